From an optimization exercise on the open Yosys and OpenROAD flow, aimed at small area; shortcuts taken in it are not production practice.
RTL that was checked went through simulation tests only; none was proved equivalent to the original.
The runs stand in the order in which they began. Some may have run side by side, so a run need not build on the results above it, and the first need not be the original design.
The series may have gaps, and a smaller design here may also do less where the tests do not look.
For run 12, only the layout was checked, not whether the RTL still works.

<file path="design/flow/run.sh">
#!/bin/bash
# synth_recipe.tcl (not shown) runs the flow's synth.tcl, then flattens the netlist and writes it again
# the make line also repeats each setting of config.mk as NAME=value (left out here)
make -C /OpenROAD-flow-scripts/flow DESIGN_CONFIG=/design/flow/config.mk WORK_HOME=/design/flow/orfs CLKGATE_MAP_FILE= SYNTH_SCRIPT=/design/flow/synth_recipe.tcl finish
</file>
<file path="design/flow/config.mk">
export PLATFORM = sky130hd
export DESIGN_NAME = fc_neuron_16
export DESIGN_NICKNAME = fc_neuron_16
export VERILOG_FILES = /design/flow/design.v
export SDC_FILE = /design/flow/constraint.sdc
export NUM_CORES = 4
export LEC_CHECK = 0
export CAP_MARGIN = 20
export CORE_MARGIN = 2
export CORE_UTILIZATION = 40
export SLEW_MARGIN = 20
</file>
<file path="design/flow/constraint.sdc">
create_clock -name core_clock -period 8.0 [get_ports {clk}]
set_input_delay 1.6000 -clock core_clock [delete_from_list [all_inputs] [get_ports {clk}]]
set_output_delay 1.6000 -clock core_clock [all_outputs]
set_load 0.01 [all_outputs]
</file>
<file path="design/flow/design.v">
package fc_pkg;
	localparam int N_INPUTS = 16;
	localparam int TREE_LEVELS = 4;
	localparam int FRAC_BITS_DATA = 8;
	localparam int FRAC_BITS_COEF = 14;
	localparam int DATA_W = 16;
	localparam int PROD_W = 32;
	localparam int SUM1_W = 33;
	localparam int SUM2_W = 34;
	localparam int SUM3_W = 35;
	localparam int ACC_W = 36;
	localparam logic [N_INPUTS*DATA_W-1:0] DEFAULT_WEIGHTS = {
		16'sd1024,
		16'sd5965,
		-16'sd4694,
		-16'sd8744,
		16'sd1165,
		-16'sd5718,
		16'sd2704,
		16'sd5514,
		-16'sd2894,
		16'sd3877,
		-16'sd4107,
		-16'sd8317,
		16'sd7672,
		16'sd2434,
		-16'sd8224,
		16'sd1672
	};
	localparam logic [DATA_W-1:0] DEFAULT_BIAS = 16'sd7;
endpackage
`timescale 1ns/100ps
module tree_level #(
	parameter int OPERAND_W = 16,
	parameter int SUM_W = 17,
	parameter int N_OPERANDS = 2
) (
	input logic clk,
	input logic rst,
	input logic valid_in,
	input logic [N_OPERANDS*OPERAND_W-1:0] operands,
	output logic valid_out,
	output logic [N_OPERANDS/2*SUM_W-1:0] sums
);
	localparam int N_SUMS = N_OPERANDS / 2;
	logic [N_SUMS*SUM_W-1:0] pair_sum;
	always_comb
	begin
		for (int i = 0; i < N_SUMS; i++)
		begin
			pair_sum[SUM_W*i +: SUM_W] = SUM_W'($signed(operands[OPERAND_W*(2*i) +: OPERAND_W]))
				+ SUM_W'($signed(operands[OPERAND_W*(2*i+1) +: OPERAND_W]));
		end
	end
	always_ff @(posedge clk)
	begin
		if (rst)
		begin
			valid_out <= 1'b0;
		end
		else
		begin
			valid_out <= valid_in;
		end
	end
	always_ff @(posedge clk)
	begin
		if (valid_in)
		begin
			sums <= pair_sum;
		end
	end
endmodule
`timescale 1ns/100ps
module weight_multiply #(
	parameter logic [fc_pkg::N_INPUTS*fc_pkg::DATA_W-1:0] WEIGHTS = fc_pkg::DEFAULT_WEIGHTS
) (
	input logic clk,
	input logic rst,
	input logic valid_in,
	input logic [fc_pkg::N_INPUTS*fc_pkg::DATA_W-1:0] data_in,
	output logic products_valid,
	output logic [fc_pkg::N_INPUTS*fc_pkg::PROD_W-1:0] products
);
	localparam int N = fc_pkg::N_INPUTS;
	localparam int DW = fc_pkg::DATA_W;
	localparam int PW = fc_pkg::PROD_W;
	logic [N*PW-1:0] prod_d;
	logic [N*PW-1:0] prod_q;
	logic valid_q;
	always_comb
	begin
		for (int i = 0; i < N; i++)
		begin
			prod_d[PW*i +: PW] = PW'($signed(data_in[DW*i +: DW])) * PW'($signed(WEIGHTS[DW*i +: DW]));
		end
	end
	always_ff @(posedge clk)
	begin
		if (rst)
		begin
			valid_q <= 1'b0;
		end
		else
		begin
			valid_q <= valid_in;
		end
	end
	always_ff @(posedge clk)
	begin
		if (valid_in)
		begin
			prod_q <= prod_d;
		end
	end
	assign products_valid = valid_q;
	assign products = prod_q;
endmodule
`timescale 1ns/100ps
module adder_tree (
	input logic clk,
	input logic rst,
	input logic products_valid,
	input logic [fc_pkg::N_INPUTS*fc_pkg::PROD_W-1:0] products,
	output logic total_valid,
	output logic [fc_pkg::ACC_W-1:0] total
);
	localparam int N = fc_pkg::N_INPUTS;
	logic [fc_pkg::TREE_LEVELS:0] level_valid;
	logic [N/2*fc_pkg::SUM1_W-1:0] sum1;
	logic [N/4*fc_pkg::SUM2_W-1:0] sum2;
	logic [N/8*fc_pkg::SUM3_W-1:0] sum3;
	logic [N/16*fc_pkg::ACC_W-1:0] sum4;
	assign level_valid[0] = products_valid;
	tree_level #(
		.OPERAND_W(fc_pkg::PROD_W),
		.SUM_W(fc_pkg::SUM1_W),
		.N_OPERANDS(N)
	) u_level1 (
		.clk(clk),
		.rst(rst),
		.valid_in(level_valid[0]),
		.operands(products),
		.valid_out(level_valid[1]),
		.sums(sum1)
	);
	tree_level #(
		.OPERAND_W(fc_pkg::SUM1_W),
		.SUM_W(fc_pkg::SUM2_W),
		.N_OPERANDS(N/2)
	) u_level2 (
		.clk(clk),
		.rst(rst),
		.valid_in(level_valid[1]),
		.operands(sum1),
		.valid_out(level_valid[2]),
		.sums(sum2)
	);
	tree_level #(
		.OPERAND_W(fc_pkg::SUM2_W),
		.SUM_W(fc_pkg::SUM3_W),
		.N_OPERANDS(N/4)
	) u_level3 (
		.clk(clk),
		.rst(rst),
		.valid_in(level_valid[2]),
		.operands(sum2),
		.valid_out(level_valid[3]),
		.sums(sum3)
	);
	tree_level #(
		.OPERAND_W(fc_pkg::SUM3_W),
		.SUM_W(fc_pkg::ACC_W),
		.N_OPERANDS(N/8)
	) u_level4 (
		.clk(clk),
		.rst(rst),
		.valid_in(level_valid[3]),
		.operands(sum3),
		.valid_out(level_valid[4]),
		.sums(sum4)
	);
	assign total_valid = level_valid[fc_pkg::TREE_LEVELS];
	assign total = sum4;
endmodule
`timescale 1ns/100ps
module bias_output #(
	parameter logic [fc_pkg::DATA_W-1:0] BIAS = fc_pkg::DEFAULT_BIAS
) (
	input logic clk,
	input logic rst,
	input logic total_valid,
	input logic [fc_pkg::ACC_W-1:0] total,
	output logic [fc_pkg::DATA_W-1:0] data_out,
	output logic valid_out
);
	localparam int AW = fc_pkg::ACC_W;
	localparam int PROD_FRAC = fc_pkg::FRAC_BITS_DATA + fc_pkg::FRAC_BITS_COEF;
	localparam int ALIGN = PROD_FRAC - fc_pkg::FRAC_BITS_DATA;
	localparam logic signed [AW-1:0] OUT_MAX = 36'sd32767;
	localparam logic signed [AW-1:0] OUT_MIN = -36'sd32768;
	logic signed [AW-1:0] bias_aligned;
	logic signed [AW-1:0] biased;
	logic signed [AW-1:0] rounded;
	logic signed [AW-1:0] shifted;
	logic [fc_pkg::DATA_W-1:0] result;
	always_comb
	begin
		bias_aligned = AW'($signed(BIAS)) <<< ALIGN;
		biased = $signed(total) + bias_aligned;
		rounded = biased + (AW'(1) <<< (ALIGN - 1));
		shifted = rounded >>> ALIGN;
		if (shifted > OUT_MAX)
		begin
			result = OUT_MAX[fc_pkg::DATA_W-1:0];
		end
		else if (shifted < OUT_MIN)
		begin
			result = OUT_MIN[fc_pkg::DATA_W-1:0];
		end
		else
		begin
			result = shifted[fc_pkg::DATA_W-1:0];
		end
	end
	always_ff @(posedge clk)
	begin
		if (rst)
		begin
			valid_out <= 1'b0;
		end
		else
		begin
			valid_out <= total_valid;
		end
	end
	always_ff @(posedge clk)
	begin
		if (total_valid)
		begin
			data_out <= result;
		end
	end
endmodule
`timescale 1ns/100ps
module fc_neuron_16 #(
	parameter logic [fc_pkg::N_INPUTS*fc_pkg::DATA_W-1:0] WEIGHTS = fc_pkg::DEFAULT_WEIGHTS,
	parameter logic [fc_pkg::DATA_W-1:0] BIAS = fc_pkg::DEFAULT_BIAS
) (
	input logic clk,
	input logic rst,
	input logic valid_in,
	input logic [fc_pkg::N_INPUTS*fc_pkg::DATA_W-1:0] data_in,
	output logic [fc_pkg::DATA_W-1:0] data_out,
	output logic valid_out
);
	logic products_valid;
	logic [fc_pkg::N_INPUTS*fc_pkg::PROD_W-1:0] products;
	logic total_valid;
	logic [fc_pkg::ACC_W-1:0] total;
	weight_multiply #(
		.WEIGHTS(WEIGHTS)
	) u_multiply (
		.clk(clk),
		.rst(rst),
		.valid_in(valid_in),
		.data_in(data_in),
		.products_valid(products_valid),
		.products(products)
	);
	adder_tree u_tree (
		.clk(clk),
		.rst(rst),
		.products_valid(products_valid),
		.products(products),
		.total_valid(total_valid),
		.total(total)
	);
	bias_output #(
		.BIAS(BIAS)
	) u_output (
		.clk(clk),
		.rst(rst),
		.total_valid(total_valid),
		.total(total),
		.data_out(data_out),
		.valid_out(valid_out)
	);
endmodule
</file>
==> metrics.yaml, run 1 <==
outcome:
  outcome: "no timing/DRC/antenna violations"
place:
  place_area_mm2: 0.1152
  port_buffers: 275
  dp_hpwl_um: 216900
  globalplace.congestion: 0.9140
sta:
  tightest_slew_ps: 1072
  fin_crit_ps: 7233
  setup_violations: 0
  slew_headroom: 0.2856
  finalMaxSlewViolations: 0
  skew_ps: 27.54
  final.setup.tns_ps: 0
  hold_viol: 0
  max_freq_ghz: 0.1383
  fin_crit_sh: 0.9041
  rsz0062_at_grt: "false"
final_layout:
  register_area_mm2: 0.02836
  fillCellCount: 24930
  area_growth_pct: 10.78
  multi_input_comb_area_mm2: 0.07124
  fin_nets: 13720
  final_area_mm2: 0.1190
  drive_gt1_frac: 0.03745
floorplan:
  ioPinCount: 276
  die_h_um: 522.2
  initial_core_util: 0.4016
  dieArea_mm2: 0.2727
  rows: 190
  core_mm2: 0.2674
  die_w_um: 522.2
synthesis:
  synthMostInstantiatedCell: "inv_1"
  synth_area_leaders: "edfxtp_1, ha_1, fa_1, inv_1, xnor2_1"
  synth-edff-count: 940
  async_reset_ff_frac: 0
  syn_nets: 13270
  synth_top_flop_cell: "edfxtp_1"
  ys_warn_count: 6
  syn_area_mm2: 0.1074
  ys_top_cells_by_count: "inv_1, ha_1, fa_1"
  syn_area_per_cell_um2: 10.67
  synth-seq-cells: 946
  synth.yosys.seq_area_share: 0.2639
  yosysTopAreaCellShare: 0.2628
  netlist.top_cell.by_area: "edfxtp_1"
  syn_inst: 10060
  synth_cell_type_count: 100
critical_path:
  path_max_fanout: 6
  crit_chain: "clkdlybuf4s50_1, inv_1, fa_1, inv_1, fa_1, fa_1, fa_1, fa_1, ha_1, ha_1, and3_1, a31oi_1, o211ai_1, nor2b_1, a221oi_1, a21oi_1, nor2b_1, a2111oi_2, a21oi_1, xor2_1"
  cp.required_ps: 8460
  cp_common_cell: "fa_1"
  max_stage_delay_ps: 630
  crit_slowest_cell: "clkdlybuf4s50_1"
  end_kind: "flop"
  critPathTopFamily: "adder cells"
  critPathKind: "in2reg"
  cp-start-kind: "input port"
  cp_data_arrival_time_ps: 7690
  critPathBufInv: 3
clock_tree:
  post_cts_resize_count: 0
  cts_made_buffers: 111
  htreeDepth: 3
  cts_root_buffer: "clkbuf_16"
  clk_pin_slew_worst_paths_ps: 60
  cts_tree: "built"
  cts_setup_buffers: 0
  insertion_delay_ps: 750
  ctsHoldBuffers: 0
  cts_buffer_depth: 3
  cts.sinks: 946
drt:
  ant_nets: 0
  drtIter0Drc: 4355
  wl_met2_um: 113400
  drt-met1-wl_um: 128000
  drc: 0
  firstDrtPassIters: 8
  wirelength_um: 256300
  vias: 71540
  top_layer_used: "met5"
  wl_per_cell_um: 18.09
  viasPerCell: 5.049
  wl_met3_um: 11200
global_routing:
  grt.overflow.total: 0
  grt_max_degree: 130
  antenna_found_initial: 28
  grt_first_pass_wirelength_um: 405100
  grt_use_total: 0.1879
  grt_pass1_vias: 73010
run:
  drv_cap: 0
hold_path:
  hp-class: "reg2reg"
==> kinds of logic after synthesis <==
family / share of synthesized area
adder cells (fa/ha/maj): 0.4202
buffers and inverters: 0.07296
AO/OA/AOI/OAI: 0.1063
AND/OR/NAND/NOR: 0.06933
flip-flops: 0.2639
XOR/XNOR: 0.06409
multiplexers: 0.003215
==> metrics by stage <==
step / cells / setup WS (ps) / utilization / hold WS [ps]
finish: 14170 / 767.0 / 0.4450 / 417.3
global route: 14160 / 407.9 / 0.4449 / 425.1
CTS: 14150 / 812.0 / 0.4448 / 419.4
detailed placement: 13950 / 17.59 / 0.4307 / 405.2
global placement: 13950 / 64.63 / 0.4307 / 401.0
floorplan: 10060 / 1032 / - / 400.3
==> routing by layer <==
metal	global-route usage	vias to the layer above
met3	0.02073	221
met2	0.2940	1224
met5	0	-
li1	-	34950
met4	0.03235	20
met1	0.2820	35120
==> worst paths after layout <==
check                         start                         to  slack, ps  cells past startpoint
max                     data_in[86]     u_multiply.prod_q[191]        770                     20
min reg2reg  u_multiply.prod_q[455]  u_tree.u_level1.sums[238]        420                      0
min          u_multiply.prod_q[455]  u_tree.u_level1.sums[238]        420                      0
max reg2reg  u_multiply.prod_q[260]  u_tree.u_level1.sums[160]       3810                     13
==> cells in the final DEF (no fill, tap or decap), types with 18 or more instances in the layout <==
master           instances
inv_1                 2056
ha_1                  1857
fa_1                  1094
edfxtp_1               940
xnor2_1                587
a21oi_1                531
nor2_1                 460
o21ai_0                291
nand2_1                280
clkdlybuf4s50_1        272
a21o_1                 258
xor2_1                 199
nor3_1                 136
nand3_1                133
o21a_1                 111
clkbuf_16              111
nor2b_1                105
nand2b_1               101
buf_4                   83
and3_1                  82
o21bai_1                72
a211oi_1                64
a31oi_1                 63
or2_2                   51
or3_1                   47
o211ai_1                31
o31ai_1                 30
and2_1                  28
nand4_1                 26
o21ai_1                 24
a31o_2                  23
mux2i_1                 21
a21boi_0                20
clkinv_2                20
clkbuf_1                19
a211o_1                 18
clkinv_1                18
==> state kept, by name, summed over array words and instances, names as in the netlist <==
| name | cells |
|---|---|
| u_multiply.prod_q | 438 |
| u_tree.u_level1.sums | 258 |
| u_tree.u_level2.sums | 135 |
| u_tree.u_level3.sums | 70 |
| u_tree.u_level4.sums | 23 |
| u_output.data_out | 16 |
| u_multiply.valid_q | 1 |
| u_output.valid_out | 1 |
| u_tree.u_level1.valid_out | 1 |
| u_tree.u_level2.valid_out | 1 |
| u_tree.u_level3.valid_out | 1 |
| u_tree.u_level4.valid_out | 1 |
==> layout make-up <==
class,instances,share of cell area
clock buffer,132,0.02417
tap,3552,0.03735
multi-input combinational,7029,0.5986
sequential,946,0.2383
inverter,2058,0.06492
antenna,14,0.0002944
timing repair buffer,361,0.02883
clock inverter,75,0.007518
Power of run 1 is not shown: the default activity estimate is doubtful for this run.
--- run 2: outline of the changes from run 1 ---
design/flow/design.v: 289 -> 2540 lines; modules unchanged: 0
  fc_neuron_16: edited, 44 -> 2498 lines, shown in part
  full_add: new, 10 lines
  removed: tree_level, weight_multiply, adder_tree, bias_output
  code outside the modules changed too, not shown
==> module fc_neuron_16, changes in run 2, first 61 of 2537 lines <==
@@ -1,5 +1,2 @@
-module fc_neuron_16 #(
-	parameter logic [fc_pkg::N_INPUTS*fc_pkg::DATA_W-1:0] WEIGHTS = fc_pkg::DEFAULT_WEIGHTS,
-	parameter logic [fc_pkg::DATA_W-1:0] BIAS = fc_pkg::DEFAULT_BIAS
-) (
+module fc_neuron_16 (
 	input logic clk,
@@ -7,38 +4,2495 @@
 	input logic valid_in,
-	input logic [fc_pkg::N_INPUTS*fc_pkg::DATA_W-1:0] data_in,
-	output logic [fc_pkg::DATA_W-1:0] data_out,
+	input logic [255:0] data_in,
+	output logic [15:0] data_out,
 	output logic valid_out
 );
-	logic products_valid;
-	logic [fc_pkg::N_INPUTS*fc_pkg::PROD_W-1:0] products;
-	logic total_valid;
-	logic [fc_pkg::ACC_W-1:0] total;
-	weight_multiply #(
-		.WEIGHTS(WEIGHTS)
-	) u_multiply (
-		.clk(clk),
-		.rst(rst),
-		.valid_in(valid_in),
-		.data_in(data_in),
-		.products_valid(products_valid),
-		.products(products)
-	);
-	adder_tree u_tree (
-		.clk(clk),
-		.rst(rst),
-		.products_valid(products_valid),
-		.products(products),
-		.total_valid(total_valid),
-		.total(total)
-	);
-	bias_output #(
-		.BIAS(BIAS)
-	) u_output (
-		.clk(clk),
-		.rst(rst),
-		.total_valid(total_valid),
-		.total(total),
-		.data_out(data_out),
-		.valid_out(valid_out)
-	);
+	wire n1 = data_in[80] ^ data_in[64];
+	wire n2 = data_in[80] | ~data_in[64];
+	wire fs1, fc1;
+	full_add u_fa1 (.a(data_in[96]), .b(data_in[176]), .c(data_in[224]), .s(fs1), .co(fc1));
+	wire fs2, fc2;
+	full_add u_fa2 (.a(data_in[32]), .b(data_in[81]), .c(data_in[97]), .s(fs2), .co(fc2));
+	wire fs3, fc3;
+	full_add u_fa3 (.a(data_in[112]), .b(data_in[128]), .c(data_in[160]), .s(fs3), .co(fc3));
+	wire fs4, fc4;
+	full_add u_fa4 (.a(data_in[177]), .b(data_in[208]), .c(data_in[225]), .s(fs4), .co(fc4));
+	wire fs5, fc5;
+	full_add u_fa5 (.a(n2), .b(fc1), .c(fs2), .s(fs5), .co(fc5));
+	wire n3 = ~data_in[65];
+	wire fs6, fc6;
==> module full_add as of run 2 <==
module full_add (
	input logic a,
	input logic b,
	input logic c,
	output logic s,
	output logic co
);
	assign s = a ^ b ^ c;
	assign co = (a & b) | (a & c) | (b & c);
endmodule
--- a/design/flow/config.mk
+++ b/design/flow/config.mk
@@ -11 +11,2 @@
 export SLEW_MARGIN = 20
+export SYNTH_HIERARCHICAL = 1
==> run 2 against run 1 <==
  * Core utilization up 8.0 points
  * Cell area fell by 72%
  * Maximum frequency shrank 8.7%
  * Via count decreased by 77%
  * Die area decreased by 76%
  * Global-route usage increased by 24 points
  * Synthesized cell count fell by 85%
  * Routed wire length shrank 48%
  * Worst hold slack lost 10 ps
  * Sequential share of layout area down 20 points
  * Sequential cell count fell by 877
  * First-iteration DRC count fell by 61%
  * Critical path type unchanged
==> metrics.yaml, run 2 <==
floorplan:
  die_w_um: 255.3
  core_mm2: 0.06274
  ioPinCount: 276
  rows: 92
  die_h_um: 255.3
  dieArea_mm2: 0.06519
  initial_core_util: 0.4027
synthesis:
  syn_area_per_cell_um2: 17.07
  syn_area_mm2: 0.02527
  async_reset_ff_frac: 0
  synth_top_flop_cell: "dfxtp_1"
  ys_top_cells_by_count: "fa_1, inv_1, dfxtp_1"
  netlist.top_cell.by_area: "fa_1"
  synth-edff-count: 0
  syn_nets: 2873
  syn_inst: 1480
  synth.yosys.seq_area_share: 0.05467
  synthMostInstantiatedCell: "fa_1"
  ys_warn_count: 7
  synth_area_leaders: "fa_1, dfxtp_1, inv_1, ha_1, a21oi_2"
  synth-seq-cells: 69
  synth_cell_type_count: 43
  yosysTopAreaCellShare: 0.8724
sta:
  final.setup.tns_ps: 0
  tightest_slew_ps: 909.3
  slew_headroom: 0.3932
  max_freq_ghz: 0.1262
  setup_ws_ps: 73.84
  fin_crit_ps: 7926
  skew_ps: 41.24
  hold_viol: 0
  setup_violations: 0
  fin_crit_sh: 0.9908
  rsz0062_at_grt: "false"
  finalMaxSlewViolations: 0
global_routing:
  grt_pass1_vias: 20220
  grt_max_degree: 16
  grt_first_pass_wirelength_um: 176700
  grt.overflow.total: 0
  antenna_found_initial: 2
  grt_use_total: 0.4267
hold_path:
  holdPathStages: 1
  hp-class: "reg2reg"
place:
  globalplace.congestion: 1.132
  dp_hpwl_um: 125300
  place_area_mm2: 0.03249
  port_buffers: 275
  place_worst_setup_slack_ps: -682.7
critical_path:
  path_max_fanout: 4
  cp.required_ps: 8240
  r2r_cells: 10
  cp-start-kind: "input port"
  critPathKind: "in2reg"
  end_kind: "flop"
  cp_data_arrival_time_ps: 8170
clock_tree:
  cts_root_buffer: "clkbuf_16"
  insertion_delay_ps: 410
  ctsHoldBuffers: 0
  cts_buffer_depth: 2
  clk_pin_slew_worst_paths_ps: 100
  cts_tree: "built"
  cts.sinks: 69
  htreeDepth: 3
  cts_made_buffers: 9
drt:
  wirelength_um: 132300
  vias: 16550
  wl_per_cell_um: 43.90
  drtIter0Drc: 1684
  firstDrtPassIters: 5
  viasPerCell: 5.490
  drc: 0
  ant_nets: 0
final_layout:
  layout_common_cells: "fa_1, buf_4, clkdlybuf4s50_1"
  fin_nets: 3556
  max_flop_register: "data_out"
  final_area_mm2: 0.03291
  area_growth_pct: 30.26
  drive_gt1_frac: 0.2126
  final_common_cell: "fa_1"
  largest_reg_flops: 16
  final_util: 0.5246
run:
  drv_cap: 0
outcome:
  outcome: "no timing/DRC/antenna violations"
## run 2: repair_timing
| item | CTS | global route |
|---|---|---|
| setup buffers | 0 | 3 |
| resized for setup | 29 | 21 |
| hold endpoints to repair | 0 | 0 |
| setup endpoints to repair | 2 | 2 |
| pin swaps | 14 | 10 |
## run 2: logic make-up after synthesis
| kind of cell | Yosys count | synth area share |
|---|---|---|
| AO/OA/AOI/OAI | 50 | 0.01689 |
| XOR/XNOR | 12 | 0.004160 |
| adder cells (fa/ha/maj) | 1134 | 0.8887 |
| buffers and inverters | 182 | 0.02763 |
| flip-flops | 69 | 0.05467 |
| AND/OR/NAND/NOR | 33 | 0.007924 |
## run 2: final timing paths
| path | from | end | slack (ps) |
|---|---|---|---|
| min reg2reg | valid_q | valid_out | 410 |
| max | data_in[162] | cs0_20_q | 70 |
| min | valid_q | valid_out | 410 |
| max reg2reg | cs1_5_q | data_out[0] | 4120 |
## run 2: critical path, stage by stage
cell and delay (ps):
clkdlybuf4s50_1 650, buf_4 250, buf_12 130, fa_1 440, fa_1 520, fa_1 410, fa_1 440, fa_1 520
fa_1 560, fa_1 590, fa_1 430, fa_1 470, fa_2 380, fa_2 340, fa_1 420
## run 2: layout make-up
| type | count | area [um2] |
|---|---|---|
| antenna | 1 | 2.502 |
| clock buffer | 10 | 239.0 |
| clock inverter | 6 | 47.55 |
| fill | 5271 | 29820 |
| inverter | 180 | 675.6 |
| multi-input combinational | 1229 | 23240 |
| sequential | 69 | 1381 |
| tap | 846 | 1059 |
| timing repair buffer | 674 | 6270 |
## run 2: metal layers
layer  routed length (um)  vias up  global-route usage  share of wire
met3                 9242      388             0.06925          0.070
met2                62630     1125              0.6708           0.47
li1                     -     5766                   -              -
met5                    0        -                   0              0
met1                44950     9274              0.5084           0.34
met4                15520        0              0.3877           0.12
## run 2: stage by stage
step,std cells,hold slack [ps]
floorplan,1480,413.8
global placement,2995,422.3
detailed placement,2995,445.2
CTS,3011,421.3
global route,3015,437.0
finish,3015,406.9
## run 2: modules after synthesis (local to each module, per instance)
module / cells inside / times used / area [um2]
fc_neuron_16: 379 / 1 / 3224
full_add: 1 / 1101 / 20.02
Power of run 2 is left out: the tool's default activity adds up to more than one toggle a clock period on the data nets, which glitch-free logic cannot reach.
--- run 3: outline of the changes from run 2 ---
design/flow/design.v: 2540 -> 2263 lines; modules unchanged: 1
  fc_neuron_16: edited, 2498 -> 2212 lines, shown in part
  half_add: new, 9 lines
==> module fc_neuron_16, changes in run 3, first 34 of 3751 lines <==
@@ -8,2413 +8,2141 @@
 );
-	wire n1 = data_in[80] ^ data_in[64];
-	wire n2 = data_in[80] | ~data_in[64];
+	wire hs1, hc1;
+	half_add u_ha1 (.a(data_in[32]), .b(data_in[160]), .s(hs1), .co(hc1));
 	wire fs1, fc1;
-	full_add u_fa1 (.a(data_in[96]), .b(data_in[176]), .c(data_in[224]), .s(fs1), .co(fc1));
+	full_add u_fa1 (.a(data_in[33]), .b(data_in[161]), .c(hc1), .s(fs1), .co(fc1));
 	wire fs2, fc2;
-	full_add u_fa2 (.a(data_in[32]), .b(data_in[81]), .c(data_in[97]), .s(fs2), .co(fc2));
+	full_add u_fa2 (.a(data_in[34]), .b(data_in[162]), .c(fc1), .s(fs2), .co(fc2));
 	wire fs3, fc3;
-	full_add u_fa3 (.a(data_in[112]), .b(data_in[128]), .c(data_in[160]), .s(fs3), .co(fc3));
+	full_add u_fa3 (.a(data_in[35]), .b(data_in[163]), .c(fc2), .s(fs3), .co(fc3));
+	wire hs2, hc2;
+	half_add u_ha2 (.a(data_in[36]), .b(data_in[164]), .s(hs2), .co(hc2));
 	wire fs4, fc4;
-	full_add u_fa4 (.a(data_in[177]), .b(data_in[208]), .c(data_in[225]), .s(fs4), .co(fc4));
+	full_add u_fa4 (.a(data_in[37]), .b(data_in[165]), .c(hc2), .s(fs4), .co(fc4));
 	wire fs5, fc5;
-	full_add u_fa5 (.a(n2), .b(fc1), .c(fs2), .s(fs5), .co(fc5));
-	wire n3 = ~data_in[65];
+	full_add u_fa5 (.a(data_in[38]), .b(data_in[166]), .c(fc4), .s(fs5), .co(fc5));
 	wire fs6, fc6;
-	full_add u_fa6 (.a(n3), .b(fs3), .c(fs4), .s(fs6), .co(fc6));
+	full_add u_fa6 (.a(data_in[39]), .b(data_in[167]), .c(fc5), .s(fs6), .co(fc6));
+	wire hs3, hc3;
+	half_add u_ha3 (.a(data_in[40]), .b(data_in[168]), .s(hs3), .co(hc3));
 	wire fs7, fc7;
-	full_add u_fa7 (.a(data_in[33]), .b(data_in[64]), .c(data_in[82]), .s(fs7), .co(fc7));
+	full_add u_fa7 (.a(data_in[41]), .b(data_in[169]), .c(hc3), .s(fs7), .co(fc7));
 	wire fs8, fc8;
-	full_add u_fa8 (.a(data_in[80]), .b(data_in[98]), .c(data_in[96]), .s(fs8), .co(fc8));
==> module half_add as of run 3 <==
module half_add (
	input logic a,
	input logic b,
	output logic s,
	output logic co
);
	assign s = a ^ b;
	assign co = a & b;
endmodule
==> run 3 against run 2 <==
  * Still clean on timing, DRC and antenna
  * Cell area shrank 14%
  * Worst hold slack improved by 45 ps
  * Core utilization rose by 0.65 points
  * Die area down 14%
  * Worst setup slack better by 6.3 ps
  * Cell count is 11% lower
  * Critical path depth is 3 higher
  * Clock skew shrank 37 ps
  * Critical path type unchanged
==> metrics.yaml, run 3 <==
critical_path:
  critPathKind: "in2reg"
  cp-start-kind: "input port"
  path_max_fanout: 2
  end_kind: "flop"
  cp.required_ps: 8170
  r2r_cells: 12
  cp_data_arrival_time_ps: 8090
floorplan:
  initial_core_util: 0.4027
  die_w_um: 236.3
  core_mm2: 0.05360
  rows: 85
  ioPinCount: 276
  die_h_um: 236.3
  dieArea_mm2: 0.05584
sta:
  max_freq_ghz: 0.1263
  hold_viol: 0
  fin_crit_ps: 7920
  finalMaxSlewViolations: 0
  fin_crit_sh: 0.9900
  slew_headroom: 0.2883
  final.setup.tns_ps: 0
  skew_ps: 4.141
  setup_violations: 0
  tightest_slew_ps: 1064
synthesis:
  syn_inst: 1356
  netlist.top_cell.by_area: "fa_1"
  synth-seq-cells: 50
  yosysTopAreaCellShare: 0.8393
  ys_warn_count: 7
  synth.yosys.seq_area_share: 0.04637
  ys_top_cells_by_count: "fa_1, inv_1, ha_1"
  syn_area_per_cell_um2: 15.92
  synth_cell_type_count: 47
  synth_top_flop_cell: "dfxtp_1"
  async_reset_ff_frac: 0
  synth-edff-count: 0
  syn_area_mm2: 0.02159
  synthMostInstantiatedCell: "fa_1"
  syn_nets: 2585
  synth_area_leaders: "fa_1, dfxtp_1, ha_1, inv_1, a221oi_1"
drt:
  wirelength_um: 96980
  vias: 14260
  firstDrtPassIters: 5
  viasPerCell: 5.297
  drtIter0Drc: 1058
  drc: 0
  wl_per_cell_um: 36.02
  ant_nets: 0
global_routing:
  grt.overflow.total: 0
  grt_first_pass_wirelength_um: 131900
  grt_pass1_vias: 17370
  grt_use_total: 0.3598
  grt_max_degree: 14
  antenna_found_initial: 1
hold_path:
  hp-class: "reg2reg"
  holdPathStages: 1
final_layout:
  drive_gt1_frac: 0.2090
  fin_nets: 3224
  layout_common_cells: "fa_1, buf_4, clkdlybuf4s50_1"
  final_cells: 2692
  max_flop_register: "data_out"
  area_growth_pct: 31.87
  fillCellCount: 4591
  final_common_cell: "fa_1"
  largest_reg_flops: 16
clock_tree:
  insertion_delay_ps: 290
  cts_root_buffer: "clkbuf_16"
  cts_tree: "built"
  htreeDepth: 2
  cts_made_buffers: 5
  cts.sinks: 50
  cts_buffer_depth: 2
  clk_pin_slew_worst_paths_ps: 60
run:
  drv_cap: 0
place:
  placedCellCount: 2683
  dp_hpwl_um: 93970
  port_buffers: 275
  globalplace.congestion: 1.080
outcome:
  outcome: "no timing/DRC/antenna violations"
run 3: cell count changes in the layout (fill, tap and decap cells not counted), moves of 5 or more:
cell | previous run | this run
fa_2 | 20 | 38
fa_1 | 1081 | 867
nand3_1 | 2 | 13
nor2_1 | 3 | 18
a21oi_2 | 9 | 0
inv_1 | 179 | 199
a221oi_1 | 0 | 9
dfxtp_1 | 69 | 50
buf_12 | 38 | 23
o21ai_1 | 0 | 5
ha_1 | 33 | 59
buf_4 | 354 | 335
run 3: per-module statistics from Yosys (local to each module, per instance):
module / area, um2 / flip-flops and latches / copies in the design / cells inside
half_add: 12.51 / 0 / 51 / 1
fc_neuron_16: 2850 / 50 / 1 / 401
full_add: 20.02 / 0 / 904 / 1
run 3: critical path, cell delays in order:
cell and delay [ps]:
clkdlybuf4s50_1 600, ha_2 400, fa_1 530, fa_1 460
fa_2 370, fa_1 400, inv_1 90, fa_1 430
fa_1 490, inv_1 50, fa_1 500, inv_1 60
fa_1 480, inv_1 50, fa_1 380, fa_1 390
fa_1 390, fa_1 420
run 3: cell type report:
type | count | area, um2 | share of cell area
multi-input cells | 1103 | 19950 | 0.7008
inverters | 200 | 750.7 | 0.02637
well taps | 696 | 870.8 | 0.03059
flip-flops and latches | 50 | 1001 | 0.03516
repair buffers | 635 | 5759 | 0.2023
clock buffers | 7 | 132.6 | 0.004659
diodes | 1 | 2.502 | 0.00008791
run 3: timing repair:
item                       CTS  global route
setup buffers                0             1
gates cloned                 0             0
pin swaps                    0             7
gates resized for setup     17            51
hold buffers                 0             0
setup endpoints to repair    4             5
run 3: path summary, 6_finish.rpt:
path | from | end | slack [ps]
max | data_in[101] | s1_23_0_q | 80
min | valid_q | valid_out | 450
max reg2reg | s1_13_1_q | data_out[9] | 4050
min reg2reg | valid_q | valid_out | 450
run 3: metrics by stage:
| step | hold slack, ps | area [um2] | util | setup slack (ps) |
|---|---|---|---|---|
| detailed placement | 445.9 | 28170 | 0.5255 | -468.1 |
| floorplan | 413.8 | 21590 | - | 479.5 |
| global placement | 432.5 | 28170 | 0.5255 | -470.0 |
| finish | 451.5 | 28460 | 0.5310 | 80.09 |
| CTS | 455.1 | 28300 | 0.5280 | 1.335 |
| global route | 477.9 | 28460 | 0.5310 | -3.952 |
run 3: routing by layer:
metal | global-route usage | routed length, um | share of wire | up-vias
li1 | - | - | - | 5365
met1 | 0.4307 | 34700 | 0.36 | 7965
met2 | 0.6133 | 48860 | 0.50 | 711
met3 | 0.06624 | 6198 | 0.064 | 219
met4 | 0.2056 | 7224 | 0.074 | 0
met5 | 0 | 0 | 0 | -
run 3: cell families (layout without fill, tap and decap cells):
group,Yosys count,count (layout),share of synthesized area
mux,1,1,0.0005216
simple gates,65,65,0.01611
compound gates,52,52,0.01780
other cells,0,1,0
buf+inv,203,842,0.03600
fa+ha+maj,972,972,0.8779
flops,50,50,0.04637
xor+xnor,13,13,0.005275
Power of run 3 is left out for the same reason.
==> inputs of run 4 (changes only) <==
--- a/design/flow/config.mk
+++ b/design/flow/config.mk
@@ -10,2 +10,3 @@
 export CORE_UTILIZATION = 40
+export GPL_TIMING_DRIVEN = 0
 export SLEW_MARGIN = 20
==> run 4 against run 3 <==
  * First-iteration DRC count shrank 2.9%
  * Cell count shrank 12%
  * Largest cell class unchanged
  * Via count shrank 9.3%
  * Maximum frequency grew 0.40%
  * Cell area shrank 8.9%
  * Die area is the same
  * Sequential cell count is the same
  * Still clean
  * Clock skew grew 2.7 ps
  * Highest routed layer unchanged
  * Synthesized cell count is the same
  * Register-to-register slack gained 420 ps
  * Synthesized area is the same
==> metrics.yaml, run 4 <==
outcome:
  outcome: "no timing/DRC/antenna violations"
synthesis:
  synthMostInstantiatedCell: "fa_1"
  synth_cell_type_count: 47
  syn_nets: 2585
  ys_top_cells_by_count: "fa_1, inv_1, ha_1"
  netlist.top_cell.by_area: "fa_1"
  synthMuxAreaShare: 0.0005217
  synth_area_leaders: "fa_1, dfxtp_1, ha_1, inv_1, a221oi_1"
  synth-seq-cells: 50
  syn_area_per_cell_um2: 15.92
  async_reset_ff_frac: 0
  yosysTopAreaCellShare: 0.8393
  synth_top_flop_cell: "dfxtp_1"
  ys_warn_count: 7
  synth_xor_xnor_area_share: 0.005275
  synth-edff-count: 0
  syn_inst: 1356
  synth-compound-area-share: 0.01780
  synth.yosys.seq_area_share: 0.04637
  synth_comb_area_leader: "adder cells"
  syn_area_mm2: 0.02159
  synth_fa_ha_area_frac: 0.8779
  synthSimpleGateAreaFrac: 0.01611
place:
  placedCellCount: 2327
  place_area_mm2: 0.02521
  place_worst_setup_slack_ps: -847.0
  port_buffers: 275
  dp_hpwl_um: 87100
  globalplace.congestion: 1.043
critical_path:
  r2r_cells: 14
  critPathKind: "in2reg"
  crit_chain: "dlygate4sd2_1, fa_1, fa_1, fa_1, fa_1, fa_1, fa_1, fa_1, inv_1, fa_1, inv_1, fa_1, fa_1, fa_1, fa_1"
  path_max_fanout: 3
  critPathBufInv: 3
  cp_data_arrival_time_ps: 8070
  critPathTopFamily: "adder cells"
  end_kind: "flop"
  crit_slowest_cell: "dlygate4sd2_1"
  cp.required_ps: 8180
  cp_common_cell: "fa_1"
  cp.depth: 15
  max_stage_delay_ps: 620
  cp-start-kind: "input port"
final_layout:
  final_common_cell: "fa_1"
  final_area_mm2: 0.02594
  layout_common_cells: "fa_1, inv_1, clkdlybuf4s50_1"
  largest_reg_flops: 16
  max_flop_register: "data_out"
  fillCellCount: 4726
  final_util: 0.4839
  area_growth_pct: 20.17
  antenna_cells: 0
  drive_gt1_frac: 0.08283
  register_area_mm2: 0.001001
  multi_input_comb_area_mm2: 0.02008
  fin_nets: 2894
  final_cells: 2362
drt:
  wl_per_cell_um: 38.81
  firstDrtPassIters: 5
  drtIter0Drc: 1027
  drc: 0
  vias: 12930
  viasPerCell: 5.473
  wirelength_um: 91680
  ant_nets: 0
clock_tree:
  cts_root_buffer: "clkbuf_16"
  insertion_delay_ps: 300
  cts_made_buffers: 5
  cts_buffer_depth: 2
  ctsHoldBuffers: 0
  cts.sinks: 50
  clk_pin_slew_worst_paths_ps: 70
  cts_tree: "built"
  htreeDepth: 2
floorplan:
  rows: 85
  ioPinCount: 276
  die_h_um: 236.3
  die_w_um: 236.3
  dieArea_mm2: 0.05584
  core_mm2: 0.05360
  initial_core_util: 0.4027
global_routing:
  grt_first_pass_wirelength_um: 125200
  grt_max_degree: 19
  grt_pass1_vias: 15910
  grt_use_total: 0.3431
  antenna_found_initial: 0
  grt.overflow.total: 0
sta:
  skew_ps: 6.867
  setup_violations: 0
  fin_crit_sh: 0.9861
  setup_ws_ps: 111.2
  hold_viol: 0
  max_freq_ghz: 0.1268
  fin_crit_ps: 7889
  slew_headroom: 0.5177
  tightest_slew_ps: 723.4
  finalMaxSlewViolations: 0
hold_path:
  holdPathStages: 1
  hp-class: "reg2reg"
run:
  drv_cap: 0
==> run 4: metal layers <==
layer	vias to the layer above	GRT usage	part of all wire
li1	4695	-	-
met1	7337	0.4079	0.35
met2	660	0.5897	0.51
met3	236	0.06343	0.065
met4	0	0.1924	0.075
met5	-	0	0
==> run 4: per-module statistics from Yosys (local to each module, per instance) <==
module        copies in the design  cells inside
half_add                        51             1
full_add                       904             1
fc_neuron_16                     1           401
==> run 4: final timing paths <==
check                from     endpoint  slack, ps
min               valid_q    valid_out        460
max reg2reg     s1_13_1_q  data_out[2]       4470
min reg2reg       valid_q    valid_out        460
max          data_in[151]    s1_23_0_q        110
==> run 4: cell families (layout without fill, tap and decap cells) <==
family	count (synthesis)	after routing
compound gates	52	52
xor+xnor	13	13
fa+ha+maj	972	972
buf+inv	203	513
flops	50	50
mux	1	1
simple gates	65	65
==> run 4: worst reg2reg max path: cells and delay by family, from the launching register on <==
kind | cells | cell delay [ps]
AOI/OAI and AO/OA | 4 | 1450
adders and majority gates | 4 | 980
buffers and inverters | 4 | 400
DFF | 1 | 300
and+or+nand+nor | 2 | 270
==> run 4: cell type report <==
type                       count  share of cell area
multi-input combinational   1103              0.7740
timing repair buffer         302              0.1180
tap                          696             0.03357
inverter                     200             0.02894
sequential                    50             0.03859
clock inverter                 3            0.001109
buffer                         3            0.001013
clock buffer                   5            0.004824
==> run 4: repair_timing <==
item	in CTS	in global routing
resized for setup	130	79
pin swaps	9	14
gates cloned	0	0
endpoints found under the setup margin	7	5
endpoints found under the hold margin	0	0
setup buffers	12	15
==> run 4: stage by stage <==
stage,hold WS (ps),setup TNS [ps]
6_report,460.9,0
5_1_grt,479.9,-2.230
4_1_cts,464.3,-36.42
3_5_place_dp,435.6,-5715
3_3_place_gp,432.0,-5544
2_1_floorplan,413.8,0
Power of run 4 is left out for the same reason.
==> inputs of run 5 (changes only) <==
==> design/flow/flow/run.sh (new file) <==
#!/bin/bash
set -euo pipefail
export BUFFER_PORTS_ARGS="-buffer_cell sky130_fd_sc_hd__buf_2"
bash standard.sh > standard.log 2>&1
==> design/flow/standard.sh (new file) <==
#!/bin/bash
# synth_recipe.tcl (not shown) runs the flow's synth.tcl, then flattens the netlist and writes it again
# the make line also repeats each setting of config.mk as NAME=value (left out here)
make -C /OpenROAD-flow-scripts/flow DESIGN_CONFIG=/design/flow/config.mk WORK_HOME=/design/flow/orfs CLKGATE_MAP_FILE= SYNTH_SCRIPT=/design/flow/synth_recipe.tcl "${@:-finish}"
removed: design/flow/run.sh
==> run 5 against run 4 <==
  * Still clean on timing, DRC and antenna
  * Worst setup slack better by 86 ps
  * Critical path depth stayed put
  * Core utilization is 3.6 points lower
  * Sequential share of layout area is 0.31 points higher
  * Synthesized area stayed put
  * Synthesized cell count stayed put
  * Non-clock buffer count is 27 lower
==> metrics.yaml, run 5 <==
clock_tree:
  cts.sinks: 50
  clk_pin_slew_worst_paths_ps: 70
  cts_buffer_depth: 2
  cts_made_buffers: 5
  cts_root_buffer: "clkbuf_16"
  htreeDepth: 2
  cts_tree: "built"
  ctsHoldBuffers: 0
  insertion_delay_ps: 310
floorplan:
  rows: 85
  ioPinCount: 276
  die_w_um: 236.3
  core_mm2: 0.05360
  die_h_um: 236.3
  dieArea_mm2: 0.05584
  initial_core_util: 0.4027
global_routing:
  grt_first_pass_wirelength_um: 115700
  grt_max_degree: 18
  grt_use_total: 0.3122
  antenna_found_initial: 2
  grt_pass1_vias: 15510
  grt.overflow.total: 0
final_layout:
  largest_reg_flops: 16
  layout_common_cells: "fa_1, buf_2, inv_1"
  drive_gt1_frac: 0.1806
  final_common_cell: "fa_1"
  max_flop_register: "data_out"
  multi_input_comb_area_mm2: 0.01981
  register_area_mm2: 0.001001
  final_area_mm2: 0.02401
  fillCellCount: 4897
  fin_nets: 2867
  area_growth_pct: 11.25
critical_path:
  cp.required_ps: 8190
  r2r_setup_slack_ps: 4590
  critPathKind: "in2reg"
  rr_startpoint: "s1_13_1_q"
  r2r_cells: 13
  startpoint: "data_in[164]"
  cp-start-kind: "input port"
  cp_data_arrival_time_ps: 7990
  r2r-end: "data_out[6]"
  end_kind: "flop"
  path_max_fanout: 4
  crit_end: "s1_23_0_q"
synthesis:
  synth.yosys.seq_area_share: 0.04637
  syn_inst: 1356
  synth_area_leaders: "fa_1, dfxtp_1, ha_1, inv_1, a221oi_1"
  netlist.top_cell.by_area: "fa_1"
  ys_top_cells_by_count: "fa_1, inv_1, ha_1"
  syn_area_per_cell_um2: 15.92
  ys_warn_count: 7
  synth_cell_type_count: 47
  synth_top_flop_cell: "dfxtp_1"
  synthMostInstantiatedCell: "fa_1"
  yosysTopAreaCellShare: 0.8393
  async_reset_ff_frac: 0
  syn_nets: 2585
  synth-edff-count: 0
  synth-seq-cells: 50
  syn_area_mm2: 0.02159
drt:
  drc: 0
  wirelength_um: 84170
  ant_nets: 0
  firstDrtPassIters: 6
  viasPerCell: 5.618
  vias: 13120
  wl_per_cell_um: 36.03
  drtIter0Drc: 1101
place:
  dp_hpwl_um: 80370
  place_area_mm2: 0.02383
  globalplace.congestion: 1.060
  port_buffers: 275
sta:
  fin_crit_ps: 7802
  rsz0062_at_grt: "false"
  max_freq_ghz: 0.1282
  setup_violations: 0
  tightest_slew_ps: 750.1
  slew_headroom: 0.4985
  finalMaxSlewViolations: 0
  fin_crit_sh: 0.9753
  skew_ps: 4.501
  hold_viol: 0
outcome:
  outcome: "no timing/DRC/antenna violations"
run:
  drv_cap: 0
hold_path:
  hp-class: "reg2reg"
[run 5: cell counts after synthesis]
No cell type changed its count.
[run 5: critical path, stage by stage]
cell and delay (ps):
buf_2 160, ha_1 210, fa_1 380, fa_2 350, fa_1 670, fa_1 550
fa_1 620, fa_1 460, fa_1 420, fa_1 390, fa_1 390, fa_1 500
fa_1 440, fa_1 400, fa_1 430
[run 5: cell type report]
class                   count  share of cell area
diodes                      1           0.0001042
plain buffers               3            0.001094
clock buffers               5            0.005210
clock inverters             3            0.002032
inverters                 200             0.03126
multi-input cells        1103              0.8250
flip-flops and latches     50             0.04168
well taps                 696             0.03626
repair buffers            275             0.05731
[run 5: timing repair]
action	in CTS	in global routing
resized for setup	0	2
hold endpoints to repair	0	0
setup buffers	0	0
setup endpoints to repair	0	2
[run 5: metal layers]
layer | share of wire | up-vias | routed length [um] | track usage
met5 | 0.00015 | - | 13 | 0
met4 | 0.065 | 2 | 5506 | 0.1674
met1 | 0.35 | 7525 | 29500 | 0.3818
met2 | 0.50 | 756 | 42220 | 0.5217
li1 | - | 4632 | - | -
met3 | 0.082 | 209 | 6927 | 0.06647
[run 5: per-stage QoR]
step / std cells / worst slack (ps) / utilization / TNS (ps) / hold WS [ps]
4_1_cts: 2335 / 58.18 / 0.4479 / 0 / 468.3
3_3_place_gp: 2327 / -231.4 / 0.4446 / -517.0 / 430.9
2_1_floorplan: 1356 / 479.5 / - / 0 / 413.8
6_report: 2336 / 197.6 / 0.4480 / 0 / 459.9
5_1_grt: 2336 / 48.29 / 0.4480 / 0 / 479.4
3_5_place_dp: 2327 / -275.1 / 0.4446 / -685.2 / 454.1
[run 5: how the worst min path moves through the flow]
stage                     startpoint        end  depth (start not counted)
after global placement       valid_q  valid_out                          1
after global routing         valid_q  valid_out                          1
after CTS                    valid_q  valid_out                          1
final                        valid_q  valid_out                          1
after detailed placement     valid_q  valid_out                          1
after floorplan              valid_q  valid_out                          1
[run 5: Yosys stat by module (local to each module, per instance)]
module	flip-flops and latches	copies in the design	cell area (um2)	cells
fc_neuron_16	50	1	2850	401
full_add	0	904	20.02	1
half_add	0	51	12.51	1
[run 5: logic make-up (layout without fill, tap and decap cells)]
logic type               count (synthesis)  after routing  synth area share
AO/OA/AOI/OAI                           52             52           0.01780
XOR/XNOR                                13             13          0.005275
adder cells (fa/ha/maj)                972            972            0.8779
buffers and inverters                  203            486           0.03600
flip-flops                              50             50           0.04637
multiplexers                             1              1         0.0005216
other                                    0              1                 0
AND/OR/NAND/NOR                         65             65           0.01611
Power of run 5 is left out for the same reason.
--- run 6: outline of the changes from run 5 ---
design/flow/design.v: 2263 -> 2160 lines; modules unchanged: 2
  fc_neuron_16: edited, 2212 -> 2109 lines, shown in part
==> module fc_neuron_16, changes in run 6, first 32 of 3473 lines <==
@@ -16,2177 +16,2074 @@
 	full_add u_fa3 (.a(data_in[35]), .b(data_in[163]), .c(fc2), .s(fs3), .co(fc3));
-	wire hs2, hc2;
-	half_add u_ha2 (.a(data_in[36]), .b(data_in[164]), .s(hs2), .co(hc2));
 	wire fs4, fc4;
-	full_add u_fa4 (.a(data_in[37]), .b(data_in[165]), .c(hc2), .s(fs4), .co(fc4));
+	full_add u_fa4 (.a(data_in[36]), .b(data_in[164]), .c(fc3), .s(fs4), .co(fc4));
 	wire fs5, fc5;
-	full_add u_fa5 (.a(data_in[38]), .b(data_in[166]), .c(fc4), .s(fs5), .co(fc5));
+	full_add u_fa5 (.a(data_in[37]), .b(data_in[165]), .c(fc4), .s(fs5), .co(fc5));
+	wire hs2, hc2;
+	half_add u_ha2 (.a(data_in[38]), .b(data_in[166]), .s(hs2), .co(hc2));
 	wire fs6, fc6;
-	full_add u_fa6 (.a(data_in[39]), .b(data_in[167]), .c(fc5), .s(fs6), .co(fc6));
-	wire hs3, hc3;
-	half_add u_ha3 (.a(data_in[40]), .b(data_in[168]), .s(hs3), .co(hc3));
+	full_add u_fa6 (.a(data_in[39]), .b(data_in[167]), .c(hc2), .s(fs6), .co(fc6));
 	wire fs7, fc7;
-	full_add u_fa7 (.a(data_in[41]), .b(data_in[169]), .c(hc3), .s(fs7), .co(fc7));
+	full_add u_fa7 (.a(data_in[40]), .b(data_in[168]), .c(fc6), .s(fs7), .co(fc7));
 	wire fs8, fc8;
-	full_add u_fa8 (.a(data_in[42]), .b(data_in[170]), .c(fc7), .s(fs8), .co(fc8));
+	full_add u_fa8 (.a(data_in[41]), .b(data_in[169]), .c(fc7), .s(fs8), .co(fc8));
 	wire fs9, fc9;
-	full_add u_fa9 (.a(data_in[43]), .b(data_in[171]), .c(fc8), .s(fs9), .co(fc9));
-	wire hs4, hc4;
-	half_add u_ha4 (.a(data_in[44]), .b(data_in[172]), .s(hs4), .co(hc4));
+	full_add u_fa9 (.a(data_in[42]), .b(data_in[170]), .c(fc8), .s(fs9), .co(fc9));
 	wire fs10, fc10;
-	full_add u_fa10 (.a(data_in[45]), .b(data_in[173]), .c(hc4), .s(fs10), .co(fc10));
+	full_add u_fa10 (.a(data_in[43]), .b(data_in[171]), .c(fc9), .s(fs10), .co(fc10));
+	wire hs3, hc3;
==> run 6 against run 5 <==
  * Sequential share of layout area grew 4.3 points
  * Maximum frequency shrank 0.90%
  * Core utilization rose by 0.91 points
  * Non-clock buffer count is 1 higher
  * Routed wire length is 20% lower
  * Global-route usage down 4.7 points
  * Cell area decreased by 4.1%
  * Die area is 5.1% lower
  * Count of clock-buffer cells in the layout increased by 6
  * Via count fell by 11%
  * Register-to-register slack got worse by 2400 ps
  * Sequential cell count is 47 higher
==> metrics.yaml, run 6 <==
outcome:
  outcome: "no timing/DRC/antenna violations"
floorplan:
  initial_core_util: 0.4064
  rows: 82
  die_w_um: 230.2
  die_h_um: 230.2
  dieArea_mm2: 0.05301
  ioPinCount: 276
  core_mm2: 0.05038
drt:
  firstDrtPassIters: 5
  drtIter0Drc: 846
  viasPerCell: 5.171
  wl_per_cell_um: 29.84
  drc: 0
  ant_nets: 0
  wirelength_um: 67020
  vias: 11620
clock_tree:
  insertion_delay_ps: 350
  cts_tree: "built"
  cts.sinks: 97
  cts_buffer_depth: 2
  post_cts_resize_count: 0
  htreeDepth: 3
  clk_pin_slew_worst_paths_ps: 70
  cts_setup_buffers: 0
  cts_made_buffers: 9
  cts_root_buffer: "clkbuf_16"
  ctsHoldBuffers: 0
synthesis:
  synthMostInstantiatedCell: "fa_1"
  synthSimpleGateAreaFrac: 0.01522
  yosysTopAreaCellShare: 0.7617
  synth_xor_xnor_area_share: 0.002567
  syn_area_mm2: 0.02047
  synth-edff-count: 0
  synthMuxAreaShare: 0.0004889
  synth_fa_ha_area_frac: 0.8298
  synth_cell_type_count: 59
  synth_top_flop_cell: "dfxtp_1"
  syn_nets: 2430
  synth_area_leaders: "fa_1, dfxtp_1, ha_1, inv_1, a22oi_1"
  ys_top_cells_by_count: "fa_1, inv_1, ha_1"
  syn_inst: 1283
  async_reset_ff_frac: 0
  synth-seq-cells: 97
  syn_area_per_cell_um2: 15.96
  ys_warn_count: 7
  synth_comb_area_leader: "adder cells"
  synth.yosys.seq_area_share: 0.09484
  netlist.top_cell.by_area: "fa_1"
  synth-compound-area-share: 0.02316
final_layout:
  drive_gt1_frac: 0.2020
  largest_reg_flops: 16
  area_growth_pct: 12.48
  fin_nets: 2716
  layout_common_cells: "fa_1, buf_2, inv_1"
  antenna_cells: 0
  final_area_mm2: 0.02303
  max_flop_register: "data_out"
  final_util: 0.4572
  final_common_cell: "fa_1"
sta:
  slew_headroom: 0.6352
  tightest_slew_ps: 547.3
  holdWs_ps: 447.8
  fin_crit_ps: 7873
  setup_violations: 0
  hold_viol: 0
  max_freq_ghz: 0.1270
  fin_crit_sh: 0.9841
  rsz0062_at_grt: "false"
  finalMaxSlewViolations: 0
  skew_ps: 4.059
place:
  globalplace.congestion: 0.9972
  port_buffers: 275
  dp_hpwl_um: 65410
  place_area_mm2: 0.02269
run:
  drv_cap: 0
critical_path:
  critPathKind: "in2reg"
  end_kind: "flop"
  r2r_setup_slack_ps: 2190
  cp.required_ps: 8230
  cp-start-kind: "input port"
  cp_data_arrival_time_ps: 8100
  path_max_fanout: 3
global_routing:
  grt_max_degree: 17
  grt_first_pass_wirelength_um: 95470
  grt.overflow.total: 0
  antenna_found_initial: 0
  grt_pass1_vias: 13920
  grt_use_total: 0.2657
hold_path:
  hp-class: "reg2reg"
run 6: cell count changes after synthesis, sizes merged, moves of 8 or more:
cell | before | now
fa | 905 | 779
nand3 | 14 | 4
nand2 | 8 | 17
dfxtp | 50 | 97
o21ai | 11 | 3
nor2 | 19 | 10
inv | 199 | 178
a22oi | 1 | 10
a221oi | 9 | 0
ha | 65 | 109
run 6: worst paths after layout:
kind                      end    startpoint  cells past startpoint
hold reg to reg     valid_out       valid_q                      1
setup / recovery    s1_23_3_q  data_in[166]                     15
hold / removal      valid_out       valid_q                      1
setup reg to reg  data_out[1]     s1_11_0_q                     18
run 6: metrics by stage:
stage               cells  TNS, ps  worst slack [ps]
floorplan            1283        0             414.7
global placement     2230   -917.9            -213.3
detailed placement   2230    -1286            -269.5
CTS                  2246        0             117.7
global route         2246        0             15.49
finish               2246        0             126.9
run 6: metal layers:
layer	global-route usage	vias to the layer above	part of all wire
met5	0	-	0
met4	0.07379	0	0.032
met3	0.06250	86	0.079
met2	0.4447	468	0.51
met1	0.3481	6565	0.38
li1	-	4496	-
run 6: kinds of logic after synthesis:
kind of cell	after synthesis
fa+ha+maj	891
buf+inv	182
flops	97
simple gates	54
compound gates	52
xor+xnor	6
mux	1
run 6: worst max-delay path: stages:
cell and delay (ps):
buf_2 160, ha_1 240, fa_1 550, ha_1 500
fa_1 500, fa_1 500, fa_1 540, fa_1 470
fa_1 460, fa_1 430, fa_1 390, fa_1 430
fa_1 480, fa_1 410, fa_1 450
run 6: per-module statistics from Yosys (local to each module, per instance):
module        area, um2  flip-flops and latches  cells
fc_neuron_16       3716                      97    411
full_add          20.02                       0      1
half_add          12.51                       0      1
run 6: area by class of cell:
class	count	area, um2
plain buffers	4	26.28
clock buffers	11	252.7
clock inverters	5	85.08
fillers	4542	27350
inverters	178	668.1
multi-input cells	1004	17840
flip-flops and latches	97	1942
well taps	672	840.8
repair buffers	275	1376
Power of run 6 is left out for the same reason.
==> inputs of run 7 (changes only) <==
==> design/flow/flow/run.sh (replaced) <==
#!/bin/bash
set -euo pipefail
export BUFFER_PORTS_ARGS="-buffer_cell sky130_fd_sc_hd__buf_1"
bash standard.sh > standard.log 2>&1
==> run 7 against run 6 <==
  * Still clean
  * Routed wire length is 0.95% lower
  * Non-clock buffer count stayed put
  * Worst hold slack better by 8.4 ps
  * Via count is 0.40% lower
  * Sequential cell count stayed put
  * Die area stayed put
  * Cell area is 1.6% lower
  * Synthesized cell count stayed put
  * Clock skew is 5.5 ps higher
  * Largest cell class unchanged
  * Highest routed layer unchanged
==> metrics.yaml, run 7 <==
global_routing:
  grt_first_pass_wirelength_um: 94950
  grt.overflow.total: 0
  grt_max_degree: 20
  grt_use_total: 0.2643
  grt_pass1_vias: 14040
  antenna_found_initial: 1
sta:
  tightest_slew_ps: 725.2
  max_freq_ghz: 0.1267
  setup_ws_ps: 105.3
  rsz0062_at_grt: "false"
  hold_viol: 0
  setup_violations: 0
  fin_crit_sh: 0.9868
  skew_ps: 9.528
  final.setup.tns_ps: 0
  finalMaxSlewViolations: 0
  fin_crit_ps: 7895
  slew_headroom: 0.5165
place:
  dp_hpwl_um: 65210
  place_worst_setup_slack_ps: -348.2
  globalplace.congestion: 0.9763
  port_buffers: 275
critical_path:
  end_kind: "flop"
  max_stage_delay_ps: 660
  crit_chain: "buf_1, ha_1, fa_1, fa_1, fa_1, fa_1, fa_1, fa_1, fa_1, fa_1, fa_1, fa_1, fa_1, fa_1, fa_1"
  cp.required_ps: 8220
  critPathBufInv: 1
  rr_startpoint: "s1_11_0_q"
  critPathKind: "in2reg"
  r2r-end: "data_out[1]"
  cp_common_cell: "fa_1"
  r2r_setup_slack_ps: 2140
  crit_slowest_cell: "fa_1"
  path_max_fanout: 3
  cp-start-kind: "input port"
  critPathTopFamily: "adder cells"
  cp_data_arrival_time_ps: 8120
  r2r_cells: 18
synthesis:
  synth-edff-count: 0
  synth-seq-cells: 97
  synth.yosys.seq_area_share: 0.09484
  yosysTopAreaCellShare: 0.7617
  async_reset_ff_frac: 0
  netlist.top_cell.by_area: "fa_1"
  syn_nets: 2430
  synthMostInstantiatedCell: "fa_1"
  synth_area_leaders: "fa_1, dfxtp_1, ha_1, inv_1, a22oi_1"
  synth_cell_type_count: 59
  ys_warn_count: 7
  syn_area_per_cell_um2: 15.96
  syn_area_mm2: 0.02047
  syn_inst: 1283
  synth_top_flop_cell: "dfxtp_1"
  ys_top_cells_by_count: "fa_1, inv_1, ha_1"
final_layout:
  max_flop_register: "data_out"
  fillCellCount: 4589
  fin_nets: 2716
  drive_gt1_frac: 0.02986
  layout_common_cells: "fa_1, buf_1, inv_1"
  final_common_cell: "fa_1"
  largest_reg_flops: 16
  area_growth_pct: 10.65
drt:
  drtIter0Drc: 625
  drc: 0
  viasPerCell: 5.149
  ant_nets: 0
  wl_per_cell_um: 29.54
  firstDrtPassIters: 4
  vias: 11570
  wirelength_um: 66380
floorplan:
  die_w_um: 230.2
  dieArea_mm2: 0.05301
  core_mm2: 0.05038
  initial_core_util: 0.4064
  die_h_um: 230.2
  ioPinCount: 276
  rows: 82
clock_tree:
  cts_setup_buffers: 0
  htreeDepth: 3
  insertion_delay_ps: 350
  clk_pin_slew_worst_paths_ps: 70
  cts_made_buffers: 9
  post_cts_resize_count: 0
  cts.sinks: 97
  ctsHoldBuffers: 0
  cts_tree: "built"
  cts_root_buffer: "clkbuf_16"
  cts_buffer_depth: 2
run:
  drv_cap: 0
hold_path:
  hp-class: "reg2reg"
  holdPathEnd: "valid_out"
  holdPathStages: 1
  min_from: "valid_q"
outcome:
  outcome: "no timing/DRC/antenna violations"
[run 7: changes by cell type in the layout (fill, tap and decap cells not counted), sizes merged]
cell / delta
bufinv: -2
diode: +1
inv: +3
buf: -2
clkinv: +1
[run 7: how the worst max path moves through the flow]
stage                     cells past startpoint          from  slack (ps)   endpoint
after floorplan                              14   data_in[32]         410  s1_15_3_q
after global placement                       15  data_in[166]        -350  s1_23_3_q
after detailed placement                     15  data_in[166]        -350  s1_23_3_q
after CTS                                    15  data_in[166]          30  s1_23_3_q
after global routing                         15  data_in[160]           9  s1_15_3_q
final                                        15  data_in[160]         110  s1_15_3_q
[run 7: logic make-up (layout without fill, tap and decap cells)]
group                      Yosys count  count (layout)  synth area share
adders and majority gates          891             891            0.8298
buffers and inverters              182             473           0.03392
xor gates and xnor gates             6               6          0.002567
and+or+nand+nor                     54              54           0.01522
AOI/OAI and AO/OA                   52              52           0.02316
muxes                                1               1         0.0004889
DFF                                 97              97           0.09484
other                                0               1                 0
[run 7: layer usage]
metal | routed length, um | vias up | track usage
li1 | - | 4519 | -
met1 | 24730 | 6497 | 0.3335
met2 | 33430 | 466 | 0.4386
met3 | 5991 | 87 | 0.08309
met4 | 2225 | 0 | 0.07762
met5 | 0 | - | 0
[run 7: worst reg2reg max path, delay by kind of cell, from the launching register on]
| family | cells | cell delay (ps) |
|---|---|---|
| and+or+nand+nor | 4 | 470 |
| DFF | 1 | 320 |
| adders and majority gates | 10 | 3670 |
| AOI/OAI and AO/OA | 4 | 1240 |
[run 7: modules after synthesis (local to each module, per instance)]
module,times used,cell area (um2),flip-flops and latches
fc_neuron_16,1,3716,97
full_add,779,20.02,0
half_add,93,12.51,0
[run 7: per-stage QoR]
stage | cell area (um2) | utilization | instances | hold WS (ps)
after global routing | 22660 | 0.4497 | 2247 | 472.6
after floorplan | 20470 | - | 1283 | 413.8
after CTS | 22650 | 0.4495 | 2246 | 458.6
final | 22660 | 0.4497 | 2247 | 456.2
after global placement | 22350 | 0.4436 | 2230 | 429.1
after detailed placement | 22350 | 0.4436 | 2230 | 447.2
[run 7: area by class of cell]
cell class | instances | area, um2 | share of cell area
inverter | 178 | 668.1 | 0.02949
buffer | 4 | 26.28 | 0.001160
clock buffer | 9 | 225.2 | 0.009941
clock inverter | 7 | 72.57 | 0.003203
multi-input combinational | 1004 | 17840 | 0.7876
tap | 672 | 840.8 | 0.03711
timing repair buffer | 275 | 1035 | 0.04567
antenna | 1 | 2.502 | 0.0001105
sequential | 97 | 1942 | 0.08571
Power of run 7 is left out for the same reason.
==> inputs of run 8 (changes only) <==
--- a/design/flow/config.mk
+++ b/design/flow/config.mk
@@ -9,3 +9,3 @@
 export CORE_MARGIN = 2
-export CORE_UTILIZATION = 40
+export CORE_UTILIZATION = 52
 export GPL_TIMING_DRIVEN = 0
==> run 8 against run 7 <==
  * Still clean on timing, DRC and antenna
  * Maximum frequency increased by 0.69%
  * Core utilization increased by 13 points
  * Sequential cell count unchanged
  * Count of clock-buffer cells in the layout increased by 2
  * Clock skew decreased by 3.4 ps
  * Worst hold slack got worse by 8.4 ps
==> metrics.yaml, run 8 <==
critical_path:
  crit_slowest_cell: "fa_1"
  end_kind: "flop"
  cp_data_arrival_time_ps: 8050
  cp-start-kind: "input port"
  cp.required_ps: 8210
  path_max_fanout: 3
  r2r_setup_slack_ps: 2140
  cp_common_cell: "fa_1"
  crit_chain: "buf_1, ha_1, fa_1, fa_1, fa_1, fa_1, fa_1, fa_1, fa_1, fa_1, fa_1, fa_1, fa_1, fa_1, fa_1"
  max_stage_delay_ps: 610
  critPathKind: "in2reg"
clock_tree:
  cts_made_buffers: 9
  cts_buffer_depth: 2
  cts_tree: "built"
  cts_root_buffer: "clkbuf_16"
  ctsHoldBuffers: 0
  clk_pin_slew_worst_paths_ps: 60
  cts.sinks: 97
  htreeDepth: 3
  insertion_delay_ps: 340
outcome:
  outcome: "no timing/DRC/antenna violations"
place:
  globalplace.congestion: 1.016
  port_buffers: 275
  place_area_mm2: 0.02216
  dp_hpwl_um: 62970
drt:
  wl_met2_um: 32660
  wl_per_cell_um: 30.72
  drc: 0
  wirelength_um: 64260
  firstDrtPassIters: 5
  wl_met3_um: 3972
  vias: 11550
  viasPerCell: 5.520
  ant_nets: 0
  drtIter0Drc: 805
  top_layer_used: "met4"
  drt-met1-wl_um: 24250
run:
  drv_cap: 0
synthesis:
  synth-seq-cells: 97
  synth_cell_type_count: 59
  synth.yosys.seq_area_share: 0.09484
  async_reset_ff_frac: 0
  ys_warn_count: 7
  netlist.top_cell.by_area: "fa_1"
  synth-edff-count: 0
  synthMostInstantiatedCell: "fa_1"
  synth_area_leaders: "fa_1, dfxtp_1, ha_1, inv_1, a22oi_1"
  syn_nets: 2430
  synth_top_flop_cell: "dfxtp_1"
  syn_area_mm2: 0.02047
  syn_inst: 1283
  yosysTopAreaCellShare: 0.7617
  syn_area_per_cell_um2: 15.96
  ys_top_cells_by_count: "fa_1, inv_1, ha_1"
global_routing:
  grt_use_total: 0.3317
  grt_first_pass_wirelength_um: 91250
  grt.overflow.total: 0
  antenna_found_initial: 0
  grt_max_degree: 17
  grt_pass1_vias: 13630
final_layout:
  drive_gt1_frac: 0.02922
  fillCellCount: 3176
  fin_nets: 2716
  largest_reg_flops: 16
  layout_common_cells: "fa_1, buf_1, inv_1"
  final_area_mm2: 0.02245
  antenna_cells: 0
  max_flop_register: "data_out"
  area_growth_pct: 9.662
  final_common_cell: "fa_1"
sta:
  hold_viol: 0
  fin_crit_sh: 0.9801
  setup_violations: 0
  fin_crit_ps: 7840
  max_freq_ghz: 0.1275
  skew_ps: 6.117
  rsz0062_at_grt: "false"
  slew_headroom: 0.6148
  tightest_slew_ps: 577.9
  finalMaxSlewViolations: 0
floorplan:
  die_h_um: 202.4
  ioPinCount: 276
  die_w_um: 202.4
  core_mm2: 0.03874
  dieArea_mm2: 0.04098
  rows: 72
  initial_core_util: 0.5286
hold_path:
  hp-class: "reg2reg"
==> run 8: cell type report <==
cell class	instances	area (um2)	share of cell area
plain buffers	4	26.28	0.001170
clock buffers	11	252.7	0.01126
clock inverters	5	38.79	0.001727
inverters	178	668.1	0.02976
multi-input cells	1004	17840	0.7947
flip-flops and latches	97	1942	0.08649
well taps	518	648.1	0.02887
repair buffers	275	1033	0.04603
==> run 8: logic make-up after synthesis <==
kind of cell,after synthesis,share of synthesized area
adders and majority gates,891,0.8298
buffers and inverters,182,0.03392
DFF,97,0.09484
and+or+nand+nor,54,0.01522
AOI/OAI and AO/OA,52,0.02316
xor gates and xnor gates,6,0.002567
muxes,1,0.0004889
==> run 8: modules after synthesis, one instance, submodules excluded <==
module        flops+latches  cells  cell area, um2
half_add                  0      1           12.51
full_add                  0      1           20.02
fc_neuron_16             97    411            3716
==> run 8: critical path: cells and delay by family <==
| family | cells | cell delay [ps] |
|---|---|---|
| adders and majority gates | 14 | 6290 |
| buffers and inverters | 1 | 170 |
==> run 8: per-layer routing <==
metal  global-route usage  vias to the layer above
li1                     -                     4513
met1               0.4396                     6431
met2               0.5549                      491
met3              0.05192                      112
met4               0.1343                        0
met5                    0                        -
==> run 8: worst paths after layout <==
kind           startpoint     endpoint  depth (start not counted)
min               valid_q    valid_out                          1
max reg2reg     s1_11_0_q  data_out[3]                         18
max          data_in[160]    s1_15_3_q                         15
min reg2reg       valid_q    valid_out                          1
==> run 8: metrics by stage <==
step	hold slack (ps)	utilization	TNS, ps	setup slack [ps]	instances
3_5_place_dp	427.9	0.5719	-1312	-241.7	2076
6_report	447.8	0.5796	0	159.6	2092
3_3_place_gp	422.0	0.5719	-859.6	-212.0	2076
5_1_grt	457.4	0.5796	0	0.4485	2092
4_1_cts	450.1	0.5795	0	109.8	2092
2_1_floorplan	413.8	-	0	414.7	1283
==> run 8: what timing repair did <==
action                                 CTS  global route
setup buffers                            0             0
setup endpoints to repair                0             2
endpoints found under the hold margin    0             0
gates resized for setup                  0             3
Power of run 8 is left out for the same reason.
--- run 9: outline of the changes from run 8 ---
design/flow/design.v: 2160 -> 2078 lines; modules unchanged: 2
  fc_neuron_16: edited, 2109 -> 2027 lines, shown in part
==> module fc_neuron_16, changes in run 9, first 30 of 3294 lines <==
@@ -9,2081 +9,1999 @@
 	wire hs1, hc1;
-	half_add u_ha1 (.a(data_in[32]), .b(data_in[160]), .s(hs1), .co(hc1));
+	half_add u_ha1 (.a(data_in[160]), .b(data_in[208]), .s(hs1), .co(hc1));
 	wire fs1, fc1;
-	full_add u_fa1 (.a(data_in[33]), .b(data_in[161]), .c(hc1), .s(fs1), .co(fc1));
+	full_add u_fa1 (.a(data_in[161]), .b(data_in[209]), .c(hc1), .s(fs1), .co(fc1));
 	wire fs2, fc2;
-	full_add u_fa2 (.a(data_in[34]), .b(data_in[162]), .c(fc1), .s(fs2), .co(fc2));
+	full_add u_fa2 (.a(data_in[162]), .b(data_in[210]), .c(fc1), .s(fs2), .co(fc2));
 	wire fs3, fc3;
-	full_add u_fa3 (.a(data_in[35]), .b(data_in[163]), .c(fc2), .s(fs3), .co(fc3));
+	full_add u_fa3 (.a(data_in[163]), .b(data_in[211]), .c(fc2), .s(fs3), .co(fc3));
 	wire fs4, fc4;
-	full_add u_fa4 (.a(data_in[36]), .b(data_in[164]), .c(fc3), .s(fs4), .co(fc4));
+	full_add u_fa4 (.a(data_in[164]), .b(data_in[212]), .c(fc3), .s(fs4), .co(fc4));
 	wire fs5, fc5;
-	full_add u_fa5 (.a(data_in[37]), .b(data_in[165]), .c(fc4), .s(fs5), .co(fc5));
+	full_add u_fa5 (.a(data_in[165]), .b(data_in[213]), .c(fc4), .s(fs5), .co(fc5));
 	wire hs2, hc2;
-	half_add u_ha2 (.a(data_in[38]), .b(data_in[166]), .s(hs2), .co(hc2));
+	half_add u_ha2 (.a(data_in[166]), .b(data_in[214]), .s(hs2), .co(hc2));
 	wire fs6, fc6;
-	full_add u_fa6 (.a(data_in[39]), .b(data_in[167]), .c(hc2), .s(fs6), .co(fc6));
+	full_add u_fa6 (.a(data_in[167]), .b(data_in[215]), .c(hc2), .s(fs6), .co(fc6));
 	wire fs7, fc7;
-	full_add u_fa7 (.a(data_in[40]), .b(data_in[168]), .c(fc6), .s(fs7), .co(fc7));
+	full_add u_fa7 (.a(data_in[168]), .b(data_in[216]), .c(fc6), .s(fs7), .co(fc7));
 	wire fs8, fc8;
-	full_add u_fa8 (.a(data_in[41]), .b(data_in[169]), .c(fc7), .s(fs8), .co(fc8));
--- a/design/flow/config.mk
+++ b/design/flow/config.mk
@@ -9,3 +9,4 @@
 export CORE_MARGIN = 2
-export CORE_UTILIZATION = 52
+export CORE_UTILIZATION = 40
+export CTS_BUF_LIST = sky130_fd_sc_hd__clkbuf_4 sky130_fd_sc_hd__clkbuf_8
 export GPL_TIMING_DRIVEN = 0
==> run 9 against run 8 <==
  * Highest routed layer is now met5
  * Non-clock buffer count down 2
  * Synthesized cell count down 1.2%
  * Still clean on timing, DRC and antenna
  * Cell count up 6.6%
  * Largest cell class unchanged
  * Cell area down 0.75%
  * Critical path type unchanged
  * Via count up 3.6%
  * Global-route usage down 3.7 points
  * Sequential share of layout area down 3.3 points
  * Worst setup slack worse by 45 ps
  * First-iteration DRC count up 3.7%
  * Register-to-register slack better by 530 ps
  * Die area up 27%
==> metrics.yaml, run 9 <==
synthesis:
  synth_top_flop_cell: "dfxtp_1"
  netlist.top_cell.by_area: "fa_1"
  syn_inst: 1268
  synthMostInstantiatedCell: "fa_1"
  synthSimpleGateAreaFrac: 0.01515
  synth_comb_area_leader: "adder cells"
  yosysTopAreaCellShare: 0.8294
  synthMuxAreaShare: 0.0005587
  synth_area_leaders: "fa_1, dfxtp_1, inv_1, ha_1, a21oi_1"
  syn_area_per_cell_um2: 15.89
  async_reset_ff_frac: 0
  synth-compound-area-share: 0.02055
  ys_warn_count: 7
  synth.yosys.seq_area_share: 0.05960
  synth-seq-cells: 60
  ys_top_cells_by_count: "fa_1, inv_1, dfxtp_1"
  synth_fa_ha_area_frac: 0.8602
  syn_nets: 2410
  synth_cell_type_count: 45
  synth-edff-count: 0
  syn_area_mm2: 0.02015
  synth_xor_xnor_area_share: 0.006519
drt:
  wl_per_cell_um: 32.85
  firstDrtPassIters: 4
  drc: 0
  ant_nets: 0
  drtIter0Drc: 835
  viasPerCell: 5.364
  wirelength_um: 73300
  vias: 11970
sta:
  skew_ps: 16.56
  tightest_slew_ps: 681.2
  final.setup.tns_ps: 0
  slew_headroom: 0.5459
  setup_ws_ps: 115.1
  finalMaxSlewViolations: 0
  max_freq_ghz: 0.1268
  fin_crit_sh: 0.9856
  hold_viol: 0
  setup_violations: 0
  rsz0062_at_grt: "false"
  holdWs_ps: 451.9
  fin_crit_ps: 7885
clock_tree:
  htreeDepth: 3
  clk_pin_slew_worst_paths_ps: 80
  cts.sinks: 60
  cts_made_buffers: 9
  cts_setup_buffers: 0
  ctsHoldBuffers: 0
  cts_root_buffer: "clkbuf_8"
  cts_buffer_depth: 2
  insertion_delay_ps: 400
  post_cts_resize_count: 4
  cts_tree: "built"
hold_path:
  hp-class: "reg2reg"
  min_from: "valid_q"
  holdPathStages: 1
  holdPathEnd: "valid_out"
critical_path:
  cp_common_cell: "fa_1"
  cp_data_arrival_time_ps: 8160
  path_max_fanout: 3
  cp-start-kind: "input port"
  cp.required_ps: 8280
  max_stage_delay_ps: 670
  critPathKind: "in2reg"
  r2r-end: "data_out[2]"
  critPathTopFamily: "adder cells"
  rr_startpoint: "s1_15_1_q"
  crit_slowest_cell: "fa_1"
  end_kind: "flop"
  r2r_cells: 19
  critPathBufInv: 2
  r2r_setup_slack_ps: 2670
  crit_chain: "buf_1, fa_1, fa_1, fa_1, fa_1, fa_1, fa_1, fa_1, inv_1, fa_1, fa_1, fa_1, fa_1, fa_1, fa_1"
floorplan:
  rows: 82
  die_w_um: 228.5
  dieArea_mm2: 0.05220
  die_h_um: 228.5
  core_mm2: 0.04997
  initial_core_util: 0.4034
  ioPinCount: 276
place:
  place_worst_setup_slack_ps: -519.1
  dp_hpwl_um: 71200
  globalplace.congestion: 1.026
  port_buffers: 275
global_routing:
  antenna_found_initial: 1
  grt_pass1_vias: 14160
  grt_max_degree: 14
  grt_use_total: 0.2943
  grt_first_pass_wirelength_um: 102700
  grt.overflow.total: 0
final_layout:
  fin_nets: 2696
  drive_gt1_frac: 0.04041
  max_flop_register: "data_out"
  multi_input_comb_area_mm2: 0.01823
  area_growth_pct: 10.57
  largest_reg_flops: 16
  layout_common_cells: "fa_1, buf_1, inv_1"
  register_area_mm2: 0.001201
  antenna_cells: 0
  final_common_cell: "fa_1"
  fillCellCount: 4640
run:
  drv_cap: 0
outcome:
  outcome: "no timing/DRC/antenna violations"
==> run 9: worst max path at each step <==
stage	from	endpoint	slack [ps]	depth (start not counted)
after floorplan	data_in[166]	s1_19_1_q	340	14
after global placement	data_in[82]	s1_19_1_q	-470	15
after detailed placement	data_in[82]	s1_19_1_q	-520	15
after CTS	data_in[6]	s1_19_1_q	20	17
after global routing	data_in[230]	s1_19_1_q	2	16
final	data_in[210]	s1_19_1_q	120	15
==> run 9: per-module statistics from Yosys, one instance, submodules excluded <==
module	flops+latches	cells inside	copies in the design
fc_neuron_16	60	409	1
full_add	0	1	835
half_add	0	1	24
==> run 9: final cells by class <==
class,count,area share
Multi-Input combinational cell,1010,0.8179
Sequential cell,60,0.05390
Timing Repair Buffer,275,0.04733
Tap cell,672,0.03773
Inverter,196,0.03302
Clock buffer,9,0.005559
Clock inverter,7,0.003706
Buffer,2,0.0008422
==> run 9: logic make-up (layout without fill, tap and decap cells) <==
group	Yosys count	after routing
AND/OR/NAND/NOR	47	47
AO/OA/AOI/OAI	62	62
flip-flops	60	60
XOR/XNOR	15	15
multiplexers	1	1
adder cells (fa/ha/maj)	885	885
buffers and inverters	198	489
==> run 9: worst reg2reg max path, stage by stage, from the launching register on <==
cell and delay [ps]:
dfxtp_1 300, inv_1 60, fa_1 160, inv_1 50
fa_1 370, fa_1 400, fa_1 400, fa_1 390
fa_1 380, fa_1 390, fa_1 370, inv_1 60
ha_1 160, nor3b_4 270, nand4_2 190, a311oi_1 340
xnor2_1 260, nand2_2 220, o21ai_4 310, a21oi_1 140
==> run 9: through the flow <==
step	util	std cells	area, um2
6_report	0.4460	2231	22280
5_1_grt	0.4460	2231	22280
4_1_cts	0.4451	2231	22240
3_5_place_dp	0.4409	2215	22030
3_3_place_gp	0.4409	2215	22030
2_1_floorplan	-	1268	20150
==> run 9: metal layers <==
metal	vias up	GRT usage	part of all wire
li1	4365	-	-
met1	6747	0.3849	0.38
met2	723	0.4698	0.48
met3	130	0.08383	0.097
met4	2	0.1111	0.044
met5	-	0	0.00016
Power of run 9 is left out for the same reason.
--- run 10: outline of the changes from run 9 ---
design/flow/design.v: 2078 -> 2039 lines; modules unchanged: 2
  fc_neuron_16: edited, 2027 -> 1988 lines, shown in part
==> module fc_neuron_16, changes in run 10, first 34 of 3083 lines <==
@@ -18,8 +18,8 @@
 	full_add u_fa4 (.a(data_in[164]), .b(data_in[212]), .c(fc3), .s(fs4), .co(fc4));
-	wire fs5, fc5;
-	full_add u_fa5 (.a(data_in[165]), .b(data_in[213]), .c(fc4), .s(fs5), .co(fc5));
 	wire hs2, hc2;
-	half_add u_ha2 (.a(data_in[166]), .b(data_in[214]), .s(hs2), .co(hc2));
+	half_add u_ha2 (.a(data_in[165]), .b(data_in[213]), .s(hs2), .co(hc2));
+	wire fs5, fc5;
+	full_add u_fa5 (.a(data_in[166]), .b(data_in[214]), .c(hc2), .s(fs5), .co(fc5));
 	wire fs6, fc6;
-	full_add u_fa6 (.a(data_in[167]), .b(data_in[215]), .c(hc2), .s(fs6), .co(fc6));
+	full_add u_fa6 (.a(data_in[167]), .b(data_in[215]), .c(fc5), .s(fs6), .co(fc6));
 	wire fs7, fc7;
@@ -28,1860 +28,1831 @@
 	full_add u_fa8 (.a(data_in[169]), .b(data_in[217]), .c(fc7), .s(fs8), .co(fc8));
+	wire hs3, hc3;
+	half_add u_ha3 (.a(data_in[170]), .b(data_in[218]), .s(hs3), .co(hc3));
 	wire fs9, fc9;
-	full_add u_fa9 (.a(data_in[170]), .b(data_in[218]), .c(fc8), .s(fs9), .co(fc9));
+	full_add u_fa9 (.a(data_in[171]), .b(data_in[219]), .c(hc3), .s(fs9), .co(fc9));
 	wire fs10, fc10;
-	full_add u_fa10 (.a(data_in[171]), .b(data_in[219]), .c(fc9), .s(fs10), .co(fc10));
-	wire hs3, hc3;
-	half_add u_ha3 (.a(data_in[172]), .b(data_in[220]), .s(hs3), .co(hc3));
+	full_add u_fa10 (.a(data_in[172]), .b(data_in[220]), .c(fc9), .s(fs10), .co(fc10));
 	wire fs11, fc11;
-	full_add u_fa11 (.a(data_in[173]), .b(data_in[221]), .c(hc3), .s(fs11), .co(fc11));
+	full_add u_fa11 (.a(data_in[173]), .b(data_in[221]), .c(fc10), .s(fs11), .co(fc11));
 	wire fs12, fc12;
 	full_add u_fa12 (.a(data_in[174]), .b(data_in[222]), .c(fc11), .s(fs12), .co(fc12));
-	wire iv1 = ~fc12;
-	wire fs13, fc13;
-	full_add u_fa13 (.a(data_in[175]), .b(data_in[223]), .c(iv1), .s(fs13), .co(fc13));
+	wire g1 = data_in[175] ^ data_in[223];
--- a/design/flow/config.mk
+++ b/design/flow/config.mk
@@ -7,2 +7,3 @@
 export LEC_CHECK = 0
+export ABC_AREA = 1
 export CAP_MARGIN = 20
==> run 10 against run 9 <==
  * Critical endpoint is now s1_21_1_q
  * Via count up 0.38%
  * Maximum frequency up 0.26%
  * Cell count up 4.5%
  * Count of clock-buffer cells in the layout up 3
  * Core utilization down 0.21 points
  * Non-clock buffer count up 1
  * Die area down 0.45%
  * Critical path depth up 1
  * Highest routed layer is now met4
  * Sequential share of layout area down 0.053 points
  * Routed wire length down 2.0%
  * Worst setup slack better by 20 ps
==> metrics.yaml, run 10 <==
outcome:
  outcome: "no timing/DRC/antenna violations"
sta:
  slew_headroom: 0.4998
  fin_crit_sh: 0.9831
  hold_viol: 0
  tightest_slew_ps: 750.3
  fin_crit_ps: 7865
  rsz0062_at_grt: "false"
  holdWs_ps: 414.9
  finalMaxSlewViolations: 0
  setup_violations: 0
  skew_ps: 8.596
  max_freq_ghz: 0.1272
synthesis:
  synth-seq-cells: 59
  yosysTopAreaCellShare: 0.8133
  syn_area_per_cell_um2: 14.66
  netlist.top_cell.by_area: "fa_1"
  synth-edff-count: 0
  syn_area_mm2: 0.02006
  syn_nets: 2491
  synth_cell_type_count: 26
  ys_top_cells_by_count: "fa_1, inv_1, nand2_1"
  synthMostInstantiatedCell: "fa_1"
  syn_inst: 1368
  synth.yosys.seq_area_share: 0.05888
  async_reset_ff_frac: 0
  ys_warn_count: 7
  synth_top_flop_cell: "dfxtp_1"
  synth_area_leaders: "fa_1, dfxtp_1, inv_1, ha_1, nand2_1"
place:
  placedCellCount: 2315
  globalplace.congestion: 1.027
  dp_hpwl_um: 69840
  place_area_mm2: 0.02193
  port_buffers: 275
drt:
  viasPerCell: 5.154
  vias: 12010
  drc: 0
  ant_nets: 0
  wl_per_cell_um: 30.80
  drtIter0Drc: 876
  wirelength_um: 71800
  firstDrtPassIters: 5
global_routing:
  antenna_found_initial: 0
  grt_use_total: 0.2906
  grt_first_pass_wirelength_um: 101900
  grt.overflow.total: 0
  grt_pass1_vias: 14240
  grt_max_degree: 11
critical_path:
  r2r_setup_slack_ps: 5030
  crit_slowest_cell: "fa_1"
  rr_startpoint: "s1_15_1_q"
  max_stage_delay_ps: 650
  r2r_cells: 18
  r2r-end: "data_out[13]"
  path_max_fanout: 2
  critPathTopFamily: "adder cells"
  cp_data_arrival_time_ps: 8090
  critPathBufInv: 2
  end_kind: "flop"
  cp-start-kind: "input port"
  crit_chain: "buf_1, ha_1, fa_1, fa_1, fa_1, fa_1, fa_1, fa_1, fa_1, fa_1, fa_1, fa_1, fa_1, fa_1, inv_1, fa_1"
  cp_common_cell: "fa_1"
  cp.required_ps: 8220
  critPathKind: "in2reg"
final_layout:
  fillCellCount: 4633
  area_growth_pct: 10.32
  multi_input_comb_area_mm2: 0.01797
  drive_gt1_frac: 0.03617
  layout_common_cells: "fa_1, buf_1, inv_1"
  max_flop_register: "data_out"
  largest_reg_flops: 16
  register_area_mm2: 0.001181
  final_common_cell: "fa_1"
  fin_nets: 2777
  final_cells: 2331
  final_area_mm2: 0.02213
  antenna_cells: 0
clock_tree:
  htreeDepth: 3
  insertion_delay_ps: 350
  cts_buffer_depth: 2
  cts.sinks: 59
  cts_setup_buffers: 0
  cts_tree: "built"
  cts_made_buffers: 9
  cts_root_buffer: "clkbuf_8"
  clk_pin_slew_worst_paths_ps: 70
hold_path:
  min_from: "valid_q"
  holdPathEnd: "valid_out"
  hp-class: "reg2reg"
  holdPathStages: 2
floorplan:
  rows: 82
  initial_core_util: 0.4023
  die_h_um: 227.9
  core_mm2: 0.04986
  die_w_um: 227.9
  dieArea_mm2: 0.05196
  ioPinCount: 276
run:
  drv_cap: 0
[run 10: layer usage]
metal,part of all wire,vias to the layer above,track usage
met5,0,-,0
met2,0.50,564,0.4863
met1,0.37,6757,0.3737
li1,-,4569,-
met3,0.082,123,0.06800
met4,0.042,0,0.1011
[run 10: stage by stage]
| stage | setup TNS (ps) | utilization | worst slack (ps) |
|---|---|---|---|
| after floorplan | 0 | - | 295.9 |
| after global routing | 0 | 0.4438 | 9.035 |
| after detailed placement | -4174 | 0.4399 | -520.6 |
| after CTS | 0 | 0.4436 | 81.68 |
| final | 0 | 0.4438 | 135.3 |
| after global placement | -3285 | 0.4399 | -429.4 |
[run 10: Yosys stat by module (local to each module, per instance)]
module / times used / flops+latches / cells
fc_neuron_16: 1 / 59 / 533
full_add: 814 / 0 / 1
half_add: 21 / 0 / 1
[run 10: cell families after synthesis]
logic type / count (synthesis) / share of synthesized area
XOR/XNOR: 12 / 0.005239
adder cells (fa/ha/maj): 864 / 0.8439
AO/OA/AOI/OAI: 16 / 0.005863
flip-flops: 59 / 0.05888
buffers and inverters: 238 / 0.04584
AND/OR/NAND/NOR: 179 / 0.04029
[run 10: what timing repair did]
action / in CTS / in global routing
hold buffers: 0 / 0
pin swaps: 0 / 0
endpoints found under the setup margin: 2 / 5
gates resized for setup: 2 / 4
[run 10: worst max-delay path by stage]
stage,startpoint,end,slack (ps),cells past startpoint
2_1_floorplan,data_in[107],s1_21_1_q,300,15
3_3_place_gp,data_in[234],s1_21_1_q,-430,17
3_5_place_dp,data_in[234],s1_21_1_q,-520,17
4_1_cts,data_in[5],s1_25_0_q,80,16
5_1_grt,data_in[170],s1_21_1_q,9,16
6_report,data_in[170],s1_21_1_q,140,16
[run 10: tightest hold or removal path: stages, from the launching register on]
cell and delay, ps:
dfxtp_1 300, inv_1 40, nor2_1 30
[run 10: final cells by class]
| class | instances | area share |
|---|---|---|
| Multi-Input combinational cell | 1071 | 0.8121 |
| Sequential cell | 59 | 0.05337 |
| Timing Repair Buffer | 275 | 0.04670 |
| Inverter | 235 | 0.03986 |
| Tap cell | 672 | 0.03799 |
| Clock buffer | 12 | 0.007180 |
| Buffer | 3 | 0.001696 |
| Clock inverter | 4 | 0.001131 |
Power of run 10 is left out for the same reason.
==> inputs of run 11 (changes only) <==
--- a/design/flow/config.mk
+++ b/design/flow/config.mk
@@ -7,3 +7,2 @@
 export LEC_CHECK = 0
-export ABC_AREA = 1
 export CAP_MARGIN = 20
==> run 11 against run 10 <==
  * Count of clock-buffer cells in the layout decreased by 3
  * Global-route usage fell by 0.27 points
  * Die area down 1.5%
  * Largest cell class unchanged
  * Via count is 4.3% lower
  * First-iteration DRC count down 13%
  * Worst hold slack better by 28 ps
  * Register-to-register slack got worse by 1400 ps
  * Critical path depth did not move
  * Cell count fell by 5.1%
  * Critical path type unchanged
  * Still clean
==> metrics.yaml, run 11 <==
synthesis:
  async_reset_ff_frac: 0
  synth.yosys.seq_area_share: 0.05979
  yosysTopAreaCellShare: 0.8259
  netlist.top_cell.by_area: "fa_1"
  synth_cell_type_count: 49
  synth_top_flop_cell: "dfxtp_1"
  synth-edff-count: 0
  ys_warn_count: 7
  synthMostInstantiatedCell: "fa_1"
  synth-seq-cells: 59
  syn_nets: 2380
  syn_inst: 1257
  syn_area_per_cell_um2: 15.72
  ys_top_cells_by_count: "fa_1, inv_1, dfxtp_1"
  syn_area_mm2: 0.01975
  synth_area_leaders: "fa_1, dfxtp_1, inv_1, ha_1, a21oi_1"
critical_path:
  cp-start-kind: "input port"
  startpoint: "data_in[229]"
  end_kind: "flop"
  critPathKind: "in2reg"
  r2r-end: "data_out[11]"
  r2r_cells: 14
  path_max_fanout: 3
  cp.required_ps: 8230
  rr_startpoint: "s1_11_1_q"
  cp_data_arrival_time_ps: 8100
  r2r_setup_slack_ps: 3590
final_layout:
  area_growth_pct: 10.47
  antenna_cells: 0
  layout_common_cells: "fa_1, buf_1, inv_1"
  final_util: 0.4467
  final_common_cell: "fa_1"
  largest_reg_flops: 16
  fillCellCount: 4555
  fin_nets: 2666
  drive_gt1_frac: 0.02067
  max_flop_register: "data_out"
drt:
  wl_per_cell_um: 31.67
  drt-met1-wl_um: 24810
  viasPerCell: 5.197
  ant_nets: 0
  wl_met3_um: 7279
  drtIter0Drc: 761
  top_layer_used: "met5"
  firstDrtPassIters: 5
  wl_met2_um: 34600
  drc: 0
  vias: 11500
  wirelength_um: 70050
sta:
  holdWs_ps: 442.5
  fin_crit_ps: 7862
  tightest_slew_ps: 796.2
  max_freq_ghz: 0.1272
  fin_crit_sh: 0.9828
  hold_viol: 0
  setup_ws_ps: 137.9
  rsz0062_at_grt: "false"
  skew_ps: 12.58
  finalMaxSlewViolations: 0
  slew_headroom: 0.4692
  setup_violations: 0
clock_tree:
  cts_root_buffer: "clkbuf_8"
  cts_buffer_depth: 2
  clk_pin_slew_worst_paths_ps: 70
  cts_made_buffers: 9
  htreeDepth: 3
  cts_tree: "built"
  insertion_delay_ps: 360
  cts.sinks: 59
  cts_setup_buffers: 0
floorplan:
  die_h_um: 226.2
  ioPinCount: 276
  dieArea_mm2: 0.05118
  rows: 81
  core_mm2: 0.04885
  initial_core_util: 0.4044
  die_w_um: 226.2
outcome:
  outcome: "no timing/DRC/antenna violations"
hold_path:
  hp-class: "reg2reg"
  holdPathStages: 1
  holdPathEnd: "valid_out"
  min_from: "valid_q"
global_routing:
  grt_max_degree: 12
  grt_use_total: 0.2878
  grt_pass1_vias: 13610
  grt_first_pass_wirelength_um: 95660
  antenna_found_initial: 1
  grt.overflow.total: 0
place:
  dp_hpwl_um: 67960
  globalplace.congestion: 1.009
  port_buffers: 275
  place_worst_setup_slack_ps: -406.0
run:
  drv_cap: 0
run 11: cell types whose count changed in the layout (fill, tap and decap cells not counted), moves of 9 or more:
cell / delta
a21oi_1: +9
inv_1: -26
nand2_1: -93
nand2_2: -14
nand3_1: -25
nor2_1: -9
o21ai_0: +11
run 11: how the worst max path moves through the flow:
stage,endpoint,depth (start not counted),slack (ps)
floorplan,s1_21_1_q,15,300
global placement,s1_21_1_q,17,-420
detailed placement,s1_21_1_q,17,-410
CTS,s1_21_1_q,16,60
global route,s1_21_1_q,16,2
finish,s1_21_1_q,16,140
run 11: per-module statistics from Yosys (local to each module, per instance):
| module | flip-flops and latches | area (um2) | cells inside | times used |
|---|---|---|---|---|
| fc_neuron_16 | 59 | 3196 | 422 | 1 |
| full_add | 0 | 20.02 | 1 | 814 |
| half_add | 0 | 12.51 | 1 | 21 |
run 11: cell families after synthesis:
logic type,share of synthesized area
adder cells (fa/ha/maj),0.8585
XOR/XNOR,0.006144
buffers and inverters,0.03895
AND/OR/NAND/NOR,0.01406
flip-flops,0.05979
AO/OA/AOI/OAI,0.02255
run 11: timing repair:
item	in CTS	in global routing
resized for setup	1	5
endpoints found under the setup margin	1	3
hold buffers	0	0
cloned	0	0
run 11: metal layers:
layer / global-route usage / up-vias
met3: 0.09290 / 131
met1: 0.3562 / 6413
met4: 0.1222 / 2
li1: - / 4326
met5: 0 / -
met2: 0.4667 / 623
run 11: final cells by class:
class | instances | area (um2) | area share
clock inverters | 7 | 68.82 | 0.003153
clock buffers | 9 | 123.9 | 0.005676
well taps | 664 | 830.8 | 0.03807
repair buffers | 275 | 1035 | 0.04742
inverters | 204 | 765.7 | 0.03509
flip-flops and latches | 59 | 1181 | 0.05413
multi-input cells | 993 | 17810 | 0.8163
plain buffers | 1 | 3.754 | 0.0001720
run 11: worst max-delay path, stage by stage:
cell,delay (ps)
buf_1,270
inv_1,90
ha_2,190
fa_1,790
fa_1,500
fa_1,580
fa_1,460
fa_1,420
fa_1,420
fa_1,460
fa_1,530
fa_1,430
fa_1,410
fa_1,480
inv_1,50
fa_1,420
run 11: metrics by stage:
stage / instances / area, um2 / setup TNS, ps
after floorplan: 1257 / 19750 / 0
after global placement: 2196 / 21620 / -2837
after detailed placement: 2196 / 21620 / -3379
after CTS: 2212 / 21810 / 0
after global routing: 2212 / 21820 / 0
final: 2212 / 21820 / 0
Power of run 11 is left out for the same reason.
## Run 12: large edit since run 11, in outline
design/flow/design.v: 2039 -> 2041 lines; modules unchanged: 2
  fc_neuron_16: edited, 1988 -> 1990 lines, shown in part
==> module fc_neuron_16, changes in run 12, first 31 of 3102 lines <==
@@ -8,1853 +8,1781 @@
 );
-	wire hs1, hc1;
-	half_add u_ha1 (.a(data_in[160]), .b(data_in[208]), .s(hs1), .co(hc1));
 	wire fs1, fc1;
-	full_add u_fa1 (.a(data_in[161]), .b(data_in[209]), .c(hc1), .s(fs1), .co(fc1));
+	full_add u_fa1 (.a(data_in[113]), .b(data_in[160]), .c(data_in[229]), .s(fs1), .co(fc1));
 	wire fs2, fc2;
-	full_add u_fa2 (.a(data_in[162]), .b(data_in[210]), .c(fc1), .s(fs2), .co(fc2));
+	full_add u_fa2 (.a(data_in[114]), .b(data_in[161]), .c(data_in[230]), .s(fs2), .co(fc2));
 	wire fs3, fc3;
-	full_add u_fa3 (.a(data_in[163]), .b(data_in[211]), .c(fc2), .s(fs3), .co(fc3));
+	full_add u_fa3 (.a(data_in[115]), .b(data_in[162]), .c(data_in[231]), .s(fs3), .co(fc3));
 	wire fs4, fc4;
-	full_add u_fa4 (.a(data_in[164]), .b(data_in[212]), .c(fc3), .s(fs4), .co(fc4));
-	wire hs2, hc2;
-	half_add u_ha2 (.a(data_in[165]), .b(data_in[213]), .s(hs2), .co(hc2));
+	full_add u_fa4 (.a(data_in[116]), .b(data_in[163]), .c(data_in[232]), .s(fs4), .co(fc4));
 	wire fs5, fc5;
-	full_add u_fa5 (.a(data_in[166]), .b(data_in[214]), .c(hc2), .s(fs5), .co(fc5));
+	full_add u_fa5 (.a(data_in[117]), .b(data_in[164]), .c(data_in[233]), .s(fs5), .co(fc5));
 	wire fs6, fc6;
-	full_add u_fa6 (.a(data_in[167]), .b(data_in[215]), .c(fc5), .s(fs6), .co(fc6));
+	full_add u_fa6 (.a(data_in[118]), .b(data_in[165]), .c(data_in[234]), .s(fs6), .co(fc6));
 	wire fs7, fc7;
-	full_add u_fa7 (.a(data_in[168]), .b(data_in[216]), .c(fc6), .s(fs7), .co(fc7));
+	full_add u_fa7 (.a(data_in[119]), .b(data_in[166]), .c(data_in[235]), .s(fs7), .co(fc7));
 	wire fs8, fc8;
-	full_add u_fa8 (.a(data_in[169]), .b(data_in[217]), .c(fc7), .s(fs8), .co(fc8));
-	wire hs3, hc3;
-	half_add u_ha3 (.a(data_in[170]), .b(data_in[218]), .s(hs3), .co(hc3));
==> run 12 against run 11 <==
  * Still clean
  * Synthesized area down 4.2%
  * Register-to-register slack lost 1200 ps
  * Sequential share of layout area grew 0.71 points
  * Synthesized cell count fell by 7.7%
  * Worst hold slack improved by 3.2 ps
  * Maximum frequency shrank 0.62%
  * Count of clock-buffer cells in the layout grew 1
  * Cell count down 7.0%
  * Highest routed layer is now met4
==> metrics.yaml, run 12 <==
floorplan:
  dieArea_mm2: 0.04907
  ioPinCount: 276
  die_h_um: 221.5
  core_mm2: 0.04665
  die_w_um: 221.5
  rows: 79
  initial_core_util: 0.4057
final_layout:
  fin_nets: 2544
  largest_reg_flops: 16
  layout_common_cells: "fa_1, buf_1, inv_1"
  drive_gt1_frac: 0.02138
  area_growth_pct: 10.53
  antenna_cells: 0
  final_common_cell: "fa_1"
  max_flop_register: "data_out"
global_routing:
  met2_usage: 0.4714
  grt_first_pass_wirelength_um: 92960
  use_met1: 0.3628
  met3_usage: 0.07978
  busiest_layer: "met2"
  grt_max_degree: 12
  grt_use_total: 0.2864
  grt.overflow.total: 0
  grt_pass1_vias: 12970
  antenna_found_initial: 0
synthesis:
  yosysTopAreaCellShare: 0.8431
  synth_area_leaders: "fa_1, dfxtp_1, inv_1, ha_1, o21a_1"
  syn_nets: 2258
  synth_cell_type_count: 31
  ys_warn_count: 7
  synth.yosys.seq_area_share: 0.06770
  ys_top_cells_by_count: "fa_1, inv_1, dfxtp_1"
  synth-edff-count: 0
  syn_inst: 1160
  netlist.top_cell.by_area: "fa_1"
  synth-seq-cells: 64
  synthMostInstantiatedCell: "fa_1"
  async_reset_ff_frac: 0
  syn_area_mm2: 0.01893
  syn_area_per_cell_um2: 16.32
  synth_top_flop_cell: "dfxtp_1"
clock_tree:
  cts.sinks: 64
  cts_made_buffers: 9
  insertion_delay_ps: 350
  cts_root_buffer: "clkbuf_8"
  cts_tree: "built"
  clk_pin_slew_worst_paths_ps: 70
  cts_buffer_depth: 2
  htreeDepth: 3
  ctsHoldBuffers: 0
sta:
  rsz0062_at_grt: "false"
  tightest_slew_ps: 819.4
  fin_crit_sh: 0.9889
  setup_ws_ps: 88.62
  hold_viol: 0
  final.setup.tns_ps: 0
  slew_headroom: 0.4537
  fin_crit_ps: 7911
  setup_violations: 0
  max_freq_ghz: 0.1264
  skew_ps: 13.50
  finalMaxSlewViolations: 0
drt:
  drtIter0Drc: 763
  drc: 0
  wirelength_um: 66490
  viasPerCell: 5.195
  vias: 10690
  firstDrtPassIters: 20
  ant_nets: 0
  wl_per_cell_um: 32.32
critical_path:
  critPathKind: "in2reg"
  r2r_cells: 25
  cp_data_arrival_time_ps: 8140
  critPathTopFamily: "adder cells"
  path_max_fanout: 4
  end_kind: "flop"
  cp.depth: 13
  max_stage_delay_ps: 690
  critPathBufInv: 1
  crit_slowest_cell: "fa_1"
  cp_common_cell: "fa_1"
  crit_chain: "buf_1, fa_1, fa_1, fa_1, fa_1, fa_1, fa_1, fa_1, fa_1, fa_1, fa_1, fa_1, fa_1"
  cp.required_ps: 8230
  cp-start-kind: "input port"
place:
  dp_hpwl_um: 65440
  place_worst_setup_slack_ps: -396.3
  port_buffers: 275
  globalplace.congestion: 1.022
run:
  drv_cap: 0
hold_path:
  holdPathStages: 1
  hp-class: "reg2reg"
outcome:
  outcome: "no timing/DRC/antenna violations"
run 12: changes by cell type in the layout (fill, tap and decap cells not counted), moves of 5 or more:
cell and delta:
a21oi_1 -15, fa_1 -15, nor2_1 -11, o21a_1 +9
o21ai_0 -8, buf_1 -6, ha_1 -6, xnor2_1 -6
a211o_1 -5, clkbuf_2 +5, dfxtp_1 +5, nor3_1 -5
xor2_1 -5
run 12: kinds of logic after synthesis:
logic type      synth area share
compound gates          0.009917
xor+xnor               0.0004629
fa+ha+maj                 0.8719
buf+inv                  0.04185
flops                    0.06770
mux                     0.001917
simple gates            0.006280
run 12: layer usage:
layer  wire, um  vias to the layer above
met1      23390                     5936
li1           -                     3959
met2      32830                      662
met3       7092                      130
met5          0                        -
met4       3177                        0
run 12: area by class of cell:
cell class                      count  area, um2
Tap cell                          607      759.5
Clock inverter                      5      58.81
Fill cell                        4297      25740
Clock buffer                       10      131.4
Sequential cell                    64       1281
Buffer                              3      30.03
Inverter                          203      762.0
Timing Repair Buffer              275       1042
Multi-Input combinational cell    890      16850
run 12: what timing repair did:
item	in CTS	in global routing
pin swaps	0	0
gates cloned	0	0
setup endpoints to repair	1	3
setup buffers	0	0
gates resized for setup	2	6
run 12: per-module statistics from Yosys (local to each module, per instance):
module / copies in the design / flip-flops and latches / cells / cell area, um2
half_add: 29 / 0 / 1 / 12.51
fc_neuron_16: 1 / 64 / 334 / 2608
full_add: 797 / 0 / 1 / 20.02
run 12: final timing paths:
path	start	end	slack, ps
min reg2reg	valid_q	valid_out	450
max	data_in[238]	s1_25_0_q	90
min	valid_q	valid_out	450
max reg2reg	s1_13_0_q	data_out[0]	2390
run 12: through the flow:
step | utilization | cell area [um2] | hold slack, ps | instances
2_1_floorplan | - | 18930 | 413.8 | 1160
3_5_place_dp | 0.4441 | 20720 | 431.9 | 2042
6_report | 0.4483 | 20920 | 445.7 | 2057
4_1_cts | 0.4482 | 20910 | 454.6 | 2057
5_1_grt | 0.4483 | 20920 | 460.4 | 2057
3_3_place_gp | 0.4441 | 20720 | 422.2 | 2042
Power of run 12 is left out for the same reason.
==> inputs of run 13 (changes only) <==
--- a/design/flow/design.v
+++ b/design/flow/design.v
@@ -1307,296 +1307,297 @@
 	full_add u_fa552 (.a(fc521), .b(fs550), .c(fc522), .s(fs552), .co(fc552));
+	wire iv108 = ~fs552;
 	wire fs553, fc553;
-	full_add u_fa553 (.a(data_in[53]), .b(data_in[221]), .c(data_in[248]), .s(fs553), .co(fc553));
+	full_add u_fa553 (.a(fs551), .b(fc523), .c(iv108), .s(fs553), .co(fc553));
 	wire fs554, fc554;
-	full_add u_fa554 (.a(data_in[69]), .b(data_in[106]), .c(data_in[214]), .s(fs554), .co(fc554));
+	full_add u_fa554 (.a(data_in[53]), .b(data_in[221]), .c(data_in[248]), .s(fs554), .co(fc554));
 	wire fs555, fc555;
-	full_add u_fa555 (.a(fc5), .b(fc525), .c(fc159), .s(fs555), .co(fc555));
+	full_add u_fa555 (.a(data_in[69]), .b(data_in[106]), .c(data_in[214]), .s(fs555), .co(fc555));
 	wire fs556, fc556;
-	full_add u_fa556 (.a(fc524), .b(fc157), .c(fs192), .s(fs556), .co(fc556));
+	full_add u_fa556 (.a(fc5), .b(fc525), .c(fc159), .s(fs556), .co(fc556));
 	wire fs557, fc557;
-	full_add u_fa557 (.a(fc191), .b(fc185), .c(fs6), .s(fs557), .co(fc557));
+	full_add u_fa557 (.a(fc524), .b(fc157), .c(fs192), .s(fs557), .co(fc557));
 	wire fs558, fc558;
-	full_add u_fa558 (.a(fs554), .b(fs160), .c(fs186), .s(fs558), .co(fc558));
+	full_add u_fa558 (.a(fc191), .b(fc185), .c(fs6), .s(fs558), .co(fc558));
 	wire fs559, fc559;
-	full_add u_fa559 (.a(hs5), .b(fc526), .c(fc527), .s(fs559), .co(fc559));
+	full_add u_fa559 (.a(fs555), .b(fs160), .c(fs186), .s(fs559), .co(fc559));
 	wire fs560, fc560;
-	full_add u_fa560 (.a(fs553), .b(fs158), .c(fc529), .s(fs560), .co(fc560));
+	full_add u_fa560 (.a(hs5), .b(fc526), .c(fc527), .s(fs560), .co(fc560));
 	wire fs561, fc561;
-	full_add u_fa561 (.a(fc528), .b(fs555), .c(fc26), .s(fs561), .co(fc561));
+	full_add u_fa561 (.a(fs554), .b(fs158), .c(fc529), .s(fs561), .co(fc561));
 	wire fs562, fc562;
-	full_add u_fa562 (.a(fc530), .b(fs557), .c(fs558), .s(fs562), .co(fc562));
+	full_add u_fa562 (.a(fc528), .b(fs556), .c(fc26), .s(fs562), .co(fc562));
 	wire fs563, fc563;
-	full_add u_fa563 (.a(fc531), .b(fs559), .c(fc532), .s(fs563), .co(fc563));
+	full_add u_fa563 (.a(fc530), .b(fs558), .c(fs559), .s(fs563), .co(fc563));
 	wire fs564, fc564;
-	full_add u_fa564 (.a(fs556), .b(fc533), .c(fs560), .s(fs564), .co(fc564));
+	full_add u_fa564 (.a(fc531), .b(fs560), .c(fc532), .s(fs564), .co(fc564));
 	wire fs565, fc565;
-	full_add u_fa565 (.a(fs561), .b(fs562), .c(fs138), .s(fs565), .co(fc565));
+	full_add u_fa565 (.a(fs557), .b(fc533), .c(fs561), .s(fs565), .co(fc565));
 	wire fs566, fc566;
-	full_add u_fa566 (.a(fc534), .b(fs563), .c(fc108), .s(fs566), .co(fc566));
+	full_add u_fa566 (.a(fs562), .b(fs563), .c(fs138), .s(fs566), .co(fc566));
 	wire fs567, fc567;
-	full_add u_fa567 (.a(fc58), .b(fc171), .c(fs564), .s(fs567), .co(fc567));
+	full_add u_fa567 (.a(fc534), .b(fs564), .c(fc108), .s(fs567), .co(fc567));
 	wire fs568, fc568;
-	full_add u_fa568 (.a(fc27), .b(fs565), .c(fc536), .s(fs568), .co(fc568));
+	full_add u_fa568 (.a(fc58), .b(fc171), .c(fs565), .s(fs568), .co(fc568));
 	wire fs569, fc569;
-	full_add u_fa569 (.a(fc535), .b(fs172), .c(fc537), .s(fs569), .co(fc569));
+	full_add u_fa569 (.a(fc27), .b(fs566), .c(fc536), .s(fs569), .co(fc569));
 	wire fs570, fc570;
-	full_add u_fa570 (.a(fs566), .b(fc538), .c(fs568), .s(fs570), .co(fc570));
+	full_add u_fa570 (.a(fc535), .b(fs172), .c(fc537), .s(fs570), .co(fc570));
 	wire fs571, fc571;
-	full_add u_fa571 (.a(fs567), .b(fs110), .c(fs221), .s(fs571), .co(fc571));
+	full_add u_fa571 (.a(fs567), .b(fc538), .c(fs569), .s(fs571), .co(fc571));
 	wire fs572, fc572;
-	full_add u_fa572 (.a(fc539), .b(fc541), .c(fs570), .s(fs572), .co(fc572));
+	full_add u_fa572 (.a(fs568), .b(fs110), .c(fs221), .s(fs572), .co(fc572));
 	wire fs573, fc573;
-	full_add u_fa573 (.a(fs569), .b(fc540), .c(fc227), .s(fs573), .co(fc573));
+	full_add u_fa573 (.a(fc539), .b(fc541), .c(fs571), .s(fs573), .co(fc573));
 	wire fs574, fc574;
-	full_add u_fa574 (.a(fs571), .b(fc543), .c(fs222), .s(fs574), .co(fc574));
+	full_add u_fa574 (.a(fs570), .b(fc540), .c(fc227), .s(fs574), .co(fc574));
 	wire fs575, fc575;
-	full_add u_fa575 (.a(fc217), .b(fs219), .c(fc544), .s(fs575), .co(fc575));
+	full_add u_fa575 (.a(fs572), .b(fc543), .c(fs222), .s(fs575), .co(fc575));
 	wire fs576, fc576;
-	full_add u_fa576 (.a(fs233), .b(fc542), .c(fs572), .s(fs576), .co(fc576));
+	full_add u_fa576 (.a(fc217), .b(fs219), .c(fc544), .s(fs576), .co(fc576));
 	wire fs577, fc577;
-	full_add u_fa577 (.a(fs573), .b(fc545), .c(fs574), .s(fs577), .co(fc577));
+	full_add u_fa577 (.a(fs233), .b(fc542), .c(fs573), .s(fs577), .co(fc577));
 	wire fs578, fc578;
-	full_add u_fa578 (.a(fc547), .b(fs575), .c(fc548), .s(fs578), .co(fc578));
+	full_add u_fa578 (.a(fs574), .b(fc545), .c(fs575), .s(fs578), .co(fc578));
 	wire fs579, fc579;
-	full_add u_fa579 (.a(fc546), .b(fs576), .c(fc549), .s(fs579), .co(fc579));
+	full_add u_fa579 (.a(fc547), .b(fs576), .c(fc548), .s(fs579), .co(fc579));
 	wire fs580, fc580;
-	full_add u_fa580 (.a(fs577), .b(fc550), .c(fs578), .s(fs580), .co(fc580));
-	wire iv108 = ~fs580;
+	full_add u_fa580 (.a(fc546), .b(fs577), .c(fc549), .s(fs580), .co(fc580));
 	wire fs581, fc581;
-	full_add u_fa581 (.a(fs579), .b(fc551), .c(iv108), .s(fs581), .co(fc581));
-	wire iv109 = ~data_in[54];
-	wire hs18, hc18;
-	half_add u_ha18 (.a(data_in[70]), .b(iv109), .s(hs18), .co(hc18));
+	full_add u_fa581 (.a(fs578), .b(fc550), .c(fs579), .s(fs581), .co(fc581));
+	wire iv109 = ~fs581;
 	wire fs582, fc582;
-	full_add u_fa582 (.a(data_in[127]), .b(data_in[222]), .c(data_in[249]), .s(fs582), .co(fc582));
+	full_add u_fa582 (.a(fs580), .b(fc551), .c(iv109), .s(fs582), .co(fc582));
+	wire iv110 = ~data_in[54];
+	wire hs18, hc18;
+	half_add u_ha18 (.a(data_in[70]), .b(iv110), .s(hs18), .co(hc18));
 	wire fs583, fc583;
-	full_add u_fa583 (.a(data_in[107]), .b(data_in[215]), .c(data_in[191]), .s(fs583), .co(fc583));
+	full_add u_fa583 (.a(data_in[127]), .b(data_in[222]), .c(data_in[249]), .s(fs583), .co(fc583));
 	wire fs584, fc584;
-	full_add u_fa584 (.a(hs18), .b(fc6), .c(fc554), .s(fs584), .co(fc584));
+	full_add u_fa584 (.a(data_in[107]), .b(data_in[215]), .c(data_in[191]), .s(fs584), .co(fc584));
 	wire fs585, fc585;
-	full_add u_fa585 (.a(fc192), .b(fc553), .c(fc158), .s(fs585), .co(fc585));
+	full_add u_fa585 (.a(hs18), .b(fc6), .c(fc555), .s(fs585), .co(fc585));
 	wire fs586, fc586;
-	full_add u_fa586 (.a(fc160), .b(fc186), .c(fs7), .s(fs586), .co(fc586));
+	full_add u_fa586 (.a(fc192), .b(fc554), .c(fc158), .s(fs586), .co(fc586));
 	wire fs587, fc587;
-	full_add u_fa587 (.a(fs583), .b(fs161), .c(fs187), .s(fs587), .co(fc587));
+	full_add u_fa587 (.a(fc160), .b(fc186), .c(fs7), .s(fs587), .co(fc587));
 	wire fs588, fc588;
-	full_add u_fa588 (.a(fs582), .b(fs159), .c(fc556), .s(fs588), .co(fc588));
+	full_add u_fa588 (.a(fs584), .b(fs161), .c(fs187), .s(fs588), .co(fc588));
 	wire fs589, fc589;
-	full_add u_fa589 (.a(fc555), .b(fc557), .c(fs584), .s(fs589), .co(fc589));
+	full_add u_fa589 (.a(fs583), .b(fs159), .c(fc557), .s(fs589), .co(fc589));
 	wire fs590, fc590;
-	full_add u_fa590 (.a(fc558), .b(fs586), .c(fs587), .s(fs590), .co(fc590));
+	full_add u_fa590 (.a(fc556), .b(fc558), .c(fs585), .s(fs590), .co(fc590));
 	wire fs591, fc591;
-	full_add u_fa591 (.a(fs30), .b(fc559), .c(fc561), .s(fs591), .co(fc591));
+	full_add u_fa591 (.a(fc559), .b(fs587), .c(fs588), .s(fs591), .co(fc591));
 	wire fs592, fc592;
-	full_add u_fa592 (.a(fs585), .b(fc560), .c(fs588), .s(fs592), .co(fc592));
+	full_add u_fa592 (.a(fs30), .b(fc560), .c(fc562), .s(fs592), .co(fc592));
 	wire fs593, fc593;
-	full_add u_fa593 (.a(fs589), .b(fc562), .c(fs590), .s(fs593), .co(fc593));
+	full_add u_fa593 (.a(fs586), .b(fc561), .c(fs589), .s(fs593), .co(fc593));
 	wire fs594, fc594;
-	full_add u_fa594 (.a(fc564), .b(fs592), .c(g9), .s(fs594), .co(fc594));
+	full_add u_fa594 (.a(fs590), .b(fc563), .c(fs591), .s(fs594), .co(fc594));
 	wire fs595, fc595;
-	full_add u_fa595 (.a(fc563), .b(fs591), .c(fs113), .s(fs595), .co(fc595));
+	full_add u_fa595 (.a(fc565), .b(fs593), .c(g9), .s(fs595), .co(fc595));
 	wire fs596, fc596;
-	full_add u_fa596 (.a(fs593), .b(fc565), .c(fs140), .s(fs596), .co(fc596));
+	full_add u_fa596 (.a(fc564), .b(fs592), .c(fs113), .s(fs596), .co(fc596));
 	wire fs597, fc597;
-	full_add u_fa597 (.a(fc567), .b(fs594), .c(fc110), .s(fs597), .co(fc597));
+	full_add u_fa597 (.a(fs594), .b(fc566), .c(fs140), .s(fs597), .co(fc597));
 	wire fs598, fc598;
-	full_add u_fa598 (.a(fc566), .b(fs595), .c(fs596), .s(fs598), .co(fc598));
+	full_add u_fa598 (.a(fc568), .b(fs595), .c(fc110), .s(fs598), .co(fc598));
 	wire fs599, fc599;
-	full_add u_fa599 (.a(fs229), .b(fc569), .c(fs111), .s(fs599), .co(fc599));
+	full_add u_fa599 (.a(fc567), .b(fs596), .c(fs597), .s(fs599), .co(fc599));
 	wire fs600, fc600;
-	full_add u_fa600 (.a(fc568), .b(fs598), .c(fc570), .s(fs600), .co(fc600));
+	full_add u_fa600 (.a(fs229), .b(fc570), .c(fs111), .s(fs600), .co(fc600));
 	wire fs601, fc601;
-	full_add u_fa601 (.a(fs597), .b(fs223), .c(fc571), .s(fs601), .co(fc601));
+	full_add u_fa601 (.a(fc569), .b(fs599), .c(fc571), .s(fs601), .co(fc601));
 	wire fs602, fc602;
-	full_add u_fa602 (.a(fs234), .b(fc222), .c(fc219), .s(fs602), .co(fc602));
+	full_add u_fa602 (.a(fs598), .b(fs223), .c(fc572), .s(fs602), .co(fc602));
 	wire fs603, fc603;
-	full_add u_fa603 (.a(fc233), .b(fc572), .c(fs600), .s(fs603), .co(fc603));
+	full_add u_fa603 (.a(fs234), .b(fc222), .c(fc219), .s(fs603), .co(fc603));
 	wire fs604, fc604;
-	full_add u_fa604 (.a(fs599), .b(fc573), .c(fs601), .s(fs604), .co(fc604));
+	full_add u_fa604 (.a(fc233), .b(fc573), .c(fs601), .s(fs604), .co(fc604));
 	wire fs605, fc605;
-	full_add u_fa605 (.a(fc574), .b(fs602), .c(fc575), .s(fs605), .co(fc605));
+	full_add u_fa605 (.a(fs600), .b(fc574), .c(fs602), .s(fs605), .co(fc605));
 	wire fs606, fc606;
-	full_add u_fa606 (.a(fs604), .b(fc577), .c(fs605), .s(fs606), .co(fc606));
+	full_add u_fa606 (.a(fc575), .b(fs603), .c(fc576), .s(fs606), .co(fc606));
 	wire fs607, fc607;
-	full_add u_fa607 (.a(fc576), .b(fs603), .c(fc579), .s(fs607), .co(fc607));
+	full_add u_fa607 (.a(fs605), .b(fc578), .c(fs606), .s(fs607), .co(fc607));
 	wire fs608, fc608;
-	full_add u_fa608 (.a(fc578), .b(fs606), .c(fc580), .s(fs608), .co(fc608));
+	full_add u_fa608 (.a(fc577), .b(fs604), .c(fc580), .s(fs608), .co(fc608));
 	wire fs609, fc609;
-	full_add u_fa609 (.a(data_in[71]), .b(data_in[108]), .c(data_in[223]), .s(fs609), .co(fc609));
+	full_add u_fa609 (.a(fc579), .b(fs607), .c(fc581), .s(fs609), .co(fc609));
 	wire fs610, fc610;
-	full_add u_fa610 (.a(data_in[216]), .b(data_in[111]), .c(hc18), .s(fs610), .co(fc610));
+	full_add u_fa610 (.a(data_in[71]), .b(data_in[108]), .c(data_in[223]), .s(fs610), .co(fc610));
 	wire fs611, fc611;
-	full_add u_fa611 (.a(data_in[55]), .b(data_in[250]), .c(fc582), .s(fs611), .co(fc611));
+	full_add u_fa611 (.a(data_in[216]), .b(data_in[111]), .c(hc18), .s(fs611), .co(fc611));
 	wire fs612, fc612;
-	full_add u_fa612 (.a(fc7), .b(fc583), .c(fc161), .s(fs612), .co(fc612));
+	full_add u_fa612 (.a(data_in[55]), .b(data_in[250]), .c(fc583), .s(fs612), .co(fc612));
 	wire fs613, fc613;
-	full_add u_fa613 (.a(fc187), .b(fs8), .c(fs609), .s(fs613), .co(fc613));
+	full_add u_fa613 (.a(fc7), .b(fc584), .c(fc161), .s(fs613), .co(fc613));
 	wire fs614, fc614;
-	full_add u_fa614 (.a(fs162), .b(fs188), .c(fs610), .s(fs614), .co(fc614));
+	full_add u_fa614 (.a(fc187), .b(fs8), .c(fs610), .s(fs614), .co(fc614));
 	wire fs615, fc615;
-	full_add u_fa615 (.a(fc159), .b(fs160), .c(fc585), .s(fs615), .co(fc615));
+	full_add u_fa615 (.a(fs162), .b(fs188), .c(fs611), .s(fs615), .co(fc615));
 	wire fs616, fc616;
-	full_add u_fa616 (.a(fc584), .b(fc586), .c(fs612), .s(fs616), .co(fc616));
+	full_add u_fa616 (.a(fc159), .b(fs160), .c(fc586), .s(fs616), .co(fc616));
 	wire fs617, fc617;
-	full_add u_fa617 (.a(fc587), .b(fs613), .c(fs614), .s(fs617), .co(fc617));
+	full_add u_fa617 (.a(fc585), .b(fc587), .c(fs613), .s(fs617), .co(fc617));
 	wire fs618, fc618;
-	full_add u_fa618 (.a(fs611), .b(fc588), .c(fs615), .s(fs618), .co(fc618));
+	full_add u_fa618 (.a(fc588), .b(fs614), .c(fs615), .s(fs618), .co(fc618));
 	wire fs619, fc619;
-	full_add u_fa619 (.a(fc589), .b(fc590), .c(fs616), .s(fs619), .co(fc619));
+	full_add u_fa619 (.a(fs612), .b(fc589), .c(fs616), .s(fs619), .co(fc619));
 	wire fs620, fc620;
-	full_add u_fa620 (.a(fs32), .b(fs617), .c(fc591), .s(fs620), .co(fc620));
-	wire iv110 = ~fs619;
+	full_add u_fa620 (.a(fc590), .b(fc591), .c(fs617), .s(fs620), .co(fc620));
 	wire fs621, fc621;
-	full_add u_fa621 (.a(fc592), .b(fs618), .c(iv110), .s(fs621), .co(fc621));
+	full_add u_fa621 (.a(fs32), .b(fs618), .c(fc592), .s(fs621), .co(fc621));
+	wire iv111 = ~fs620;
 	wire fs622, fc622;
-	full_add u_fa622 (.a(fc593), .b(fs620), .c(fs236), .s(fs622), .co(fc622));
+	full_add u_fa622 (.a(fc593), .b(fs619), .c(iv111), .s(fs622), .co(fc622));
 	wire fs623, fc623;
-	full_add u_fa623 (.a(fc595), .b(fs213), .c(fc596), .s(fs623), .co(fc623));
+	full_add u_fa623 (.a(fc594), .b(fs621), .c(fs236), .s(fs623), .co(fc623));
 	wire fs624, fc624;
-	full_add u_fa624 (.a(fc594), .b(fs621), .c(fs230), .s(fs624), .co(fc624));
+	full_add u_fa624 (.a(fc596), .b(fs213), .c(fc597), .s(fs624), .co(fc624));
 	wire fs625, fc625;
-	full_add u_fa625 (.a(fs622), .b(fc598), .c(fs623), .s(fs625), .co(fc625));
+	full_add u_fa625 (.a(fc595), .b(fs622), .c(fs230), .s(fs625), .co(fc625));
 	wire fs626, fc626;
-	full_add u_fa626 (.a(fc597), .b(fc234), .c(fc599), .s(fs626), .co(fc626));
+	full_add u_fa626 (.a(fs623), .b(fc599), .c(fs624), .s(fs626), .co(fc626));
 	wire fs627, fc627;
-	full_add u_fa627 (.a(fs222), .b(fs624), .c(fs235), .s(fs627), .co(fc627));
+	full_add u_fa627 (.a(fc598), .b(fc234), .c(fc600), .s(fs627), .co(fc627));
 	wire fs628, fc628;
-	full_add u_fa628 (.a(fc601), .b(fc602), .c(fs626), .s(fs628), .co(fc628));
+	full_add u_fa628 (.a(fs222), .b(fs625), .c(fs235), .s(fs628), .co(fc628));
 	wire fs629, fc629;
-	full_add u_fa629 (.a(fs625), .b(fc600), .c(fc603), .s(fs629), .co(fc629));
+	full_add u_fa629 (.a(fc602), .b(fc603), .c(fs627), .s(fs629), .co(fc629));
 	wire fs630, fc630;
-	full_add u_fa630 (.a(fs627), .b(fc604), .c(fc605), .s(fs630), .co(fc630));
+	full_add u_fa630 (.a(fs626), .b(fc601), .c(fc604), .s(fs630), .co(fc630));
 	wire fs631, fc631;
-	full_add u_fa631 (.a(fs628), .b(fs630), .c(fc606), .s(fs631), .co(fc631));
-	wire iv111 = ~fs631;
+	full_add u_fa631 (.a(fs628), .b(fc605), .c(fc606), .s(fs631), .co(fc631));
 	wire fs632, fc632;
-	full_add u_fa632 (.a(fs629), .b(fc607), .c(iv111), .s(fs632), .co(fc632));
-	wire iv112 = ~data_in[56];
-	wire hs19, hc19;
-	half_add u_ha19 (.a(data_in[72]), .b(iv112), .s(hs19), .co(hc19));
-	wire iv113 = ~data_in[251];
+	full_add u_fa632 (.a(fs629), .b(fs631), .c(fc607), .s(fs632), .co(fc632));
+	wire iv112 = ~fs632;
 	wire fs633, fc633;
-	full_add u_fa633 (.a(data_in[109]), .b(data_in[217]), .c(iv113), .s(fs633), .co(fc633));
+	full_add u_fa633 (.a(fs630), .b(fc608), .c(iv112), .s(fs633), .co(fc633));
+	wire iv113 = ~data_in[56];
+	wire hs19, hc19;
+	half_add u_ha19 (.a(data_in[72]), .b(iv113), .s(hs19), .co(hc19));
+	wire iv114 = ~data_in[251];
 	wire fs634, fc634;
-	full_add u_fa634 (.a(hs19), .b(fc8), .c(fc609), .s(fs634), .co(fc634));
+	full_add u_fa634 (.a(data_in[109]), .b(data_in[217]), .c(iv114), .s(fs634), .co(fc634));
 	wire fs635, fc635;
-	full_add u_fa635 (.a(fc162), .b(fc188), .c(fs9), .s(fs635), .co(fc635));
+	full_add u_fa635 (.a(hs19), .b(fc8), .c(fc610), .s(fs635), .co(fc635));
 	wire fs636, fc636;
-	full_add u_fa636 (.a(fs163), .b(fs189), .c(fs633), .s(fs636), .co(fc636));
+	full_add u_fa636 (.a(fc162), .b(fc188), .c(fs9), .s(fs636), .co(fc636));
 	wire fs637, fc637;
-	full_add u_fa637 (.a(fc160), .b(fs161), .c(fc611), .s(fs637), .co(fc637));
+	full_add u_fa637 (.a(fs163), .b(fs189), .c(fs634), .s(fs637), .co(fc637));
 	wire fs638, fc638;
-	full_add u_fa638 (.a(fc610), .b(fc612), .c(fc613), .s(fs638), .co(fc638));
+	full_add u_fa638 (.a(fc160), .b(fs161), .c(fc612), .s(fs638), .co(fc638));
 	wire fs639, fc639;
-	full_add u_fa639 (.a(fs634), .b(fs635), .c(fs636), .s(fs639), .co(fc639));
+	full_add u_fa639 (.a(fc611), .b(fc613), .c(fc614), .s(fs639), .co(fc639));
 	wire fs640, fc640;
-	full_add u_fa640 (.a(fc152), .b(g5), .c(fc615), .s(fs640), .co(fc640));
+	full_add u_fa640 (.a(fs635), .b(fs636), .c(fs637), .s(fs640), .co(fc640));
 	wire fs641, fc641;
-	full_add u_fa641 (.a(fc614), .b(fc616), .c(fs638), .s(fs641), .co(fc641));
+	full_add u_fa641 (.a(fc152), .b(g5), .c(fc616), .s(fs641), .co(fc641));
 	wire fs642, fc642;
-	full_add u_fa642 (.a(fs637), .b(fc618), .c(fs640), .s(fs642), .co(fc642));
+	full_add u_fa642 (.a(fc615), .b(fc617), .c(fs639), .s(fs642), .co(fc642));
 	wire fs643, fc643;
-	full_add u_fa643 (.a(fs639), .b(fc617), .c(fc619), .s(fs643), .co(fc643));
+	full_add u_fa643 (.a(fs638), .b(fc619), .c(fs641), .s(fs643), .co(fc643));
 	wire fs644, fc644;
-	full_add u_fa644 (.a(fs641), .b(fs113), .c(fs34), .s(fs644), .co(fc644));
+	full_add u_fa644 (.a(fs640), .b(fc618), .c(fc620), .s(fs644), .co(fc644));
 	wire fs645, fc645;
-	full_add u_fa645 (.a(fc620), .b(fc236), .c(fs643), .s(fs645), .co(fc645));
+	full_add u_fa645 (.a(fs642), .b(fs113), .c(fs34), .s(fs645), .co(fc645));
 	wire fs646, fc646;
-	full_add u_fa646 (.a(fc213), .b(fs644), .c(fc622), .s(fs646), .co(fc646));
+	full_add u_fa646 (.a(fc621), .b(fc236), .c(fs644), .s(fs646), .co(fc646));
 	wire fs647, fc647;
-	full_add u_fa647 (.a(fs642), .b(fc621), .c(fs223), .s(fs647), .co(fc647));
+	full_add u_fa647 (.a(fc213), .b(fs645), .c(fc623), .s(fs647), .co(fc647));
 	wire fs648, fc648;
-	full_add u_fa648 (.a(fs645), .b(fc623), .c(fs646), .s(fs648), .co(fc648));
+	full_add u_fa648 (.a(fs643), .b(fc622), .c(fs223), .s(fs648), .co(fc648));
 	wire fs649, fc649;
-	full_add u_fa649 (.a(fc222), .b(fc624), .c(fs231), .s(fs649), .co(fc649));
+	full_add u_fa649 (.a(fs646), .b(fc624), .c(fs647), .s(fs649), .co(fc649));
 	wire fs650, fc650;
-	full_add u_fa650 (.a(fc235), .b(fs237), .c(fs647), .s(fs650), .co(fc650));
+	full_add u_fa650 (.a(fc222), .b(fc625), .c(fs231), .s(fs650), .co(fc650));
 	wire fs651, fc651;
-	full_add u_fa651 (.a(fc626), .b(fs649), .c(fc627), .s(fs651), .co(fc651));
-	wire iv114 = ~fs650;
+	full_add u_fa651 (.a(fc235), .b(fs237), .c(fs648), .s(fs651), .co(fc651));
 	wire fs652, fc652;
-	full_add u_fa652 (.a(fc625), .b(fs648), .c(iv114), .s(fs652), .co(fc652));
-	wire iv115 = ~fc629;
+	full_add u_fa652 (.a(fc627), .b(fs650), .c(fc628), .s(fs652), .co(fc652));
+	wire iv115 = ~fs651;
 	wire fs653, fc653;
-	full_add u_fa653 (.a(fc628), .b(fs651), .c(iv115), .s(fs653), .co(fc653));
-	wire iv116 = ~fs652;
+	full_add u_fa653 (.a(fc626), .b(fs649), .c(iv115), .s(fs653), .co(fc653));
+	wire iv116 = ~fc630;
 	wire fs654, fc654;
-	full_add u_fa654 (.a(iv116), .b(fc630), .c(fs653), .s(fs654), .co(fc654));
+	full_add u_fa654 (.a(fc629), .b(fs652), .c(iv116), .s(fs654), .co(fc654));
+	wire iv117 = ~fs653;
 	wire fs655, fc655;
-	full_add u_fa655 (.a(data_in[73]), .b(data_in[110]), .c(data_in[218]), .s(fs655), .co(fc655));
+	full_add u_fa655 (.a(iv117), .b(fc631), .c(fs654), .s(fs655), .co(fc655));
 	wire fs656, fc656;
-	full_add u_fa656 (.a(hc19), .b(g1), .c(fc9), .s(fs656), .co(fc656));
+	full_add u_fa656 (.a(data_in[73]), .b(data_in[110]), .c(data_in[218]), .s(fs656), .co(fc656));
 	wire fs657, fc657;
-	full_add u_fa657 (.a(data_in[57]), .b(data_in[252]), .c(fc161), .s(fs657), .co(fc657));
+	full_add u_fa657 (.a(hc19), .b(g1), .c(fc9), .s(fs657), .co(fc657));
 	wire fs658, fc658;
-	full_add u_fa658 (.a(fc33), .b(fc163), .c(fc189), .s(fs658), .co(fc658));
+	full_add u_fa658 (.a(data_in[57]), .b(data_in[252]), .c(fc161), .s(fs658), .co(fc658));
 	wire fs659, fc659;
-	full_add u_fa659 (.a(fc633), .b(fs10), .c(fs164), .s(fs659), .co(fc659));
+	full_add u_fa659 (.a(fc33), .b(fc163), .c(fc189), .s(fs659), .co(fc659));
 	wire fs660, fc660;
-	full_add u_fa660 (.a(fs655), .b(fs190), .c(fc634), .s(fs660), .co(fc660));
+	full_add u_fa660 (.a(fc634), .b(fs10), .c(fs164), .s(fs660), .co(fc660));
 	wire fs661, fc661;
-	full_add u_fa661 (.a(fc635), .b(fs656), .c(fs658), .s(fs661), .co(fc661));
+	full_add u_fa661 (.a(fs656), .b(fs190), .c(fc635), .s(fs661), .co(fc661));
 	wire fs662, fc662;
-	full_add u_fa662 (.a(fs162), .b(fs657), .c(fc637), .s(fs662), .co(fc662));
+	full_add u_fa662 (.a(fc636), .b(fs657), .c(fs659), .s(fs662), .co(fc662));
 	wire fs663, fc663;
-	full_add u_fa663 (.a(fc636), .b(fs659), .c(fc638), .s(fs663), .co(fc663));
+	full_add u_fa663 (.a(fs162), .b(fs658), .c(fc638), .s(fs663), .co(fc663));
 	wire fs664, fc664;
-	full_add u_fa664 (.a(fs660), .b(fc639), .c(fs661), .s(fs664), .co(fc664));
+	full_add u_fa664 (.a(fc637), .b(fs660), .c(fc639), .s(fs664), .co(fc664));
 	wire fs665, fc665;
-	full_add u_fa665 (.a(fc175), .b(fc640), .c(fs662), .s(fs665), .co(fc665));
+	full_add u_fa665 (.a(fs661), .b(fc640), .c(fs662), .s(fs665), .co(fc665));
 	wire fs666, fc666;
-	full_add u_fa666 (.a(fs144), .b(fc641), .c(fs663), .s(fs666), .co(fc666));
+	full_add u_fa666 (.a(fc175), .b(fc641), .c(fs663), .s(fs666), .co(fc666));
 	wire fs667, fc667;
-	full_add u_fa667 (.a(fs115), .b(fs176), .c(fc642), .s(fs667), .co(fc667));
+	full_add u_fa667 (.a(fs144), .b(fc642), .c(fs664), .s(fs667), .co(fc667));
 	wire fs668, fc668;
-	full_add u_fa668 (.a(fs664), .b(fc34), .c(fc643), .s(fs668), .co(fc668));
-	wire iv117 = ~fs665;
+	full_add u_fa668 (.a(fs115), .b(fs176), .c(fc643), .s(fs668), .co(fc668));
 	wire fs669, fc669;
-	full_add u_fa669 (.a(iv117), .b(fs666), .c(fc644), .s(fs669), .co(fc669));
+	full_add u_fa669 (.a(fs665), .b(fc34), .c(fc644), .s(fs669), .co(fc669));
+	wire iv118 = ~fs666;
 	wire fs670, fc670;
-	full_add u_fa670 (.a(fc645), .b(fs668), .c(fs669), .s(fs670), .co(fc670));
+	full_add u_fa670 (.a(iv118), .b(fs667), .c(fc645), .s(fs670), .co(fc670));
 	wire fs671, fc671;
-	full_add u_fa671 (.a(fs667), .b(fc91), .c(fc231), .s(fs671), .co(fc671));
+	full_add u_fa671 (.a(fc646), .b(fs669), .c(fs670), .s(fs671), .co(fc671));
 	wire fs672, fc672;
-	full_add u_fa672 (.a(fc237), .b(fs235), .c(fc647), .s(fs672), .co(fc672));
+	full_add u_fa672 (.a(fs668), .b(fc91), .c(fc231), .s(fs672), .co(fc672));
 	wire fs673, fc673;
-	full_add u_fa673 (.a(fc646), .b(fs670), .c(fc648), .s(fs673), .co(fc673));
+	full_add u_fa673 (.a(fc237), .b(fs235), .c(fc648), .s(fs673), .co(fc673));
 	wire fs674, fc674;
-	full_add u_fa674 (.a(fs671), .b(fc649), .c(fc650), .s(fs674), .co(fc674));
+	full_add u_fa674 (.a(fc647), .b(fs671), .c(fc649), .s(fs674), .co(fc674));
 	wire fs675, fc675;
-	full_add u_fa675 (.a(fs672), .b(fc651), .c(fs674), .s(fs675), .co(fc675));
-	wire iv118 = ~fc653;
+	full_add u_fa675 (.a(fs672), .b(fc650), .c(fc651), .s(fs675), .co(fc675));
 	wire fs676, fc676;
-	full_add u_fa676 (.a(fs673), .b(fc652), .c(iv118), .s(fs676), .co(fc676));
-	wire iv119 = ~fs676;
+	full_add u_fa676 (.a(fs673), .b(fc652), .c(fs675), .s(fs676), .co(fc676));
+	wire iv119 = ~fc654;
 	wire fs677, fc677;
-	full_add u_fa677 (.a(fs675), .b(fc654), .c(iv119), .s(fs677), .co(fc677));
+	full_add u_fa677 (.a(fs674), .b(fc653), .c(iv119), .s(fs677), .co(fc677));
+	wire iv120 = ~fs677;
 	wire fs678, fc678;
-	full_add u_fa678 (.a(data_in[58]), .b(data_in[111]), .c(data_in[253]), .s(fs678), .co(fc678));
+	full_add u_fa678 (.a(fs676), .b(fc655), .c(iv120), .s(fs678), .co(fc678));
 	wire fs679, fc679;
-	full_add u_fa679 (.a(data_in[74]), .b(data_in[219]), .c(data_in[140]), .s(fs679), .co(fc679));
+	full_add u_fa679 (.a(data_in[58]), .b(data_in[111]), .c(data_in[253]), .s(fs679), .co(fc679));
 	wire fs680, fc680;
-	full_add u_fa680 (.a(data_in[236]), .b(fc10), .c(fc164), .s(fs680), .co(fc680));
+	full_add u_fa680 (.a(data_in[74]), .b(data_in[219]), .c(data_in[140]), .s(fs680), .co(fc680));
 	wire fs681, fc681;
-	full_add u_fa681 (.a(g2), .b(fc162), .c(fs678), .s(fs681), .co(fc681));
+	full_add u_fa681 (.a(data_in[236]), .b(fc10), .c(fc164), .s(fs681), .co(fc681));
 	wire fs682, fc682;
-	full_add u_fa682 (.a(fc655), .b(fc190), .c(fs679), .s(fs682), .co(fc682));
+	full_add u_fa682 (.a(g2), .b(fc162), .c(fs679), .s(fs682), .co(fc682));
 	wire fs683, fc683;
-	full_add u_fa683 (.a(fs11), .b(fs191), .c(fc656), .s(fs683), .co(fc683));
+	full_add u_fa683 (.a(fc656), .b(fc190), .c(fs680), .s(fs683), .co(fc683));
 	wire fs684, fc684;
-	full_add u_fa684 (.a(fc658), .b(fc659), .c(fs680), .s(fs684), .co(fc684));
+	full_add u_fa684 (.a(fs11), .b(fs191), .c(fc657), .s(fs684), .co(fc684));
 	wire fs685, fc685;
-	full_add u_fa685 (.a(fs163), .b(fc657), .c(fs681), .s(fs685), .co(fc685));
+	full_add u_fa685 (.a(fc659), .b(fc660), .c(fs681), .s(fs685), .co(fc685));
 	wire fs686, fc686;
-	full_add u_fa686 (.a(fs682), .b(fc660), .c(fs683), .s(fs686), .co(fc686));
+	full_add u_fa686 (.a(fs163), .b(fc658), .c(fs682), .s(fs686), .co(fc686));
 	wire fs687, fc687;
-	full_add u_fa687 (.a(fc661), .b(fs684), .c(fc663), .s(fs687), .co(fc687));
+	full_add u_fa687 (.a(fs683), .b(fc661), .c(fs684), .s(fs687), .co(fc687));
 	wire fs688, fc688;
-	full_add u_fa688 (.a(fs685), .b(fc662), .c(fs177), .s(fs688), .co(fc688));
+	full_add u_fa688 (.a(fc662), .b(fs685), .c(fc664), .s(fs688), .co(fc688));
 	wire fs689, fc689;
-	full_add u_fa689 (.a(fs686), .b(fc664), .c(fs146), .s(fs689), .co(fc689));
+	full_add u_fa689 (.a(fs686), .b(fc663), .c(fs177), .s(fs689), .co(fc689));
 	wire fs690, fc690;
-	full_add u_fa690 (.a(fc176), .b(fc665), .c(fs224), .s(fs690), .co(fc690));
+	full_add u_fa690 (.a(fs687), .b(fc665), .c(fs146), .s(fs690), .co(fc690));
 	wire fs691, fc691;
-	full_add u_fa691 (.a(fs687), .b(fc666), .c(fs689), .s(fs691), .co(fc691));
+	full_add u_fa691 (.a(fc176), .b(fc666), .c(fs224), .s(fs691), .co(fc691));
 	wire fs692, fc692;
@@ -1604,216 +1605,218 @@
 	wire fs693, fc693;
-	full_add u_fa693 (.a(fc668), .b(fc669), .c(fs691), .s(fs693), .co(fc693));
+	full_add u_fa693 (.a(fs689), .b(fc668), .c(fs691), .s(fs693), .co(fc693));
 	wire fs694, fc694;
-	full_add u_fa694 (.a(fc235), .b(fs237), .c(fs692), .s(fs694), .co(fc694));
+	full_add u_fa694 (.a(fc669), .b(fc670), .c(fs692), .s(fs694), .co(fc694));
 	wire fs695, fc695;
-	full_add u_fa695 (.a(fc671), .b(fc672), .c(fs694), .s(fs695), .co(fc695));
+	full_add u_fa695 (.a(fc235), .b(fs237), .c(fs693), .s(fs695), .co(fc695));
 	wire fs696, fc696;
-	full_add u_fa696 (.a(fc670), .b(fs693), .c(fc673), .s(fs696), .co(fc696));
-	wire iv120 = ~fs696;
+	full_add u_fa696 (.a(fc672), .b(fc673), .c(fs695), .s(fs696), .co(fc696));
 	wire fs697, fc697;
-	full_add u_fa697 (.a(fc674), .b(fs695), .c(iv120), .s(fs697), .co(fc697));
-	wire iv121 = ~fc676;
+	full_add u_fa697 (.a(fc671), .b(fs694), .c(fc674), .s(fs697), .co(fc697));
+	wire iv121 = ~fs697;
 	wire fs698, fc698;
-	full_add u_fa698 (.a(fc675), .b(fs697), .c(iv121), .s(fs698), .co(fc698));
-	wire iv122 = ~data_in[59];
-	wire hs20, hc20;
-	half_add u_ha20 (.a(data_in[75]), .b(iv122), .s(hs20), .co(hc20));
+	full_add u_fa698 (.a(fc675), .b(fs696), .c(iv121), .s(fs698), .co(fc698));
+	wire iv122 = ~fc677;
 	wire fs699, fc699;
-	full_add u_fa699 (.a(data_in[220]), .b(data_in[171]), .c(data_in[141]), .s(fs699), .co(fc699));
+	full_add u_fa699 (.a(fc676), .b(fs698), .c(iv122), .s(fs699), .co(fc699));
+	wire iv123 = ~data_in[59];
+	wire hs20, hc20;
+	half_add u_ha20 (.a(data_in[75]), .b(iv123), .s(hs20), .co(hc20));
 	wire fs700, fc700;
-	full_add u_fa700 (.a(data_in[237]), .b(hs20), .c(fc679), .s(fs700), .co(fc700));
+	full_add u_fa700 (.a(data_in[220]), .b(data_in[171]), .c(data_in[141]), .s(fs700), .co(fc700));
 	wire fs701, fc701;
-	full_add u_fa701 (.a(data_in[254]), .b(fc678), .c(fc163), .s(fs701), .co(fc701));
+	full_add u_fa701 (.a(data_in[237]), .b(hs20), .c(fc680), .s(fs701), .co(fc701));
 	wire fs702, fc702;
-	full_add u_fa702 (.a(fc11), .b(fc191), .c(fs699), .s(fs702), .co(fc702));
+	full_add u_fa702 (.a(data_in[254]), .b(fc679), .c(fc163), .s(fs702), .co(fc702));
 	wire fs703, fc703;
-	full_add u_fa703 (.a(fs164), .b(fs192), .c(fc681), .s(fs703), .co(fc703));
+	full_add u_fa703 (.a(fc11), .b(fc191), .c(fs700), .s(fs703), .co(fc703));
 	wire fs704, fc704;
-	full_add u_fa704 (.a(fc680), .b(fc682), .c(fs700), .s(fs704), .co(fc704));
+	full_add u_fa704 (.a(fs164), .b(fs192), .c(fc682), .s(fs704), .co(fc704));
 	wire fs705, fc705;
-	full_add u_fa705 (.a(fs147), .b(fs702), .c(fc683), .s(fs705), .co(fc705));
+	full_add u_fa705 (.a(fc681), .b(fc683), .c(fs701), .s(fs705), .co(fc705));
 	wire fs706, fc706;
-	full_add u_fa706 (.a(fs701), .b(fc685), .c(fs703), .s(fs706), .co(fc706));
+	full_add u_fa706 (.a(fs147), .b(fs703), .c(fc684), .s(fs706), .co(fc706));
 	wire fs707, fc707;
-	full_add u_fa707 (.a(fc684), .b(fs704), .c(fc686), .s(fs707), .co(fc707));
+	full_add u_fa707 (.a(fs702), .b(fc686), .c(fs704), .s(fs707), .co(fc707));
 	wire fs708, fc708;
-	full_add u_fa708 (.a(fs705), .b(fc687), .c(fs707), .s(fs708), .co(fc708));
+	full_add u_fa708 (.a(fc685), .b(fs705), .c(fc687), .s(fs708), .co(fc708));
 	wire fs709, fc709;
-	full_add u_fa709 (.a(fs706), .b(fs115), .c(fs74), .s(fs709), .co(fc709));
+	full_add u_fa709 (.a(fs706), .b(fc688), .c(fs708), .s(fs709), .co(fc709));
 	wire fs710, fc710;
-	full_add u_fa710 (.a(fc224), .b(fc688), .c(fs220), .s(fs710), .co(fc710));
+	full_add u_fa710 (.a(fs707), .b(fs115), .c(fs74), .s(fs710), .co(fc710));
 	wire fs711, fc711;
-	full_add u_fa711 (.a(fs218), .b(fc689), .c(fs708), .s(fs711), .co(fc711));
+	full_add u_fa711 (.a(fc224), .b(fc689), .c(fs220), .s(fs711), .co(fc711));
 	wire fs712, fc712;
-	full_add u_fa712 (.a(fc91), .b(fs709), .c(fc690), .s(fs712), .co(fc712));
+	full_add u_fa712 (.a(fs218), .b(fc690), .c(fs709), .s(fs712), .co(fc712));
 	wire fs713, fc713;
-	full_add u_fa713 (.a(fs710), .b(fc237), .c(fc692), .s(fs713), .co(fc713));
+	full_add u_fa713 (.a(fc91), .b(fs710), .c(fc691), .s(fs713), .co(fc713));
 	wire fs714, fc714;
-	full_add u_fa714 (.a(fc691), .b(fs711), .c(fc693), .s(fs714), .co(fc714));
+	full_add u_fa714 (.a(fs711), .b(fc237), .c(fc693), .s(fs714), .co(fc714));
 	wire fs715, fc715;
-	full_add u_fa715 (.a(fs712), .b(fc694), .c(fs713), .s(fs715), .co(fc715));
-	wire iv123 = ~fs714;
+	full_add u_fa715 (.a(fc692), .b(fs712), .c(fc694), .s(fs715), .co(fc715));
 	wire fs716, fc716;
-	full_add u_fa716 (.a(iv123), .b(fc695), .c(fs715), .s(fs716), .co(fc716));
-	wire iv124 = ~fc696;
+	full_add u_fa716 (.a(fs713), .b(fc695), .c(fs714), .s(fs716), .co(fc716));
+	wire iv124 = ~fs715;
 	wire fs717, fc717;
-	full_add u_fa717 (.a(iv124), .b(fs716), .c(fc697), .s(fs717), .co(fc717));
+	full_add u_fa717 (.a(iv124), .b(fc696), .c(fs716), .s(fs717), .co(fc717));
+	wire iv125 = ~fc697;
 	wire fs718, fc718;
-	full_add u_fa718 (.a(data_in[60]), .b(data_in[140]), .c(data_in[236]), .s(fs718), .co(fc718));
+	full_add u_fa718 (.a(iv125), .b(fs717), .c(fc698), .s(fs718), .co(fc718));
 	wire fs719, fc719;
-	full_add u_fa719 (.a(data_in[76]), .b(data_in[221]), .c(data_in[255]), .s(fs719), .co(fc719));
+	full_add u_fa719 (.a(data_in[60]), .b(data_in[140]), .c(data_in[236]), .s(fs719), .co(fc719));
 	wire fs720, fc720;
-	full_add u_fa720 (.a(data_in[172]), .b(data_in[142]), .c(data_in[238]), .s(fs720), .co(fc720));
+	full_add u_fa720 (.a(data_in[76]), .b(data_in[221]), .c(data_in[255]), .s(fs720), .co(fc720));
 	wire fs721, fc721;
-	full_add u_fa721 (.a(data_in[191]), .b(g2), .c(hc20), .s(fs721), .co(fc721));
+	full_add u_fa721 (.a(data_in[172]), .b(data_in[142]), .c(data_in[238]), .s(fs721), .co(fc721));
 	wire fs722, fc722;
-	full_add u_fa722 (.a(fc164), .b(fc192), .c(fs718), .s(fs722), .co(fc722));
+	full_add u_fa722 (.a(data_in[191]), .b(g2), .c(hc20), .s(fs722), .co(fc722));
 	wire fs723, fc723;
-	full_add u_fa723 (.a(fc699), .b(fs719), .c(fs720), .s(fs723), .co(fc723));
+	full_add u_fa723 (.a(fc164), .b(fc192), .c(fs719), .s(fs723), .co(fc723));
 	wire fs724, fc724;
-	full_add u_fa724 (.a(fs721), .b(fc700), .c(fc702), .s(fs724), .co(fc724));
-	wire iv125 = ~fs723;
+	full_add u_fa724 (.a(fc700), .b(fs720), .c(fs721), .s(fs724), .co(fc724));
 	wire fs725, fc725;
-	full_add u_fa725 (.a(fc701), .b(fs722), .c(iv125), .s(fs725), .co(fc725));
+	full_add u_fa725 (.a(fs722), .b(fc701), .c(fc703), .s(fs725), .co(fc725));
+	wire iv126 = ~fs724;
 	wire fs726, fc726;
-	full_add u_fa726 (.a(fc704), .b(fs724), .c(fc705), .s(fs726), .co(fc726));
+	full_add u_fa726 (.a(fc702), .b(fs723), .c(iv126), .s(fs726), .co(fc726));
 	wire fs727, fc727;
-	full_add u_fa727 (.a(fc703), .b(fs725), .c(fc706), .s(fs727), .co(fc727));
+	full_add u_fa727 (.a(fc705), .b(fs725), .c(fc706), .s(fs727), .co(fc727));
 	wire fs728, fc728;
-	full_add u_fa728 (.a(fs727), .b(fc74), .c(fs224), .s(fs728), .co(fc728));
+	full_add u_fa728 (.a(fc704), .b(fs726), .c(fc707), .s(fs728), .co(fc728));
 	wire fs729, fc729;
-	full_add u_fa729 (.a(fc707), .b(fs726), .c(fc708), .s(fs729), .co(fc729));
+	full_add u_fa729 (.a(fs728), .b(fc74), .c(fs224), .s(fs729), .co(fc729));
 	wire fs730, fc730;
-	full_add u_fa730 (.a(fc709), .b(fs221), .c(fc710), .s(fs730), .co(fc730));
+	full_add u_fa730 (.a(fc708), .b(fs727), .c(fc709), .s(fs730), .co(fc730));
 	wire fs731, fc731;
-	full_add u_fa731 (.a(fs232), .b(fc711), .c(fs729), .s(fs731), .co(fc731));
+	full_add u_fa731 (.a(fc710), .b(fs221), .c(fc711), .s(fs731), .co(fc731));
 	wire fs732, fc732;
-	full_add u_fa732 (.a(fs728), .b(fc712), .c(fs730), .s(fs732), .co(fc732));
-	wire iv126 = ~fs731;
+	full_add u_fa732 (.a(fs232), .b(fc712), .c(fs730), .s(fs732), .co(fc732));
 	wire fs733, fc733;
-	full_add u_fa733 (.a(iv126), .b(fc713), .c(fs732), .s(fs733), .co(fc733));
-	wire iv127 = ~fc714;
+	full_add u_fa733 (.a(fs729), .b(fc713), .c(fs731), .s(fs733), .co(fc733));
+	wire iv127 = ~fs732;
 	wire fs734, fc734;
-	full_add u_fa734 (.a(iv127), .b(fc715), .c(fs733), .s(fs734), .co(fc734));
+	full_add u_fa734 (.a(iv127), .b(fc714), .c(fs733), .s(fs734), .co(fc734));
+	wire iv128 = ~fc715;
 	wire fs735, fc735;
-	full_add u_fa735 (.a(fc716), .b(fs734), .c(fc717), .s(fs735), .co(fc735));
-	wire iv128 = ~data_in[61];
-	wire hs21, hc21;
-	half_add u_ha21 (.a(data_in[77]), .b(iv128), .s(hs21), .co(hc21));
+	full_add u_fa735 (.a(iv128), .b(fc716), .c(fs734), .s(fs735), .co(fc735));
 	wire fs736, fc736;
-	full_add u_fa736 (.a(data_in[143]), .b(data_in[239]), .c(data_in[141]), .s(fs736), .co(fc736));
-	wire iv129 = ~data_in[237];
+	full_add u_fa736 (.a(fc717), .b(fs735), .c(fc718), .s(fs736), .co(fc736));
+	wire iv129 = ~data_in[61];
+	wire hs21, hc21;
+	half_add u_ha21 (.a(data_in[77]), .b(iv129), .s(hs21), .co(hc21));
 	wire fs737, fc737;
-	full_add u_fa737 (.a(data_in[222]), .b(data_in[173]), .c(iv129), .s(fs737), .co(fc737));
+	full_add u_fa737 (.a(data_in[143]), .b(data_in[239]), .c(data_in[141]), .s(fs737), .co(fc737));
+	wire iv130 = ~data_in[237];
 	wire fs738, fc738;
-	full_add u_fa738 (.a(hs21), .b(fc719), .c(fc720), .s(fs738), .co(fc738));
-	wire iv130 = ~fs737;
+	full_add u_fa738 (.a(data_in[222]), .b(data_in[173]), .c(iv130), .s(fs738), .co(fc738));
 	wire fs739, fc739;
-	full_add u_fa739 (.a(fc718), .b(fs736), .c(iv130), .s(fs739), .co(fc739));
+	full_add u_fa739 (.a(hs21), .b(fc720), .c(fc721), .s(fs739), .co(fc739));
+	wire iv131 = ~fs738;
 	wire fs740, fc740;
-	full_add u_fa740 (.a(fc721), .b(fc723), .c(fs738), .s(fs740), .co(fc740));
+	full_add u_fa740 (.a(fc719), .b(fs737), .c(iv131), .s(fs740), .co(fc740));
 	wire fs741, fc741;
-	full_add u_fa741 (.a(fc722), .b(fs739), .c(fc725), .s(fs741), .co(fc741));
+	full_add u_fa741 (.a(fc722), .b(fc724), .c(fs739), .s(fs741), .co(fc741));
 	wire fs742, fc742;
-	full_add u_fa742 (.a(fc724), .b(fs740), .c(fc726), .s(fs742), .co(fc742));
+	full_add u_fa742 (.a(fc723), .b(fs740), .c(fc726), .s(fs742), .co(fc742));
 	wire fs743, fc743;
-	full_add u_fa743 (.a(fs741), .b(fc727), .c(fs74), .s(fs743), .co(fc743));
+	full_add u_fa743 (.a(fc725), .b(fs741), .c(fc727), .s(fs743), .co(fc743));
 	wire fs744, fc744;
-	full_add u_fa744 (.a(fc224), .b(fs743), .c(fc728), .s(fs744), .co(fc744));
+	full_add u_fa744 (.a(fs742), .b(fc728), .c(fs74), .s(fs744), .co(fc744));
 	wire fs745, fc745;
-	full_add u_fa745 (.a(fs742), .b(fc729), .c(fs233), .s(fs745), .co(fc745));
+	full_add u_fa745 (.a(fc224), .b(fs744), .c(fc729), .s(fs745), .co(fc745));
 	wire fs746, fc746;
-	full_add u_fa746 (.a(fs234), .b(fc730), .c(fs744), .s(fs746), .co(fc746));
-	wire iv131 = ~fc732;
+	full_add u_fa746 (.a(fs743), .b(fc730), .c(fs233), .s(fs746), .co(fc746));
 	wire fs747, fc747;
-	full_add u_fa747 (.a(fc731), .b(iv131), .c(fs745), .s(fs747), .co(fc747));
-	wire iv132 = ~fs747;
+	full_add u_fa747 (.a(fs234), .b(fc731), .c(fs745), .s(fs747), .co(fc747));
+	wire iv132 = ~fc733;
 	wire fs748, fc748;
-	full_add u_fa748 (.a(fs746), .b(fc733), .c(iv132), .s(fs748), .co(fc748));
+	full_add u_fa748 (.a(fc732), .b(iv132), .c(fs746), .s(fs748), .co(fc748));
+	wire iv133 = ~fs748;
 	wire fs749, fc749;
-	full_add u_fa749 (.a(data_in[62]), .b(data_in[223]), .c(data_in[127]), .s(fs749), .co(fc749));
+	full_add u_fa749 (.a(fs747), .b(fc734), .c(iv133), .s(fs749), .co(fc749));
 	wire fs750, fc750;
-	full_add u_fa750 (.a(data_in[78]), .b(data_in[174]), .c(data_in[111]), .s(fs750), .co(fc750));
+	full_add u_fa750 (.a(data_in[62]), .b(data_in[223]), .c(data_in[127]), .s(fs750), .co(fc750));
 	wire fs751, fc751;
-	full_add u_fa751 (.a(data_in[142]), .b(data_in[238]), .c(fc736), .s(fs751), .co(fc751));
+	full_add u_fa751 (.a(data_in[78]), .b(data_in[174]), .c(data_in[111]), .s(fs751), .co(fc751));
 	wire fs752, fc752;
-	full_add u_fa752 (.a(g2), .b(hc21), .c(fc737), .s(fs752), .co(fc752));
+	full_add u_fa752 (.a(data_in[142]), .b(data_in[238]), .c(fc737), .s(fs752), .co(fc752));
 	wire fs753, fc753;
-	full_add u_fa753 (.a(fs750), .b(fc738), .c(fs752), .s(fs753), .co(fc753));
+	full_add u_fa753 (.a(g2), .b(hc21), .c(fc738), .s(fs753), .co(fc753));
 	wire fs754, fc754;
-	full_add u_fa754 (.a(fs749), .b(fs751), .c(fc739), .s(fs754), .co(fc754));
-	wire iv133 = ~fs754;
+	full_add u_fa754 (.a(fs751), .b(fc739), .c(fs753), .s(fs754), .co(fc754));
 	wire fs755, fc755;
-	full_add u_fa755 (.a(fc740), .b(fs753), .c(iv133), .s(fs755), .co(fc755));
+	full_add u_fa755 (.a(fs750), .b(fs752), .c(fc740), .s(fs755), .co(fc755));
+	wire iv134 = ~fs755;
 	wire fs756, fc756;
-	full_add u_fa756 (.a(fc741), .b(g9), .c(fc74), .s(fs756), .co(fc756));
-	wire iv134 = ~fc743;
+	full_add u_fa756 (.a(fc741), .b(fs754), .c(iv134), .s(fs756), .co(fc756));
 	wire fs757, fc757;
-	full_add u_fa757 (.a(fs755), .b(fc742), .c(iv134), .s(fs757), .co(fc757));
+	full_add u_fa757 (.a(fc742), .b(g9), .c(fc74), .s(fs757), .co(fc757));
+	wire iv135 = ~fc744;
 	wire fs758, fc758;
-	full_add u_fa758 (.a(fs756), .b(fc234), .c(fc744), .s(fs758), .co(fc758));
+	full_add u_fa758 (.a(fs756), .b(fc743), .c(iv135), .s(fs758), .co(fc758));
 	wire fs759, fc759;
-	full_add u_fa759 (.a(fc233), .b(fs757), .c(fc745), .s(fs759), .co(fc759));
-	wire iv135 = ~fs759;
+	full_add u_fa759 (.a(fs757), .b(fc234), .c(fc745), .s(fs759), .co(fc759));
 	wire fs760, fc760;
-	full_add u_fa760 (.a(fs758), .b(fc746), .c(iv135), .s(fs760), .co(fc760));
-	wire iv136 = ~fc747;
+	full_add u_fa760 (.a(fc233), .b(fs758), .c(fc746), .s(fs760), .co(fc760));
+	wire iv136 = ~fs760;
 	wire fs761, fc761;
-	full_add u_fa761 (.a(iv136), .b(fs760), .c(fc748), .s(fs761), .co(fc761));
+	full_add u_fa761 (.a(fs759), .b(fc747), .c(iv136), .s(fs761), .co(fc761));
+	wire iv137 = ~fc748;
 	wire fs762, fc762;
-	full_add u_fa762 (.a(data_in[63]), .b(data_in[143]), .c(data_in[239]), .s(fs762), .co(fc762));
+	full_add u_fa762 (.a(iv137), .b(fs761), .c(fc749), .s(fs762), .co(fc762));
 	wire fs763, fc763;
-	full_add u_fa763 (.a(data_in[79]), .b(data_in[175]), .c(fc749), .s(fs763), .co(fc763));
+	full_add u_fa763 (.a(data_in[63]), .b(data_in[143]), .c(data_in[239]), .s(fs763), .co(fc763));
 	wire fs764, fc764;
-	full_add u_fa764 (.a(fc750), .b(fs762), .c(fc752), .s(fs764), .co(fc764));
+	full_add u_fa764 (.a(data_in[79]), .b(data_in[175]), .c(fc750), .s(fs764), .co(fc764));
 	wire fs765, fc765;
-	full_add u_fa765 (.a(fc751), .b(fs763), .c(fc754), .s(fs765), .co(fc765));
+	full_add u_fa765 (.a(fc751), .b(fs763), .c(fc753), .s(fs765), .co(fc765));
 	wire fs766, fc766;
-	full_add u_fa766 (.a(fc753), .b(fs764), .c(fc755), .s(fs766), .co(fc766));
-	wire iv137 = ~fs765;
+	full_add u_fa766 (.a(fc752), .b(fs764), .c(fc755), .s(fs766), .co(fc766));
 	wire fs767, fc767;
-	full_add u_fa767 (.a(iv137), .b(fs236), .c(fs766), .s(fs767), .co(fc767));
-	wire iv138 = ~fc756;
+	full_add u_fa767 (.a(fc754), .b(fs765), .c(fc756), .s(fs767), .co(fc767));
+	wire iv138 = ~fs766;
 	wire fs768, fc768;
-	full_add u_fa768 (.a(iv138), .b(fs767), .c(fc757), .s(fs768), .co(fc768));
-	wire iv139 = ~fc758;
+	full_add u_fa768 (.a(iv138), .b(fs236), .c(fs767), .s(fs768), .co(fc768));
+	wire iv139 = ~fc757;
 	wire fs769, fc769;
-	full_add u_fa769 (.a(iv139), .b(fs768), .c(fc759), .s(fs769), .co(fc769));
-	wire iv140 = ~fs769;
+	full_add u_fa769 (.a(iv139), .b(fs768), .c(fc758), .s(fs769), .co(fc769));
+	wire iv140 = ~fc759;
 	wire fs770, fc770;
-	full_add u_fa770 (.a(iv140), .b(fc760), .c(fc761), .s(fs770), .co(fc770));
-	wire iv141 = ~fc762;
+	full_add u_fa770 (.a(iv140), .b(fs769), .c(fc760), .s(fs770), .co(fc770));
+	wire iv141 = ~fs770;
 	wire fs771, fc771;
-	full_add u_fa771 (.a(iv141), .b(fc763), .c(fc152), .s(fs771), .co(fc771));
-	wire iv142 = ~fc764;
+	full_add u_fa771 (.a(iv141), .b(fc761), .c(fc762), .s(fs771), .co(fc771));
+	wire iv142 = ~fc763;
 	wire fs772, fc772;
-	full_add u_fa772 (.a(iv142), .b(fs771), .c(fc765), .s(fs772), .co(fc772));
-	wire iv143 = ~fs772;
+	full_add u_fa772 (.a(iv142), .b(fc764), .c(fc152), .s(fs772), .co(fc772));
+	wire iv143 = ~fc765;
 	wire fs773, fc773;
-	full_add u_fa773 (.a(fc236), .b(iv143), .c(fc766), .s(fs773), .co(fc773));
+	full_add u_fa773 (.a(iv143), .b(fs772), .c(fc766), .s(fs773), .co(fc773));
+	wire iv144 = ~fs773;
 	wire fs774, fc774;
-	full_add u_fa774 (.a(fc767), .b(fs773), .c(fc768), .s(fs774), .co(fc774));
-	wire g23 = fc771 ^ fc772;
-	wire g24 = fc771 | fc772;
+	full_add u_fa774 (.a(fc236), .b(iv144), .c(fc767), .s(fs774), .co(fc774));
 	wire fs775, fc775;
-	full_add u_fa775 (.a(g23), .b(fc773), .c(fc774), .s(fs775), .co(fc775));
-	wire iv144 = ~hs10;
-	wire g25 = iv144 & fs238;
+	full_add u_fa775 (.a(fc768), .b(fs774), .c(fc769), .s(fs775), .co(fc775));
+	wire g23 = fc772 ^ fc773;
+	wire g24 = fc772 | fc773;
+	wire fs776, fc776;
+	full_add u_fa776 (.a(g23), .b(fc774), .c(fc775), .s(fs776), .co(fc776));
+	wire iv145 = ~hs10;
+	wire g25 = iv145 & fs238;
 	wire g26 = fs241 & g25;
-	wire iv145 = ~fs247;
-	wire g27 = (fs246 & iv145) | (fs246 & g26) | (iv145 & g26);
+	wire iv146 = ~fs247;
+	wire g27 = (fs246 & iv146) | (fs246 & g26) | (iv146 & g26);
 	wire g28 = fs254 & g27;
-	wire iv146 = ~fs262;
-	wire g29 = (iv146 & fs263) | (iv146 & g28) | (fs263 & g28);
-	wire iv147 = ~fs272;
-	wire g30 = (iv147 & fs273) | (iv147 & g29) | (fs273 & g29);
+	wire iv147 = ~fs262;
+	wire g29 = (iv147 & fs263) | (iv147 & g28) | (fs263 & g28);
+	wire iv148 = ~fs272;
+	wire g30 = (iv148 & fs273) | (iv148 & g29) | (fs273 & g29);
 	wire g31 = fs285 & g30;
-	wire iv148 = ~fs299;
-	wire g32 = (fs298 & iv148) | (fs298 & g31) | (iv148 & g31);
-	wire iv149 = ~fs315;
-	wire g33 = iv149 & g32;
-	logic s1_9_0_q;
-	logic s1_9_1_q;
+	wire iv149 = ~fs299;
+	wire g32 = (fs298 & iv149) | (fs298 & g31) | (iv149 & g31);
+	wire iv150 = ~fs315;
+	wire g33 = iv150 & g32;
+	wire g34 = fs334 & g33;
 	logic s1_10_0_q;
 	logic s1_10_1_q;
+	logic s1_10_2_q;
 	logic s1_11_0_q;
@@ -1831,6 +1834,5 @@
 	logic s1_17_0_q;
-	logic s1_17_1_q;
-	logic s1_17_2_q;
 	logic s1_18_0_q;
 	logic s1_18_1_q;
+	logic s1_18_2_q;
 	logic s1_19_0_q;
@@ -1863,6 +1865,5 @@
 	begin
-		s1_9_0_q <= fs334;
-		s1_9_1_q <= g33;
 		s1_10_0_q <= fc334;
 		s1_10_1_q <= fs355;
+		s1_10_2_q <= g34;
 		s1_11_0_q <= fs379;
@@ -1879,99 +1880,95 @@
 		s1_16_2_q <= fc493;
-		s1_17_0_q <= fs551;
-		s1_17_1_q <= fc523;
-		s1_17_2_q <= fs552;
+		s1_17_0_q <= fs553;
 		s1_18_0_q <= fc552;
-		s1_18_1_q <= fs581;
-		s1_19_0_q <= fs607;
-		s1_19_1_q <= fs608;
-		s1_19_2_q <= fc581;
-		s1_20_0_q <= fc608;
-		s1_20_1_q <= fs632;
-		s1_21_0_q <= fc631;
-		s1_21_1_q <= fs654;
-		s1_21_2_q <= fc632;
-		s1_22_0_q <= fs677;
-		s1_23_0_q <= fc677;
-		s1_23_1_q <= fs698;
-		s1_24_0_q <= fc698;
-		s1_24_1_q <= fs717;
-		s1_25_0_q <= fs735;
-		s1_26_0_q <= fc734;
-		s1_26_1_q <= fs748;
-		s1_26_2_q <= fc735;
-		s1_27_0_q <= fs761;
-		s1_28_0_q <= fs770;
-		s1_29_0_q <= fs774;
-		s1_29_1_q <= fc769;
-		s1_29_2_q <= fc770;
-		s1_30_0_q <= fs775;
+		s1_18_1_q <= fs582;
+		s1_18_2_q <= fc553;
+		s1_19_0_q <= fs608;
+		s1_19_1_q <= fs609;
+		s1_19_2_q <= fc582;
+		s1_20_0_q <= fc609;
+		s1_20_1_q <= fs633;
+		s1_21_0_q <= fc632;
+		s1_21_1_q <= fs655;
+		s1_21_2_q <= fc633;
+		s1_22_0_q <= fs678;
+		s1_23_0_q <= fc678;
+		s1_23_1_q <= fs699;
+		s1_24_0_q <= fc699;
+		s1_24_1_q <= fs718;
+		s1_25_0_q <= fs736;
+		s1_26_0_q <= fc735;
+		s1_26_1_q <= fs749;
+		s1_26_2_q <= fc736;
+		s1_27_0_q <= fs762;
+		s1_28_0_q <= fs771;
+		s1_29_0_q <= fs775;
+		s1_29_1_q <= fc770;
+		s1_29_2_q <= fc771;
+		s1_30_0_q <= fs776;
 		s1_31_0_q <= g24;
-		s1_31_1_q <= fc775;
+		s1_31_1_q <= fc776;
 	end
-	wire iv150 = ~s1_13_0_q;
-	wire fs776, fc776;
-	full_add u_fa776 (.a(iv150), .b(s1_13_1_q), .c(s1_13_2_q), .s(fs776), .co(fc776));
-	wire iv151 = ~s1_16_1_q;
 	wire fs777, fc777;
-	full_add u_fa777 (.a(s1_16_0_q), .b(iv151), .c(s1_16_2_q), .s(fs777), .co(fc777));
-	wire iv152 = ~s1_17_2_q;
+	full_add u_fa777 (.a(s1_10_0_q), .b(s1_10_1_q), .c(s1_10_2_q), .s(fs777), .co(fc777));
+	wire iv151 = ~s1_13_0_q;
 	wire fs778, fc778;
-	full_add u_fa778 (.a(s1_17_0_q), .b(s1_17_1_q), .c(iv152), .s(fs778), .co(fc778));
-	wire iv153 = ~s1_18_0_q;
+	full_add u_fa778 (.a(iv151), .b(s1_13_1_q), .c(s1_13_2_q), .s(fs778), .co(fc778));
+	wire iv152 = ~s1_16_1_q;
 	wire fs779, fc779;
-	full_add u_fa779 (.a(iv153), .b(s1_18_1_q), .c(fc778), .s(fs779), .co(fc779));
-	wire iv154 = ~s1_19_1_q;
+	full_add u_fa779 (.a(s1_16_0_q), .b(iv152), .c(s1_16_2_q), .s(fs779), .co(fc779));
+	wire iv153 = ~s1_18_0_q;
 	wire fs780, fc780;
-	full_add u_fa780 (.a(s1_19_0_q), .b(iv154), .c(s1_19_2_q), .s(fs780), .co(fc780));
-	wire iv155 = ~s1_20_0_q;
+	full_add u_fa780 (.a(iv153), .b(s1_18_1_q), .c(s1_18_2_q), .s(fs780), .co(fc780));
+	wire iv154 = ~s1_19_1_q;
 	wire fs781, fc781;
-	full_add u_fa781 (.a(iv155), .b(s1_20_1_q), .c(fc780), .s(fs781), .co(fc781));
-	wire iv156 = ~s1_21_2_q;
+	full_add u_fa781 (.a(s1_19_0_q), .b(iv154), .c(s1_19_2_q), .s(fs781), .co(fc781));
+	wire iv155 = ~s1_20_0_q;
 	wire fs782, fc782;
-	full_add u_fa782 (.a(s1_21_0_q), .b(s1_21_1_q), .c(iv156), .s(fs782), .co(fc782));
+	full_add u_fa782 (.a(iv155), .b(s1_20_1_q), .c(fc781), .s(fs782), .co(fc782));
+	wire iv156 = ~s1_21_2_q;
 	wire fs783, fc783;
-	full_add u_fa783 (.a(s1_26_0_q), .b(s1_26_1_q), .c(s1_26_2_q), .s(fs783), .co(fc783));
-	wire iv157 = ~s1_29_2_q;
+	full_add u_fa783 (.a(s1_21_0_q), .b(s1_21_1_q), .c(iv156), .s(fs783), .co(fc783));
 	wire fs784, fc784;
-	full_add u_fa784 (.a(s1_29_0_q), .b(s1_29_1_q), .c(iv157), .s(fs784), .co(fc784));
-	wire g34 = s1_9_0_q & s1_9_1_q;
-	wire g35 = (s1_10_0_q & s1_10_1_q) | (s1_10_0_q & g34) | (s1_10_1_q & g34);
-	wire g36 = s1_11_0_q & g35;
-	wire g37 = (s1_12_0_q & s1_12_1_q) | (s1_12_0_q & g36) | (s1_12_1_q & g36);
-	wire g38 = fs776 & g37;
+	full_add u_fa784 (.a(s1_26_0_q), .b(s1_26_1_q), .c(s1_26_2_q), .s(fs784), .co(fc784));
+	wire iv157 = ~s1_29_2_q;
 	wire fs785, fc785;
-	full_add u_fa785 (.a(s1_14_0_q), .b(fc776), .c(g38), .s(fs785), .co(fc785));
+	full_add u_fa785 (.a(s1_29_0_q), .b(s1_29_1_q), .c(iv157), .s(fs785), .co(fc785));
+	wire g35 = s1_11_0_q & fc777;
+	wire g36 = (s1_12_0_q & s1_12_1_q) | (s1_12_0_q & g35) | (s1_12_1_q & g35);
+	wire g37 = fs778 & g36;
 	wire fs786, fc786;
-	full_add u_fa786 (.a(s1_15_0_q), .b(s1_15_1_q), .c(fc785), .s(fs786), .co(fc786));
-	wire hs22, hc22;
-	half_add u_ha22 (.a(fs777), .b(fc786), .s(hs22), .co(hc22));
-	wire iv158 = ~fs778;
+	full_add u_fa786 (.a(s1_14_0_q), .b(fc778), .c(g37), .s(fs786), .co(fc786));
 	wire fs787, fc787;
-	full_add u_fa787 (.a(fc777), .b(iv158), .c(hc22), .s(fs787), .co(fc787));
-	wire iv159 = ~fs779;
+	full_add u_fa787 (.a(s1_15_0_q), .b(s1_15_1_q), .c(fc786), .s(fs787), .co(fc787));
+	wire hs22, hc22;
+	half_add u_ha22 (.a(fs779), .b(fc787), .s(hs22), .co(hc22));
+	wire iv158 = ~s1_17_0_q;
+	wire fs788, fc788;
+	full_add u_fa788 (.a(iv158), .b(fc779), .c(hc22), .s(fs788), .co(fc788));
+	wire iv159 = ~fs780;
 	wire hs23, hc23;
-	half_add u_ha23 (.a(fc787), .b(iv159), .s(hs23), .co(hc23));
+	half_add u_ha23 (.a(fc788), .b(iv159), .s(hs23), .co(hc23));
 	wire iv160 = ~hc23;
-	wire fs788, fc788;
-	full_add u_fa788 (.a(fc779), .b(fs780), .c(iv160), .s(fs788), .co(fc788));
-	wire g39 = fs781 ^ fc788;
-	wire g40 = fs781 | fc788;
-	wire iv161 = ~fs782;
 	wire fs789, fc789;
-	full_add u_fa789 (.a(fc781), .b(iv161), .c(g40), .s(fs789), .co(fc789));
-	wire iv162 = ~fc789;
+	full_add u_fa789 (.a(fc780), .b(fs781), .c(iv160), .s(fs789), .co(fc789));
+	wire g38 = fs782 ^ fc789;
+	wire g39 = fs782 | fc789;
+	wire iv161 = ~fs783;
 	wire fs790, fc790;
-	full_add u_fa790 (.a(s1_22_0_q), .b(fc782), .c(iv162), .s(fs790), .co(fc790));
+	full_add u_fa790 (.a(fc782), .b(iv161), .c(g39), .s(fs790), .co(fc790));
+	wire iv162 = ~fc790;
 	wire fs791, fc791;
-	full_add u_fa791 (.a(s1_23_0_q), .b(s1_23_1_q), .c(fc790), .s(fs791), .co(fc791));
+	full_add u_fa791 (.a(s1_22_0_q), .b(fc783), .c(iv162), .s(fs791), .co(fc791));
 	wire fs792, fc792;
-	full_add u_fa792 (.a(s1_24_0_q), .b(s1_24_1_q), .c(fc791), .s(fs792), .co(fc792));
+	full_add u_fa792 (.a(s1_23_0_q), .b(s1_23_1_q), .c(fc791), .s(fs792), .co(fc792));
+	wire fs793, fc793;
+	full_add u_fa793 (.a(s1_24_0_q), .b(s1_24_1_q), .c(fc792), .s(fs793), .co(fc793));
 	wire hs24, hc24;
-	half_add u_ha24 (.a(s1_25_0_q), .b(fc792), .s(hs24), .co(hc24));
-	wire g41 = hc24 ? ~fs783 : fs783;
+	half_add u_ha24 (.a(s1_25_0_q), .b(fc793), .s(hs24), .co(hc24));
+	wire g40 = hc24 ? ~fs784 : fs784;
 	wire hs25, hc25;
-	half_add u_ha25 (.a(s1_27_0_q), .b(fc783), .s(hs25), .co(hc25));
-	wire fs793, fc793;
-	full_add u_fa793 (.a(s1_27_0_q), .b(fc783), .c(fs783), .s(fs793), .co(fc793));
-	wire g42 = hc24 ? fs793 : hs25;
+	half_add u_ha25 (.a(s1_27_0_q), .b(fc784), .s(hs25), .co(hc25));
+	wire fs794, fc794;
+	full_add u_fa794 (.a(s1_27_0_q), .b(fc784), .c(fs784), .s(fs794), .co(fc794));
+	wire g41 = hc24 ? fs794 : hs25;
 	wire hs26, hc26;
@@ -1979,5 +1976,5 @@
 	wire hs27, hc27;
-	half_add u_ha27 (.a(s1_28_0_q), .b(fc793), .s(hs27), .co(hc27));
-	wire g43 = hc24 ? hs27 : hs26;
-	wire iv163 = ~fs784;
+	half_add u_ha27 (.a(s1_28_0_q), .b(fc794), .s(hs27), .co(hc27));
+	wire g42 = hc24 ? hs27 : hs26;
+	wire iv163 = ~fs785;
 	wire hs28, hc28;
@@ -1986,18 +1983,18 @@
 	half_add u_ha29 (.a(hc27), .b(iv163), .s(hs29), .co(hc29));
-	wire g44 = hc24 ? hs29 : hs28;
+	wire g43 = hc24 ? hs29 : hs28;
 	wire iv164 = ~hc28;
-	wire fs794, fc794;
-	full_add u_fa794 (.a(s1_30_0_q), .b(fc784), .c(iv164), .s(fs794), .co(fc794));
-	wire iv165 = ~hc29;
 	wire fs795, fc795;
-	full_add u_fa795 (.a(s1_30_0_q), .b(fc784), .c(iv165), .s(fs795), .co(fc795));
-	wire g45 = hc24 ? ~fs795 : ~fs794;
-	wire iv166 = ~s1_31_0_q;
+	full_add u_fa795 (.a(s1_30_0_q), .b(fc785), .c(iv164), .s(fs795), .co(fc795));
+	wire iv165 = ~hc29;
 	wire fs796, fc796;
-	full_add u_fa796 (.a(iv166), .b(s1_31_1_q), .c(fc794), .s(fs796), .co(fc796));
+	full_add u_fa796 (.a(s1_30_0_q), .b(fc785), .c(iv165), .s(fs796), .co(fc796));
+	wire g44 = hc24 ? ~fs796 : ~fs795;
+	wire iv166 = ~s1_31_0_q;
 	wire fs797, fc797;
 	full_add u_fa797 (.a(iv166), .b(s1_31_1_q), .c(fc795), .s(fs797), .co(fc797));
-	wire g46 = hc24 ? ~fs797 : ~fs796;
-	wire g47 = hc24 ? fc797 : fc796;
-	wire [18:0] sh = {g47, g46, g45, g44, g43, g42, g41, hs24, fs792, fs791, fs790, ~fs789, g39, ~fs788, hs23, fs787, hs22, fs786, fs785};
+	wire fs798, fc798;
+	full_add u_fa798 (.a(iv166), .b(s1_31_1_q), .c(fc796), .s(fs798), .co(fc798));
+	wire g45 = hc24 ? ~fs798 : ~fs797;
+	wire g46 = hc24 ? fc798 : fc797;
+	wire [18:0] sh = {g46, g45, g44, g43, g42, g41, g40, hs24, fs793, fs792, fs791, ~fs790, g38, ~fs789, hs23, fs788, hs22, fs787, fs786};
 	wire ovf = (sh[18:15] != {4{sh[18]}});
--- a/design/flow/config.mk
+++ b/design/flow/config.mk
@@ -12,2 +12,3 @@
 export GPL_TIMING_DRIVEN = 0
+export SETUP_SLACK_MARGIN = 0.05
 export SLEW_MARGIN = 20
==> run 13 against run 12 <==
  * Via count rose by 0.94%
  * Worst setup slack improved by 13 ps
  * Cell area barely moved
  * Clock skew fell by 2.1 ps
  * Die area barely moved
  * Cell count fell by 0.19%
  * Synthesized cell count fell by 0.26%
  * Core utilization barely moved
  * Synthesized area barely moved
  * Sequential share of layout area fell by 0.19 points
  * Critical path type unchanged
==> metrics.yaml, run 13 <==
sta:
  setup_violations: 0
  skew_ps: 11.36
  fin_crit_ps: 7898
  finalMaxSlewViolations: 0
  max_freq_ghz: 0.1266
  tightest_slew_ps: 791.1
  slew_headroom: 0.4726
  fin_crit_sh: 0.9873
  hold_viol: 0
  rsz0062_at_grt: "true"
floorplan:
  dieArea_mm2: 0.04903
  ioPinCount: 276
  die_h_um: 221.4
  initial_core_util: 0.4053
  core_mm2: 0.04665
  rows: 79
  die_w_um: 221.4
synthesis:
  syn_area_per_cell_um2: 16.34
  ys_warn_count: 7
  synthSimpleGateAreaFrac: 0.007014
  syn_inst: 1157
  synth-edff-count: 0
  synth_top_flop_cell: "dfxtp_1"
  synth-compound-area-share: 0.01085
  synth-seq-cells: 62
  synthMuxAreaShare: 0.001191
  synth_xor_xnor_area_share: 0
  netlist.top_cell.by_area: "fa_1"
  synth_cell_type_count: 31
  synth_area_leaders: "fa_1, dfxtp_1, inv_1, ha_1, a21o_1"
  ys_top_cells_by_count: "fa_1, inv_1, dfxtp_1"
  syn_nets: 2256
  synth.yosys.seq_area_share: 0.06564
  async_reset_ff_frac: 0
  syn_area_mm2: 0.01891
  synth_comb_area_leader: "adder cells"
  synth_fa_ha_area_frac: 0.8732
  synthMostInstantiatedCell: "fa_1"
  yosysTopAreaCellShare: 0.8448
clock_tree:
  cts_buffer_depth: 2
  cts.sinks: 62
  htreeDepth: 3
  cts_made_buffers: 9
  cts_tree: "built"
  cts_root_buffer: "clkbuf_8"
  clk_pin_slew_worst_paths_ps: 70
  ctsHoldBuffers: 0
  insertion_delay_ps: 350
critical_path:
  startpoint: "data_in[212]"
  critPathKind: "in2reg"
  cp_data_arrival_time_ps: 8130
  path_max_fanout: 3
  cp.required_ps: 8230
  end_kind: "flop"
  rr_startpoint: "s1_10_0_q"
  cp-start-kind: "input port"
place:
  globalplace.congestion: 0.9917
  dp_hpwl_um: 66410
  place_area_mm2: 0.02070
  port_buffers: 275
drt:
  drc: 0
  viasPerCell: 5.254
  ant_nets: 0
  wirelength_um: 67450
  drtIter0Drc: 810
  wl_per_cell_um: 32.85
  vias: 10790
  firstDrtPassIters: 16
outcome:
  outcome: "no timing/DRC/antenna violations"
global_routing:
  grt_pass1_vias: 12930
  grt.overflow.total: 0
  grt_first_pass_wirelength_um: 93580
  grt_use_total: 0.2881
  antenna_found_initial: 0
  grt_max_degree: 11
final_layout:
  drive_gt1_frac: 0.03596
  final_common_cell: "fa_1"
  multi_input_comb_area_mm2: 0.01689
  final_area_mm2: 0.02092
  max_flop_register: "data_out"
  fillCellCount: 4326
  register_area_mm2: 0.001241
  antenna_cells: 0
  layout_common_cells: "fa_1, buf_1, inv_1"
  fin_nets: 2542
  largest_reg_flops: 16
  area_growth_pct: 10.65
hold_path:
  hp-class: "reg2reg"
  min_from: "valid_q"
run:
  drv_cap: 0
[run 13: cell types whose count changed after synthesis, moves of 3 or more]
cell,change
nor2_1,-3
nand2_1,-3
o21a_1,-10
nand2b_1,+3
o21ai_0,-3
a21o_1,+13
[run 13: logic make-up after synthesis]
family,count (synthesis)
adders and majority gates,841
buffers and inverters,208
DFF,62
AOI/OAI and AO/OA,26
and+or+nand+nor,18
muxes,2
[run 13: final timing paths]
check | end | depth (start not counted) | slack [ps]
max reg2reg | data_out[10] | 25 | 2110
max | s1_17_0_q | 16 | 100
min reg2reg | valid_out | 1 | 460
min | valid_out | 1 | 460
[run 13: worst max-delay path: stages]
cell and delay (ps):
buf_1 220, ha_1 280, fa_1 450, fa_1 630, fa_1 440, fa_1 430, fa_1 450, fa_1 450
fa_1 470, fa_1 450, fa_1 480, fa_1 410, fa_1 410, fa_1 480, inv_1 50, fa_1 410
[run 13: metal layers]
layer | vias up | GRT usage | wire (um)
met2 | 601 | 0.4807 | 33720
met5 | - | 0 | 0
met3 | 134 | 0.06015 | 5997
met1 | 6114 | 0.3717 | 24510
li1 | 3938 | - | -
met4 | 0 | 0.1142 | 3227
[run 13: area by class of cell]
type | instances | share of cell area
Multi-Input combinational cell | 887 | 0.8073
Sequential cell | 62 | 0.05932
Timing Repair Buffer | 275 | 0.05053
Inverter | 205 | 0.03678
Tap cell | 607 | 0.03630
Clock buffer | 9 | 0.005920
Clock inverter | 5 | 0.002512
Buffer | 3 | 0.001316
[run 13: modules after synthesis (local to each module, per instance)]
| module | flip-flops and latches | cells | copies in the design | area (um2) |
|---|---|---|---|---|
| fc_neuron_16 | 62 | 330 | 1 | 2571 |
| half_add | 0 | 1 | 29 | 12.51 |
| full_add | 0 | 1 | 798 | 20.02 |
[run 13: what timing repair did]
item,in CTS,in global routing
setup buffers,0,0
pin swaps,0,0
endpoints found under the setup margin,4,5
resized for setup,14,14
gates cloned,0,0
[run 13: stage by stage]
step | setup TNS [ps] | hold slack [ps] | worst slack [ps] | util | instances
final | 0 | 455.3 | 101.9 | 0.4485 | 2053
after global routing | 0 | 460.4 | 31.41 | 0.4485 | 2053
after CTS | 0 | 460.4 | 67.97 | 0.4480 | 2053
after detailed placement | -3804 | 446.0 | -483.4 | 0.4437 | 2039
after global placement | -3409 | 423.0 | -452.3 | 0.4437 | 2039
after floorplan | 0 | 413.8 | 268.6 | - | 1157
Power of run 13 is left out for the same reason.
--- run 14: outline of the changes from run 13 ---
design/flow/design.v: 2038 -> 2017 lines; modules unchanged: 2
  fc_neuron_16: edited, 1987 -> 1966 lines, shown in part
==> module fc_neuron_16, changes in run 14, first 30 of 2275 lines <==
@@ -500,1288 +500,1240 @@
 	wire fs193, fc193;
-	full_add u_fa193 (.a(data_in[192]), .b(data_in[225]), .c(data_in[48]), .s(fs193), .co(fc193));
+	full_add u_fa193 (.a(fc106), .b(fs107), .c(fs69), .s(fs193), .co(fc193));
 	wire fs194, fc194;
-	full_add u_fa194 (.a(data_in[99]), .b(fc93), .c(fs75), .s(fs194), .co(fc194));
+	full_add u_fa194 (.a(fc103), .b(fc82), .c(fs104), .s(fs194), .co(fc194));
 	wire fs195, fc195;
-	full_add u_fa195 (.a(data_in[226]), .b(fc193), .c(fs178), .s(fs195), .co(fc195));
+	full_add u_fa195 (.a(fc194), .b(fc84), .c(fs106), .s(fs195), .co(fc195));
 	wire fs196, fc196;
-	full_add u_fa196 (.a(fc194), .b(fs59), .c(fs94), .s(fs196), .co(fc196));
+	full_add u_fa196 (.a(fc100), .b(fc99), .c(fs101), .s(fs196), .co(fc196));
 	wire fs197, fc197;
-	full_add u_fa197 (.a(data_in[227]), .b(fc178), .c(fc195), .s(fs197), .co(fc197));
+	full_add u_fa197 (.a(fc77), .b(fc96), .c(fs97), .s(fs197), .co(fc197));
 	wire fs198, fc198;
-	full_add u_fa198 (.a(fc196), .b(fc94), .c(fs95), .s(fs198), .co(fc198));
+	full_add u_fa198 (.a(data_in[192]), .b(data_in[225]), .c(data_in[48]), .s(fs198), .co(fc198));
 	wire fs199, fc199;
-	full_add u_fa199 (.a(fc179), .b(fc197), .c(fs180), .s(fs199), .co(fc199));
+	full_add u_fa199 (.a(fc101), .b(fc196), .c(fs103), .s(fs199), .co(fc199));
 	wire fs200, fc200;
-	full_add u_fa200 (.a(fc198), .b(fc95), .c(fs96), .s(fs200), .co(fc200));
+	full_add u_fa200 (.a(data_in[226]), .b(fc198), .c(fs178), .s(fs200), .co(fc200));
 	wire fs201, fc201;
-	full_add u_fa201 (.a(fc180), .b(fc199), .c(fs181), .s(fs201), .co(fc201));
+	full_add u_fa201 (.a(data_in[124]), .b(fc145), .c(fs147), .s(fs201), .co(fc201));
 	wire fs202, fc202;
-	full_add u_fa202 (.a(fc77), .b(fc96), .c(fs62), .s(fs202), .co(fc202));
--- a/design/flow/config.mk
+++ b/design/flow/config.mk
@@ -11,2 +11,4 @@
 export CTS_BUF_LIST = sky130_fd_sc_hd__clkbuf_4 sky130_fd_sc_hd__clkbuf_8
+export CTS_CLUSTER_DIAMETER = 200
+export CTS_CLUSTER_SIZE = 40
 export GPL_TIMING_DRIVEN = 0
==> run 14 against run 13 <==
  * Still clean
  * Count of clock-buffer cells in the layout is 2 higher
  * Sequential share of layout area increased by 0.69 points
  * Cell area decreased by 0.32%
  * Sequential cell count is 7 higher
  * Clock skew about the same
  * Critical path depth decreased by 2
  * Worst setup slack gained 56 ps
  * Core utilization is 0.14 points higher
  * Non-clock buffer count up 6
  * Cell count down 0.54%
  * Global-route usage grew 0.19 points
  * First-iteration DRC count shrank 13%
  * Critical path type unchanged
  * Largest cell class unchanged
==> metrics.yaml, run 14 <==
outcome:
  outcome: "no timing/DRC/antenna violations"
synthesis:
  synth_area_leaders: "fa_1, dfxtp_1, inv_1, ha_1, o21a_1"
  yosysTopAreaCellShare: 0.8393
  syn_inst: 1137
  synth-edff-count: 0
  ys_top_cells_by_count: "fa_1, inv_1, dfxtp_1"
  synth_top_flop_cell: "dfxtp_1"
  async_reset_ff_frac: 0
  synth-seq-cells: 69
  syn_area_per_cell_um2: 16.43
  syn_area_mm2: 0.01868
  syn_nets: 2221
  synthMostInstantiatedCell: "fa_1"
  ys_warn_count: 7
  synth_cell_type_count: 27
  netlist.top_cell.by_area: "fa_1"
  synth.yosys.seq_area_share: 0.07396
global_routing:
  grt_pass1_vias: 12520
  grt.overflow.total: 0
  grt_max_degree: 13
  grt_first_pass_wirelength_um: 90330
  antenna_found_initial: 0
  grt_use_total: 0.2899
final_layout:
  final_common_cell: "fa_1"
  area_growth_pct: 11.68
  fin_nets: 2514
  antenna_cells: 0
  largest_reg_flops: 16
  final_cells: 2042
  layout_common_cells: "fa_1, buf_1, inv_1"
  max_flop_register: "data_out"
  drive_gt1_frac: 0.04599
  fillCellCount: 4237
critical_path:
  rr_startpoint: "s1_10_0_q"
  path_max_fanout: 3
  end_kind: "flop"
  cp-start-kind: "input port"
  critPathKind: "in2reg"
  crit_chain: "buf_1, fa_1, fa_1, ha_1, fa_1, fa_1, fa_1, fa_1, fa_1, fa_1, fa_1, fa_1, fa_1, fa_1"
  cp_common_cell: "fa_1"
  r2r_cells: 22
  crit_slowest_cell: "fa_1"
  critPathTopFamily: "adder cells"
  r2r_setup_slack_ps: 2450
  cp.required_ps: 8240
  r2r-end: "data_out[2]"
  cp_data_arrival_time_ps: 8080
  max_stage_delay_ps: 650
  critPathBufInv: 1
place:
  globalplace.congestion: 1.018
  placedCellCount: 2019
  port_buffers: 275
  dp_hpwl_um: 64390
drt:
  drc: 0
  firstDrtPassIters: 5
  ant_nets: 0
  drtIter0Drc: 705
  vias: 10560
  wirelength_um: 66150
  wl_per_cell_um: 32.40
  viasPerCell: 5.172
clock_tree:
  cts_made_buffers: 9
  cts_root_buffer: "clkbuf_8"
  cts_buffer_depth: 2
  insertion_delay_ps: 360
  htreeDepth: 3
  cts_tree: "built"
  cts.sinks: 69
  clk_pin_slew_worst_paths_ps: 80
floorplan:
  rows: 79
  die_h_um: 220.1
  dieArea_mm2: 0.04843
  initial_core_util: 0.4029
  die_w_um: 220.1
  ioPinCount: 276
  core_mm2: 0.04636
hold_path:
  hp-class: "reg2reg"
  holdPathEnd: "valid_out"
  min_from: "valid_q"
  holdPathStages: 1
sta:
  slew_headroom: 0.4617
  setup_violations: 0
  skew_ps: 11.21
  holdWs_ps: 445.0
  fin_crit_sh: 0.9803
  rsz0062_at_grt: "true"
  max_freq_ghz: 0.1275
  tightest_slew_ps: 807.5
  fin_crit_ps: 7843
  hold_viol: 0
  finalMaxSlewViolations: 0
run:
  drv_cap: 0
## run 14: worst max-delay path by stage
stage | from | endpoint | slack [ps] | cells past startpoint
CTS | data_in[208] | s1_10_2_q | 70 | 17
floorplan | data_in[128] | s1_10_2_q | 150 | 16
global placement | data_in[208] | s1_10_2_q | -1490 | 17
detailed placement | data_in[208] | s1_10_2_q | -1290 | 17
global route | data_in[80] | s1_10_2_q | 40 | 17
finish | data_in[164] | s1_18_1_q | 160 | 14
## run 14: cell type report
class	count	area (um2)	area share
Multi-Input combinational cell	870	16610	0.7964
Tap cell	607	759.5	0.03641
Buffer	2	16.27	0.0007798
Timing Repair Buffer	282	1102	0.05285
Clock inverter	5	106.4	0.005099
Sequential cell	69	1381	0.06623
Clock buffer	11	145.1	0.006959
Inverter	196	735.7	0.03527
## run 14: routing by layer
| metal | wire [um] | track usage | vias up |
|---|---|---|---|
| met1 | 23950 | 0.3601 | 5960 |
| li1 | - | - | 3914 |
| met4 | 3529 | 0.1237 | 0 |
| met2 | 33150 | 0.4791 | 560 |
| met3 | 5527 | 0.07937 | 128 |
| met5 | 0 | 0 | - |
## run 14: modules after synthesis, one instance, submodules excluded
module,flops+latches,cell area [um2]
fc_neuron_16,69,2638
half_add,0,12.51
full_add,0,20.02
## run 14: cell families (layout without fill, tap and decap cells)
logic type / count (synthesis) / count (layout) / share of synthesized area
adder cells (fa/ha/maj): 826 / 826 / 0.8680
buffers and inverters: 198 / 496 / 0.04027
flip-flops: 69 / 69 / 0.07396
AO/OA/AOI/OAI: 28 / 28 / 0.01112
AND/OR/NAND/NOR: 12 / 12 / 0.004422
multiplexers: 4 / 4 / 0.002211
## run 14: timing repair
item | in CTS | in global routing
setup endpoints to repair | 1 | 3
gates resized for setup | 13 | 23
setup buffers | 2 | 5
hold buffers | 0 | 0
pin swaps | 4 | 6
## run 14: per-stage QoR
stage | util | worst slack (ps) | cell area (um2) | TNS, ps
2_1_floorplan | - | 151.2 | 18680 | 0
3_3_place_gp | 0.4415 | -1494 | 20470 | -4180
3_5_place_dp | 0.4415 | -1289 | 20470 | -4241
4_1_cts | 0.4481 | 69.59 | 20770 | 0
5_1_grt | 0.4499 | 35.65 | 20860 | 0
6_report | 0.4499 | 157.4 | 20860 | 0
Power of run 14 is left out for the same reason.
==> inputs of run 15 (changes only) <==
--- a/design/flow/config.mk
+++ b/design/flow/config.mk
@@ -11,4 +11,2 @@
 export CTS_BUF_LIST = sky130_fd_sc_hd__clkbuf_4 sky130_fd_sc_hd__clkbuf_8
-export CTS_CLUSTER_DIAMETER = 200
-export CTS_CLUSTER_SIZE = 40
 export GPL_TIMING_DRIVEN = 0
==> run 15 against run 14 <==
  * Cell area unchanged
  * Count of clock-buffer cells in the layout unchanged
  * Maximum frequency unchanged
  * Sequential share of layout area unchanged
  * Still clean on timing, DRC and antenna
  * Worst hold slack unchanged
  * Sequential cell count unchanged
  * First-iteration DRC count unchanged
  * Critical endpoint unchanged
  * Highest routed layer unchanged
  * Routed wire length unchanged
  * Synthesized cell count unchanged
  * Synthesized area unchanged
  * Largest cell class unchanged
==> metrics.yaml, run 15 <==
final_layout:
  layout_common_cells: "fa_1, buf_1, inv_1"
  largest_reg_flops: 16
  area_growth_pct: 11.68
  fillCellCount: 4237
  drive_gt1_frac: 0.04599
  max_flop_register: "data_out"
  fin_nets: 2514
  final_common_cell: "fa_1"
  final_util: 0.4499
  antenna_cells: 0
  final_cells: 2042
global_routing:
  grt.overflow.total: 0
  grt_first_pass_wirelength_um: 90330
  grt_pass1_vias: 12520
  antenna_found_initial: 0
  grt_max_degree: 13
  grt_use_total: 0.2899
synthesis:
  synth-edff-count: 0
  syn_inst: 1137
  ys_warn_count: 7
  synth_top_flop_cell: "dfxtp_1"
  synthSimpleGateAreaFrac: 0.004422
  async_reset_ff_frac: 0
  synth_area_leaders: "fa_1, dfxtp_1, inv_1, ha_1, o21a_1"
  netlist.top_cell.by_area: "fa_1"
  ys_top_cells_by_count: "fa_1, inv_1, dfxtp_1"
  synth-compound-area-share: 0.01112
  synth_fa_ha_area_frac: 0.8680
  synth-seq-cells: 69
  synth_xor_xnor_area_share: 0
  syn_area_mm2: 0.01868
  synth_comb_area_leader: "adder cells"
  syn_nets: 2221
  syn_area_per_cell_um2: 16.43
  synthMuxAreaShare: 0.002211
  synthMostInstantiatedCell: "fa_1"
  synth_cell_type_count: 27
  synth.yosys.seq_area_share: 0.07396
  yosysTopAreaCellShare: 0.8393
outcome:
  outcome: "no timing/DRC/antenna violations"
critical_path:
  cp_common_cell: "fa_1"
  cp-start-kind: "input port"
  cp_data_arrival_time_ps: 8080
  max_stage_delay_ps: 650
  critPathKind: "in2reg"
  cp.required_ps: 8240
  crit_chain: "buf_1, fa_1, fa_1, ha_1, fa_1, fa_1, fa_1, fa_1, fa_1, fa_1, fa_1, fa_1, fa_1, fa_1"
  crit_slowest_cell: "fa_1"
  end_kind: "flop"
  path_max_fanout: 3
clock_tree:
  cts_buffer_depth: 2
  ctsHoldBuffers: 0
  cts_tree: "built"
  insertion_delay_ps: 360
  cts_root_buffer: "clkbuf_8"
  htreeDepth: 3
  clk_pin_slew_worst_paths_ps: 80
  cts.sinks: 69
  cts_made_buffers: 9
floorplan:
  core_mm2: 0.04636
  ioPinCount: 276
  die_w_um: 220.1
  initial_core_util: 0.4029
  dieArea_mm2: 0.04843
  die_h_um: 220.1
  rows: 79
place:
  port_buffers: 275
  globalplace.congestion: 1.018
  placedCellCount: 2019
  dp_hpwl_um: 64390
hold_path:
  hp-class: "reg2reg"
drt:
  firstDrtPassIters: 5
  drc: 0
  wirelength_um: 66150
  drtIter0Drc: 705
  wl_per_cell_um: 32.40
  viasPerCell: 5.172
  ant_nets: 0
  vias: 10560
sta:
  fin_crit_sh: 0.9803
  fin_crit_ps: 7843
  hold_viol: 0
  rsz0062_at_grt: "true"
  finalMaxSlewViolations: 0
  max_freq_ghz: 0.1275
  skew_ps: 11.21
  holdWs_ps: 445.0
  tightest_slew_ps: 807.5
  setup_violations: 0
  slew_headroom: 0.4617
run:
  drv_cap: 0
run 15: cell counts after synthesis:
Identical to the previous run, type by type.
run 15: metal layers:
layer | vias up | share of wire | GRT usage
met1 | 5960 | 0.36 | 0.3601
li1 | 3914 | - | -
met3 | 128 | 0.084 | 0.07937
met2 | 560 | 0.50 | 0.4791
met4 | 0 | 0.053 | 0.1237
met5 | - | 0 | 0
run 15: per-stage QoR:
stage / cell area, um2 / setup slack, ps / TNS [ps]
2_1_floorplan: 18680 / 151.2 / 0
3_3_place_gp: 20470 / -1494 / -4180
3_5_place_dp: 20470 / -1289 / -4241
4_1_cts: 20770 / 69.59 / 0
5_1_grt: 20860 / 35.65 / 0
6_report: 20860 / 157.4 / 0
run 15: what timing repair did:
item / 4_1_cts / 5_1_grt
setup endpoints to repair: 1 / 3
setup buffers: 2 / 5
pin swaps: 4 / 6
gates resized for setup: 13 / 23
endpoints found under the hold margin: 0 / 0
run 15: worst max-delay path: cells and delay by family:
family	cells	cell delay, ps
buf+inv	1	410
fa+ha+maj	13	6050
run 15: per-module statistics from Yosys (local to each module, per instance):
module        copies in the design  cells
fc_neuron_16                     1    325
full_add                       783      1
half_add                        29      1
run 15: layout make-up:
class	count	area (um2)	share of cell area
Tap cell	607	759.5	0.03641
Multi-Input combinational cell	870	16610	0.7964
Inverter	196	735.7	0.03527
Timing Repair Buffer	282	1102	0.05285
Clock buffer	11	145.1	0.006959
Clock inverter	5	106.4	0.005099
Buffer	2	16.27	0.0007798
Sequential cell	69	1381	0.06623
run 15: final timing paths:
kind                              startpoint           to  slack [ps]  cells after the start
worst min register to register       valid_q    valid_out         440                      1
worst max register to register     s1_10_0_q  data_out[2]        2450                     22
worst min-delay path                 valid_q    valid_out         440                      1
worst max-delay path            data_in[164]    s1_18_1_q         160                     14
run 15: cells by family (layout without fill, tap and decap cells):
| logic type | Yosys count | after routing |
|---|---|---|
| compound gates | 28 | 28 |
| fa+ha+maj | 826 | 826 |
| buf+inv | 198 | 496 |
| flops | 69 | 69 |
| mux | 4 | 4 |
| simple gates | 12 | 12 |
Power of run 15 is left out for the same reason.
==> inputs of run 16 (changes only) <==
--- a/design/flow/design.v
+++ b/design/flow/design.v
@@ -1950,32 +1950,21 @@
 	half_add u_ha24 (.a(fs768), .b(fc778), .s(hs24), .co(hc24));
-	wire g40 = hc24 ? ~fs769 : fs769;
 	wire hs25, hc25;
-	half_add u_ha25 (.a(s1_27_0_q), .b(fc769), .s(hs25), .co(hc25));
+	half_add u_ha25 (.a(fs769), .b(hc24), .s(hs25), .co(hc25));
 	wire fs779, fc779;
-	full_add u_fa779 (.a(s1_27_0_q), .b(fc769), .c(fs769), .s(fs779), .co(fc779));
-	wire g41 = hc24 ? fs779 : hs25;
+	full_add u_fa779 (.a(s1_27_0_q), .b(fc769), .c(hc25), .s(fs779), .co(fc779));
 	wire hs26, hc26;
-	half_add u_ha26 (.a(s1_28_0_q), .b(hc25), .s(hs26), .co(hc26));
+	half_add u_ha26 (.a(s1_28_0_q), .b(fc779), .s(hs26), .co(hc26));
 	wire hs27, hc27;
-	half_add u_ha27 (.a(s1_28_0_q), .b(fc779), .s(hs27), .co(hc27));
-	wire g42 = hc24 ? hs27 : hs26;
-	wire hs28, hc28;
-	half_add u_ha28 (.a(fs770), .b(hc26), .s(hs28), .co(hc28));
-	wire hs29, hc29;
-	half_add u_ha29 (.a(fs770), .b(hc27), .s(hs29), .co(hc29));
-	wire g43 = hc24 ? hs29 : hs28;
+	half_add u_ha27 (.a(fs770), .b(hc26), .s(hs27), .co(hc27));
 	wire fs780, fc780;
-	full_add u_fa780 (.a(s1_30_0_q), .b(fc770), .c(hc28), .s(fs780), .co(fc780));
-	wire fs781, fc781;
-	full_add u_fa781 (.a(s1_30_0_q), .b(fc770), .c(hc29), .s(fs781), .co(fc781));
-	wire g44 = hc24 ? fs781 : fs780;
-	wire fs782, fc782;
-	full_add u_fa782 (.a(s1_31_0_q), .b(s1_31_1_q), .c(fc780), .s(fs782), .co(fc782));
-	wire fs783, fc783;
-	full_add u_fa783 (.a(s1_31_0_q), .b(s1_31_1_q), .c(fc781), .s(fs783), .co(fc783));
-	wire g45 = hc24 ? fs783 : fs782;
-	wire g46 = hc24 ? ~fc783 : ~fc782;
-	wire [18:0] sh = {g46, g45, g44, g43, g42, g41, g40, hs24, fs778, fs777, fs776, fs775, hs23, fs774, hs22, ~fs773, g38, ~fs772, ~fs771};
+	full_add u_fa780 (.a(s1_30_0_q), .b(fc770), .c(hc27), .s(fs780), .co(fc780));
+	wire hs28, hc28;
+	half_add u_ha28 (.a(s1_31_0_q), .b(s1_31_1_q), .s(hs28), .co(hc28));
+	wire g40 = s1_31_0_q ^ s1_31_1_q;
+	wire g41 = s1_31_0_q | s1_31_1_q;
+	wire g42 = fc780 ? ~g40 : hs28;
+	wire g43 = fc780 ? ~g41 : ~hc28;
+	wire [18:0] sh = {g43, g42, fs780, hs27, hs26, fs779, hs25, hs24, fs778, fs777, fs776, fs775, hs23, fs774, hs22, ~fs773, g38, ~fs772, ~fs771};
 	wire ovf = (sh[18:15] != {4{sh[18]}});
-	wire [15:0] result = ovf ? (sh[18] ? 16'h8000 : 16'h7fff) : sh[15:0];
+	wire [15:0] result = {sh[18], ovf ? {15{~sh[18]}} : sh[14:0]};
 	always_ff @(posedge clk)
==> run 16 against run 15 <==
  * Still clean on timing, DRC and antenna
  * Global-route usage is 0.71 points higher
  * Worst setup slack better by 1.0 ps
  * Clock skew is 3.3 ps lower
  * Sequential share of layout area hardly changed
  * Synthesized cell count is 2.4% higher
  * Maximum frequency hardly changed
  * Critical path depth stayed put
  * Count of clock-buffer cells in the layout is 1 lower
  * Register-to-register slack worse by 1200 ps
  * Non-clock buffer count stayed put
  * Cell area is 0.45% lower
  * Critical path type unchanged
  * Critical endpoint is now s1_28_0_q
  * Largest cell class unchanged
==> metrics.yaml, run 16 <==
clock_tree:
  cts_tree: "built"
  clk_pin_slew_worst_paths_ps: 80
  insertion_delay_ps: 350
  cts_buffer_depth: 2
  htreeDepth: 3
  cts_root_buffer: "clkbuf_8"
  cts_made_buffers: 9
  cts.sinks: 69
global_routing:
  grt_first_pass_wirelength_um: 93610
  grt_pass1_vias: 12760
  grt_max_degree: 14
  grt.overflow.total: 0
  antenna_found_initial: 1
  grt_use_total: 0.2970
floorplan:
  die_w_um: 220.2
  die_h_um: 220.2
  dieArea_mm2: 0.04848
  core_mm2: 0.04636
  ioPinCount: 276
  initial_core_util: 0.4033
  rows: 79
place:
  port_buffers: 275
  place_area_mm2: 0.02049
  dp_hpwl_um: 66010
  globalplace.congestion: 0.9911
critical_path:
  rr_startpoint: "s1_13_0_q"
  cp_data_arrival_time_ps: 8070
  path_max_fanout: 4
  startpoint: "data_in[171]"
  cp-start-kind: "input port"
  end_kind: "flop"
  r2r_setup_slack_ps: 1280
  r2r-end: "data_out[0]"
  crit_slowest_cell: "fa_1"
  cp.required_ps: 8230
  critPathKind: "in2reg"
  r2r_cells: 27
  cp_common_cell: "fa_1"
  crit_chain: "buf_1, fa_1, ha_1, fa_1, fa_1, fa_1, fa_1, fa_1, fa_1, fa_1, fa_1, fa_1, fa_1, fa_1"
  crit_end: "s1_28_0_q"
  max_stage_delay_ps: 610
final_layout:
  layout_common_cells: "fa_1, buf_1, inv_1"
  final_area_mm2: 0.02076
  fin_nets: 2535
  drive_gt1_frac: 0.03975
  fillCellCount: 4277
  final_common_cell: "fa_1"
  largest_reg_flops: 16
  max_flop_register: "data_out"
  antenna_cells: 0
  area_growth_pct: 11.06
drt:
  ant_nets: 0
  vias: 10820
  drtIter0Drc: 807
  viasPerCell: 5.237
  firstDrtPassIters: 5
  wl_per_cell_um: 32.81
  wirelength_um: 67790
  drc: 0
sta:
  final.setup.tns_ps: 0
  holdWs_ps: 459.0
  fin_crit_ps: 7842
  slew_headroom: 0.4357
  skew_ps: 7.905
  fin_crit_sh: 0.9802
  max_freq_ghz: 0.1275
  setup_violations: 0
  rsz0062_at_grt: "false"
  hold_viol: 0
  finalMaxSlewViolations: 0
  tightest_slew_ps: 846.4
synthesis:
  netlist.top_cell.by_area: "fa_1"
  synth_cell_type_count: 25
  async_reset_ff_frac: 0
  synth-seq-cells: 69
  ys_warn_count: 7
  synth.yosys.seq_area_share: 0.07389
  syn_area_per_cell_um2: 16.06
  synth_area_leaders: "fa_1, dfxtp_1, inv_1, ha_1, a21oi_1"
  syn_nets: 2245
  yosysTopAreaCellShare: 0.8352
  synth_top_flop_cell: "dfxtp_1"
  syn_inst: 1164
  syn_area_mm2: 0.01870
  synthMostInstantiatedCell: "fa_1"
  synth-edff-count: 0
  ys_top_cells_by_count: "fa_1, inv_1, dfxtp_1"
outcome:
  outcome: "no timing/DRC/antenna violations"
run:
  drv_cap: 0
hold_path:
  hp-class: "reg2reg"
-- run 16: per-module statistics from Yosys (local to each module, per instance) --
module        copies in the design  area (um2)
half_add                        28       12.51
full_add                       780       20.02
fc_neuron_16                     1        2730
-- run 16: repair_timing --
item,in CTS,in global routing
gates resized for setup,17,13
setup buffers,3,1
hold buffers,0,0
pin swaps,4,5
setup endpoints to repair,2,10
-- run 16: worst min-delay path by stage --
stage | from | depth (start not counted) | end
detailed placement | valid_q | 1 | valid_out
global placement | valid_q | 1 | valid_out
floorplan | valid_q | 1 | valid_out
CTS | valid_q | 1 | valid_out
global route | valid_q | 1 | valid_out
finish | valid_q | 1 | valid_out
-- run 16: routing by layer --
metal  routed length (um)  global-route usage  vias up
li1                     -                   -     3999
met1                25760              0.3913     6202
met2                35000              0.5043      503
met3                 4192             0.04866      113
met4                 2820              0.1000        2
met5                   17                   0        -
-- run 16: worst max-delay path: cells and delay by family --
kind	cells	cell delay (ps)
fa+ha+maj	13	5850
buf+inv	1	600
-- run 16: area by class of cell --
cell class / instances / area, um2 / area share
Clock inverter: 6 / 46.29 / 0.002230
Clock buffer: 10 / 137.6 / 0.006628
Timing Repair Buffer: 279 / 1079 / 0.05194
Tap cell: 607 / 759.5 / 0.03658
Multi-Input combinational cell: 890 / 16580 / 0.7985
Sequential cell: 69 / 1381 / 0.06653
Inverter: 200 / 750.7 / 0.03616
Buffer: 5 / 30.03 / 0.001446
-- run 16: metrics by stage --
step | instances | setup WS (ps) | utilization
after detailed placement | 2046 | -951.7 | 0.4419
final | 2066 | 158.4 | 0.4479
after floorplan | 1164 | 379.1 | -
after CTS | 2065 | 59.88 | 0.4472
after global placement | 2046 | -966.4 | 0.4419
after global routing | 2066 | 50.05 | 0.4479
-- run 16: cells by family (layout without fill, tap and decap cells) --
family	after synthesis	count (layout)	synth area share
buf+inv	205	500	0.04176
fa+ha+maj	823	823	0.8639
flops	69	69	0.07389
compound gates	54	54	0.01600
simple gates	13	13	0.004484
Power of run 16 is left out for the same reason.
--- run 17: outline of the changes from run 16 ---
design/flow/design.v: 2006 -> 2003 lines; modules unchanged: 2
  fc_neuron_16: edited, 1955 -> 1952 lines, shown in part
==> module fc_neuron_16, changes in run 17, first 30 of 2214 lines <==
@@ -500,1240 +500,1245 @@
 	wire fs193, fc193;
-	full_add u_fa193 (.a(fc106), .b(fs107), .c(fs69), .s(fs193), .co(fc193));
+	full_add u_fa193 (.a(data_in[192]), .b(data_in[225]), .c(data_in[48]), .s(fs193), .co(fc193));
 	wire fs194, fc194;
-	full_add u_fa194 (.a(fc103), .b(fc82), .c(fs104), .s(fs194), .co(fc194));
+	full_add u_fa194 (.a(data_in[226]), .b(fc193), .c(fs178), .s(fs194), .co(fc194));
 	wire fs195, fc195;
-	full_add u_fa195 (.a(fc194), .b(fc84), .c(fs106), .s(fs195), .co(fc195));
+	full_add u_fa195 (.a(data_in[227]), .b(fc178), .c(fs179), .s(fs195), .co(fc195));
 	wire fs196, fc196;
-	full_add u_fa196 (.a(fc100), .b(fc99), .c(fs101), .s(fs196), .co(fc196));
+	full_add u_fa196 (.a(fc179), .b(fc195), .c(fs180), .s(fs196), .co(fc196));
 	wire fs197, fc197;
-	full_add u_fa197 (.a(fc77), .b(fc96), .c(fs97), .s(fs197), .co(fc197));
+	full_add u_fa197 (.a(data_in[124]), .b(fc145), .c(fs147), .s(fs197), .co(fc197));
 	wire fs198, fc198;
-	full_add u_fa198 (.a(data_in[192]), .b(data_in[225]), .c(data_in[48]), .s(fs198), .co(fc198));
+	full_add u_fa198 (.a(fc180), .b(fc196), .c(fs181), .s(fs198), .co(fc198));
+	wire iv68 = ~g7;
 	wire fs199, fc199;
-	full_add u_fa199 (.a(fc101), .b(fc196), .c(fs103), .s(fs199), .co(fc199));
+	full_add u_fa199 (.a(data_in[125]), .b(fc197), .c(iv68), .s(fs199), .co(fc199));
 	wire fs200, fc200;
-	full_add u_fa200 (.a(data_in[226]), .b(fc198), .c(fs178), .s(fs200), .co(fc200));
+	full_add u_fa200 (.a(data_in[99]), .b(fc93), .c(fs75), .s(fs200), .co(fc200));
 	wire fs201, fc201;
-	full_add u_fa201 (.a(data_in[124]), .b(fc145), .c(fs147), .s(fs201), .co(fc201));
+	full_add u_fa201 (.a(fc133), .b(fc134), .c(fs135), .s(fs201), .co(fc201));
 	wire fs202, fc202;
==> run 17 against run 16 <==
  * Worst hold slack worse by 3.7 ps
  * Core utilization hardly changed
  * Cell count is 0.53% higher
  * Clock skew is 1.3 ps higher
  * Non-clock buffer count is 2 lower
  * Sequential cell count is 2 lower
  * Sequential share of layout area is 0.17 points lower
  * Cell area is 0.30% lower
  * Worst setup slack worse by 48 ps
  * Synthesized cell count is 1.1% higher
  * Critical endpoint unchanged
  * Highest routed layer is now met4
==> metrics.yaml, run 17 <==
sta:
  tightest_slew_ps: 920.6
  setup_violations: 0
  rsz0062_at_grt: "false"
  max_freq_ghz: 0.1268
  hold_viol: 0
  skew_ps: 9.165
  slew_headroom: 0.3863
  finalMaxSlewViolations: 0
  fin_crit_sh: 0.9862
  fin_crit_ps: 7889
clock_tree:
  cts_tree: "built"
  cts_buffer_depth: 2
  clk_pin_slew_worst_paths_ps: 80
  insertion_delay_ps: 350
  ctsHoldBuffers: 0
  htreeDepth: 3
  cts_root_buffer: "clkbuf_8"
  cts.sinks: 67
  cts_made_buffers: 9
critical_path:
  cp-start-kind: "input port"
  r2r_cells: 31
  startpoint: "data_in[238]"
  r2r_setup_slack_ps: 960
  rr_startpoint: "s1_10_0_q"
  crit_end: "s1_28_0_q"
  critPathKind: "in2reg"
  cp_data_arrival_time_ps: 8120
  end_kind: "flop"
  r2r-end: "data_out[1]"
  cp.required_ps: 8230
  path_max_fanout: 4
final_layout:
  fin_nets: 2538
  area_growth_pct: 11.20
  layout_common_cells: "fa_1, buf_1, inv_1"
  drive_gt1_frac: 0.04014
  final_util: 0.4475
  final_common_cell: "fa_1"
  antenna_cells: 0
  largest_reg_flops: 16
  max_flop_register: "data_out"
synthesis:
  ys_top_cells_by_count: "fa_1, inv_1, dfxtp_1"
  yosysTopAreaCellShare: 0.8302
  synth.yosys.seq_area_share: 0.07205
  syn_nets: 2250
  synth_cell_type_count: 27
  async_reset_ff_frac: 0
  ys_warn_count: 7
  synthMostInstantiatedCell: "fa_1"
  synth-seq-cells: 67
  netlist.top_cell.by_area: "fa_1"
  synth_top_flop_cell: "dfxtp_1"
  synth-edff-count: 0
  syn_area_mm2: 0.01862
  synth_area_leaders: "fa_1, dfxtp_1, inv_1, ha_1, a21oi_1"
  syn_inst: 1177
  syn_area_per_cell_um2: 15.82
floorplan:
  core_mm2: 0.04626
  dieArea_mm2: 0.04828
  die_w_um: 219.7
  die_h_um: 219.7
  rows: 79
  ioPinCount: 276
  initial_core_util: 0.4024
drt:
  firstDrtPassIters: 4
  wirelength_um: 66610
  wl_per_cell_um: 32.07
  viasPerCell: 5.203
  drc: 0
  ant_nets: 0
  drtIter0Drc: 876
  vias: 10810
outcome:
  outcome: "no timing/DRC/antenna violations"
hold_path:
  holdPathStages: 1
  hp-class: "reg2reg"
run:
  drv_cap: 0
place:
  port_buffers: 275
  globalplace.congestion: 1.002
  dp_hpwl_um: 64920
global_routing:
  grt_use_total: 0.2913
  grt_max_degree: 14
  grt_pass1_vias: 12780
  grt_first_pass_wirelength_um: 91260
  antenna_found_initial: 0
  grt.overflow.total: 0
[run 17: cell types whose count changed after synthesis, moves of 2 or more]
cell	delta
dfxtp_1	-2
o21ai_0	+3
inv_1	+23
o21ai_1	-13
o21ai_2	+10
fa_1	-8
[run 17: worst max-delay path: stages]
cell   delay (ps)
buf_1         500
fa_1          610
fa_1          480
fa_1          420
fa_1          460
fa_1          560
fa_1          440
fa_1          470
fa_1          560
fa_1          410
fa_1          390
fa_1          390
fa_1          390
fa_1          440
[run 17: layout make-up]
| cell class | instances | area, um2 |
|---|---|---|
| fill | 4296 | 25560 |
| multi-input combinational | 882 | 16440 |
| sequential | 67 | 1341 |
| timing repair buffer | 277 | 1064 |
| inverter | 223 | 837.1 |
| tap | 607 | 759.5 |
| clock buffer | 10 | 137.6 |
| clock inverter | 6 | 93.84 |
| buffer | 5 | 30.03 |
[run 17: logic make-up after synthesis]
| logic type | Yosys count | share of synthesized area |
|---|---|---|
| fa+ha+maj | 815 | 0.8590 |
| simple gates | 13 | 0.004370 |
| compound gates | 54 | 0.01801 |
| flops | 67 | 0.07205 |
| buf+inv | 228 | 0.04658 |
[run 17: worst min-delay path by stage]
stage | start | to
finish | valid_q | valid_out
global route | valid_q | valid_out
CTS | valid_q | valid_out
detailed placement | valid_q | valid_out
global placement | valid_q | valid_out
floorplan | valid_q | valid_out
[run 17: Yosys stat by module, one instance, submodules excluded]
| module | flip-flops and latches | copies in the design |
|---|---|---|
| fc_neuron_16 | 67 | 1 |
| full_add | 0 | 772 |
| half_add | 0 | 26 |
[run 17: through the flow]
step | instance area, um2 | instances | hold WS, ps | TNS [ps] | worst slack (ps)
after floorplan | 18620 | 1177 | 413.8 | 0 | 299.1
after global placement | 20410 | 2059 | 430.8 | -4489 | -910.7
after detailed placement | 20410 | 2059 | 447.9 | -4638 | -924.3
after CTS | 20680 | 2077 | 459.4 | 0 | 7.860
after global routing | 20700 | 2077 | 469.6 | 0 | 54.34
final | 20700 | 2077 | 455.3 | 0 | 110.7
[run 17: timing repair]
action | 4_1_cts | 5_1_grt
pin swaps | 3 | 1
setup buffers | 2 | 0
resized for setup | 10 | 14
cloned | 0 | 0
setup endpoints to repair | 3 | 9
[run 17: per-layer routing]
layer / wire [um] / vias up / global-route usage
met5: 0 / - / 0
met4: 3627 / 0 / 0.1260
met3: 4707 / 124 / 0.04403
met2: 32460 / 563 / 0.4726
met1: 25820 / 6109 / 0.3938
li1: - / 4010 / -
Power of run 17 is left out for the same reason.

## what the ideal ports hide
How much do the figures lean on ideal ports? The routed layouts below were timed once more, with nothing changed but the port constraints.
Step 1: set_driving_cell puts a clkbuf_16 on clk and a buf_2 on each other input, an assumption about the parent block.
Step 2 adds t to the input delays and takes it off the output delays; t is the mean of the earliest and latest rising clock arrival at the registers after step 1. Input paths then give back, and output paths get back, about the clock's delay inside the block.
a / b / c = no drivers / after step 1 / after step 2; a / b = the first two.
| run | t, ns | setup WS [ns] | worst setup path after step 2 | clock arrival spread, ns |
|---|---|---|---|---|
| run 1 | 0.825 | 0.767 / 0.824 / -0.001 | input to register | 0.037 / 0.037 |
| run 2 | 0.447 | 0.074 / 0.099 / -0.348 | input to register | 0.042 / 0.042 |
| run 3 | 0.329 | 0.080 / 0.094 / -0.235 | input to register | 0.004 / 0.005 |
| run 4 | 0.335 | 0.111 / 0.132 / -0.203 | input to register | 0.008 / 0.007 |
| run 5 | 0.343 | 0.198 / 0.218 / -0.125 | input to register | 0.004 / 0.004 |
| run 6 | 0.384 | 0.127 / 0.141 / -0.243 | input to register | 0.004 / 0.004 |
| run 7 | 0.381 | 0.105 / 0.119 / -0.262 | input to register | 0.010 / 0.009 |
| run 8 | 0.368 | 0.160 / 0.175 / -0.193 | input to register | 0.008 / 0.007 |
| run 9 | 0.434 | 0.115 / 0.140 / -0.294 | input to register | 0.017 / 0.017 |
| run 10 | 0.380 | 0.135 / 0.143 / -0.236 | input to register | 0.009 / 0.009 |
| run 11 | 0.390 | 0.138 / 0.143 / -0.246 | input to register | 0.013 / 0.013 |
| run 12 | 0.377 | 0.089 / 0.096 / -0.281 | input to register | 0.014 / 0.014 |
| run 13 | 0.379 | 0.102 / 0.113 / -0.266 | input to register | 0.011 / 0.012 |
| run 14 | 0.394 | 0.157 / 0.165 / -0.228 | input to register | 0.011 / 0.011 |
| run 15 | 0.394 | 0.157 / 0.165 / -0.228 | input to register | 0.011 / 0.011 |
| run 16 | 0.381 | 0.158 / 0.168 / -0.213 | input to register | 0.008 / 0.008 |
| run 17 | 0.376 | 0.111 / 0.118 / -0.258 | input to register | 0.011 / 0.012 |
With both steps, setup timing fails in every run listed, where it was met with ideal ports. The setup slack of run 1, which loses most, moves by +0.057 ns with the drivers and by -0.768 ns with both steps.
